This is an optimization exercise on Yosys and OpenROAD, whose aim is small area, not a production implementation.
At most, simulation tests tie the RTL to the original design; equivalence was not proved.
Runs are listed by start time; runs that overlapped did not see each other's results, and the first one shown may already differ from the original design.
Not every run is shown, and edits may drop behaviour that the tests do not exercise.
Only the layout flow was run in runs 2 and 15; the RTL was not checked for function there.
Power and IR drop assume default switching activity.

===== run.sh =====
#!/bin/bash
# synth_recipe.tcl (not shown) runs the flow's synth.tcl, then flattens the netlist and writes it again
# the make line also repeats each setting of config.mk as NAME=value (left out here)
make -C /OpenROAD-flow-scripts/flow DESIGN_CONFIG=/design/flow/config.mk WORK_HOME=/design/flow/orfs CLKGATE_MAP_FILE= SYNTH_SCRIPT=/design/flow/synth_recipe.tcl finish

===== config.mk =====
export PLATFORM = sky130hd
export DESIGN_NAME = breakout_top
export DESIGN_NICKNAME = breakout_top
export VERILOG_FILES = /design/flow/design.v
export SDC_FILE = /design/flow/constraint.sdc
export NUM_CORES = 4
export LEC_CHECK = 0
export CAP_MARGIN = 20
export CORE_MARGIN = 2
export CORE_UTILIZATION = 40
export SLEW_MARGIN = 20

===== constraint.sdc =====
create_clock -name core_clock -period 10.0 [get_ports {clk}]
set_input_delay 2.0000 -clock core_clock [delete_from_list [all_inputs] [get_ports {clk}]]
set_output_delay 2.0000 -clock core_clock [all_outputs]
set_load 0.01 [all_outputs]

===== design.v =====
`default_nettype none
package breakout_pkg;
    localparam int coord_w    = 10;
    localparam int rgb_w      = 12;
    localparam int digit_w    = 4;
    localparam int num_bricks = 6;
    localparam logic [coord_w-1:0] x_max = 10'd639;
    localparam logic [coord_w-1:0] y_max = 10'd479;
    localparam logic [coord_w-1:0] refresh_row = 10'd481;
    localparam logic [coord_w-1:0] ball_size = 10'd8;
    localparam logic [coord_w-1:0] board_width  = 10'd64;
    localparam logic [coord_w-1:0] board_height = 10'd8;
    localparam logic [coord_w-1:0] brick_width  = 10'd30;
    localparam logic [coord_w-1:0] brick_height = 10'd30;
    localparam logic [rgb_w-1:0] board_rgb = 12'hFFF;
    localparam logic [rgb_w-1:0] brick_rgb = 12'hF00;
    localparam logic [rgb_w-1:0] ball_rgb = 12'hFF0;
    localparam logic [rgb_w-1:0] bg_rgb = 12'h000;
endpackage
`default_nettype wire
`default_nettype none
module ball_motion (
    input  logic                              clk,
    input  logic                              reset,
    input  logic                              pause,
    input  logic [breakout_pkg::coord_w-1:0]  x,
    input  logic [breakout_pkg::coord_w-1:0]  y,
    input  logic [breakout_pkg::coord_w-1:0]  board_x,
    input  logic [breakout_pkg::coord_w-1:0]  board_y,
    input  logic [breakout_pkg::num_bricks-1:0] hits,
    output logic [breakout_pkg::coord_w-1:0]  ball_x,
    output logic [breakout_pkg::coord_w-1:0]  ball_y,
    output logic                              step,
    output logic                              collision
);
    logic [breakout_pkg::coord_w-1:0] ball_r;
    logic [breakout_pkg::coord_w-1:0] ball_b;
    logic [breakout_pkg::coord_w-1:0] board_r;
    logic [breakout_pkg::coord_w-1:0] board_b;
    logic dir_x;
    logic dir_y;
    logic dir_x_next;
    logic dir_y_next;
    logic board_hit;
    assign step = (x == '0) && (y == breakout_pkg::refresh_row) && !pause;
    assign ball_r  = ball_x + breakout_pkg::ball_size - 1'b1;
    assign ball_b  = ball_y + breakout_pkg::ball_size - 1'b1;
    assign board_r = board_x + breakout_pkg::board_width - 1'b1;
    assign board_b = board_y + breakout_pkg::board_height - 1'b1;
    assign board_hit = (ball_b >= board_y) && (ball_b <= board_b) &&
                       (ball_r >= board_x) && (ball_x <= board_r);
    assign collision = step && (|hits);
    always_comb begin
        dir_x_next = dir_x;
        dir_y_next = dir_y;
        if (ball_r >= breakout_pkg::x_max) begin
            dir_x_next = 1'b0;
        end
        if (ball_x == '0) begin
            dir_x_next = 1'b1;
        end
        if (ball_b >= breakout_pkg::y_max) begin
            dir_y_next = 1'b0;
        end
        if (ball_y == '0) begin
            dir_y_next = 1'b1;
        end
        if (board_hit) begin
            dir_y_next = 1'b0;
        end
        if (|hits) begin
            dir_y_next = ~dir_y;
        end
    end
    always_ff @(posedge clk or posedge reset) begin
        if (reset) begin
            ball_x <= '0;
            ball_y <= '0;
            dir_x  <= 1'b1;
            dir_y  <= 1'b1;
        end else if (step) begin
            dir_x <= dir_x_next;
            dir_y <= dir_y_next;
            ball_x <= dir_x ? ball_x + 1'b1 : ball_x - 1'b1;
            ball_y <= dir_y ? ball_y + 1'b1 : ball_y - 1'b1;
        end
    end
endmodule
`default_nettype wire
`default_nettype none
module brick_cell (
    input  logic                             clk,
    input  logic                             reset,
    input  logic [breakout_pkg::coord_w-1:0] x,
    input  logic [breakout_pkg::coord_w-1:0] y,
    input  logic [breakout_pkg::coord_w-1:0] ball_x,
    input  logic [breakout_pkg::coord_w-1:0] ball_y,
    input  logic [breakout_pkg::coord_w-1:0] brick_x,
    input  logic [breakout_pkg::coord_w-1:0] brick_y,
    input  logic                             step,
    output logic                             hit,
    output logic                             brick_on
);
    logic visible;
    logic [breakout_pkg::coord_w-1:0] brick_r;
    logic [breakout_pkg::coord_w-1:0] brick_b;
    logic [breakout_pkg::coord_w-1:0] ball_r;
    logic [breakout_pkg::coord_w-1:0] ball_b;
    assign brick_r = brick_x + breakout_pkg::brick_width - 1'b1;
    assign brick_b = brick_y + breakout_pkg::brick_height - 1'b1;
    assign ball_r  = ball_x + breakout_pkg::ball_size - 1'b1;
    assign ball_b  = ball_y + breakout_pkg::ball_size - 1'b1;
    assign hit = visible &&
                 (ball_b >= brick_y) && (ball_b <= brick_b) &&
                 (ball_r >= brick_x) && (ball_x <= brick_r);
    assign brick_on = visible &&
                      (x >= brick_x) && (x <= brick_r) &&
                      (y >= brick_y) && (y <= brick_b);
    always_ff @(posedge clk or posedge reset) begin
        if (reset) begin
            visible <= 1'b1;
        end else if (step && hit) begin
            visible <= 1'b0;
        end
    end
endmodule
`default_nettype wire
`default_nettype none
module score_bcd (
    input  logic                             clk,
    input  logic                             reset,
    input  logic                             collision,
    output logic [breakout_pkg::digit_w-1:0] thous,
    output logic [breakout_pkg::digit_w-1:0] huns,
    output logic [breakout_pkg::digit_w-1:0] tens,
    output logic [breakout_pkg::digit_w-1:0] ones
);
    logic ones_wrap;
    logic tens_wrap;
    logic huns_wrap;
    logic thous_wrap;
    assign ones_wrap  = (ones == 4'd9);
    assign tens_wrap  = ones_wrap && (tens == 4'd9);
    assign huns_wrap  = tens_wrap && (huns == 4'd9);
    assign thous_wrap = huns_wrap && (thous == 4'd9);
    always_ff @(posedge clk or posedge reset) begin
        if (reset) begin
            ones  <= '0;
            tens  <= '0;
            huns  <= '0;
            thous <= '0;
        end else if (collision) begin
            ones <= ones_wrap ? '0 : ones + 1'b1;
            if (ones_wrap) begin
                tens <= tens_wrap ? '0 : tens + 1'b1;
            end
            if (tens_wrap) begin
                huns <= huns_wrap ? '0 : huns + 1'b1;
            end
            if (huns_wrap) begin
                thous <= thous_wrap ? '0 : thous + 1'b1;
            end
        end
    end
endmodule
`default_nettype wire
`default_nettype none
module pixel_render (
    input  logic                                video_on,
    input  logic [breakout_pkg::coord_w-1:0]    x,
    input  logic [breakout_pkg::coord_w-1:0]    y,
    input  logic [breakout_pkg::coord_w-1:0]    board_x,
    input  logic [breakout_pkg::coord_w-1:0]    board_y,
    input  logic [breakout_pkg::coord_w-1:0]    ball_x,
    input  logic [breakout_pkg::coord_w-1:0]    ball_y,
    input  logic [breakout_pkg::num_bricks-1:0] brick_on,
    output logic [breakout_pkg::rgb_w-1:0]      rgb
);
    logic [breakout_pkg::coord_w-1:0] board_r;
    logic [breakout_pkg::coord_w-1:0] board_b;
    logic [breakout_pkg::coord_w-1:0] ball_r;
    logic [breakout_pkg::coord_w-1:0] ball_b;
    logic board_on;
    logic ball_on;
    assign board_r = board_x + breakout_pkg::board_width - 1'b1;
    assign board_b = board_y + breakout_pkg::board_height - 1'b1;
    assign ball_r  = ball_x + breakout_pkg::ball_size - 1'b1;
    assign ball_b  = ball_y + breakout_pkg::ball_size - 1'b1;
    assign board_on = (x >= board_x) && (x <= board_r) &&
                      (y >= board_y) && (y <= board_b);
    assign ball_on = (x >= ball_x) && (x <= ball_r) &&
                     (y >= ball_y) && (y <= ball_b);
    always_comb begin
        if (!video_on) begin
            rgb = '0;
        end else if (board_on) begin
            rgb = breakout_pkg::board_rgb;
        end else if (|brick_on) begin
            rgb = breakout_pkg::brick_rgb;
        end else if (ball_on) begin
            rgb = breakout_pkg::ball_rgb;
        end else begin
            rgb = breakout_pkg::bg_rgb;
        end
    end
endmodule
`default_nettype wire
`default_nettype none
module breakout_top (
    input  logic                                clk,
    input  logic                                reset,
    input  logic                                pause,
    input  logic                                video_on,
    input  logic [breakout_pkg::coord_w-1:0]    x,
    input  logic [breakout_pkg::coord_w-1:0]    y,
    input  logic [breakout_pkg::coord_w-1:0]    board_x,
    input  logic [breakout_pkg::coord_w-1:0]    board_y,
    input  logic [breakout_pkg::num_bricks-1:0][breakout_pkg::coord_w-1:0] brick_x,
    input  logic [breakout_pkg::num_bricks-1:0][breakout_pkg::coord_w-1:0] brick_y,
    output logic [breakout_pkg::rgb_w-1:0]      rgb,
    output logic                                collision,
    output logic [breakout_pkg::digit_w-1:0]    thous,
    output logic [breakout_pkg::digit_w-1:0]    huns,
    output logic [breakout_pkg::digit_w-1:0]    tens,
    output logic [breakout_pkg::digit_w-1:0]    ones
);
    logic [breakout_pkg::coord_w-1:0] ball_x;
    logic [breakout_pkg::coord_w-1:0] ball_y;
    logic step;
    logic [breakout_pkg::num_bricks-1:0] hits;
    logic [breakout_pkg::num_bricks-1:0] brick_on;
    ball_motion u_ball (
        .clk       (clk),
        .reset     (reset),
        .pause     (pause),
        .x         (x),
        .y         (y),
        .board_x   (board_x),
        .board_y   (board_y),
        .hits      (hits),
        .ball_x    (ball_x),
        .ball_y    (ball_y),
        .step      (step),
        .collision (collision)
    );
    for (genvar i = 0; i < breakout_pkg::num_bricks; i++) begin : g_brick
        brick_cell u_brick (
            .clk      (clk),
            .reset    (reset),
            .x        (x),
            .y        (y),
            .ball_x   (ball_x),
            .ball_y   (ball_y),
            .brick_x  (brick_x[i]),
            .brick_y  (brick_y[i]),
            .step     (step),
            .hit      (hits[i]),
            .brick_on (brick_on[i])
        );
    end
    score_bcd u_score (
        .clk       (clk),
        .reset     (reset),
        .collision (collision),
        .thous     (thous),
        .huns      (huns),
        .tens      (tens),
        .ones      (ones)
    );
    pixel_render u_render (
        .video_on (video_on),
        .x        (x),
        .y        (y),
        .board_x  (board_x),
        .board_y  (board_y),
        .ball_x   (ball_x),
        .ball_y   (ball_y),
        .brick_on (brick_on),
        .rgb      (rgb)
    );
endmodule
`default_nettype wire

==> results of run 1 <==
-- power by group through the flow --
stage | Clock (mW) | Sequential, mW | Combinational, mW
floorplan | 0 | 0.181 | 0.428
global placement | 0 | 0.181 | 0.675
detailed placement | 0 | 0.181 | 0.695
CTS | 0.177 | 0.178 | 0.702
global route | 0.180 | 0.178 | 0.798
finish | 0.174 | 0.178 | 0.712
-- sequential cells by signal, summed over array words and instances (netlist names) --
signal,cells
g_brick.u_brick.visible,6
u_ball.ball_x,10
u_ball.ball_y,10
u_ball.dir_x,1
u_ball.dir_y,1
u_score.huns,4
u_score.ones,4
u_score.tens,4
u_score.thous,4
-- per-stage QoR --
step	cells	instance area, um^2
final	3065	21300
after global placement	3055	21100
after CTS	3063	21300
after floorplan	2245	18300
after detailed placement	3055	21100
after global routing	3065	21300
-- layout make-up --
cell class,instances,share of cell area
flip-flops and latches,44,0.0521
clock inverters,3,0.000880
well taps,600,0.0352
clock buffers,5,0.00587
repair buffers,237,0.107
inverters,248,0.0437
multi-input cells,1928,0.755
-- per-layer routing --
metal  GRT usage  wire length [um]  up-vias
li1            -                 -     8720
met1       0.362             29700     8282
met2       0.452             29100      593
met3      0.0190              3620      107
met4      0.0744              1850        0
met5           0                 0        -
-- cells in the mapped netlist (all sizes together) (7+ instances only) --
master,instances
nor2,116
a211oi,24
nand4,52
a2111oi,21
buf,14
ha,597
inv,248
o211ai,20
xnor2,135
and3,12
o21a,85
nor2b,40
mux2,9
o22ai,10
and4,7
a21boi,23
nor4,22
nor3,53
a31oi,9
or3,12
a21oi,149
o2111ai,9
a21o,61
xor2,24
dfstp,8
and2,9
dfrtp,36
o21bai,10
o21ai,121
nand2b,30
nand3,43
clkbuf,11
a221oi,18
nand2,112
maj3,18
-- layout by cell type, fill, tap and decap left out, drive strengths merged, types with 10 or more instances in the layout --
cell,instances
a2111oi,21
a211oi,24
a21boi,23
a21o,61
a21oi,149
a221oi,18
and3,12
buf,44
clkdlybuf4s50,192
dfrtp,36
ha,597
inv,248
maj3,18
nand2,112
nand2b,30
nand3,43
nand4,52
nor2,116
nor2b,40
nor3,53
nor4,22
o211ai,20
o21a,85
o21ai,121
o21bai,10
o22ai,10
or3,12
xnor2,135
xor2,24
-- cells by family after synthesis --
logic type                 Yosys count
adders and majority gates          617
AOI/OAI and AO/OA                  607
and+or+nand+nor                    533
buffers and inverters              273
xor gates and xnor gates           161
DFF                                 44
muxes                               10
-- worst reg2reg max path: cells and delay by family (launching register included) --
kind,cells,cell delay (ns)
buffers and inverters,2,0.53
AND/OR/NAND/NOR,6,1.43
adder cells (fa/ha/maj),1,0.39
AO/OA/AOI/OAI,7,1.49
flip-flops,1,0.87
XOR/XNOR,1,0.29
multiplexers,1,0.34
-- how the worst max path moves through the flow --
stage,startpoint,to,cells after the start
floorplan,brick_y[50],rgb[10],13
global placement,x[1],rgb[8],14
detailed placement,brick_x[30],rgb[4],15
CTS,brick_x[30],rgb[4],15
global route,brick_y[40],collision,12
finish,brick_y[40],collision,12
==> results.rst, run 1 <==
.. list-table::
   :header-rows: 1

   * - Metric
     - Value
   * - Worst reg-to-reg path cell count
     - 18
   * - Clock buffers created by TritonCTS
     - 5
   * - Worst reg2reg startpoint
     - u_ball.ball_x[5]
   * - Standby leakage power
     - 10.2 nW
   * - Data arrival, critical path
     - 6.86 ns
   * - Routability Congestion
     - 0.942
   * - Type of the setup path with the least slack
     - input pin to output pin
   * - Overall die height
     - 218 um
   * - Cell count of the worst hold path
     - 1
   * - Total core area
     - 45300 um^2
   * - Crit path max-delay cell type
     - a2111oi_0
   * - Crit path largest cell delay
     - 0.91 ns
   * - Worst hold-check slack
     - 0.480 ns
   * - TritonCTS Sinks
     - 44
   * - Layout area overhead
     - 16.7%
   * - Die footprint
     - 47400 um^2
   * - Initial antenna violation count
     - 0
   * - DIE WIDTH
     - 218 um
   * - Total inserted antenna cells
     - 0
   * - Total standard cell area after synthesis
     - 18300 um^2
   * - Number of DRC markers in iteration 0
     - 1321
   * - Number of library cell types mapped by synthesis
     - 88
   * - Worst min-delay path endpoint
     - g_brick[5].u_brick.visible
   * - Slew at the pin closest to its max-slew limit
     - 1.14 ns
   * - First-pass GRT wire length
     - 98600 um
   * - Fraction of layout cells with a size suffix above 1
     - 0.0410
   * - Fin Setup TNS
     - 0 ns
   * - Critical Path Sink Type
     - output pin
   * - Average wire per standard cell
     - 21.0 um
   * - Worst path cell trace
     - clkdlybuf4s50_1, a2111oi_0, xnor2_1, ha_1, a21oi_1, nor2b_1, o311ai_0, a21boi_0, o32a_1, or4_1, a21oi_2, clkdlybuf4s50_1
   * - Flop2flop setup slack
     - 4.54 ns
   * - Total chip power
     - 1.06 mW
   * - Fmax achieved
     - 0.113 GHz
   * - Combined flip-flop and latch cell area
     - 1110 um^2
   * - Sum of overflow across all layers after global routing
     - 0
   * - Drt pass-1 iters
     - 5
   * - Pre-CTS WS
     - 1.23 ns
   * - Count of final max-slew check failures
     - 0
   * - Mean post-synth cell area
     - 8.14 um^2
   * - Setup violators final
     - 0
   * - Post-synthesis share of cell area spent on xor and xnor gates
     - 0.0795
   * - Clock tree root buffer cell
     - clkbuf_16
   * - Count of nets after finishing
     - 3227
   * - Port Buf Inserts
     - 192
   * - Max-Cap Viols
     - 0
   * - Adder-cell share of the synthesized area
     - 0.421
   * - Post-cts hold buffer count
     - 0
   * - WP buf/inv
     - 2
   * - Placed wire-length estimate after detailed placement
     - 51400 um
   * - Tcrit/Tclk final
     - 0.886
   * - Number of placement rows
     - 78
   * - RSZ-0062 raised after global routing
     - false
   * - Relative contribution of combinational cells to total power
     - 0.669
   * - Required time worst endpoint
     - 8.00 ns
   * - Final Hold Viols
     - 0
   * - Routed WL
     - 64200 um
   * - Cell type with the largest total area after synthesis
     - ha_1
   * - Main area contributors after synthesis
     - ha_1 41%, xnor2_1 6.4%, inv_1 5.1%
   * - Postcts setup bufs
     - 0
   * - Most used cell along the critical path
     - clkdlybuf4s50_1
   * - Largest fanout on the critical path
     - 6
   * - Flip-flop and latch count after synthesis
     - 44
   * - Yosys synthesis warning count
     - 4
   * - Run status
     - no timing/DRC/antenna violations
   * - Clock tree from TritonCTS
     - built
   * - Remaining antenna violation count after routing
     - 0
   * - Insertion delay to the later sink of the worst-skew pair
     - 0.30 ns
   * - Worst setup slack after layout
     - 1.14 ns
   * - Post-layout util
     - 0.471
   * - Boundary pin count
     - 193
   * - Async set-or-reset flop fraction in the synthesized netlist
     - 1.00
   * - Critical path startpoint category
     - input pin
   * - Maximum number of pins on one net before global-route repair
     - 45
   * - Portion of netlist area occupied by mux cells
     - 0.00609
   * - Switching Share
     - 0.447
   * - Synthesized-area fraction occupied by ao, oa, aoi and oai cells
     - 0.224
   * - CP top delay family
     - compound AO/OA/AOI/OAI gates
   * - Multi-input gate area in the final layout
     - 16100 um^2
   * - H-tree levels
     - 2
   * - Max-slew headroom
     - 0.219
   * - Power Internal
     - 0.588 mW
   * - Global-route usage over all layers
     - 0.266
   * - Minimum period implied by the final worst setup slack
     - 8.86 ns
   * - Portion of total power attributed to sequential cells
     - 0.167
   * - Number of global-route vias before repair
     - 17400
   * - Class of the worst hold path
     - flip-flop to flip-flop
   * - Yosys top cell area share
     - 0.409
   * - Vias per Instance
     - 5.78
   * - Dominant synthesized flop cell
     - dfrtp_1
   * - Combinational family with the most area after synthesis
     - adder cells
   * - Area fraction in and, or, nand and nor cells after synthesis
     - 0.150
   * - Clk pin slew, worst setup/hold paths
     - 0.07 ns
   * - Endpoint of the worst-slack reg-to-reg timing path
     - u_score.thous[0]
   * - Power density relative to cell area
     - 49.9 nW/um^2
   * - Clock Power Share
     - 0.163
   * - Initial core utilization
     - 0.404
   * - Max IR drop VDD
     - 51.8 uV
   * - Switching pwr
     - 0.476 mW
   * - Number of DRC violations after detailed routing
     - 0
   * - Total via count after detailed routing
     - 17700
   * - Fillers
     - 4469
   * - Sequential cell area fraction in the yosys report
     - 0.0608
   * - Hold path start
     - g_brick[5].u_brick.visible
   * - Clock buffer depth
     - 2
   * - Number of enable flip-flop cells after synthesis
     - 0
   * - Worst setup skew after layout
     - 0.0124 ns
   * - Cells after synthesis
     - 2245
   * - PostCTS Resize Cnt
     - 0
==> run 2: changes to the inputs <==
==> design.v (replaced) <==
`default_nettype none
package breakout_pkg;
    localparam int coord_w    = 10;
    localparam int rgb_w      = 12;
    localparam int digit_w    = 4;
    localparam int num_bricks = 6;
    localparam logic [coord_w-1:0] x_max = 10'd639;
    localparam logic [coord_w-1:0] y_max = 10'd479;
    localparam logic [coord_w-1:0] refresh_row = 10'd481;
    localparam logic [coord_w-1:0] ball_size = 10'd8;
    localparam logic [coord_w-1:0] board_width  = 10'd64;
    localparam logic [coord_w-1:0] board_height = 10'd8;
    localparam logic [coord_w-1:0] brick_width  = 10'd30;
    localparam logic [coord_w-1:0] brick_height = 10'd30;
    localparam logic [rgb_w-1:0] board_rgb = 12'hFFF;
    localparam logic [rgb_w-1:0] brick_rgb = 12'hF00;
    localparam logic [rgb_w-1:0] ball_rgb = 12'hFF0;
    localparam logic [rgb_w-1:0] bg_rgb = 12'h000;
endpackage
`default_nettype wire
`default_nettype none
module ball_motion (
    input  logic                                clk,
    input  logic                                reset,
    input  logic                                pause,
    input  logic [breakout_pkg::coord_w-1:0]    x,
    input  logic [breakout_pkg::coord_w-1:0]    y,
    input  logic                                board_cov,
    input  logic [breakout_pkg::num_bricks-1:0] cov,
    output logic [breakout_pkg::coord_w-1:0]    ball_x,
    output logic [breakout_pkg::coord_w-1:0]    ball_y,
    output logic                                s0,
    output logic                                step,
    output logic                                collision,
    output logic [breakout_pkg::coord_w-1:0]    p,
    output logic [breakout_pkg::coord_w-1:0]    q29,
    output logic                                q29_lo,
    output logic [breakout_pkg::coord_w-1:0]    q63,
    output logic                                q63_lo,
    output logic [breakout_pkg::coord_w-1:0]    q7,
    output logic                                q7_lo,
    output logic [breakout_pkg::coord_w-1:0]    v,
    output logic [breakout_pkg::coord_w-1:0]    v29,
    output logic                                v29_lo,
    output logic [breakout_pkg::coord_w-1:0]    v7,
    output logic                                v7_lo
);
    localparam int W = breakout_pkg::coord_w;
    function automatic logic [10:0] subk(input logic [9:0] a, input logic [9:0] k);
        logic [9:0] d;
        logic b;
        b = 1'b0;
        for (int i = 0; i < 10; i++) begin
            d[i] = a[i] ^ k[i] ^ b;
            b = (~a[i] & (k[i] | b)) | (k[i] & b);
        end
        subk = {b, d};
    endfunction
    function automatic logic ge(input logic [9:0] a, input logic [9:0] b);
        logic c;
        c = 1'b1;
        for (int i = 0; i < 10; i++)
            c = (a[i] & ~b[i]) | ((a[i] | ~b[i]) & c);
        ge = c;
    endfunction
    function automatic logic [9:0] add7(input logic [9:0] a);
        logic [9:0] s;
        logic c;
        s[0] = ~a[0];
        s[1] = ~(a[1] ^ a[0]);
        c = a[1] | a[0];
        s[2] = ~(a[2] ^ c);
        c = a[2] | c;
        for (int i = 3; i < 10; i++) begin
            s[i] = a[i] ^ c;
            c = a[i] & c;
        end
        add7 = s;
    endfunction
    logic dir_x_n;   
    logic dir_y_n;   
    logic [W-1:0] ball_r;
    logic [W-1:0] ball_b;
    logic [W-1:0] q;
    logic any_hit;
    logic dx_n_next;
    logic dy_n_next;
    assign s0   = (x == 10'd0) && (y == breakout_pkg::refresh_row);
    assign step = s0 & ~pause;
    assign ball_r = add7(ball_x);
    assign ball_b = add7(ball_y);
    assign p = s0 ? ball_r : x;
    assign q = s0 ? ball_x : x;
    assign v = s0 ? ball_b : y;
    assign {q29_lo, q29} = subk(q, 10'd29);
    assign {q63_lo, q63} = subk(q, 10'd63);
    assign {q7_lo,  q7}  = subk(q, 10'd7);
    assign {v29_lo, v29} = subk(v, 10'd29);
    assign {v7_lo,  v7}  = subk(v, 10'd7);
    assign any_hit   = |cov;
    assign collision = step & any_hit;
    always_comb begin
        dx_n_next = dir_x_n;
        if (ge(ball_x, 10'd632) && ge(10'd1016, ball_x)) dx_n_next = 1'b1;
        if (ball_x == 10'd0)                          dx_n_next = 1'b0;
        dy_n_next = dir_y_n;
        if (ge(ball_y, 10'd472) && ge(10'd1016, ball_y)) dy_n_next = 1'b1;
        if (ball_y == 10'd0)                          dy_n_next = 1'b0;
        if (board_cov)                                dy_n_next = 1'b1;
        if (any_hit)                                  dy_n_next = ~dir_y_n;
    end
    function automatic logic [9:0] move1(input logic [9:0] a, input logic down);
        logic [9:0] r;
        logic t;
        t = 1'b1;
        for (int i = 0; i < 10; i++) begin
            r[i] = a[i] ^ t;
            t = t & (a[i] ^ down);
        end
        move1 = r;
    endfunction
    always_ff @(posedge clk or posedge reset) begin
        if (reset) begin
            ball_x  <= '0;
            ball_y  <= '0;
            dir_x_n <= 1'b0;
            dir_y_n <= 1'b0;
        end else if (step) begin
            dir_x_n <= dx_n_next;
            dir_y_n <= dy_n_next;
            ball_x  <= move1(ball_x, dir_x_n);
            ball_y  <= move1(ball_y, dir_y_n);
        end
    end
endmodule
`default_nettype wire
`default_nettype none
module brick_cell (
    input  logic                             clk,
    input  logic                             reset,
    input  logic [breakout_pkg::coord_w-1:0] p,
    input  logic [breakout_pkg::coord_w-1:0] q29,
    input  logic                             q29_lo,
    input  logic [breakout_pkg::coord_w-1:0] v,
    input  logic [breakout_pkg::coord_w-1:0] v29,
    input  logic                             v29_lo,
    input  logic [breakout_pkg::coord_w-1:0] brick_x,
    input  logic [breakout_pkg::coord_w-1:0] brick_y,
    input  logic                             step,
    output logic                             cov,
    output logic                             on0
);
    function automatic logic ge(input logic [9:0] a, input logic [9:0] b);
        logic c;
        c = 1'b1;
        for (int i = 0; i < 10; i++)
            c = (a[i] & ~b[i]) | ((a[i] | ~b[i]) & c);
        ge = c;
    endfunction
    logic gone;      
    logic x_in;
    logic y_in;
    logic x_wrap;    
    logic y_wrap;
    assign x_wrap = ge(brick_x, 10'd995);
    assign y_wrap = ge(brick_y, 10'd995);
    assign x_in = ge(p, brick_x) & (q29_lo | ge(brick_x, q29)) & ~x_wrap;
    assign y_in = ge(v, brick_y) & (v29_lo | ge(brick_y, v29)) & ~y_wrap;
    assign cov  = ~gone & x_in & y_in;
    assign on0 = ~gone & (brick_x == 10'd0) &
                 ge(brick_y, 10'd452) & ge(10'd481, brick_y);
    always_ff @(posedge clk or posedge reset) begin
        if (reset) begin
            gone <= 1'b0;
        end else if (step && cov) begin
            gone <= 1'b1;
        end
    end
endmodule
`default_nettype wire
`default_nettype none
module score_bcd (
    input  logic                             clk,
    input  logic                             reset,
    input  logic                             collision,
    output logic [breakout_pkg::digit_w-1:0] thous,
    output logic [breakout_pkg::digit_w-1:0] huns,
    output logic [breakout_pkg::digit_w-1:0] tens,
    output logic [breakout_pkg::digit_w-1:0] ones
);
    function automatic logic [3:0] inc(input logic [3:0] d);
        logic [3:0] n;
        logic nine;
        nine = d[3] & ~d[2] & ~d[1] & d[0];
        n[0] = ~d[0] & ~nine;
        n[1] = (d[1] ^ d[0]) & ~nine;
        n[2] = (d[2] ^ (d[1] & d[0])) & ~nine;
        n[3] = (d[3] ^ (d[2] & d[1] & d[0])) & ~nine;
        inc = n;
    endfunction
    logic ones_wrap;
    logic tens_wrap;
    logic huns_wrap;
    assign ones_wrap = (ones == 4'd9);
    assign tens_wrap = ones_wrap && (tens == 4'd9);
    assign huns_wrap = tens_wrap && (huns == 4'd9);
    always_ff @(posedge clk or posedge reset) begin
        if (reset) begin
            ones  <= '0;
            tens  <= '0;
            huns  <= '0;
            thous <= '0;
        end else if (collision) begin
            ones <= inc(ones);
            if (ones_wrap) tens  <= inc(tens);
            if (tens_wrap) huns  <= inc(huns);
            if (huns_wrap) thous <= inc(thous);
        end
    end
endmodule
`default_nettype wire
`default_nettype none
module pixel_render (
    input  logic                                video_on,
    input  logic [breakout_pkg::coord_w-1:0]    x,
    input  logic [breakout_pkg::coord_w-1:0]    y,
    input  logic                                s0,
    input  logic [breakout_pkg::coord_w-1:0]    board_x,
    input  logic [breakout_pkg::coord_w-1:0]    board_y,
    input  logic [breakout_pkg::coord_w-1:0]    p,
    input  logic [breakout_pkg::coord_w-1:0]    q63,
    input  logic                                q63_lo,
    input  logic [breakout_pkg::coord_w-1:0]    q7,
    input  logic                                q7_lo,
    input  logic [breakout_pkg::coord_w-1:0]    v,
    input  logic [breakout_pkg::coord_w-1:0]    v7,
    input  logic                                v7_lo,
    input  logic [breakout_pkg::coord_w-1:0]    ball_x,
    input  logic [breakout_pkg::coord_w-1:0]    ball_y,
    input  logic [breakout_pkg::num_bricks-1:0] cov,
    input  logic [breakout_pkg::num_bricks-1:0] on0,
    output logic                                board_cov,
    output logic [breakout_pkg::rgb_w-1:0]      rgb
);
    function automatic logic ge(input logic [9:0] a, input logic [9:0] b);
        logic c;
        c = 1'b1;
        for (int i = 0; i < 10; i++)
            c = (a[i] & ~b[i]) | ((a[i] | ~b[i]) & c);
        ge = c;
    endfunction
    logic board_on;
    logic brick_on;
    logic ball_on;
    assign board_cov = ge(p, board_x) & (q63_lo | ge(board_x, q63)) & ~ge(board_x, 10'd961) &
                       ge(v, board_y) & (v7_lo | ge(board_y, v7)) & ~ge(board_y, 10'd1017);
    assign board_on = s0 ? ((board_x == 10'd0) & ge(board_y, 10'd474) & ge(10'd481, board_y))
                         : board_cov;
    assign brick_on = s0 ? |on0 : |cov;
    assign ball_on  = s0 ? ((ball_x == 10'd0) & ge(ball_y, 10'd474) & ge(10'd481, ball_y))
                         : ge(p, ball_x) & (q7_lo | ge(ball_x, q7)) & ~ge(ball_x, 10'd1017) &
                           ge(v, ball_y) & (v7_lo | ge(ball_y, v7)) & ~ge(ball_y, 10'd1017);
    assign rgb[11:8] = {4{video_on & (board_on | brick_on | ball_on)}};
    assign rgb[7:4]  = {4{video_on & (board_on | (~brick_on & ball_on))}};
    assign rgb[3:0]  = {4{video_on & board_on}};
endmodule
`default_nettype wire
`default_nettype none
module breakout_top (
    input  logic                                clk,
    input  logic                                reset,
    input  logic                                pause,
    input  logic                                video_on,
    input  logic [breakout_pkg::coord_w-1:0]    x,
    input  logic [breakout_pkg::coord_w-1:0]    y,
    input  logic [breakout_pkg::coord_w-1:0]    board_x,
    input  logic [breakout_pkg::coord_w-1:0]    board_y,
    input  logic [breakout_pkg::num_bricks-1:0][breakout_pkg::coord_w-1:0] brick_x,
    input  logic [breakout_pkg::num_bricks-1:0][breakout_pkg::coord_w-1:0] brick_y,
    output logic [breakout_pkg::rgb_w-1:0]      rgb,
    output logic                                collision,
    output logic [breakout_pkg::digit_w-1:0]    thous,
    output logic [breakout_pkg::digit_w-1:0]    huns,
    output logic [breakout_pkg::digit_w-1:0]    tens,
    output logic [breakout_pkg::digit_w-1:0]    ones
);
    localparam int W  = breakout_pkg::coord_w;
    localparam int NB = breakout_pkg::num_bricks;
    logic [W-1:0] ball_x;
    logic [W-1:0] ball_y;
    logic         s0;
    logic         step;
    logic [W-1:0] p;         
    logic [W-1:0] q29;       
    logic         q29_lo;    
    logic [W-1:0] q63;       
    logic         q63_lo;
    logic [W-1:0] q7;        
    logic         q7_lo;
    logic [W-1:0] v;         
    logic [W-1:0] v29;       
    logic         v29_lo;
    logic [W-1:0] v7;        
    logic         v7_lo;
    logic [NB-1:0] cov;      
    logic [NB-1:0] on0;      
    logic          board_cov;
    logic          board_on0;
    ball_motion u_ball (
        .clk       (clk),
        .reset     (reset),
        .pause     (pause),
        .x         (x),
        .y         (y),
        .board_cov (board_cov),
        .cov       (cov),
        .ball_x    (ball_x),
        .ball_y    (ball_y),
        .s0        (s0),
        .step      (step),
        .collision (collision),
        .p         (p),
        .q29       (q29),
        .q29_lo    (q29_lo),
        .q63       (q63),
        .q63_lo    (q63_lo),
        .q7        (q7),
        .q7_lo     (q7_lo),
        .v         (v),
        .v29       (v29),
        .v29_lo    (v29_lo),
        .v7        (v7),
        .v7_lo     (v7_lo)
    );
    for (genvar i = 0; i < NB; i++) begin : g_brick
        brick_cell u_brick (
            .clk     (clk),
            .reset   (reset),
            .p       (p),
            .q29     (q29),
            .q29_lo  (q29_lo),
            .v       (v),
            .v29     (v29),
            .v29_lo  (v29_lo),
            .brick_x (brick_x[i]),
            .brick_y (brick_y[i]),
            .step    (step),
            .cov     (cov[i]),
            .on0     (on0[i])
        );
    end
    score_bcd u_score (
        .clk       (clk),
        .reset     (reset),
        .collision (collision),
        .thous     (thous),
        .huns      (huns),
        .tens      (tens),
        .ones      (ones)
    );
    pixel_render u_render (
        .video_on  (video_on),
        .x         (x),
        .y         (y),
        .s0        (s0),
        .board_x   (board_x),
        .board_y   (board_y),
        .p         (p),
        .q63       (q63),
        .q63_lo    (q63_lo),
        .q7        (q7),
        .q7_lo     (q7_lo),
        .v         (v),
        .v7        (v7),
        .v7_lo     (v7_lo),
        .ball_x    (ball_x),
        .ball_y    (ball_y),
        .cov       (cov),
        .on0       (on0),
        .board_cov (board_cov),
        .rgb       (rgb)
    );
endmodule
`default_nettype wire
==> run 2 against run 1 <==
  * Still clean
  * Non-clock buffer count is 82 higher
  * Highest routed layer unchanged
  * Sequential cell count stayed put
  * Clock-buffer cell count stayed put
  * Total power is 13% lower
  * Combinational power is 25% lower
  * Synthesized cell count is 36% lower
  * Register-to-register slack worse by 0.79 ns
  * Maximum frequency is 9.2% lower
  * Clock skew is 0.0031 ns lower
  * Clock power is 22% higher
  * Sequential share of layout area is 3.1 points higher
==> results.rst, run 2 <==
.. list-table::
   :header-rows: 1

   * - Metric
     - Value
   * - Run status
     - no timing/DRC/antenna violations
   * - Total core area
     - 25000 um^2 (-45%)
   * - Cell type with the largest total area after synthesis
     - dfrtp_1
   * - Clock buffers created by TritonCTS
     - 5 (unchanged)
   * - Overall die height
     - 163 um (-25%)
   * - Die footprint
     - 26400 um^2 (-44%)
   * - Async set-or-reset flop fraction in the synthesized netlist
     - 1.00 (unchanged)
   * - Endpoint of the worst-slack reg-to-reg timing path
     - u_score.thous[2]
   * - Clk pin slew, worst setup/hold paths
     - 0.08 ns (about the same)
   * - Worst min-delay path endpoint
     - g_brick[1].u_brick.gone
   * - RSZ-0062 raised after global routing
     - false
   * - Initial core utilization
     - 0.403 (-0.000603)
   * - Insertion delay to the later sink of the worst-skew pair
     - 0.31 ns (about the same)
   * - Cell Area, Placed
     - 12900 um^2 (-39%)
   * - Average wire per standard cell
     - 24.7 um (+18%)
   * - Cell count of the worst hold path
     - 1 (unchanged)
   * - Remaining antenna violation count after routing
     - 0 (unchanged)
   * - Critical Path Sink Type
     - output pin
   * - DIE WIDTH
     - 163 um (-25%)
   * - Flip-flop and latch count after synthesis
     - 44 (unchanged)
   * - Setup violators final
     - 0 (unchanged)
   * - Fmax achieved
     - 0.102 GHz (-9.2%)
   * - Hold path start
     - g_brick[1].u_brick.gone
   * - Number of enable flip-flop cells after synthesis
     - 0 (unchanged)
   * - Biggest regs
     - u_ball.ball_x x10, u_ball.ball_y x10, g_brick.u_brick.gone x6
   * - Critical path startpoint category
     - input pin
   * - Cells after synthesis
     - 1445 (-36%)
   * - Grt met3 use
     - 0.0466 (+0.0276)
   * - Clock tree root buffer cell
     - clkbuf_16
   * - Layout area overhead
     - 31.5%
   * - Count of nets after finishing
     - 1893 (-41%)
   * - Class of the worst hold path
     - flip-flop to flip-flop
   * - Yosys synthesis warning count
     - 4 (unchanged)
   * - Minimum period implied by the final worst setup slack
     - 9.76 ns (+0.900 ns)
   * - Fin Setup TNS
     - 0 ns (unchanged)
   * - Maximum number of pins on one net before global-route repair
     - 45 (unchanged)
   * - Vias per Instance
     - 6.61 (+14%)
   * - Type of the setup path with the least slack
     - input pin to output pin
   * - Number of library cell types mapped by synthesis
     - 98 (+11%)
   * - Largest fanout on the critical path
     - 9 (+3)
   * - Multi-input gate area in the final layout
     - 8330 um^2 (-48%)
   * - Worst reg2reg startpoint
     - u_ball.ball_y[1]
   * - Max IR drop VDD
     - 88.6 uV (+71%)
   * - Number of global-route vias before repair
     - 12500 (-29%)
   * - Clock buffer depth
     - 2 (unchanged)
   * - Total chip power
     - 0.922 mW (-13%)
   * - Global-route usage over all layers
     - 0.363 (+0.0969)
   * - Commonest non-fill, non-tap cell in the layout
     - clkdlybuf4s50_1
   * - Dominant synthesized flop cell
     - dfrtp_1
   * - TritonCTS Sinks
     - 44 (unchanged)
   * - Leading cell types in the layout, fill and taps excluded
     - 183 x clkdlybuf4s50_1, 127 x buf_4, 122 x nand2_1, 108 x nor2_1, 101 x a21oi_1
   * - Fraction of layout cells with a size suffix above 1
     - 0.122 (+0.0811)
   * - GRT Max-Usage Layer
     - met2
   * - Mean post-synth cell area
     - 6.96 um^2 (-14%)
   * - Final Hold Viols
     - 0 (unchanged)
   * - Power density relative to cell area
     - 69.7 nW/um^2 (+40%)
   * - Total via count after detailed routing
     - 13200 (-26%)
   * - Flop2flop setup slack
     - 3.75 ns (-0.79 ns)
   * - Port Buf Inserts
     - 192 (unchanged)
   * - Number of DRC violations after detailed routing
     - 0 (unchanged)
   * - Max-Cap Viols
     - 0 (unchanged)
   * - Worst reg-to-reg path cell count
     - 28 (+10)
   * - Combined flip-flop and latch cell area
     - 1100 um^2 (-0.90%)
   * - Routability Congestion
     - 1.02 (+8.4%)
   * - Sum of overflow across all layers after global routing
     - 0 (unchanged)
   * - Placed wire-length estimate after detailed placement
     - 39400 um (-23%)
   * - Drt pass-1 iters
     - 6 (+1)
   * - Fillers
     - 2481 (-44%)
   * - Clock tree from TritonCTS
     - built
   * - Required time worst endpoint
     - 8.00 ns (about the same)
   * - Main area contributors after synthesis
     - dfrtp_1 11%, ha_1 8.3%, a21oi_1 5.0%
   * - Routed WL
     - 49300 um (-23%)
   * - Slew at the pin closest to its max-slew limit
     - 1.02 ns (-0.122 ns)
   * - List of most frequent post-synthesis cells
     - 122 x nand2_1, 108 x nor2_1, 101 x a21oi_1
   * - Sequential cell area fraction in the yosys report
     - 0.109 (+0.0487)
   * - Post-cts hold buffer count
     - 0 (unchanged)
   * - Boundary pin count
     - 193 (unchanged)
   * - Crit path largest cell delay
     - 0.48 ns (-0.43 ns)
   * - Initial antenna violation count
     - 1 (+1)
   * - Number of placement rows
     - 58 (-26%)
   * - H-tree levels
     - 2 (unchanged)
   * - Worst setup skew after layout
     - 0.00936 ns (-0.00307 ns)
   * - First-pass GRT wire length
     - 73900 um (-25%)
   * - Total standard cell area after synthesis
     - 10100 um^2 (-45%)
   * - Crit path max-delay cell type
     - nor4_4
   * - Met1 demand-to-capacity share in global routing
     - 0.480 (+0.119)
   * - Most used cell along the critical path
     - ha_1
   * - Global Route met2 Usage
     - 0.593 (+0.142)
   * - Yosys top cell area share
     - 0.109 (-0.299)
   * - Data arrival, critical path
     - 7.76 ns (+0.90 ns)
   * - Max-slew headroom
     - 0.318 (+0.0987)
   * - Top-count cell post-synth
     - nand2_1
   * - Number of DRC markers in iteration 0
     - 1472 (+11%)
   * - Standby leakage power
     - 5.33 nW (-48%)
   * - Tcrit/Tclk final
     - 0.976 (+0.0900)
   * - Post-route cell area
     - 13200 um^2 (-38%)
   * - Count of final max-slew check failures
     - 0 (unchanged)
## run 2: cell count changes in the layout (fill, tap and decap cells not counted), moves of 46 or more
| cell | before | now |
|---|---|---|
| ha_1 | 597 | 67 |
| inv_1 | 247 | 75 |
| xnor2_1 | 132 | 19 |
| o21a_1 | 85 | 9 |
| a21oi_1 | 147 | 101 |
| a21o_1 | 61 | 12 |
| buf_4 | 43 | 127 |
## run 2: what timing repair did
item,in CTS,in global routing
resized for setup,14,25
pin swaps,6,9
endpoints found under the setup margin,9,13
setup buffers,2,1
## run 2: metrics by stage
stage	setup WS [ns]	hold WS [ns]	util	std cells
6_report	0.238	0.510	0.530	1994
5_1_grt	0.00121	0.532	0.530	1994
4_1_cts	0.00491	0.514	0.527	1992
3_5_place_dp	-0.407	0.497	0.516	1982
3_3_place_gp	-0.288	0.492	0.516	1982
2_1_floorplan	0.563	0.451	-	1445
## run 2: worst max path at each step
stage,startpoint,to,slack (ns),cells after the start
final,x[1],rgb[11],0.24,30
after global routing,x[4],rgb[1],0.001,27
after CTS,x[1],collision,0.005,30
after detailed placement,x[1],rgb[11],-0.41,29
after global placement,x[1],rgb[5],-0.29,29
after floorplan,x[5],rgb[5],0.56,27
## run 2: logic make-up after synthesis
| group | after synthesis | synth area share |
|---|---|---|
| adders and majority gates | 104 | 0.121 |
| and+or+nand+nor | 510 | 0.264 |
| AOI/OAI and AO/OA | 562 | 0.396 |
| DFF | 44 | 0.109 |
| buffers and inverters | 190 | 0.0789 |
| xor gates and xnor gates | 30 | 0.0261 |
| muxes | 5 | 0.00547 |
## run 2: area by class of cell
class / instances / share of cell area
Antenna cell: 1 / 0.000189
Clock buffer: 5 / 0.00946
Clock inverter: 3 / 0.00378
Inverter: 81 / 0.0231
Multi-Input combinational cell: 1211 / 0.630
Sequential cell: 44 / 0.0832
Tap cell: 330 / 0.0312
Timing Repair Buffer: 319 / 0.219
## run 2: where the power goes
group          switching (mW)  internal, mW  total [mW]
logic                   0.302         0.229       0.531
registers          0.00000376         0.178       0.178
clock network          0.0914         0.121       0.213
total                   0.393         0.528       0.922
## run 2: routing by layer
layer,share of wire,routed length [um],vias up
met5,0,0,-
met4,0.045,2200,0
met3,0.084,4120,122
met2,0.45,22400,698
met1,0.42,20600,6290
li1,-,-,6069
## run 2: critical path: cells and delay by family
kind,cells,cell delay (ns)
AOI/OAI and AO/OA,7,1.38
adders and majority gates,9,1.60
buffers and inverters,10,1.51
and+or+nand+nor,4,1.27
==> run 3: changes to the inputs <==
--- a/design.v
+++ b/design.v
@@ -47,4 +47,11 @@
 );
     localparam int W = breakout_pkg::coord_w;
+    function automatic logic ge(input logic [9:0] a, input logic [9:0] b);
+        logic c;
+        c = 1'b1;
+        for (int i = 0; i < 10; i++)
+            c = (a[i] & ~b[i]) | ((a[i] | ~b[i]) & c);
+        ge = c;
+    endfunction
     function automatic logic [10:0] subk(input logic [9:0] a, input logic [9:0] k);
         logic [9:0] d;
@@ -57,11 +64,4 @@
         subk = {b, d};
     endfunction
-    function automatic logic ge(input logic [9:0] a, input logic [9:0] b);
-        logic c;
-        c = 1'b1;
-        for (int i = 0; i < 10; i++)
-            c = (a[i] & ~b[i]) | ((a[i] | ~b[i]) & c);
-        ge = c;
-    endfunction
     function automatic logic [9:0] add7(input logic [9:0] a);
         logic [9:0] s;
@@ -78,19 +78,30 @@
         add7 = s;
     endfunction
-    logic dir_x_n;   
-    logic dir_y_n;   
+    function automatic logic [9:0] move1(input logic [9:0] a, input logic up);
+        logic [9:0] r;
+        logic t;
+        t = 1'b1;
+        for (int i = 0; i < 10; i++) begin
+            r[i] = a[i] ^ t;
+            t = t & ~(a[i] ^ up);
+        end
+        move1 = r;
+    endfunction
+    logic dir_x;
+    logic dir_y;
     logic [W-1:0] ball_r;
     logic [W-1:0] ball_b;
     logic [W-1:0] q;
     logic any_hit;
-    logic dx_n_next;
-    logic dy_n_next;
+    logic dir_x_next;
+    logic dir_y_next;
     assign s0   = (x == 10'd0) && (y == breakout_pkg::refresh_row);
     assign step = s0 & ~pause;
     assign ball_r = add7(ball_x);
     assign ball_b = add7(ball_y);
-    assign p = s0 ? ball_r : x;
-    assign q = s0 ? ball_x : x;
-    assign v = s0 ? ball_b : y;
+    assign p = x | ({W{s0}} & ball_r);
+    assign q = x | ({W{s0}} & ball_x);
+    assign v = (y | ({W{s0}} & ball_b & ~breakout_pkg::refresh_row)) &
+               ~({W{s0}} & ~ball_b & breakout_pkg::refresh_row);
     assign {q29_lo, q29} = subk(q, 10'd29);
     assign {q63_lo, q63} = subk(q, 10'd63);
@@ -101,34 +112,24 @@
     assign collision = step & any_hit;
     always_comb begin
-        dx_n_next = dir_x_n;
-        if (ge(ball_x, 10'd632) && ge(10'd1016, ball_x)) dx_n_next = 1'b1;
-        if (ball_x == 10'd0)                          dx_n_next = 1'b0;
-        dy_n_next = dir_y_n;
-        if (ge(ball_y, 10'd472) && ge(10'd1016, ball_y)) dy_n_next = 1'b1;
-        if (ball_y == 10'd0)                          dy_n_next = 1'b0;
-        if (board_cov)                                dy_n_next = 1'b1;
-        if (any_hit)                                  dy_n_next = ~dir_y_n;
+        dir_x_next = dir_x;
+        if (ge(ball_x, 10'd632) && ge(10'd1016, ball_x)) dir_x_next = 1'b0;
+        if (ball_x == 10'd0)                              dir_x_next = 1'b1;
+        dir_y_next = dir_y;
+        if (ge(ball_y, 10'd472) && ge(10'd1016, ball_y)) dir_y_next = 1'b0;
+        if (ball_y == 10'd0)                              dir_y_next = 1'b1;
+        if (board_cov)                                    dir_y_next = 1'b0;
+        if (any_hit)                                      dir_y_next = ~dir_y;
     end
-    function automatic logic [9:0] move1(input logic [9:0] a, input logic down);
-        logic [9:0] r;
-        logic t;
-        t = 1'b1;
-        for (int i = 0; i < 10; i++) begin
-            r[i] = a[i] ^ t;
-            t = t & (a[i] ^ down);
-        end
-        move1 = r;
-    endfunction
     always_ff @(posedge clk or posedge reset) begin
         if (reset) begin
-            ball_x  <= '0;
-            ball_y  <= '0;
-            dir_x_n <= 1'b0;
-            dir_y_n <= 1'b0;
+            ball_x <= '0;
+            ball_y <= '0;
+            dir_x  <= 1'b1;
+            dir_y  <= 1'b1;
         end else if (step) begin
-            dir_x_n <= dx_n_next;
-            dir_y_n <= dy_n_next;
-            ball_x  <= move1(ball_x, dir_x_n);
-            ball_y  <= move1(ball_y, dir_y_n);
+            dir_x  <= dir_x_next;
+            dir_y  <= dir_y_next;
+            ball_x <= move1(ball_x, dir_x);
+            ball_y <= move1(ball_y, dir_y);
         end
     end
@@ -158,21 +159,16 @@
         ge = c;
     endfunction
-    logic gone;      
+    logic visible;
     logic x_in;
     logic y_in;
-    logic x_wrap;    
-    logic y_wrap;
-    assign x_wrap = ge(brick_x, 10'd995);
-    assign y_wrap = ge(brick_y, 10'd995);
-    assign x_in = ge(p, brick_x) & (q29_lo | ge(brick_x, q29)) & ~x_wrap;
-    assign y_in = ge(v, brick_y) & (v29_lo | ge(brick_y, v29)) & ~y_wrap;
-    assign cov  = ~gone & x_in & y_in;
-    assign on0 = ~gone & (brick_x == 10'd0) &
-                 ge(brick_y, 10'd452) & ge(10'd481, brick_y);
+    assign x_in = ge(p, brick_x) & (q29_lo | ge(brick_x, q29)) & ~ge(brick_x, 10'd995);
+    assign y_in = ge(v, brick_y) & (v29_lo | ge(brick_y, v29)) & ~ge(brick_y, 10'd995);
+    assign cov  = visible & x_in & y_in;
+    assign on0 = visible & (brick_x == 10'd0) & ge(brick_y, 10'd452) & ge(10'd481, brick_y);
     always_ff @(posedge clk or posedge reset) begin
         if (reset) begin
-            gone <= 1'b0;
+            visible <= 1'b1;
         end else if (step && cov) begin
-            gone <= 1'b1;
+            visible <= 1'b0;
         end
     end
==> run 3 against run 2 <==
  * Still clean
  * Clock-buffer cell count increased by 1
  * Cell area shrank 6.6%
  * Critical path depth decreased by 3
  * Via count shrank 10%
  * Hold slack worse by 0.011 ns
  * Sequential power about the same
  * Combinational power fell by 14%
  * Register-to-register slack about the same
  * Non-clock buffer count shrank 3
  * Routed wire length down 13%
==> results.rst, run 3 <==
.. list-table::
   :header-rows: 1

   * - Metric
     - Value
   * - Clock buffers created by TritonCTS
     - 5 (unchanged)
   * - Clock tree from TritonCTS
     - built
   * - Initial antenna violation count
     - 0 (-1)
   * - Worst reg-to-reg path cell count
     - 28 (unchanged)
   * - Boundary pin count
     - 193 (unchanged)
   * - Initial core utilization
     - 0.408 (+0.00524)
   * - Class of the worst hold path
     - flip-flop to flip-flop
   * - DIE WIDTH
     - 156 um (-3.9%)
   * - Multi-input gate area in the final layout
     - 7530 um^2 (-9.7%)
   * - Leading cell types in the layout, fill and taps excluded
     - 168 x clkdlybuf4s50_1, 124 x buf_4, 103 x a21oi_1, 97 x o21ai_0, 94 x nand2_1
   * - RSZ-0062 raised after global routing
     - false
   * - Sum of overflow across all layers after global routing
     - 0 (unchanged)
   * - Number of DRC markers in iteration 0
     - 1357 (-7.8%)
   * - Clock buffer depth
     - 2 (unchanged)
   * - Max-slew headroom
     - 0.405 (+0.0874)
   * - Standby leakage power
     - 5.16 nW (-3.2%)
   * - Power density relative to cell area
     - 66.5 nW/um^2 (-4.5%)
   * - Number of library cell types mapped by synthesis
     - 89 (-9.2%)
   * - Minimum period implied by the final worst setup slack
     - 9.72 ns (-0.0453 ns)
   * - Yosys synthesis warning count
     - 4 (unchanged)
   * - Cell count of the worst hold path
     - 1 (unchanged)
   * - Insertion delay to the later sink of the worst-skew pair
     - 0.31 ns (about the same)
   * - Number of global-route vias before repair
     - 10500 (-16%)
   * - Total via count after detailed routing
     - 11800 (-10%)
   * - Cell type with the largest total area after synthesis
     - dfrtp_1
   * - Biggest regs
     - u_ball.ball_x x10, u_ball.ball_y x10, g_brick.u_brick.visible x6
   * - Clock tree root buffer cell
     - clkbuf_16
   * - Port Buf Inserts
     - 192 (unchanged)
   * - Critical Path Sink Type
     - output pin
   * - Count of final max-slew check failures
     - 0 (unchanged)
   * - Number of placement rows
     - 55 (-5.2%)
   * - H-tree levels
     - 2 (unchanged)
   * - Main area contributors after synthesis
     - dfrtp_1 9.7%, ha_1 9.2%, a21oi_1 5.6%
   * - Async set-or-reset flop fraction in the synthesized netlist
     - 1.00 (unchanged)
   * - Max-Cap Viols
     - 0 (unchanged)
   * - Routed WL
     - 43000 um (-13%)
   * - Flip-flop and latch count after synthesis
     - 44 (unchanged)
   * - Total core area
     - 22700 um^2 (-9.0%)
   * - Layout area overhead
     - 33.3%
   * - Clk pin slew, worst setup/hold paths
     - 0.07 ns (about the same)
   * - Commonest non-fill, non-tap cell in the layout
     - clkdlybuf4s50_1
   * - Setup violators final
     - 0 (unchanged)
   * - Largest fanout on the critical path
     - 7 (-2)
   * - Die footprint
     - 24400 um^2 (-7.7%)
   * - Global-route usage over all layers
     - 0.341 (-0.0217)
   * - Post-cts hold buffer count
     - 0 (unchanged)
   * - Critical path startpoint category
     - input pin
   * - Run status
     - no timing/DRC/antenna violations
   * - Number of DRC violations after detailed routing
     - 0 (unchanged)
   * - Data arrival, critical path
     - 7.72 ns (-0.04 ns)
   * - Max IR drop VDD
     - 67.7 uV (-24%)
   * - Routability Congestion
     - 1.01 (-0.63%)
   * - Top-count cell post-synth
     - a21oi_1
   * - First-pass GRT wire length
     - 64200 um (-13%)
   * - Combined flip-flop and latch cell area
     - 1110 um^2 (+0.91%)
   * - Type of the setup path with the least slack
     - input pin to output pin
   * - Sequential cell area fraction in the yosys report
     - 0.120 (+0.0104)
   * - Count of nets after finishing
     - 1781 (-5.9%)
   * - Post-layout util
     - 0.544 (+0.0144)
   * - Worst hold-check slack
     - 0.499 ns (-0.0109 ns)
   * - TritonCTS Sinks
     - 44 (unchanged)
   * - Average wire per standard cell
     - 23.4 um (-5.3%)
   * - Overall die height
     - 156 um (-3.9%)
   * - Placed wire-length estimate after detailed placement
     - 34600 um (-12%)
   * - Total standard cell area after synthesis
     - 9270 um^2 (-7.8%)
   * - Number of enable flip-flop cells after synthesis
     - 0 (unchanged)
   * - Required time worst endpoint
     - 8.00 ns (about the same)
   * - Fraction of layout cells with a size suffix above 1
     - 0.119 (-0.00271)
   * - Mean post-synth cell area
     - 7.04 um^2 (+1.2%)
   * - Dominant synthesized flop cell
     - dfrtp_1
   * - List of most frequent post-synthesis cells
     - 103 x a21oi_1, 101 x o21ai_0, 94 x nand2_1
   * - Fillers
     - 2204 (-11%)
   * - Tcrit/Tclk final
     - 0.972 (-0.00453)
   * - Fmax achieved
     - 0.103 GHz (+0.47%)
   * - Drt pass-1 iters
     - 7 (+1)
   * - Maximum number of pins on one net before global-route repair
     - 45 (unchanged)
   * - Fin Setup TNS
     - 0 ns (unchanged)
   * - Remaining antenna violation count after routing
     - 0 (unchanged)
   * - Cells after synthesis
     - 1316 (-8.9%)
   * - Final Hold Viols
     - 0 (unchanged)
   * - Total inserted antenna cells
     - 0 (-1)
   * - Slew at the pin closest to its max-slew limit
     - 0.892 ns (-0.127 ns)
   * - Vias per Instance
     - 6.44 (-2.5%)
   * - Worst setup skew after layout
     - 0.0149 ns (+0.00552 ns)
   * - Yosys top cell area share
     - 0.0972 (-0.0123)
==> run 3: changes by cell type in the layout (fill, tap and decap cells not counted), sizes merged, moves of 9 or more <==
cell / before / now
a211o: 12 / 3
a31oi: 36 / 25
a41oi: 2 / 13
and3: 9 / 22
clkdlybuf4s50: 183 / 168
dlymetal6s2s: 9 / 19
nand2: 122 / 94
nand3: 36 / 48
nand4: 25 / 15
nor2: 109 / 93
nor2b: 25 / 15
==> run 3: cell type report <==
| class | count | share of cell area |
|---|---|---|
| well taps | 285 | 0.0289 |
| clock inverters | 2 | 0.00121 |
| inverters | 84 | 0.0256 |
| flip-flops and latches | 44 | 0.0899 |
| multi-input cells | 1098 | 0.609 |
| clock buffers | 6 | 0.0112 |
| repair buffers | 316 | 0.234 |
==> run 3: cell families after synthesis <==
group / synth area share
adder cells (fa/ha/maj): 0.132
AND/OR/NAND/NOR: 0.235
XOR/XNOR: 0.0274
buffers and inverters: 0.0799
flip-flops: 0.120
AO/OA/AOI/OAI: 0.399
multiplexers: 0.00702
==> run 3: final timing paths <==
kind,startpoint,end,slack (ns)
min in group asynchronous,reset,u_score.ones[1],2.13
max in group asynchronous,reset,u_ball.ball_y[1],7.35
max reg2reg,u_ball.ball_y[0],u_score.huns[1],3.75
min,g_brick[4].u_brick.visible,g_brick[4].u_brick.visible,0.50
max,y[7],rgb[0],0.28
min reg2reg,g_brick[4].u_brick.visible,g_brick[4].u_brick.visible,0.50
==> run 3: critical path: stages <==
cell and delay (ns):
clkdlybuf4s50_1 0.50, and4b_2 0.31, and3_1 0.21, buf_4 0.16, a31o_2 0.17, buf_4 0.15
ha_1 0.15, ha_1 0.13, inv_1 0.04, ha_1 0.19, ha_1 0.20, ha_1 0.20
ha_1 0.22, ha_1 0.22, ha_1 0.24, ha_4 0.29, a221o_1 0.17, nor3_1 0.07
nor3_1 0.19, nand4_1 0.19, a2111oi_2 0.32, buf_4 0.17, nand4b_1 0.14, o31ai_2 0.30
buf_4 0.16, buf_4 0.10, clkdlybuf4s50_1 0.53
==> run 3: layer usage <==
| metal | global-route usage | vias up | part of all wire |
|---|---|---|---|
| met3 | 0.0465 | 59 | 0.093 |
| met2 | 0.516 | 698 | 0.43 |
| li1 | - | 5609 | - |
| met1 | 0.517 | 5456 | 0.46 |
| met4 | 0.0633 | 0 | 0.020 |
| met5 | 0 | - | 0 |
==> run 3: repair_timing <==
| item | 4_1_cts | 5_1_grt |
|---|---|---|
| setup endpoints to repair | 9 | 13 |
| setup buffers | 1 | 4 |
| gates resized for setup | 11 | 31 |
| pin swaps | 3 | 10 |
==> run 3: through the flow <==
stage / cell area (um^2) / setup WS (ns) / power (mW) / std cells
after floorplan: 9270 / 0.435 / 0.400 / 1316
after global placement: 12100 / -0.161 / 0.620 / 1822
after detailed placement: 12100 / -0.299 / 0.619 / 1822
after CTS: 12200 / 0.0163 / 0.811 / 1831
after global routing: 12400 / 0.0196 / 0.864 / 1835
final: 12400 / 0.283 / 0.822 / 1835
==> run 3: power breakdown <==
group | internal, mW | switching, mW
combinational | 0.200 | 0.255
clock | 0.100 | 0.0894
sequential | 0.178 | 0.00000334
==> run 4: changes to the inputs <==
--- a/config.mk
+++ b/config.mk
@@ -9,3 +9,4 @@
 export CORE_MARGIN = 2
 export CORE_UTILIZATION = 40
+export GPL_TIMING_DRIVEN = 0
 export SLEW_MARGIN = 20
==> run 4 against run 3 <==
  * Clock skew is 0.0024 ns higher
  * Hold slack worse by 0.0014 ns
  * Clock power hardly changed
  * Synthesized area stayed put
  * Non-clock buffer count is 14 lower
  * Total power is 3.0% lower
  * First-iteration DRC count is 4.5% higher
  * Clock-buffer cell count is 1 lower
  * Sequential power hardly changed
  * Final cell count is 0.71% lower
  * Critical path type unchanged
==> results.rst, run 4 <==
.. list-table::
   :header-rows: 1

   * - Metric
     - Value
   * - Initial antenna violation count
     - 1 (+1)
   * - Minimum period implied by the final worst setup slack
     - 9.75 ns (+0.0309 ns)
   * - Number of DRC markers in iteration 0
     - 1418 (+4.5%)
   * - Worst reg2reg startpoint
     - u_ball.ball_y[0]
   * - Yosys top cell area share
     - 0.0972 (unchanged)
   * - Total standard cell area after synthesis
     - 9270 um^2 (unchanged)
   * - Cell type with the largest total area after synthesis
     - dfrtp_1
   * - Drt pass-1 iters
     - 8 (+1)
   * - H-tree levels
     - 2 (unchanged)
   * - Insertion delay to the later sink of the worst-skew pair
     - 0.31 ns (about the same)
   * - Yosys synthesis warning count
     - 4 (unchanged)
   * - Flop2flop setup slack
     - 2.79 ns (-0.96 ns)
   * - Worst hold-check slack
     - 0.498 ns (-0.00141 ns)
   * - Crit path max-delay cell type
     - or4_1
   * - Required time worst endpoint
     - 8.00 ns (about the same)
   * - Max-Cap Viols
     - 0 (unchanged)
   * - Flip-flop and latch count after synthesis
     - 44 (unchanged)
   * - Total core area
     - 22700 um^2 (unchanged)
   * - Overall die height
     - 156 um (unchanged)
   * - Average wire per standard cell
     - 24.1 um (+3.1%)
   * - Die footprint
     - 24400 um^2 (unchanged)
   * - Remaining antenna violation count after routing
     - 0 (unchanged)
   * - Number of placement rows
     - 55 (unchanged)
   * - Fraction of layout cells with a size suffix above 1
     - 0.109 (-0.0106)
   * - Number of enable flip-flop cells after synthesis
     - 0 (unchanged)
   * - List of most frequent post-synthesis cells
     - 103 x a21oi_1, 101 x o21ai_0, 94 x nand2_1
   * - Largest fanout on the critical path
     - 10 (+3)
   * - Slew at the pin closest to its max-slew limit
     - 0.825 ns (-0.0668 ns)
   * - Critical Path Sink Type
     - output pin
   * - Standby leakage power
     - 4.73 nW (-8.3%)
   * - Clock buffers created by TritonCTS
     - 5 (unchanged)
   * - Dominant synthesized flop cell
     - dfrtp_1
   * - Port Buf Inserts
     - 183 (-4.7%)
   * - Count of final max-slew check failures
     - 0 (unchanged)
   * - Placed wire-length estimate after detailed placement
     - 35200 um (+1.7%)
   * - Post-route cell area
     - 12100 um^2 (-2.1%)
   * - Vias per Instance
     - 6.52 (+1.2%)
   * - Post-layout util
     - 0.533 (-0.0116)
   * - Hold path start
     - g_brick[0].u_brick.visible
   * - Worst min-delay path endpoint
     - g_brick[0].u_brick.visible
   * - RSZ-0062 raised after global routing
     - true
   * - Global-route usage over all layers
     - 0.350 (+0.00821)
   * - Leading cell types in the layout, fill and taps excluded
     - 155 x clkdlybuf4s50_1, 101 x a21oi_1, 97 x o21ai_0, 92 x nand2_1, 90 x nor2_1
   * - Routed WL
     - 44000 um (+2.3%)
   * - Clk pin slew, worst setup/hold paths
     - 0.09 ns (+0.02 ns)
   * - Cell Area, Placed
     - 11500 um^2 (-4.7%)
   * - Layout area overhead
     - 30.5%
   * - Biggest regs
     - u_ball.ball_x x10, u_ball.ball_y x10, g_brick.u_brick.visible x6
   * - Combined flip-flop and latch cell area
     - 1110 um^2 (unchanged)
   * - Clock tree root buffer cell
     - clkbuf_16
   * - Final Hold Viols
     - 0 (unchanged)
   * - Total via count after detailed routing
     - 11900 (+0.52%)
   * - Initial core utilization
     - 0.408 (unchanged)
   * - Cell count of the worst hold path
     - 1 (unchanged)
   * - Sum of overflow across all layers after global routing
     - 0 (unchanged)
   * - Count of nets after finishing
     - 1767 (-0.79%)
   * - Type of the setup path with the least slack
     - input pin to output pin
   * - Maximum number of pins on one net before global-route repair
     - 30 (-33%)
   * - Most used cell along the critical path
     - ha_1
   * - Crit path largest cell delay
     - 0.43 ns (-0.10 ns)
   * - Data arrival, critical path
     - 7.75 ns (+0.03 ns)
   * - Fin Setup TNS
     - 0 ns (unchanged)
   * - Critical path startpoint category
     - input pin
   * - Endpoint of the worst-slack reg-to-reg timing path
     - u_score.huns[1]
   * - Setup violators final
     - 0 (unchanged)
   * - Worst setup skew after layout
     - 0.0172 ns (+0.00236 ns)
   * - Total chip power
     - 0.797 mW (-3.0%)
   * - Class of the worst hold path
     - flip-flop to flip-flop
   * - Clock tree from TritonCTS
     - built
   * - DIE WIDTH
     - 156 um (unchanged)
   * - Max IR drop VDD
     - 58.0 uV (-14%)
   * - Cells after synthesis
     - 1316 (unchanged)
   * - Mean post-synth cell area
     - 7.04 um^2 (unchanged)
   * - Fmax achieved
     - 0.103 GHz (-0.32%)
   * - Clock buffer depth
     - 2 (unchanged)
   * - Async set-or-reset flop fraction in the synthesized netlist
     - 1.00 (unchanged)
   * - Fillers
     - 2261 (+2.6%)
   * - Commonest non-fill, non-tap cell in the layout
     - clkdlybuf4s50_1
   * - Number of library cell types mapped by synthesis
     - 89 (unchanged)
   * - First-pass GRT wire length
     - 65600 um (+2.2%)
   * - Number of global-route vias before repair
     - 10700 (+1.8%)
   * - Power density relative to cell area
     - 65.9 nW/um^2 (-0.90%)
   * - Max-slew headroom
     - 0.443 (+0.0373)
   * - Routability Congestion
     - 0.964 (-5.0%)
   * - Run status
     - no timing/DRC/antenna violations
   * - Multi-input gate area in the final layout
     - 7670 um^2 (+2.0%)
   * - Main area contributors after synthesis
     - dfrtp_1 9.7%, ha_1 9.2%, a21oi_1 5.6%
   * - Tcrit/Tclk final
     - 0.975 (+0.00309)
   * - Worst reg-to-reg path cell count
     - 29 (+3.6%)
   * - Boundary pin count
     - 193 (unchanged)
   * - Top-count cell post-synth
     - a21oi_1
   * - Number of DRC violations after detailed routing
     - 0 (unchanged)
   * - Sequential cell area fraction in the yosys report
     - 0.120 (unchanged)
   * - Post-cts hold buffer count
     - 0 (unchanged)
   * - TritonCTS Sinks
     - 44 (unchanged)
-- run 4: cell count changes in the layout (fill, tap and decap cells not counted), moves of 3 or more --
cell	previous run	this run
buf_1	0	4
nor2_1	93	90
clkbuf_1	0	41
clkdlybuf4s50_1	168	155
buf_12	0	3
clkbuf_2	0	14
buf_4	124	43
ha_1	67	64
dlymetal6s2s_1	19	1
buf_2	0	21
buf_6	0	3
dlygate4sd2_1	5	11
-- run 4: logic make-up (layout without fill, tap and decap cells) --
| group | count (synthesis) | in the layout | synth area share |
|---|---|---|---|
| xor+xnor | 29 | 29 | 0.0274 |
| other cells | 0 | 1 | 0 |
| buf+inv | 174 | 394 | 0.0799 |
| simple gates | 433 | 433 | 0.235 |
| fa+ha+maj | 105 | 105 | 0.132 |
| mux | 6 | 6 | 0.00702 |
| compound gates | 525 | 525 | 0.399 |
| flops | 44 | 44 | 0.120 |
-- run 4: what timing repair did --
item	in CTS	in global routing
setup endpoints to repair	13	13
setup buffers	22	9
pin swaps	19	16
resized for setup	86	51
-- run 4: final cells by class --
cell class	count	area share
antenna	1	0.000207
clock buffer	5	0.0103
buffer	87	0.0390
sequential	44	0.0919
inverter	84	0.0263
multi-input combinational	1098	0.635
timing repair buffer	215	0.166
clock inverter	3	0.00207
tap	285	0.0295
-- run 4: routing by layer --
metal / routed length, um / GRT usage / up-vias
li1: - / - / 5572
met1: 19900 / 0.514 / 5578
met2: 18800 / 0.528 / 660
met3: 3990 / 0.0476 / 73
met4: 1290 / 0.104 / 0
met5: 0 / 0 / -
-- run 4: worst max-delay path, delay by kind of cell --
kind,cells,cell delay [ns]
adders and majority gates,7,1.28
AOI/OAI and AO/OA,6,1.00
and+or+nand+nor,10,2.19
buffers and inverters,7,1.26
-- run 4: per-stage QoR --
stage,worst slack [ns],instances
after floorplan,0.435,1316
after global placement,-2.34,1784
after detailed placement,-2.36,1785
after CTS,0.00579,1813
after global routing,-0.0281,1822
final,0.252,1822
-- run 4: where the power goes --
group | internal, mW | switching, mW | leakage [nW] | total [mW]
logic | 0.178 | 0.256 | 4.13 | 0.434
registers | 0.178 | 0.00000139 | 0.529 | 0.178
clock network | 0.0950 | 0.0908 | 0.0708 | 0.186
-- run 4: worst max-delay path by stage --
| stage | start | to | slack [ns] |
|---|---|---|---|
| after global routing | y[2] | rgb[5] | -0.03 |
| after floorplan | x[8] | rgb[10] | 0.43 |
| after detailed placement | x[3] | rgb[10] | -2.36 |
| final | y[2] | rgb[7] | 0.25 |
| after CTS | x[2] | rgb[10] | 0.006 |
| after global placement | x[3] | rgb[10] | -2.34 |
==> run 5: changes to the inputs <==
--- a/design.v
+++ b/design.v
@@ -78,8 +78,8 @@
         add7 = s;
     endfunction
-    function automatic logic [9:0] move1(input logic [9:0] a, input logic up);
+    function automatic logic [9:0] move1(input logic [9:0] a, input logic up, input logic en);
         logic [9:0] r;
         logic t;
-        t = 1'b1;
+        t = en;
         for (int i = 0; i < 10; i++) begin
             r[i] = a[i] ^ t;
@@ -127,9 +127,11 @@
             dir_x  <= 1'b1;
             dir_y  <= 1'b1;
-        end else if (step) begin
-            dir_x  <= dir_x_next;
-            dir_y  <= dir_y_next;
-            ball_x <= move1(ball_x, dir_x);
-            ball_y <= move1(ball_y, dir_y);
+        end else begin
+            if (step) begin
+                dir_x <= dir_x_next;
+                dir_y <= dir_y_next;
+            end
+            ball_x <= move1(ball_x, dir_x, step);
+            ball_y <= move1(ball_y, dir_y, step);
         end
     end
@@ -169,6 +171,6 @@
         if (reset) begin
             visible <= 1'b1;
-        end else if (step && cov) begin
-            visible <= 1'b0;
+        end else begin
+            visible <= visible & ~(step & cov);
         end
     end
@@ -185,18 +187,18 @@
     output logic [breakout_pkg::digit_w-1:0] ones
 );
-    function automatic logic [3:0] inc(input logic [3:0] d);
-        logic [3:0] n;
+    function automatic logic [3:0] inc(input logic [3:0] d, input logic en);
         logic nine;
+        logic [3:0] t;
         nine = d[3] & ~d[2] & ~d[1] & d[0];
-        n[0] = ~d[0] & ~nine;
-        n[1] = (d[1] ^ d[0]) & ~nine;
-        n[2] = (d[2] ^ (d[1] & d[0])) & ~nine;
-        n[3] = (d[3] ^ (d[2] & d[1] & d[0])) & ~nine;
-        inc = n;
+        t[0] = 1'b1;
+        t[1] = d[0] & ~nine;
+        t[2] = d[1] & d[0];
+        t[3] = (d[2] & d[1] & d[0]) | nine;
+        inc = d ^ ({4{en}} & t);
     endfunction
     logic ones_wrap;
     logic tens_wrap;
     logic huns_wrap;
-    assign ones_wrap = (ones == 4'd9);
+    assign ones_wrap = collision && (ones == 4'd9);
     assign tens_wrap = ones_wrap && (tens == 4'd9);
     assign huns_wrap = tens_wrap && (huns == 4'd9);
@@ -207,9 +209,9 @@
             huns  <= '0;
             thous <= '0;
-        end else if (collision) begin
-            ones <= inc(ones);
-            if (ones_wrap) tens  <= inc(tens);
-            if (tens_wrap) huns  <= inc(huns);
-            if (huns_wrap) thous <= inc(thous);
+        end else begin
+            ones  <= inc(ones, collision);
+            tens  <= inc(tens, ones_wrap);
+            huns  <= inc(huns, tens_wrap);
+            thous <= inc(thous, huns_wrap);
         end
     end
==> flow/run.sh (new file) <==
#!/bin/bash
# Layout flow: the standard flow, with two changes.
#  1. Synthesis is the standard one (same script, same passes, same registers),
#     but ABC maps the logic for area (flow/abc_area.script) instead of the
#     speed script.
#  2. Port buffers are the smallest buffer, sky130_fd_sc_hd__buf_1.
# Each step's full output goes to a log file in this folder.
set -euo pipefail
W=$PWD

# a copy of ORFS's scripts whose ABC script is the area one
rm -rf "$W/scripts_area"
cp -r "$FLOW_HOME/scripts" "$W/scripts_area"
cp "$W/flow/abc_area.script" "$W/scripts_area/abc_speed.script"

bash standard.sh "SCRIPTS_DIR=$W/scripts_area" synth > "$W/run_synth.log" 2>&1
bash standard.sh "BUFFER_PORTS_ARGS=-buffer_cell sky130_fd_sc_hd__buf_1" finish > "$W/run_finish.log" 2>&1
==> flow/abc_area.script (new file) <==
strash
ifraig
scorr
dc2
strash
&get -n
&dch -f
&nf -a
&put
topo
==> standard.sh (new file) <==
#!/bin/bash
# synth_recipe.tcl (not shown) runs the flow's synth.tcl, then flattens the netlist and writes it again
# the make line also repeats each setting of config.mk as NAME=value (left out here)
make -C /OpenROAD-flow-scripts/flow DESIGN_CONFIG=/design/flow/config.mk WORK_HOME=/design/flow/orfs CLKGATE_MAP_FILE= SYNTH_SCRIPT=/design/flow/synth_recipe.tcl "${@:-finish}"
removed: run.sh
==> run 5 against run 4 <==
  * Critical endpoint is now rgb[11]
  * Synthesized cell count is 26% lower
  * Hold slack worse by 0.020 ns
  * Utilization is 5.1 points lower
  * Maximum frequency is 2.4% higher
  * Synthesized area is 22% lower
  * Via count is 21% lower
  * Sequential power hardly changed
  * First-iteration DRC count is 44% lower
  * Clock power is 8% higher
  * Worst setup slack better by 0.23 ns
  * Total power is 16% lower
==> results.rst, run 5 <==
.. list-table::
   :header-rows: 1

   * - Metric
     - Value
   * - Flip-flop and latch count after synthesis
     - 44 (unchanged)
   * - Clock buffers created by TritonCTS
     - 5 (unchanged)
   * - Count of nets after finishing
     - 1404 (-21%)
   * - Post-layout util
     - 0.482 (-0.0506)
   * - Hold path start
     - g_brick[5].u_brick.visible
   * - Total chip power
     - 0.669 mW (-16%)
   * - TritonCTS Sinks
     - 44 (unchanged)
   * - Count of final max-slew check failures
     - 0 (unchanged)
   * - Biggest regs
     - u_ball.ball_x x10, u_ball.ball_y x10, g_brick.u_brick.visible x6
   * - Sum of overflow across all layers after global routing
     - 0 (unchanged)
   * - Final Hold Viols
     - 0 (unchanged)
   * - Mean post-synth cell area
     - 7.45 um^2 (+5.7%)
   * - Type of the setup path with the least slack
     - input pin to output pin
   * - Port Buf Inserts
     - 192 (+4.9%)
   * - First-pass GRT wire length
     - 42400 um (-35%)
   * - Clock tree from TritonCTS
     - built
   * - Yosys synthesis warning count
     - 4 (unchanged)
   * - Data arrival, critical path
     - 7.52 ns (-0.23 ns)
   * - Number of library cell types mapped by synthesis
     - 59 (-34%)
   * - Power density relative to cell area
     - 77.6 nW/um^2 (+18%)
   * - Pre-CTS WS
     - -0.498 ns (+1.86 ns)
   * - Insertion delay to the later sink of the worst-skew pair
     - 0.30 ns (about the same)
   * - Initial core utilization
     - 0.405 (-0.00305)
   * - Number of global-route vias before repair
     - 8227 (-23%)
   * - Remaining antenna violation count after routing
     - 0 (unchanged)
   * - Global-route usage over all layers
     - 0.266 (-0.0833)
   * - Max-Cap Viols
     - 0 (unchanged)
   * - Post-cts hold buffer count
     - 0 (unchanged)
   * - Critical path startpoint category
     - input pin
   * - Critical Path Start
     - y[3]
   * - RSZ-0062 raised after global routing
     - false
   * - Overall die height
     - 139 um (-11%)
   * - Post-route cell area
     - 8630 um^2 (-29%)
   * - Initial antenna violation count
     - 0 (-1)
   * - Worst setup slack after layout
     - 0.479 ns (+0.227 ns)
   * - Largest fanout on the critical path
     - 12 (+2)
   * - Standby leakage power
     - 3.08 nW (-35%)
   * - Maximum number of pins on one net before global-route repair
     - 28 (-6.7%)
   * - Non-filler cells in the finished layout
     - 1410 (-23%)
   * - Cells after synthesis
     - 974 (-26%)
   * - Number of enable flip-flop cells after synthesis
     - 0 (unchanged)
   * - Placed wire-length estimate after detailed placement
     - 21700 um (-38%)
   * - Worst reg2reg startpoint
     - u_ball.ball_y[0]
   * - List of most frequent post-synthesis cells
     - 97 x a21oi_1, 85 x a22oi_1, 81 x o21ai_0
   * - Tcrit/Tclk final
     - 0.952 (-0.0227)
   * - Boundary pin count
     - 193 (unchanged)
   * - Total via count after detailed routing
     - 9343 (-21%)
   * - Total standard cell area after synthesis
     - 7250 um^2 (-22%)
   * - Top-count cell post-synth
     - a21oi_1
   * - Die footprint
     - 19200 um^2 (-21%)
   * - Max IR drop VDD
     - 61.3 uV (+5.7%)
   * - Number of placed instances, taps included
     - 1398 (-22%)
   * - Leading cell types in the layout, fill and taps excluded
     - 192 x buf_1, 89 x a21oi_1, 85 x a22oi_1, 78 x o22ai_1, 77 x o21ai_0
   * - Routability Congestion
     - 0.967 (+0.33%)
   * - Class of the worst hold path
     - flip-flop to flip-flop
   * - Vias per Instance
     - 6.63 (+1.6%)
   * - Minimum period implied by the final worst setup slack
     - 9.52 ns (-0.227 ns)
   * - Fmax achieved
     - 0.105 GHz (+2.4%)
   * - Routed WL
     - 27500 um (-37%)
   * - Average wire per standard cell
     - 19.5 um (-19%)
   * - Clk pin slew, worst setup/hold paths
     - 0.08 ns (about the same)
   * - Layout area overhead
     - 19.0%
   * - Required time worst endpoint
     - 8.00 ns (about the same)
   * - Dominant synthesized flop cell
     - dfrtp_1
   * - Setup violators final
     - 0 (unchanged)
   * - Crit path largest cell delay
     - 0.55 ns (+0.12 ns)
   * - Main area contributors after synthesis
     - dfrtp_1 12%, ha_1 11%, a22oi_1 8.8%
   * - Critical Path Sink Type
     - output pin
   * - Yosys top cell area share
     - 0.124 (+0.0270)
   * - Clock tree root buffer cell
     - clkbuf_16
   * - Number of placement rows
     - 49 (-11%)
   * - Flop2flop setup slack
     - 2.80 ns (about the same)
   * - Fraction of layout cells with a size suffix above 1
     - 0.0466 (-0.0621)
   * - Commonest non-fill, non-tap cell in the layout
     - buf_1
   * - Total core area
     - 17900 um^2 (-21%)
   * - Async set-or-reset flop fraction in the synthesized netlist
     - 1.00 (unchanged)
   * - Crit path max-delay cell type
     - nor3_4
   * - Number of DRC markers in iteration 0
     - 797 (-44%)
   * - Worst setup skew after layout
     - 0.0125 ns (-0.00475 ns)
   * - H-tree levels
     - 2 (unchanged)
   * - DIE WIDTH
     - 139 um (-11%)
   * - Number of DRC violations after detailed routing
     - 0 (unchanged)
   * - Cell type with the largest total area after synthesis
     - dfrtp_1
   * - Run status
     - no timing/DRC/antenna violations
   * - Sequential cell area fraction in the yosys report
     - 0.153 (+0.0333)
   * - Cell Area, Placed
     - 8380 um^2 (-27%)
   * - Slew at the pin closest to its max-slew limit
     - 0.949 ns (+0.124 ns)
   * - Max-slew headroom
     - 0.365 (-0.0777)
   * - Drt pass-1 iters
     - 6 (-2)
   * - Clock buffer depth
     - 2 (unchanged)
   * - Most used cell along the critical path
     - ha_1
run 5: cell types whose count changed in the layout (fill, tap and decap cells not counted), sizes merged, moves of 24 or more:
| cell | previous run | this run |
|---|---|---|
| clkdlybuf4s50 | 155 | 0 |
| clkbuf | 63 | 5 |
| nand2 | 94 | 49 |
| buf | 74 | 206 |
| maj3 | 37 | 9 |
| o31ai | 27 | 3 |
| o22ai | 37 | 78 |
| nor2 | 93 | 66 |
| nor3 | 61 | 16 |
| clkinv | 2 | 58 |
| a22oi | 20 | 85 |
| inv | 84 | 1 |
run 5: per-stage QoR:
step	hold WS (ns)	setup TNS (ns)
6_report	0.478	0
5_1_grt	0.487	0
4_1_cts	0.476	0
3_5_place_dp	0.466	-4.48
3_3_place_gp	0.459	-17.90
2_1_floorplan	0.443	0
run 5: final timing paths:
kind	end	cells after the start
max	rgb[11]	27
min reg2reg	g_brick[5].u_brick.visible	1
max reg2reg	u_score.thous[2]	24
min	g_brick[5].u_brick.visible	1
max in group asynchronous	u_ball.dir_y	3
min in group asynchronous	u_ball.ball_x[0]	2
run 5: cells by family (layout without fill, tap and decap cells):
family,count (synthesis),in the layout,synth area share
simple gates,257,258,0.182
buf+inv,67,272,0.0393
compound gates,496,496,0.459
mux,3,3,0.00431
flops,44,44,0.153
fa+ha+maj,70,70,0.118
xor+xnor,37,37,0.0447
other cells,0,1,0
run 5: where the power goes:
part,switching (mW),internal [mW]
clock network,0.0812,0.119
registers,0.00000133,0.178
logic,0.179,0.112
run 5: what timing repair did:
action,4_1_cts,5_1_grt
endpoints found under the setup margin,9,12
gates cloned,0,1
pin swaps,0,1
setup buffers,0,2
gates resized for setup,2,7
run 5: layout make-up:
class | instances | area (um^2)
Fill cell | 1908 | 9270
Multi-Input combinational cell | 864 | 5980
Sequential cell | 44 | 1110
Timing Repair Buffer | 197 | 787
Tap cell | 229 | 287
Inverter | 58 | 219
Clock buffer | 5 | 125
Buffer | 9 | 67.6
Clock inverter | 3 | 46.3
Antenna cell | 1 | 2.50
run 5: critical path, delay by kind of cell:
family	cells	cell delay, ns
fa+ha+maj	9	1.79
simple gates	8	2.30
compound gates	4	0.83
buf+inv	6	0.58
run 5: metal layers:
metal	track usage	part of all wire	up-vias
li1	-	-	4443
met1	0.362	0.44	4458
met2	0.442	0.46	394
met3	0.0345	0.071	48
met4	0.0813	0.029	0
met5	0	0	-
==> run 6: changes to the inputs <==
--- a/design.v
+++ b/design.v
@@ -38,11 +38,7 @@
     output logic [breakout_pkg::coord_w-1:0]    q63,
     output logic                                q63_lo,
-    output logic [breakout_pkg::coord_w-1:0]    q7,
-    output logic                                q7_lo,
     output logic [breakout_pkg::coord_w-1:0]    v,
     output logic [breakout_pkg::coord_w-1:0]    v29,
-    output logic                                v29_lo,
-    output logic [breakout_pkg::coord_w-1:0]    v7,
-    output logic                                v7_lo
+    output logic                                v29_lo
 );
     localparam int W = breakout_pkg::coord_w;
@@ -106,7 +102,5 @@
     assign {q29_lo, q29} = subk(q, 10'd29);
     assign {q63_lo, q63} = subk(q, 10'd63);
-    assign {q7_lo,  q7}  = subk(q, 10'd7);
     assign {v29_lo, v29} = subk(v, 10'd29);
-    assign {v7_lo,  v7}  = subk(v, 10'd7);
     assign any_hit   = |cov;
     assign collision = step & any_hit;
@@ -229,9 +223,5 @@
     input  logic [breakout_pkg::coord_w-1:0]    q63,
     input  logic                                q63_lo,
-    input  logic [breakout_pkg::coord_w-1:0]    q7,
-    input  logic                                q7_lo,
     input  logic [breakout_pkg::coord_w-1:0]    v,
-    input  logic [breakout_pkg::coord_w-1:0]    v7,
-    input  logic                                v7_lo,
     input  logic [breakout_pkg::coord_w-1:0]    ball_x,
     input  logic [breakout_pkg::coord_w-1:0]    ball_y,
@@ -248,15 +238,28 @@
         ge = c;
     endfunction
+    function automatic logic in8(input logic [9:0] a, input logic [9:0] o);
+        logic c;
+        logic t;
+        logic eq;
+        c = 1'b0;
+        for (int i = 0; i < 3; i++)
+            c = (~a[i] & o[i]) | ((~a[i] | o[i]) & c);
+        t = c;
+        eq = 1'b1;
+        for (int i = 3; i < 10; i++) begin
+            eq = eq & ~(a[i] ^ o[i] ^ t);
+            t = t & o[i];
+        end
+        in8 = eq & ~(&o[9:3] & |o[2:0]);
+    endfunction
     logic board_on;
     logic brick_on;
     logic ball_on;
     assign board_cov = ge(p, board_x) & (q63_lo | ge(board_x, q63)) & ~ge(board_x, 10'd961) &
-                       ge(v, board_y) & (v7_lo | ge(board_y, v7)) & ~ge(board_y, 10'd1017);
+                       in8(v, board_y);
     assign board_on = s0 ? ((board_x == 10'd0) & ge(board_y, 10'd474) & ge(10'd481, board_y))
                          : board_cov;
     assign brick_on = s0 ? |on0 : |cov;
-    assign ball_on  = s0 ? ((ball_x == 10'd0) & ge(ball_y, 10'd474) & ge(10'd481, ball_y))
-                         : ge(p, ball_x) & (q7_lo | ge(ball_x, q7)) & ~ge(ball_x, 10'd1017) &
-                           ge(v, ball_y) & (v7_lo | ge(ball_y, v7)) & ~ge(ball_y, 10'd1017);
+    assign ball_on  = in8(x, ball_x) & in8(y, ball_y);
     assign rgb[11:8] = {4{video_on & (board_on | brick_on | ball_on)}};
     assign rgb[7:4]  = {4{video_on & (board_on | (~brick_on & ball_on))}};
@@ -294,11 +297,7 @@
     logic [W-1:0] q63;       
     logic         q63_lo;
-    logic [W-1:0] q7;        
-    logic         q7_lo;
     logic [W-1:0] v;         
     logic [W-1:0] v29;       
     logic         v29_lo;
-    logic [W-1:0] v7;        
-    logic         v7_lo;
     logic [NB-1:0] cov;      
     logic [NB-1:0] on0;      
@@ -323,11 +322,7 @@
         .q63       (q63),
         .q63_lo    (q63_lo),
-        .q7        (q7),
-        .q7_lo     (q7_lo),
         .v         (v),
         .v29       (v29),
-        .v29_lo    (v29_lo),
-        .v7        (v7),
-        .v7_lo     (v7_lo)
+        .v29_lo    (v29_lo)
     );
     for (genvar i = 0; i < NB; i++) begin : g_brick
@@ -367,9 +362,5 @@
         .q63       (q63),
         .q63_lo    (q63_lo),
-        .q7        (q7),
-        .q7_lo     (q7_lo),
         .v         (v),
-        .v7        (v7),
-        .v7_lo     (v7_lo),
         .ball_x    (ball_x),
         .ball_y    (ball_y),
==> run 6 against run 5 <==
  * Maximum frequency decreased by 1.4%
  * Highest routed layer is now met5
  * Cell area is 3.2% lower
  * Largest power group unchanged
  * Combinational power fell by 5%
  * Routed wire length is 5.9% lower
  * Critical path type unchanged
  * Sequential share of layout area rose by 0.43 points
  * Utilization up 0.41 points
  * First-iteration DRC count is 28% lower
==> results.rst, run 6 <==
.. list-table::
   :header-rows: 1

   * - Metric
     - Value
   * - Run status
     - no timing/DRC/antenna violations
   * - Cells after synthesis
     - 954 (-2.1%)
   * - Slew at the pin closest to its max-slew limit
     - 1.02 ns (+0.0748 ns)
   * - Number of DRC markers in iteration 0
     - 574 (-28%)
   * - Post-cts hold buffer count
     - 0 (unchanged)
   * - Count of final max-slew check failures
     - 0 (unchanged)
   * - Number of enable flip-flop cells after synthesis
     - 0 (unchanged)
   * - Total inserted antenna cells
     - 0 (-1)
   * - Vias per Instance
     - 6.35 (-4.2%)
   * - Dominant synthesized flop cell
     - dfrtp_1
   * - Total standard cell area after synthesis
     - 7000 um^2 (-3.5%)
   * - Total chip power
     - 0.624 mW (-6.8%)
   * - Fmax achieved
     - 0.104 GHz (-1.4%)
   * - Remaining antenna violation count after routing
     - 0 (unchanged)
   * - Clock buffers created by TritonCTS
     - 5 (unchanged)
   * - List of most frequent post-synthesis cells
     - 85 x a21oi_1, 81 x o22ai_1, 74 x a22oi_1
   * - Max IR drop VDD
     - 56.3 uV (-8.1%)
   * - Worst min-delay path endpoint
     - g_brick[0].u_brick.visible
   * - Routed WL
     - 25900 um (-5.9%)
   * - Non-filler cells in the finished layout
     - 1387 (-1.6%)
   * - Count of nets after finishing
     - 1369 (-2.5%)
   * - Hold path start
     - g_brick[0].u_brick.visible
   * - Mean post-synth cell area
     - 7.34 um^2 (-1.4%)
   * - Initial antenna violation count
     - 1 (+1)
   * - Worst hold-check slack
     - 0.469 ns (-0.00860 ns)
   * - Sequential cell area fraction in the yosys report
     - 0.159 (+0.00547)
   * - DIE WIDTH
     - 136 um (-1.7%)
   * - Required time worst endpoint
     - 8.00 ns (about the same)
   * - Leading cell types in the layout, fill and taps excluded
     - 192 x buf_1, 81 x o22ai_1, 79 x a21oi_1, 74 x a22oi_1, 69 x nand2_1
   * - Worst reg2reg startpoint
     - u_ball.ball_y[0]
   * - Yosys synthesis warning count
     - 4 (unchanged)
   * - Biggest regs
     - u_ball.ball_x x10, u_ball.ball_y x10, g_brick.u_brick.visible x6
   * - Yosys top cell area share
     - 0.129 (+0.00444)
   * - Overall die height
     - 136 um (-1.7%)
   * - Die footprint
     - 18600 um^2 (-3.4%)
   * - Max-slew headroom
     - 0.315 (-0.0500)
   * - Flop2flop setup slack
     - 3.70 ns (+0.90 ns)
   * - First-pass GRT wire length
     - 40300 um (-4.9%)
   * - Boundary pin count
     - 193 (unchanged)
   * - Type of the setup path with the least slack
     - input pin to output pin
   * - Critical Path Sink Type
     - output pin
   * - Number of global-route vias before repair
     - 8028 (-2.4%)
   * - Cell count of the worst hold path
     - 1 (unchanged)
   * - Fillers
     - 1867 (-2.1%)
   * - Critical path startpoint category
     - input pin
   * - Initial core utilization
     - 0.408 (+0.00255)
   * - Max-Cap Viols
     - 0 (unchanged)
   * - Top-count cell post-synth
     - a21oi_1
   * - Tcrit/Tclk final
     - 0.965 (+0.0134)
   * - Clock tree from TritonCTS
     - built
   * - Post-layout util
     - 0.486 (+0.00412)
   * - Async set-or-reset flop fraction in the synthesized netlist
     - 1.00 (unchanged)
   * - Insertion delay to the later sink of the worst-skew pair
     - 0.30 ns (about the same)
   * - Average wire per standard cell
     - 18.7 um (-4.3%)
   * - Number of placement rows
     - 48 (-2.0%)
   * - Power density relative to cell area
     - 74.7 nW/um^2 (-3.7%)
   * - Cell type with the largest total area after synthesis
     - dfrtp_1
   * - Flip-flop and latch count after synthesis
     - 44 (unchanged)
   * - Fraction of layout cells with a size suffix above 1
     - 0.0491 (+0.00244)
   * - Total core area
     - 17200 um^2 (-4.1%)
   * - TritonCTS Sinks
     - 44 (unchanged)
   * - Number of library cell types mapped by synthesis
     - 57 (-3.4%)
   * - Clock tree root buffer cell
     - clkbuf_16
   * - Drt pass-1 iters
     - 5 (-1)
   * - Layout area overhead
     - 19.2%
   * - Setup violators final
     - 0 (unchanged)
   * - Routability Congestion
     - 0.932 (-3.6%)
   * - Data arrival, critical path
     - 7.65 ns (+0.13 ns)
   * - Class of the worst hold path
     - flip-flop to flip-flop
   * - Worst reg-to-reg path cell count
     - 23 (-4.2%)
   * - Total via count after detailed routing
     - 8808 (-5.7%)
   * - Clock buffer depth
     - 2 (unchanged)
   * - Global-route usage over all layers
     - 0.271 (+0.00448)
   * - Maximum number of pins on one net before global-route repair
     - 36 (+29%)
   * - Number of placed instances, taps included
     - 1377 (-1.5%)
   * - Standby leakage power
     - 2.99 nW (-3.2%)
   * - Commonest non-fill, non-tap cell in the layout
     - buf_1
   * - Clk pin slew, worst setup/hold paths
     - 0.06 ns (-0.02 ns)
   * - Minimum period implied by the final worst setup slack
     - 9.65 ns (+0.134 ns)
   * - H-tree levels
     - 2 (unchanged)
   * - Largest fanout on the critical path
     - 12 (unchanged)
   * - Endpoint of the worst-slack reg-to-reg timing path
     - u_score.thous[1]
   * - Critical Path Start
     - y[7]
   * - Placed wire-length estimate after detailed placement
     - 20700 um (-4.5%)
   * - Number of DRC violations after detailed routing
     - 0 (unchanged)
   * - Worst setup skew after layout
     - 0.00898 ns (-0.00352 ns)
   * - Final Hold Viols
     - 0 (unchanged)
   * - Port Buf Inserts
     - 192 (unchanged)
   * - Sum of overflow across all layers after global routing
     - 0 (unchanged)
   * - Main area contributors after synthesis
     - dfrtp_1 13%, a22oi_1 7.9%, ha_1 7.9%
## run 6: cell type report
class / instances / area [um^2] / share of cell area
plain buffers: 9 / 67.6 / 0.00809
clock buffers: 5 / 125 / 0.0150
clock inverters: 3 / 23.8 / 0.00285
multi-input cells: 852 / 5750 / 0.689
inverters: 49 / 189 / 0.0226
repair buffers: 200 / 797 / 0.0955
well taps: 225 / 282 / 0.0337
flip-flops and latches: 44 / 1110 / 0.133
## run 6: worst max path at each step
stage	slack (ns)	endpoint	cells after the start
2_1_floorplan	0.70	rgb[5]	23
3_3_place_gp	-0.66	rgb[5]	25
3_5_place_dp	-0.79	rgb[5]	26
4_1_cts	0.06	rgb[5]	26
5_1_grt	-0.001	rgb[7]	26
6_report	0.35	rgb[9]	26
## run 6: worst max-delay path: stages
cell and delay, ns:
buf_1 0.25, nand4b_1 0.25, nor4_4 0.41, nand2_1 0.31, o21ai_1 0.31, clkinv_1 0.11, ha_1 0.20, clkinv_1 0.04
ha_1 0.12, ha_1 0.14, ha_1 0.14, clkinv_1 0.06, ha_1 0.17, ha_1 0.18, ha_1 0.18, ha_1 0.18
ha_1 0.44, o22a_1 0.27, a221o_1 0.32, and4_1 0.17, or3_1 0.42, nor2_4 0.27, a21oi_1 0.17, o21a_1 0.27
buf_4 0.14, buf_1 0.12
## run 6: where the power goes
| part | total, mW | internal (mW) | switching, mW |
|---|---|---|---|
| sequential | 0.178 | 0.178 | 0.00000127 |
| clock | 0.171 | 0.0931 | 0.0775 |
| combinational | 0.275 | 0.107 | 0.168 |
## run 6: stage by stage
step | setup TNS [ns] | area (um^2) | worst slack (ns)
3_5_place_dp | -5.91 | 8100 | -0.787
3_3_place_gp | -4.83 | 8010 | -0.664
6_report | 0 | 8350 | 0.346
4_1_cts | 0 | 8280 | 0.0596
5_1_grt | -0.00127 | 8350 | -0.00127
2_1_floorplan | 0 | 7000 | 0.698
## run 6: metal layers
layer  up-vias  share of wire  GRT usage
li1       4276              -          -
met1      4177           0.43      0.352
met2       316           0.48      0.464
met3        37          0.071     0.0474
met4         2          0.019     0.0654
met5         -        0.00046          0
## run 6: cells by family (layout without fill, tap and decap cells)
logic type,count (synthesis),count (layout),synth area share
multiplexers,3,3,0.00482
AND/OR/NAND/NOR,291,291,0.213
flip-flops,44,44,0.159
adder cells (fa/ha/maj),47,47,0.0829
buffers and inverters,58,266,0.0359
AO/OA/AOI/OAI,445,445,0.423
XOR/XNOR,66,66,0.0825
## run 6: what timing repair did
action	CTS	global route
resized for setup	6	10
setup buffers	1	0
endpoints found under the setup margin	9	8
pin swaps	1	1
==> run 7: changes to the inputs <==
--- a/design.v
+++ b/design.v
@@ -29,9 +29,11 @@
     input  logic [breakout_pkg::num_bricks-1:0] cov,
     output logic [breakout_pkg::coord_w-1:0]    ball_x,
-    output logic [breakout_pkg::coord_w-1:0]    ball_y,
+    output logic [breakout_pkg::coord_w-1:0]    ball_b,
     output logic                                s0,
     output logic                                step,
     output logic                                collision,
     output logic [breakout_pkg::coord_w-1:0]    p,
+    output logic [breakout_pkg::coord_w-1:0]    p994,
+    output logic [breakout_pkg::coord_w-1:0]    v994,
     output logic [breakout_pkg::coord_w-1:0]    q29,
     output logic                                q29_lo,
@@ -87,5 +89,4 @@
     logic dir_y;
     logic [W-1:0] ball_r;
-    logic [W-1:0] ball_b;
     logic [W-1:0] q;
     logic any_hit;
@@ -95,9 +96,10 @@
     assign step = s0 & ~pause;
     assign ball_r = add7(ball_x);
-    assign ball_b = add7(ball_y);
     assign p = x | ({W{s0}} & ball_r);
     assign q = x | ({W{s0}} & ball_x);
     assign v = (y | ({W{s0}} & ball_b & ~breakout_pkg::refresh_row)) &
                ~({W{s0}} & ~ball_b & breakout_pkg::refresh_row);
+    assign p994 = ge(p, 10'd994) ? 10'd994 : p;
+    assign v994 = ge(v, 10'd994) ? 10'd994 : v;
     assign {q29_lo, q29} = subk(q, 10'd29);
     assign {q63_lo, q63} = subk(q, 10'd63);
@@ -110,6 +112,6 @@
         if (ball_x == 10'd0)                              dir_x_next = 1'b1;
         dir_y_next = dir_y;
-        if (ge(ball_y, 10'd472) && ge(10'd1016, ball_y)) dir_y_next = 1'b0;
-        if (ball_y == 10'd0)                              dir_y_next = 1'b1;
+        if (ge(ball_b, 10'd479))                          dir_y_next = 1'b0;
+        if (ball_b == 10'd7)                              dir_y_next = 1'b1;
         if (board_cov)                                    dir_y_next = 1'b0;
         if (any_hit)                                      dir_y_next = ~dir_y;
@@ -118,5 +120,5 @@
         if (reset) begin
             ball_x <= '0;
-            ball_y <= '0;
+            ball_b <= 10'd7;
             dir_x  <= 1'b1;
             dir_y  <= 1'b1;
@@ -127,5 +129,5 @@
             end
             ball_x <= move1(ball_x, dir_x, step);
-            ball_y <= move1(ball_y, dir_y, step);
+            ball_b <= move1(ball_b, dir_y, step);
         end
     end
@@ -136,8 +138,8 @@
     input  logic                             clk,
     input  logic                             reset,
-    input  logic [breakout_pkg::coord_w-1:0] p,
+    input  logic [breakout_pkg::coord_w-1:0] p994,
     input  logic [breakout_pkg::coord_w-1:0] q29,
     input  logic                             q29_lo,
-    input  logic [breakout_pkg::coord_w-1:0] v,
+    input  logic [breakout_pkg::coord_w-1:0] v994,
     input  logic [breakout_pkg::coord_w-1:0] v29,
     input  logic                             v29_lo,
@@ -158,6 +160,6 @@
     logic x_in;
     logic y_in;
-    assign x_in = ge(p, brick_x) & (q29_lo | ge(brick_x, q29)) & ~ge(brick_x, 10'd995);
-    assign y_in = ge(v, brick_y) & (v29_lo | ge(brick_y, v29)) & ~ge(brick_y, 10'd995);
+    assign x_in = ge(p994, brick_x) & (q29_lo | ge(brick_x, q29));
+    assign y_in = ge(v994, brick_y) & (v29_lo | ge(brick_y, v29));
     assign cov  = visible & x_in & y_in;
     assign on0 = visible & (brick_x == 10'd0) & ge(brick_y, 10'd452) & ge(10'd481, brick_y);
@@ -225,5 +227,5 @@
     input  logic [breakout_pkg::coord_w-1:0]    v,
     input  logic [breakout_pkg::coord_w-1:0]    ball_x,
-    input  logic [breakout_pkg::coord_w-1:0]    ball_y,
+    input  logic [breakout_pkg::coord_w-1:0]    ball_b,
     input  logic [breakout_pkg::num_bricks-1:0] cov,
     input  logic [breakout_pkg::num_bricks-1:0] on0,
@@ -253,4 +255,19 @@
         in8 = eq & ~(&o[9:3] & |o[2:0]);
     endfunction
+    function automatic logic upto8(input logic [9:0] a, input logic [9:0] b);
+        logic c;
+        logic t;
+        logic eq;
+        c = 1'b0;
+        for (int i = 0; i < 3; i++)
+            c = (~b[i] & a[i]) | ((~b[i] | a[i]) & c);
+        t = c;
+        eq = 1'b1;
+        for (int i = 3; i < 10; i++) begin
+            eq = eq & ~(b[i] ^ a[i] ^ t);
+            t = t & a[i];
+        end
+        upto8 = eq & ~t & ~(~|b[9:3] & ~&b[2:0]);
+    endfunction
     logic board_on;
     logic brick_on;
@@ -261,5 +278,5 @@
                          : board_cov;
     assign brick_on = s0 ? |on0 : |cov;
-    assign ball_on  = in8(x, ball_x) & in8(y, ball_y);
+    assign ball_on  = in8(x, ball_x) & upto8(y, ball_b);
     assign rgb[11:8] = {4{video_on & (board_on | brick_on | ball_on)}};
     assign rgb[7:4]  = {4{video_on & (board_on | (~brick_on & ball_on))}};
@@ -289,8 +306,10 @@
     localparam int NB = breakout_pkg::num_bricks;
     logic [W-1:0] ball_x;
-    logic [W-1:0] ball_y;
+    logic [W-1:0] ball_b;     
     logic         s0;
     logic         step;
     logic [W-1:0] p;         
+    logic [W-1:0] p994;      
+    logic [W-1:0] v994;
     logic [W-1:0] q29;       
     logic         q29_lo;    
@@ -313,9 +332,11 @@
         .cov       (cov),
         .ball_x    (ball_x),
-        .ball_y    (ball_y),
+        .ball_b    (ball_b),
         .s0        (s0),
         .step      (step),
         .collision (collision),
         .p         (p),
+        .p994      (p994),
+        .v994      (v994),
         .q29       (q29),
         .q29_lo    (q29_lo),
@@ -330,8 +351,8 @@
             .clk     (clk),
             .reset   (reset),
-            .p       (p),
+            .p994    (p994),
             .q29     (q29),
             .q29_lo  (q29_lo),
-            .v       (v),
+            .v994    (v994),
             .v29     (v29),
             .v29_lo  (v29_lo),
@@ -364,5 +385,5 @@
         .v         (v),
         .ball_x    (ball_x),
-        .ball_y    (ball_y),
+        .ball_b    (ball_b),
         .cov       (cov),
         .on0       (on0),
==> flow/abc_area.script (replaced) <==
strash
ifraig
scorr
dc2
drw
drf
dc2
strash
&get -n
&dch -f
&nf -a -R 1000
&put
topo
--- a/config.mk
+++ b/config.mk
@@ -8,5 +8,6 @@
 export CAP_MARGIN = 20
 export CORE_MARGIN = 2
-export CORE_UTILIZATION = 40
+export CORE_UTILIZATION = 55
+export CTS_BUF_LIST = sky130_fd_sc_hd__clkbuf_8
 export GPL_TIMING_DRIVEN = 0
 export SLEW_MARGIN = 20
==> run 7 against run 6 <==
  * Critical path type unchanged
  * First-iteration DRC count is 21% higher
  * Non-clock buffer count grew 5
  * Clock-buffer cell count did not move
  * Utilization increased by 18 points
  * Synthesized cell count down 5.1%
  * Via count shrank 4.0%
  * Total power decreased by 5.8%
  * Sequential cell count unchanged
  * Sequential share of layout area is 1.2 points higher
  * Still clean on timing, DRC and antenna
  * Highest routed layer is now met4
  * Final cell count shrank 9.0%
  * Worst setup slack better by 0.20 ns
  * Routed wire length fell by 16%
==> results.rst, run 7 <==
.. list-table::
   :header-rows: 1

   * - Metric
     - Value
   * - Final Hold Viols
     - 0 (unchanged)
   * - Worst reg-to-reg path cell count
     - 35 (+52%)
   * - Routability Congestion
     - 0.895 (-3.9%)
   * - Max-Cap Viols
     - 0 (unchanged)
   * - WP buf/inv
     - 7 (+1)
   * - Number of global-route vias before repair
     - 7102 (-12%)
   * - Overall die height
     - 113 um (-17%)
   * - Leading cell types in the layout, fill and taps excluded
     - 192 x buf_1, 100 x o22ai_1, 77 x nand2_1, 75 x a21oi_1, 74 x o21ai_0
   * - Initial antenna violation count
     - 0 (-1)
   * - Global Route met2 Usage
     - 0.567 (+0.103)
   * - Worst min-delay path endpoint
     - g_brick[3].u_brick.visible
   * - Met1 demand-to-capacity share in global routing
     - 0.422 (+0.0699)
   * - Class of the worst hold path
     - flip-flop to flip-flop
   * - GRT Max-Usage Layer
     - met2
   * - Total core area
     - 11500 um^2 (-33%)
   * - DIE WIDTH
     - 113 um (-17%)
   * - Endpoint of the worst-slack reg-to-reg timing path
     - u_score.thous[3]
   * - Setup violators final
     - 0 (unchanged)
   * - Total standard cell area after synthesis
     - 6550 um^2 (-6.5%)
   * - Number of placement rows
     - 39 (-19%)
   * - Layout area overhead
     - 17.8%
   * - Post-layout util
     - 0.669 (+0.183)
   * - Total inserted antenna cells
     - 0 (unchanged)
   * - Data arrival, critical path
     - 7.45 ns (-0.20 ns)
   * - Mean post-synth cell area
     - 7.23 um^2 (-1.5%)
   * - Standby leakage power
     - 2.81 nW (-5.8%)
   * - Post-cts hold buffer count
     - 0 (unchanged)
   * - Boundary pin count
     - 193 (unchanged)
   * - Non-filler cells in the finished layout
     - 1262 (-9.0%)
   * - Yosys synthesis warning count
     - 4 (unchanged)
   * - Global-route usage over all layers
     - 0.321 (+0.0501)
   * - Number of DRC violations after detailed routing
     - 0 (unchanged)
   * - Worst reg2reg startpoint
     - u_ball.ball_x[0]
   * - Cell type with the largest total area after synthesis
     - dfrtp_1
   * - CP top delay family
     - simple AND/OR/NAND/NOR gates
   * - Critical Path Sink Type
     - output pin
   * - Top-count cell post-synth
     - o22ai_1
   * - First-pass GRT wire length
     - 33900 um (-16%)
   * - Slew at the pin closest to its max-slew limit
     - 1.17 ns (+0.142 ns)
   * - Minimum period implied by the final worst setup slack
     - 9.45 ns (-0.200 ns)
   * - Type of the setup path with the least slack
     - input pin to output pin
   * - Largest fanout on the critical path
     - 12 (unchanged)
   * - H-tree levels
     - 2 (unchanged)
   * - Average wire per standard cell
     - 17.2 um (-7.6%)
   * - Critical path startpoint category
     - input pin
   * - Clock buffer depth
     - 2 (unchanged)
   * - Required time worst endpoint
     - 8.00 ns (about the same)
   * - Worst hold-check slack
     - 0.499 ns (+0.0301 ns)
   * - TritonCTS Sinks
     - 44 (unchanged)
   * - Number of placed instances, taps included
     - 1245 (-9.6%)
   * - List of most frequent post-synthesis cells
     - 100 x o22ai_1, 80 x a21oi_1, 78 x o21ai_0
   * - Count of nets after finishing
     - 1318 (-3.7%)
   * - Fraction of layout cells with a size suffix above 1
     - 0.0465 (-0.00258)
   * - Flip-flop and latch count after synthesis
     - 44 (unchanged)
   * - Placed wire-length estimate after detailed placement
     - 17100 um (-17%)
   * - Number of DRC markers in iteration 0
     - 694 (+21%)
   * - Max IR drop VDD
     - 60.3 uV (+7.0%)
   * - Number of library cell types mapped by synthesis
     - 53 (-7.0%)
   * - Cell count of the worst hold path
     - 1 (unchanged)
   * - Worst setup slack after layout
     - 0.546 ns (+0.200 ns)
   * - Routed WL
     - 21700 um (-16%)
   * - RSZ-0062 raised after global routing
     - false
   * - Clock tree from TritonCTS
     - built
   * - Clock tree root buffer cell
     - clkbuf_8
   * - Stages on worst setup path
     - 28 (+7.7%)
   * - Maximum number of pins on one net before global-route repair
     - 27 (-25%)
   * - Dominant synthesized flop cell
     - dfrtp_1
   * - Most used cell along the critical path
     - ha_1
   * - Crit path max-delay cell type
     - or4b_1
   * - Tcrit/Tclk final
     - 0.945 (-0.0200)
   * - Sum of overflow across all layers after global routing
     - 0 (unchanged)
   * - Power density relative to cell area
     - 76.2 nW/um^2 (+2.0%)
   * - Cells after synthesis
     - 905 (-5.1%)
   * - Fillers
     - 1121 (-40%)
   * - Drt pass-1 iters
     - 16 (+11)
   * - Crit path largest cell delay
     - 0.56 ns (+0.12 ns)
   * - Flop2flop setup slack
     - 2.52 ns (-1.18 ns)
   * - Max-slew headroom
     - 0.220 (-0.0953)
   * - Biggest regs
     - u_ball.ball_b x10, u_ball.ball_x x10, g_brick.u_brick.visible x6
   * - Commonest non-fill, non-tap cell in the layout
     - buf_1
   * - Hold path start
     - g_brick[3].u_brick.visible
   * - Clock buffers created by TritonCTS
     - 5 (unchanged)
   * - Initial core utilization
     - 0.568 (+0.161)
   * - Async set-or-reset flop fraction in the synthesized netlist
     - 1.00 (unchanged)
   * - Sequential cell area fraction in the yosys report
     - 0.170 (+0.0116)
   * - Die footprint
     - 12800 um^2 (-31%)
   * - Port Buf Inserts
     - 192 (unchanged)
   * - Main area contributors after synthesis
     - dfrtp_1 13%, o22ai_1 9.6%, ha_1 6.9%
   * - Insertion delay to the later sink of the worst-skew pair
     - 0.32 ns (+0.02 ns)
   * - Run status
     - no timing/DRC/antenna violations
   * - Clk pin slew, worst setup/hold paths
     - 0.11 ns (+0.05 ns)
   * - Total via count after detailed routing
     - 8453 (-4.0%)
   * - Vias per Instance
     - 6.70 (+5.5%)
   * - Remaining antenna violation count after routing
     - 0 (unchanged)
   * - Worst setup skew after layout
     - 0.0183 ns (+0.00936 ns)
   * - Number of enable flip-flop cells after synthesis
     - 0 (unchanged)
   * - Yosys top cell area share
     - 0.126 (-0.00249)
   * - Count of final max-slew check failures
     - 0 (unchanged)
   * - Grt met3 use
     - 0.0300 (-0.0174)
   * - Pre-CTS WS
     - -0.0941 ns (+0.693 ns)
   * - Fmax achieved
     - 0.106 GHz (+2.1%)
## run 7: worst max-delay path by stage
stage                     startpoint      end
after floorplan                 y[9]  rgb[10]
after global placement          y[9]   rgb[9]
after detailed placement        x[8]  rgb[11]
after CTS                       x[8]  rgb[11]
after global routing            x[8]  rgb[10]
final                           x[8]  rgb[11]
## run 7: area by class of cell
type	count	area [um^2]	area share
Clock buffer	5	68.8	0.00893
Clock inverter	3	46.3	0.00600
Tap cell	143	179	0.0232
Inverter	39	148	0.0191
Timing Repair Buffer	205	831	0.108
Multi-Input combinational cell	814	5260	0.682
Buffer	9	67.6	0.00876
Sequential cell	44	1110	0.145
## run 7: logic make-up after synthesis
| group | after synthesis | synth area share |
|---|---|---|
| XOR/XNOR | 65 | 0.0870 |
| adder cells (fa/ha/maj) | 55 | 0.0979 |
| buffers and inverters | 48 | 0.0327 |
| AND/OR/NAND/NOR | 296 | 0.225 |
| AO/OA/AOI/OAI | 395 | 0.384 |
| flip-flops | 44 | 0.170 |
| multiplexers | 2 | 0.00344 |
## run 7: per-layer routing
metal | wire [um] | share of wire
met1 | 9080 | 0.42
met2 | 10900 | 0.50
met3 | 1420 | 0.065
met4 | 357 | 0.016
met5 | 0 | 0
## run 7: report_power, final
part | internal (mW) | leakage [nW] | switching [mW]
Combinational | 0.102 | 2.19 | 0.157
Clock | 0.0755 | 0.0548 | 0.0744
Sequential | 0.178 | 0.569 | 0.00000530
Total | 0.356 | 2.81 | 0.232
## run 7: stage by stage
step | cell area [um^2] | setup TNS [ns] | total power, mW
floorplan | 6550 | 0 | 0.342
global placement | 7450 | -1.03 | 0.429
detailed placement | 7500 | -0.343 | 0.434
CTS | 7620 | 0 | 0.582
global route | 7710 | 0 | 0.622
finish | 7710 | 0 | 0.587
## run 7: repair_timing
| action | CTS | global route |
|---|---|---|
| gates cloned | 0 | 1 |
| setup buffers | 0 | 7 |
| endpoints found under the setup margin | 7 | 9 |
| gates resized for setup | 1 | 4 |
==> run 8: changes to the inputs <==
--- a/config.mk
+++ b/config.mk
@@ -8,5 +8,5 @@
 export CAP_MARGIN = 20
 export CORE_MARGIN = 2
-export CORE_UTILIZATION = 55
+export CORE_UTILIZATION = 40
 export CTS_BUF_LIST = sky130_fd_sc_hd__clkbuf_8
 export GPL_TIMING_DRIVEN = 0
==> run 8 against run 7 <==
  * Largest power group unchanged
  * Critical path depth up 2
  * Sequential cell count unchanged
  * Still clean on timing, DRC and antenna
  * Clock skew up 0.0072 ns
  * Synthesized cell count unchanged
  * Total power up 0.84%
==> results.rst, run 8 <==
.. list-table::
   :header-rows: 1

   * - Metric
     - Value
   * - Biggest regs
     - u_ball.ball_b x10, u_ball.ball_x x10, g_brick.u_brick.visible x6
   * - Max-slew headroom
     - 0.424 (+0.204)
   * - Number of DRC violations after detailed routing
     - 0 (unchanged)
   * - Fraction of layout cells with a size suffix above 1
     - 0.0466 (+0.0000832)
   * - Yosys synthesis warning count
     - 4 (unchanged)
   * - Main area contributors after synthesis
     - dfrtp_1 13%, o22ai_1 9.6%, ha_1 6.9%
   * - Mean post-synth cell area
     - 7.23 um^2 (unchanged)
   * - Routability Congestion
     - 0.927 (+3.6%)
   * - Portion of total power attributed to sequential cells
     - 0.301 (-0.002)
   * - Post-cts hold buffer count
     - 0 (unchanged)
   * - Count of nets after finishing
     - 1316 (-0.15%)
   * - Clock Power Share
     - 0.257 (+0.002)
   * - Clock buffers created by TritonCTS
     - 5 (unchanged)
   * - Power density relative to cell area
     - 76.0 nW/um^2 (-0.23%)
   * - Worst setup skew after layout
     - 0.0255 ns (+0.00717 ns)
   * - Setup violators final
     - 0 (unchanged)
   * - First-pass GRT wire length
     - 37700 um (+11%)
   * - Worst setup slack after layout
     - 0.495 ns (-0.0509 ns)
   * - Largest fanout on the critical path
     - 12 (unchanged)
   * - Switching Share
     - 0.400 (+0.00512)
   * - Sum of overflow across all layers after global routing
     - 0 (unchanged)
   * - Average wire per standard cell
     - 17.7 um (+2.6%)
   * - Count of final max-slew check failures
     - 0 (unchanged)
   * - Clock tree from TritonCTS
     - built
   * - Slew at the pin closest to its max-slew limit
     - 0.856 ns (-0.311 ns)
   * - Class of the worst hold path
     - flip-flop to flip-flop
   * - H-tree levels
     - 2 (unchanged)
   * - Switching pwr
     - 0.237 mW (+2.1%)
   * - Pre-CTS WS
     - -0.202 ns (-0.108 ns)
   * - Initial antenna violation count
     - 1 (+1)
   * - List of most frequent post-synthesis cells
     - 100 x o22ai_1, 80 x a21oi_1, 78 x o21ai_0
   * - Cells after synthesis
     - 905 (unchanged)
   * - Minimum period implied by the final worst setup slack
     - 9.51 ns (+0.0509 ns)
   * - Initial core utilization
     - 0.411 (-0.158)
   * - Total via count after detailed routing
     - 8301 (-1.8%)
   * - Critical Path Sink Type
     - output pin
   * - DIE WIDTH
     - 132 um (+17%)
   * - Total chip power
     - 0.592 mW (+0.84%)
   * - Sequential cell area fraction in the yosys report
     - 0.170 (unchanged)
   * - Tcrit/Tclk final
     - 0.951 (+0.00509)
   * - Relative contribution of combinational cells to total power
     - 0.442 (about the same)
   * - Most used cell along the critical path
     - ha_1
   * - Clock tree root buffer cell
     - clkbuf_8
   * - Data arrival, critical path
     - 7.51 ns (+0.06 ns)
   * - Number of library cell types mapped by synthesis
     - 53 (unchanged)
   * - Clk pin slew, worst setup/hold paths
     - 0.11 ns (about the same)
   * - Max-Cap Viols
     - 0 (unchanged)
   * - Commonest non-fill, non-tap cell in the layout
     - buf_1
   * - Flip-flop and latch count after synthesis
     - 44 (unchanged)
   * - Overall die height
     - 132 um (+17%)
   * - Crit path largest cell delay
     - 0.56 ns (about the same)
   * - Number of global-route vias before repair
     - 7475 (+5.3%)
   * - Routed WL
     - 23600 um (+8.4%)
   * - Die footprint
     - 17400 um^2 (+36%)
   * - Boundary pin count
     - 193 (unchanged)
   * - Async set-or-reset flop fraction in the synthesized netlist
     - 1.00 (unchanged)
   * - Total core area
     - 15900 um^2 (+38%)
   * - Top-count cell post-synth
     - o22ai_1
   * - Standby leakage power
     - 2.80 nW (-0.40%)
   * - Required time worst endpoint
     - 8.00 ns (about the same)
   * - Insertion delay to the later sink of the worst-skew pair
     - 0.33 ns (about the same)
   * - Fmax achieved
     - 0.105 GHz (-0.54%)
   * - Clock buffer depth
     - 2 (unchanged)
   * - Vias per Instance
     - 6.23 (-7.0%)
   * - Number of DRC markers in iteration 0
     - 607 (-13%)
   * - Placed wire-length estimate after detailed placement
     - 18900 um (+10%)
   * - Layout area overhead
     - 19.0%
   * - Remaining antenna violation count after routing
     - 0 (unchanged)
   * - Yosys top cell area share
     - 0.126 (unchanged)
   * - Cell type with the largest total area after synthesis
     - dfrtp_1
   * - Run status
     - no timing/DRC/antenna violations
   * - Total inserted antenna cells
     - 0 (unchanged)
   * - Global-route usage over all layers
     - 0.260 (-0.0606)
   * - Number of placement rows
     - 46 (+18%)
   * - Type of the setup path with the least slack
     - input pin to output pin
   * - Dominant synthesized flop cell
     - dfrtp_1
   * - Power Internal
     - 0.356 mW (about the same)
   * - Critical path startpoint category
     - input pin
   * - Final Hold Viols
     - 0 (unchanged)
   * - Max IR drop VDD
     - 64.0 uV (+6.1%)
   * - TritonCTS Sinks
     - 44 (unchanged)
   * - Maximum number of pins on one net before global-route repair
     - 27 (unchanged)
   * - Port Buf Inserts
     - 192 (unchanged)
   * - Number of enable flip-flop cells after synthesis
     - 0 (unchanged)
   * - Leading cell types in the layout, fill and taps excluded
     - 192 x buf_1, 100 x o22ai_1, 77 x nand2_1, 74 x a21oi_1, 74 x o21ai_0
   * - Total standard cell area after synthesis
     - 6550 um^2 (unchanged)
   * - Crit path max-delay cell type
     - or4b_1
   * - Drt pass-1 iters
     - 6 (-10)
run 8: cell counts after synthesis:
Identical to the previous run, type by type.
run 8: cells by family after synthesis:
kind of cell | synth area share
compound gates | 0.384
xor+xnor | 0.0870
fa+ha+maj | 0.0979
buf+inv | 0.0327
flops | 0.170
mux | 0.00344
simple gates | 0.225
run 8: power groups by stage:
stage / registers (mW) / logic, mW / clock network, mW
floorplan: 0.181 / 0.160 / 0
global placement: 0.181 / 0.253 / 0
detailed placement: 0.181 / 0.258 / 0
CTS: 0.178 / 0.259 / 0.154
global route: 0.178 / 0.295 / 0.160
finish: 0.178 / 0.262 / 0.153
run 8: final timing paths:
check                      cells past startpoint                          to                        from  slack, ns
setup / recovery                              30                      rgb[9]                        x[8]       0.49
max in group asynchronous                      3            u_ball.ball_b[2]                       reset       7.86
setup reg to reg                              35            u_score.thous[3]            u_ball.ball_x[0]       2.58
min in group asynchronous                      2            u_ball.ball_x[5]                       reset       1.61
hold reg to reg                                1  g_brick[2].u_brick.visible  g_brick[2].u_brick.visible       0.50
hold / removal                                 1  g_brick[2].u_brick.visible  g_brick[2].u_brick.visible       0.50
run 8: area by class of cell:
| class | instances | area (um^2) |
|---|---|---|
| Buffer | 9 | 67.6 |
| Clock buffer | 5 | 68.8 |
| Clock inverter | 3 | 46.3 |
| Fill cell | 1694 | 8150 |
| Inverter | 39 | 148 |
| Multi-Input combinational cell | 814 | 5260 |
| Sequential cell | 44 | 1110 |
| Tap cell | 216 | 270 |
| Timing Repair Buffer | 203 | 816 |
run 8: through the flow:
step | utilization | area (um^2) | setup TNS [ns] | hold WS, ns | std cells
2_1_floorplan | - | 6550 | 0 | 0.468 | 905
3_3_place_gp | 0.473 | 7540 | -1.84 | 0.476 | 1313
3_5_place_dp | 0.476 | 7600 | -1.07 | 0.484 | 1318
4_1_cts | 0.484 | 7710 | 0 | 0.498 | 1326
5_1_grt | 0.489 | 7790 | -0.0151 | 0.505 | 1333
6_report | 0.489 | 7790 | 0 | 0.499 | 1333
run 8: what timing repair did:
item,4_1_cts,5_1_grt
resized for setup,1,4
gates cloned,0,1
setup buffers,0,6
endpoints found under the setup margin,7,9
run 8: worst max-delay path: cells and delay by family:
kind                       cells  cell delay (ns)
buffers and inverters          7             0.80
AOI/OAI and AO/OA              7             1.25
and+or+nand+nor                7             1.67
adders and majority gates      9             1.74
run 8: per-layer routing:
metal	part of all wire	global-route usage	vias up
li1	-	-	4037
met1	0.44	0.353	3936
met2	0.47	0.433	281
met3	0.059	0.0254	45
met4	0.030	0.0864	2
met5	0.00064	0	-
==> run 9: changes to the inputs <==
--- a/flow/run.sh
+++ b/flow/run.sh
@@ -3,5 +3,6 @@
 #  1. Synthesis is the standard one (same script, same passes, same registers),
 #     but ABC maps the logic for area (flow/abc_area.script) instead of the
-#     speed script.
+#     speed script, and it also maps the adders (no separate half/full adder
+#     cell step).
 #  2. Port buffers are the smallest buffer, sky130_fd_sc_hd__buf_1.
 # Each step's full output goes to a log file in this folder.
@@ -14,4 +15,4 @@
 cp "$W/flow/abc_area.script" "$W/scripts_area/abc_speed.script"
 
-bash standard.sh "SCRIPTS_DIR=$W/scripts_area" synth > "$W/run_synth.log" 2>&1
+bash standard.sh "SCRIPTS_DIR=$W/scripts_area" "ADDER_MAP_FILE=" synth > "$W/run_synth.log" 2>&1
 bash standard.sh "BUFFER_PORTS_ARGS=-buffer_cell sky130_fd_sc_hd__buf_1" finish > "$W/run_finish.log" 2>&1
==> flow/abc_area.script (replaced) <==
strash
ifraig
scorr
dc2
drw
drf
dc2
drw
drf
dc2
strash
&get -n
&dch -f
&nf -a -R 1000
&put
strash
dc2
drw
drf
dc2
&get -n
&dch -f
&nf -a -R 1000
&put
topo
==> run 9 against run 8 <==
  * Maximum frequency shrank 0.25%
  * Global-route usage grew 0.47 points
  * Hold slack lost 0.029 ns
  * Clock skew down 0.012 ns
  * Synthesized cell count is 1.4% lower
  * Largest cell class unchanged
  * Combinational power barely moved
  * Clock-buffer cell count unchanged
  * Register-to-register slack improved by 0.69 ns
  * Via count is 1.9% higher
  * Final cell count down 1.4%
  * Synthesized area down 2.2%
==> results.rst, run 9 <==
.. list-table::
   :header-rows: 1

   * - Metric
     - Value
   * - Run status
     - no timing/DRC/antenna violations
   * - First-pass GRT wire length
     - 36400 um (-3.4%)
   * - Max-Cap Viols
     - 0 (unchanged)
   * - Vias per Instance
     - 6.43 (+3.3%)
   * - Power Internal
     - 0.355 mW (-0.27%)
   * - Port Buf Inserts
     - 192 (unchanged)
   * - Fillers
     - 1718 (+1.4%)
   * - Power density relative to cell area
     - 77.9 nW/um^2 (+2.5%)
   * - Placed wire-length estimate after detailed placement
     - 18800 um (-0.31%)
   * - Max IR drop VDD
     - 63.8 uV (-0.23%)
   * - Fraction of layout cells with a size suffix above 1
     - 0.0474 (+0.000806)
   * - Endpoint of the worst-slack reg-to-reg timing path
     - u_score.thous[3]
   * - Insertion delay to the later sink of the worst-skew pair
     - 0.33 ns (about the same)
   * - H-tree levels
     - 2 (unchanged)
   * - List of most frequent post-synthesis cells
     - 82 x nor2_1, 82 x o22ai_1, 81 x a21oi_1
   * - Async set-or-reset flop fraction in the synthesized netlist
     - 1.00 (unchanged)
   * - Average wire per standard cell
     - 18.2 um (+3.1%)
   * - Routed WL
     - 23900 um (+1.6%)
   * - Yosys synthesis warning count
     - 4 (unchanged)
   * - Number of DRC markers in iteration 0
     - 648 (+6.8%)
   * - Class of the worst hold path
     - flip-flop to flip-flop
   * - Fin Setup TNS
     - 0 ns (unchanged)
   * - Clock buffers created by TritonCTS
     - 5 (unchanged)
   * - Maximum number of pins on one net before global-route repair
     - 33 (+22%)
   * - Biggest regs
     - u_ball.ball_b x10, u_ball.ball_x x10, g_brick.u_brick.visible x6
   * - Number of library cell types mapped by synthesis
     - 57 (+7.5%)
   * - Sequential cell area fraction in the yosys report
     - 0.174 (+0.00383)
   * - RSZ-0062 raised after global routing
     - false
   * - Clock tree root buffer cell
     - clkbuf_8
   * - Yosys top cell area share
     - 0.129 (+0.00284)
   * - Total standard cell area after synthesis
     - 6400 um^2 (-2.2%)
   * - TritonCTS Sinks
     - 44 (unchanged)
   * - Fmax achieved
     - 0.105 GHz (-0.25%)
   * - Post-layout util
     - 0.487 (-0.00155)
   * - Worst reg2reg startpoint
     - u_ball.ball_x[0]
   * - Die footprint
     - 17000 um^2 (-2.1%)
   * - Global-route usage over all layers
     - 0.265 (+0.00465)
   * - Portion of total power attributed to sequential cells
     - 0.297 (-0.004)
   * - Hold path start
     - g_brick[1].u_brick.visible
   * - Boundary pin count
     - 193 (unchanged)
   * - Switching Share
     - 0.408 (+0.00796)
   * - Crit path largest cell delay
     - 0.67 ns (+0.11 ns)
   * - Required time worst endpoint
     - 8.00 ns (about the same)
   * - Minimum period implied by the final worst setup slack
     - 9.53 ns (+0.0242 ns)
   * - Count of nets after finishing
     - 1261 (-4.2%)
   * - Flop2flop setup slack
     - 3.27 ns (+0.69 ns)
   * - Sum of overflow across all layers after global routing
     - 0 (unchanged)
   * - Clock tree from TritonCTS
     - built
   * - Remaining antenna violation count after routing
     - 0 (unchanged)
   * - Max-slew headroom
     - 0.270 (-0.153)
   * - Main area contributors after synthesis
     - dfrtp_1 13%, o22ai_1 8.0%, a221oi_1 6.6%
   * - DIE WIDTH
     - 131 um (-1.1%)
   * - Final Hold Viols
     - 0 (unchanged)
   * - Cell Area, Placed
     - 7450 um^2 (-1.9%)
   * - Flip-flop and latch count after synthesis
     - 44 (unchanged)
   * - Number of enable flip-flop cells after synthesis
     - 0 (unchanged)
   * - Clk pin slew, worst setup/hold paths
     - 0.11 ns (about the same)
   * - Switching pwr
     - 0.244 mW (+3.1%)
   * - Dominant synthesized flop cell
     - dfrtp_1
   * - Crit path max-delay cell type
     - nor4_1
   * - Post-route cell area
     - 7680 um^2 (-1.4%)
   * - Number of placement rows
     - 46 (unchanged)
   * - Worst reg-to-reg path cell count
     - 25 (-29%)
   * - Number of DRC violations after detailed routing
     - 0 (unchanged)
   * - Data arrival, critical path
     - 7.53 ns (+0.02 ns)
   * - Critical Path Sink Type
     - output pin
   * - Drt pass-1 iters
     - 5 (-1)
   * - Worst path cell trace
     - buf_1, nor4_1, and4_4, a21o_1, o21ai_1, nor3_2, nor2_1, and3_1, nor2_2, o22ai_1, a21oi_1, a221oi_1, o21ai_0, o2111a_1, o221ai_1, and4_1, nand3_1, clkinv_1, a21oi_1, nor2b_1, or2_0, buf_4, buf_1
   * - Cell type with the largest total area after synthesis
     - dfrtp_1
   * - Standby leakage power
     - 2.57 nW (-8.2%)
   * - Routability Congestion
     - 0.929 (+0.12%)
   * - Worst min-delay path endpoint
     - g_brick[1].u_brick.visible
   * - Commonest non-fill, non-tap cell in the layout
     - buf_1
   * - Tcrit/Tclk final
     - 0.953 (+0.00242)
   * - Overall die height
     - 131 um (-1.1%)
   * - Clock Power Share
     - 0.262 (+0.005)
   * - Type of the setup path with the least slack
     - input pin to output pin
   * - Total chip power
     - 0.599 mW (+1.1%)
   * - Mean post-synth cell area
     - 7.18 um^2 (-0.77%)
   * - Initial core utilization
     - 0.406 (-0.00463)
   * - Critical path startpoint category
     - input pin
   * - Largest fanout on the critical path
     - 16 (+4)
   * - Cells after synthesis
     - 892 (-1.4%)
   * - Total via count after detailed routing
     - 8455 (+1.9%)
   * - Total inserted antenna cells
     - 0 (unchanged)
   * - Initial antenna violation count
     - 0 (-1)
   * - Worst setup skew after layout
     - 0.0131 ns (-0.0124 ns)
   * - Slew at the pin closest to its max-slew limit
     - 1.09 ns (+0.235 ns)
   * - Clock buffer depth
     - 2 (unchanged)
   * - Layout area overhead
     - 20.0%
   * - Total core area
     - 15800 um^2 (-1.1%)
   * - Relative contribution of combinational cells to total power
     - 0.441 (about the same)
   * - Count of final max-slew check failures
     - 0 (unchanged)
   * - Setup violators final
     - 0 (unchanged)
   * - Number of global-route vias before repair
     - 7272 (-2.7%)
   * - Leading cell types in the layout, fill and taps excluded
     - 192 x buf_1, 82 x o22ai_1, 81 x nor2_1, 79 x a21oi_1, 73 x o21ai_0
   * - Cell count of the worst hold path
     - 2 (+1)
==> run 9: layer usage <==
metal  GRT usage  vias to the layer above  share of wire
met5           0                        -              0
met4      0.0663                        0          0.020
met3      0.0297                       35          0.066
met2       0.450                      327           0.47
met1       0.361                     4007           0.44
li1            -                     4086              -
==> run 9: how the worst max path moves through the flow <==
| stage | start | end | slack (ns) | depth (start not counted) |
|---|---|---|---|---|
| 2_1_floorplan | y[3] | rgb[5] | 1.15 | 20 |
| 3_3_place_gp | y[3] | rgb[9] | -0.64 | 23 |
| 3_5_place_dp | x[9] | rgb[7] | -0.48 | 23 |
| 4_1_cts | x[9] | rgb[7] | 0.06 | 23 |
| 5_1_grt | x[6] | rgb[5] | 0.02 | 25 |
| 6_report | x[6] | rgb[7] | 0.47 | 23 |
==> run 9: cell type report <==
class	instances	area (um^2)	share of cell area
sequential	44	1110	0.145
buffer	9	67.6	0.00879
inverter	20	76.3	0.00993
tap	216	270	0.0352
timing repair buffer	197	771	0.100
clock inverter	3	50.0	0.00651
clock buffer	5	68.8	0.00896
multi-input combinational	820	5270	0.685
==> run 9: kinds of logic after synthesis <==
kind of cell    share of synthesized area
xor+xnor                           0.0971
mux                               0.00821
fa+ha+maj                         0.00782
flops                               0.174
buf+inv                            0.0223
compound gates                      0.453
simple gates                        0.238
==> run 9: repair_timing <==
action,CTS,global route
cloned,0,1
hold buffers,0,0
endpoints found under the setup margin,9,9
pin swaps,0,2
resized for setup,3,12
setup buffers,0,2
==> run 9: worst max-delay path: cells and delay by family <==
family	cells	cell delay, ns
AND/OR/NAND/NOR	10	3.12
buffers and inverters	4	0.55
AO/OA/AOI/OAI	9	1.83
==> run 9: per-stage QoR <==
| stage | hold slack [ns] | cells | setup slack (ns) |
|---|---|---|---|
| 2_1_floorplan | 0.438 | 892 | 1.15 |
| 3_3_place_gp | 0.455 | 1300 | -0.638 |
| 3_5_place_dp | 0.456 | 1303 | -0.478 |
| 4_1_cts | 0.472 | 1311 | 0.0595 |
| 5_1_grt | 0.491 | 1314 | 0.0220 |
| 6_report | 0.470 | 1314 | 0.471 |
==> run 9: power groups by stage <==
stage | combinational, mW | clock, mW | sequential (mW)
2_1_floorplan | 0.157 | 0 | 0.181
4_1_cts | 0.257 | 0.160 | 0.178
5_1_grt | 0.293 | 0.168 | 0.178
3_5_place_dp | 0.256 | 0 | 0.181
6_report | 0.264 | 0.157 | 0.178
3_3_place_gp | 0.252 | 0 | 0.181
==> run 10: changes to the inputs <==
--- a/design.v
+++ b/design.v
@@ -86,4 +86,6 @@
         move1 = r;
     endfunction
+    logic left;
+    logic up;
     logic dir_x;
     logic dir_y;
@@ -105,4 +107,6 @@
     assign {q63_lo, q63} = subk(q, 10'd63);
     assign {v29_lo, v29} = subk(v, 10'd29);
+    assign dir_x = ~left;
+    assign dir_y = ~up;
     assign any_hit   = |cov;
     assign collision = step & any_hit;
@@ -121,10 +125,10 @@
             ball_x <= '0;
             ball_b <= 10'd7;
-            dir_x  <= 1'b1;
-            dir_y  <= 1'b1;
+            left   <= 1'b0;
+            up     <= 1'b0;
         end else begin
             if (step) begin
-                dir_x <= dir_x_next;
-                dir_y <= dir_y_next;
+                left <= ~dir_x_next;
+                up   <= ~dir_y_next;
             end
             ball_x <= move1(ball_x, dir_x, step);
@@ -157,4 +161,5 @@
         ge = c;
     endfunction
+    logic gone;      
     logic visible;
     logic x_in;
@@ -162,11 +167,12 @@
     assign x_in = ge(p994, brick_x) & (q29_lo | ge(brick_x, q29));
     assign y_in = ge(v994, brick_y) & (v29_lo | ge(brick_y, v29));
+    assign visible = ~gone;
     assign cov  = visible & x_in & y_in;
     assign on0 = visible & (brick_x == 10'd0) & ge(brick_y, 10'd452) & ge(10'd481, brick_y);
     always_ff @(posedge clk or posedge reset) begin
         if (reset) begin
-            visible <= 1'b1;
+            gone <= 1'b0;
         end else begin
-            visible <= visible & ~(step & cov);
+            gone <= gone | (step & cov);
         end
     end
==> flow/abc_area.script (replaced) <==
strash
ifraig
scorr
dc2
drw
drf
dc2
drw
drf
dc2
strash
&get -n
&dch -f
&nf -a -R 1000
&put
strash
&get -n
&dc2
&dch -f
&nf -a -R 1000
&put
topo
==> run 10 against run 9 <==
  * Clock-buffer cell count did not move
  * Critical endpoint unchanged
  * Sequential power hardly changed
  * Combinational power rose by 2%
  * Register-to-register slack improved by 0.32 ns
  * Final cell count is 0.99% lower
  * Largest power group unchanged
  * Maximum frequency down 0.82%
  * Still clean
==> results.rst, run 10 <==
.. list-table::
   :header-rows: 1

   * - Metric
     - Value
   * - Run status
     - no timing/DRC/antenna violations
   * - Number of DRC markers in iteration 0
     - 634 (-2.2%)
   * - Initial core utilization
     - 0.404 (-0.00241)
   * - Cell type with the largest total area after synthesis
     - dfrtp_1
   * - H-tree levels
     - 2 (unchanged)
   * - Number of library cell types mapped by synthesis
     - 58 (+1.8%)
   * - Tcrit/Tclk final
     - 0.961 (+0.00786)
   * - Max-slew headroom
     - 0.310 (+0.0394)
   * - Clock buffer depth
     - 2 (unchanged)
   * - Crit path largest cell delay
     - 0.74 ns (+0.07 ns)
   * - Routability Congestion
     - 0.927 (-0.12%)
   * - Mean post-synth cell area
     - 7.21 um^2 (+0.39%)
   * - Biggest regs
     - u_ball.ball_b x10, u_ball.ball_x x10, g_brick.u_brick.gone x6
   * - DIE WIDTH
     - 130 um (-0.47%)
   * - Drt pass-1 iters
     - 5 (unchanged)
   * - Worst setup slack after layout
     - 0.392 ns (-0.0786 ns)
   * - Max IR drop VDD
     - 68.7 uV (+7.6%)
   * - Class of the worst hold path
     - flip-flop to flip-flop
   * - Clk pin slew, worst setup/hold paths
     - 0.10 ns (about the same)
   * - Number of DRC violations after detailed routing
     - 0 (unchanged)
   * - Layout area overhead
     - 19.8%
   * - Total inserted antenna cells
     - 0 (unchanged)
   * - Required time worst endpoint
     - 8.00 ns (about the same)
   * - Crit path max-delay cell type
     - xor2_1
   * - Setup violators final
     - 0 (unchanged)
   * - Critical Path Start
     - x[9]
   * - Fmax achieved
     - 0.104 GHz (-0.82%)
   * - Overall die height
     - 130 um (-0.47%)
   * - Clock tree from TritonCTS
     - built
   * - Routed WL
     - 23700 um (-1.1%)
   * - Clock tree root buffer cell
     - clkbuf_8
   * - Total core area
     - 15700 um^2 (-0.36%)
   * - Standby leakage power
     - 2.57 nW (about the same)
   * - Leading cell types in the layout, fill and taps excluded
     - 192 x buf_1, 79 x o22ai_1, 76 x a21oi_1, 74 x nand2_1, 74 x o21ai_0
   * - Remaining antenna violation count after routing
     - 0 (unchanged)
   * - Post-layout util
     - 0.484 (-0.00371)
   * - Minimum period implied by the final worst setup slack
     - 9.61 ns (+0.0786 ns)
   * - Port Buf Inserts
     - 192 (unchanged)
   * - Placed wire-length estimate after detailed placement
     - 18600 um (-0.87%)
   * - Fillers
     - 1725 (+0.41%)
   * - Global-route usage over all layers
     - 0.271 (+0.00573)
   * - First-pass GRT wire length
     - 37100 um (+1.8%)
   * - List of most frequent post-synthesis cells
     - 79 x a21oi_1, 79 x o22ai_1, 78 x o21ai_0
   * - Worst reg2reg startpoint
     - u_ball.ball_x[6]
   * - Insertion delay to the later sink of the worst-skew pair
     - 0.32 ns (about the same)
   * - Post-cts hold buffer count
     - 0 (unchanged)
   * - Number of enable flip-flop cells after synthesis
     - 0 (unchanged)
   * - Clock buffers created by TritonCTS
     - 5 (unchanged)
   * - Die footprint
     - 16900 um^2 (-0.93%)
   * - Async set-or-reset flop fraction in the synthesized netlist
     - 1.00 (unchanged)
   * - Dominant synthesized flop cell
     - dfrtp_1
   * - Multi-input gate area in the final layout
     - 5210 um^2 (-1.0%)
   * - Number of placement rows
     - 46 (unchanged)
   * - Maximum number of pins on one net before global-route repair
     - 31 (-6.1%)
   * - Flip-flop and latch count after synthesis
     - 44 (unchanged)
   * - Main area contributors after synthesis
     - dfrtp_1 16%, o22ai_1 7.8%, xnor2_1 7.3%
   * - Critical Path Sink Type
     - output pin
   * - Count of final max-slew check failures
     - 0 (unchanged)
   * - Total standard cell area after synthesis
     - 6340 um^2 (-0.96%)
   * - Vias per Instance
     - 6.44 (about the same)
   * - Sum of overflow across all layers after global routing
     - 0 (unchanged)
   * - Worst setup skew after layout
     - 0.0191 ns (+0.00606 ns)
   * - Yosys synthesis warning count
     - 4 (unchanged)
   * - Type of the setup path with the least slack
     - input pin to output pin
   * - Max-Cap Viols
     - 0 (unchanged)
   * - Hold path start
     - g_brick[4].u_brick.gone
   * - Critical path startpoint category
     - input pin
   * - Average wire per standard cell
     - 18.2 um (-0.16%)
   * - Combined flip-flop and latch cell area
     - 1100 um^2 (-0.90%)
   * - Yosys top cell area share
     - 0.162 (+0.0328)
   * - Largest fanout on the critical path
     - 30 (+14)
   * - Fraction of layout cells with a size suffix above 1
     - 0.0369 (-0.0105)
   * - Total via count after detailed routing
     - 8375 (-0.95%)
   * - Sequential cell area fraction in the yosys report
     - 0.174 (about the same)
   * - Commonest non-fill, non-tap cell in the layout
     - buf_1
   * - Data arrival, critical path
     - 7.61 ns (+0.08 ns)
   * - Fin Setup TNS
     - 0 ns (unchanged)
   * - Slew at the pin closest to its max-slew limit
     - 1.03 ns (-0.0625 ns)
   * - TritonCTS Sinks
     - 44 (unchanged)
   * - Initial antenna violation count
     - 1 (+1)
   * - Worst path cell trace
     - buf_1, nor4_1, and4_4, a21o_1, nor2_1, nor4_1, nor2b_1, xor2_1, o22ai_1, o21ai_0, o221ai_1, nand4_1, o211ai_1, a21oi_1, o221ai_1, nand3_1, nor4b_4, a21oi_1, nor2b_1, or2_0, buf_4, buf_1
   * - Cells after synthesis
     - 880 (-1.3%)
   * - Power density relative to cell area
     - 78.9 nW/um^2 (+1.3%)
   * - Number of global-route vias before repair
     - 7432 (+2.2%)
   * - Boundary pin count
     - 193 (unchanged)
   * - Final Hold Viols
     - 0 (unchanged)
   * - Pre-CTS WS
     - -0.643 ns (-0.165 ns)
   * - Count of nets after finishing
     - 1248 (-1.0%)
==> run 10: worst paths after layout <==
check                      slack [ns]                      end  depth (start not counted)
min reg2reg                      0.50  g_brick[4].u_brick.gone                          1
min                              0.50  g_brick[4].u_brick.gone                          1
max reg2reg                      3.59         u_score.thous[3]                         25
max                              0.39                   rgb[7]                         22
max in group asynchronous        7.85         u_ball.ball_b[2]                          3
min in group asynchronous        1.62  g_brick[3].u_brick.gone                          2
==> run 10: final cells by class <==
type / instances / share of cell area
clock buffers: 5 / 0.00906
clock inverters: 3 / 0.00609
plain buffers: 9 / 0.00889
well taps: 216 / 0.0356
inverters: 15 / 0.00758
multi-input cells: 812 / 0.686
flip-flops and latches: 44 / 0.145
repair buffers: 197 / 0.101
==> run 10: what timing repair did <==
| item | 4_1_cts | 5_1_grt |
|---|---|---|
| endpoints found under the setup margin | 9 | 8 |
| pin swaps | 0 | 1 |
| setup buffers | 0 | 2 |
| resized for setup | 6 | 6 |
==> run 10: metrics by stage <==
step	total power [mW]	hold WS [ns]	instance area [um^2]	cells
floorplan	0.343	0.450	6340	880
global placement	0.439	0.475	7330	1288
detailed placement	0.442	0.480	7390	1291
CTS	0.596	0.503	7540	1299
global route	0.639	0.515	7600	1301
finish	0.600	0.499	7600	1301
==> run 10: worst max-delay path, delay by kind of cell <==
kind                   cells  cell delay [ns]
AO/OA/AOI/OAI              8             1.56
XOR/XNOR                   1             0.74
buffers and inverters      3             0.42
AND/OR/NAND/NOR           10             2.88
==> run 10: power breakdown <==
group	internal [mW]	switching, mW
clock network	0.0755	0.0762
logic	0.103	0.167
registers	0.178	0.00000676
total	0.357	0.243
==> run 10: cells by family after synthesis <==
family,after synthesis,share of synthesized area
adder cells (fa/ha/maj),1,0.00158
buffers and inverters,24,0.0195
multiplexers,1,0.00178
XOR/XNOR,79,0.109
flip-flops,44,0.174
AND/OR/NAND/NOR,297,0.235
AO/OA/AOI/OAI,434,0.459
==> run 10: layer usage <==
| layer | share of wire | up-vias | track usage | wire [um] |
|---|---|---|---|---|
| li1 | - | 4044 | - | - |
| met1 | 0.43 | 3990 | 0.359 | 10300 |
| met2 | 0.47 | 293 | 0.451 | 11100 |
| met5 | 0.00063 | - | 0 | 15 |
| met4 | 0.033 | 2 | 0.0936 | 775 |
| met3 | 0.063 | 46 | 0.0394 | 1500 |
==> run 11: changes to the inputs <==
--- a/config.mk
+++ b/config.mk
@@ -6,8 +6,8 @@
 export NUM_CORES = 4
 export LEC_CHECK = 0
-export CAP_MARGIN = 20
+export CAP_MARGIN = 0
 export CORE_MARGIN = 2
 export CORE_UTILIZATION = 40
 export CTS_BUF_LIST = sky130_fd_sc_hd__clkbuf_8
 export GPL_TIMING_DRIVEN = 0
-export SLEW_MARGIN = 20
+export SLEW_MARGIN = 0
==> run 11 against run 10 <==
  * Sequential share of layout area rose by 0.055 points
  * Cell area fell by 0.38%
  * Worst setup slack improved by 0.11 ns
  * Final cell count rose by 0.15%
  * Clock-buffer cell count did not move
  * Non-clock buffer count rose by 2
  * Routed wire length fell by 0.79%
  * Sequential cell count did not move
  * Die area did not move
  * Largest cell class unchanged
  * Largest power group unchanged
==> results.rst, run 11 <==
.. list-table::
   :header-rows: 1

   * - Metric
     - Value
   * - Run status
     - no timing/DRC/antenna violations
   * - Initial core utilization
     - 0.404 (unchanged)
   * - Largest fanout on the critical path
     - 30 (unchanged)
   * - Minimum period implied by the final worst setup slack
     - 9.49 ns (-0.114 ns)
   * - Sequential cell area fraction in the yosys report
     - 0.174 (unchanged)
   * - Cells after synthesis
     - 880 (unchanged)
   * - Routed WL
     - 23500 um (-0.79%)
   * - Total chip power
     - 0.599 mW (-0.11%)
   * - Number of global-route vias before repair
     - 7449 (+0.23%)
   * - Required time worst endpoint
     - 8.00 ns (about the same)
   * - Grt met3 use
     - 0.0426 (+0.00328)
   * - Layout area overhead
     - 19.4%
   * - Cell count of the worst hold path
     - 1 (unchanged)
   * - Worst setup skew after layout
     - 0.00797 ns (-0.0112 ns)
   * - Cell type with the largest total area after synthesis
     - dfrtp_1
   * - Number of placed instances, taps included
     - 1292 (+0.077%)
   * - Global Route met2 Usage
     - 0.442 (-0.00955)
   * - Remaining antenna violation count after routing
     - 0 (unchanged)
   * - Clock buffer depth
     - 2 (unchanged)
   * - Vias per Instance
     - 6.49 (+0.81%)
   * - Critical Path Sink Type
     - output pin
   * - Total inserted antenna cells
     - 0 (unchanged)
   * - Global-route usage over all layers
     - 0.267 (-0.00404)
   * - Yosys top cell area share
     - 0.162 (unchanged)
   * - Leading cell types in the layout, fill and taps excluded
     - 192 x buf_1, 79 x o22ai_1, 77 x a21oi_1, 74 x nand2_1, 74 x o21ai_0
   * - Clock buffers created by TritonCTS
     - 5 (unchanged)
   * - Port Buf Inserts
     - 192 (unchanged)
   * - TritonCTS Sinks
     - 44 (unchanged)
   * - Slew at the pin closest to its max-slew limit
     - 1.32 ns (+0.297 ns)
   * - Crit path max-delay cell type
     - or4b_1
   * - Max IR drop VDD
     - 71.6 uV (+4.2%)
   * - List of most frequent post-synthesis cells
     - 79 x a21oi_1, 79 x o22ai_1, 78 x o21ai_0
   * - Main area contributors after synthesis
     - dfrtp_1 16%, o22ai_1 7.8%, xnor2_1 7.3%
   * - Multi-input gate area in the final layout
     - 5180 um^2 (-0.67%)
   * - Die footprint
     - 16900 um^2 (unchanged)
   * - Initial antenna violation count
     - 2 (+1)
   * - Clock tree root buffer cell
     - clkbuf_8
   * - Critical path startpoint category
     - input pin
   * - Boundary pin count
     - 193 (unchanged)
   * - Data arrival, critical path
     - 7.49 ns (-0.12 ns)
   * - Power density relative to cell area
     - 79.1 nW/um^2 (+0.27%)
   * - Number of DRC markers in iteration 0
     - 622 (-1.9%)
   * - Number of enable flip-flop cells after synthesis
     - 0 (unchanged)
   * - Total standard cell area after synthesis
     - 6340 um^2 (unchanged)
   * - Worst reg-to-reg path cell count
     - 26 (+4.0%)
   * - Number of DRC violations after detailed routing
     - 0 (unchanged)
   * - Insertion delay to the later sink of the worst-skew pair
     - 0.32 ns (about the same)
   * - Number of placement rows
     - 46 (unchanged)
   * - Max-slew headroom
     - 0.117 (-0.193)
   * - Drt pass-1 iters
     - 5 (unchanged)
   * - Overall die height
     - 130 um (unchanged)
   * - Commonest non-fill, non-tap cell in the layout
     - buf_1
   * - RSZ-0062 raised after global routing
     - false
   * - Tcrit/Tclk final
     - 0.949 (-0.0114)
   * - Met1 demand-to-capacity share in global routing
     - 0.348 (-0.0105)
   * - Async set-or-reset flop fraction in the synthesized netlist
     - 1.00 (unchanged)
   * - Number of library cell types mapped by synthesis
     - 58 (unchanged)
   * - Mean post-synth cell area
     - 7.21 um^2 (unchanged)
   * - Crit path largest cell delay
     - 0.56 ns (-0.18 ns)
   * - Yosys synthesis warning count
     - 4 (unchanged)
   * - Dominant synthesized flop cell
     - dfrtp_1
   * - Total via count after detailed routing
     - 8456 (+0.97%)
   * - Clk pin slew, worst setup/hold paths
     - 0.09 ns (about the same)
   * - Count of final max-slew check failures
     - 0 (unchanged)
   * - Fmax achieved
     - 0.105 GHz (+1.2%)
   * - Setup violators final
     - 0 (unchanged)
   * - First-pass GRT wire length
     - 36500 um (-1.5%)
   * - Biggest regs
     - u_ball.ball_b x10, u_ball.ball_x x10, g_brick.u_brick.gone x6
   * - Fraction of layout cells with a size suffix above 1
     - 0.0350 (-0.00191)
   * - Placed wire-length estimate after detailed placement
     - 18600 um (-0.49%)
   * - Routability Congestion
     - 0.927 (unchanged)
   * - Average wire per standard cell
     - 18.0 um (-0.94%)
   * - Final Hold Viols
     - 0 (unchanged)
   * - H-tree levels
     - 2 (unchanged)
   * - Non-filler cells in the finished layout
     - 1303 (+0.15%)
   * - Count of nets after finishing
     - 1250 (+0.16%)
   * - Flip-flop and latch count after synthesis
     - 44 (unchanged)
   * - Post-cts hold buffer count
     - 0 (unchanged)
   * - Combined flip-flop and latch cell area
     - 1100 um^2 (unchanged)
   * - Max-Cap Viols
     - 0 (unchanged)
   * - Most used cell along the critical path
     - nor2_1
   * - DIE WIDTH
     - 130 um (unchanged)
   * - Maximum number of pins on one net before global-route repair
     - 45 (+45%)
   * - Sum of overflow across all layers after global routing
     - 0 (unchanged)
   * - Clock tree from TritonCTS
     - built
   * - Type of the setup path with the least slack
     - input pin to output pin
   * - Fillers
     - 1709 (-0.93%)
   * - Standby leakage power
     - 2.57 nW (+0.12%)
   * - Class of the worst hold path
     - flip-flop to flip-flop
   * - GRT Max-Usage Layer
     - met2
   * - Total core area
     - 15700 um^2 (unchanged)
[run 11: cell counts after synthesis]
Identical to the previous run, type by type.
[run 11: metrics by stage]
stage | TNS, ns | cell area [um^2] | util | setup WS [ns] | hold WS (ns)
floorplan | 0 | 6340 | - | 0.801 | 0.450
global placement | -12.47 | 7330 | 0.467 | -1.48 | 0.475
detailed placement | -5.80 | 7360 | 0.469 | -0.740 | 0.475
CTS | 0 | 7500 | 0.477 | 0.0399 | 0.498
global route | 0 | 7570 | 0.482 | 0.0458 | 0.500
finish | 0 | 7570 | 0.482 | 0.506 | 0.497
[run 11: repair_timing]
action / CTS / global route
setup buffers: 0 / 3
pin swaps: 0 / 1
endpoints found under the setup margin: 9 / 9
resized for setup: 3 / 8
hold endpoints to repair: 0 / 0
[run 11: cell families after synthesis]
| family | synth area share |
|---|---|
| AO/OA/AOI/OAI | 0.459 |
| AND/OR/NAND/NOR | 0.235 |
| XOR/XNOR | 0.109 |
| flip-flops | 0.174 |
| buffers and inverters | 0.0195 |
| multiplexers | 0.00178 |
| adder cells (fa/ha/maj) | 0.00158 |
[run 11: final cells by class]
type,instances,area share
Inverter,15,0.00760
Buffer,9,0.00893
Clock buffer,5,0.00909
Clock inverter,3,0.00661
Tap cell,216,0.0357
Multi-Input combinational cell,812,0.684
Timing Repair Buffer,199,0.102
Sequential cell,44,0.146
[run 11: power by group]
| part | total (mW) | switching, mW | leakage, nW | internal [mW] |
|---|---|---|---|---|
| clock | 0.153 | 0.0753 | 0.0607 | 0.0772 |
| combinational | 0.268 | 0.166 | 1.92 | 0.103 |
| sequential | 0.178 | 0.00000645 | 0.588 | 0.178 |
| total | 0.599 | 0.241 | 2.57 | 0.358 |
[run 11: per-layer routing]
| layer | wire length (um) | vias to the layer above |
|---|---|---|
| li1 | - | 4067 |
| met1 | 10100 | 4003 |
| met5 | 27 | - |
| met4 | 929 | 4 |
| met3 | 1580 | 56 |
| met2 | 10800 | 326 |
[run 11: final timing paths]
path | from | end | slack (ns)
max | x[8] | rgb[7] | 0.51
min | g_brick[4].u_brick.gone | g_brick[4].u_brick.gone | 0.50
max reg2reg | u_ball.ball_x[0] | u_score.thous[3] | 3.50
min reg2reg | g_brick[4].u_brick.gone | g_brick[4].u_brick.gone | 0.50
max in group asynchronous | reset | g_brick[1].u_brick.gone | 7.76
min in group asynchronous | reset | u_score.thous[3] | 1.77
[run 11: worst max-delay path, delay by kind of cell]
family | cells | cell delay [ns]
and+or+nand+nor | 16 | 4.00
buffers and inverters | 3 | 0.43
AOI/OAI and AO/OA | 6 | 1.04
==> run 12: changes to the inputs <==
==> flow/abc_area.script (replaced) <==
strash
ifraig
scorr
dc2
&get -n
&deepsyn -T 60
&put
strash
&get -n
&dch -f
&nf -a -R 1000
&put
strash
&get -n
&dc2
&dch -f
&nf -a -R 1000
&put
topo
==> run 12 against run 11 <==
  * Non-clock buffer count is 3 higher
  * Sequential share of layout area is 0.29 points higher
  * Utilization is 0.65 points higher
  * Final cell count is 1.1% lower
  * Clock power is 19% lower
  * Combinational power hardly changed
  * Register-to-register slack worse by 0.90 ns
  * Hold slack worse by 0.0039 ns
  * Worst setup slack better by 0.014 ns
  * Global-route usage is 0.63 points higher
  * Synthesized cell count is 1.0% higher
  * Critical path type unchanged
==> results.rst, run 12 <==
.. list-table::
   :header-rows: 1

   * - Metric
     - Value
   * - Post-cts hold buffer count
     - 0 (unchanged)
   * - Data arrival, critical path
     - 7.48 ns (about the same)
   * - Initial antenna violation count
     - 1 (-1)
   * - Switching pwr
     - 0.243 mW (+0.54%)
   * - Yosys synthesis warning count
     - 4 (unchanged)
   * - Stages on worst setup path
     - 26 (+4.0%)
   * - Dominant synthesized flop cell
     - dfrtp_1
   * - Most used cell along the critical path
     - o21a_1
   * - Maximum number of pins on one net before global-route repair
     - 45 (unchanged)
   * - DIE WIDTH
     - 129 um (-1.0%)
   * - Relative contribution of combinational cells to total power
     - 0.470 (+0.022)
   * - Boundary pin count
     - 193 (unchanged)
   * - Largest fanout on the critical path
     - 15 (-50%)
   * - Hold path start
     - u_score.tens[0]
   * - Power Internal
     - 0.326 mW (-8.8%)
   * - Fillers
     - 1660 (-2.9%)
   * - Yosys top cell area share
     - 0.165 (+0.00356)
   * - Fmax achieved
     - 0.105 GHz (+0.14%)
   * - Max IR drop VDD
     - 50.2 uV (-30%)
   * - Crit path largest cell delay
     - 0.44 ns (-0.12 ns)
   * - Required time worst endpoint
     - 8.00 ns (about the same)
   * - Sum of overflow across all layers after global routing
     - 0 (unchanged)
   * - Number of DRC markers in iteration 0
     - 744 (+20%)
   * - Met1 demand-to-capacity share in global routing
     - 0.405 (+0.0566)
   * - Power density relative to cell area
     - 76.6 nW/um^2 (-3.1%)
   * - Cell type with the largest total area after synthesis
     - dfrtp_1
   * - Worst setup skew after layout
     - 0.0141 ns (+0.00616 ns)
   * - Initial core utilization
     - 0.408 (+0.00458)
   * - CP top delay family
     - compound AO/OA/AOI/OAI gates
   * - Count of nets after finishing
     - 1263 (+1.0%)
   * - Cells after synthesis
     - 889 (+1.0%)
   * - Number of placement rows
     - 45 (-2.2%)
   * - Setup violators final
     - 0 (unchanged)
   * - Routed WL
     - 23800 um (+1.2%)
   * - Flop2flop setup slack
     - 2.60 ns (-0.90 ns)
   * - GRT Max-Usage Layer
     - met2
   * - Critical Path Start
     - x[8]
   * - First-pass GRT wire length
     - 37000 um (+1.5%)
   * - Sequential cell area fraction in the yosys report
     - 0.178 (+0.00383)
   * - Clk pin slew, worst setup/hold paths
     - 0.10 ns (about the same)
   * - Max-Cap Viols
     - 0 (unchanged)
   * - Drt pass-1 iters
     - 6 (+1)
   * - Switching Share
     - 0.426 (+0.0236)
   * - Critical Path Sink Type
     - output pin
   * - Insertion delay to the later sink of the worst-skew pair
     - 0.32 ns (about the same)
   * - Mean post-synth cell area
     - 6.98 um^2 (-3.1%)
   * - Leading cell types in the layout, fill and taps excluded
     - 192 x buf_1, 103 x nor2_1, 89 x a21oi_1, 83 x o21ai_0, 77 x nand2_1
   * - Clock Power Share
     - 0.217 (-0.038)
   * - Type of the setup path with the least slack
     - input pin to output pin
   * - Grt met3 use
     - 0.0378 (-0.00480)
   * - Number of enable flip-flop cells after synthesis
     - 0 (unchanged)
   * - Slew at the pin closest to its max-slew limit
     - 0.985 ns (-0.339 ns)
   * - Clock buffers created by TritonCTS
     - 5 (unchanged)
   * - Main area contributors after synthesis
     - dfrtp_1 17%, a21oi_1 7.3%, o22ai_1 7.3%
   * - Layout area overhead
     - 19.6%
   * - Crit path max-delay cell type
     - and4_4
   * - Average wire per standard cell
     - 18.4 um (+2.3%)
   * - Standby leakage power
     - 2.61 nW (+1.5%)
   * - Number of library cell types mapped by synthesis
     - 57 (-1.7%)
   * - Worst min-delay path endpoint
     - u_score.tens[0]
   * - Remaining antenna violation count after routing
     - 0 (unchanged)
   * - Global-route usage over all layers
     - 0.273 (+0.00627)
   * - Async set-or-reset flop fraction in the synthesized netlist
     - 1.00 (unchanged)
   * - Port Buf Inserts
     - 192 (unchanged)
   * - Top-count cell post-synth
     - nor2_1
   * - Placed wire-length estimate after detailed placement
     - 18500 um (-0.31%)
   * - Clock buffer depth
     - 2 (unchanged)
   * - Worst reg-to-reg path cell count
     - 35 (+35%)
   * - Die footprint
     - 16500 um^2 (-2.1%)
   * - Number of DRC violations after detailed routing
     - 0 (unchanged)
   * - Clock tree root buffer cell
     - clkbuf_8
   * - Critical path startpoint category
     - input pin
   * - Clock tree from TritonCTS
     - built
   * - Post-layout util
     - 0.488 (+0.00655)
   * - Total via count after detailed routing
     - 8140 (-3.7%)
   * - Class of the worst hold path
     - flip-flop to flip-flop
   * - Endpoint of the worst-slack reg-to-reg timing path
     - u_score.thous[3]
   * - Total standard cell area after synthesis
     - 6200 um^2 (-2.2%)
   * - WP buf/inv
     - 3 (unchanged)
   * - Overall die height
     - 129 um (-1.0%)
   * - RSZ-0062 raised after global routing
     - false
   * - Vias per Instance
     - 6.31 (-2.7%)
   * - H-tree levels
     - 2 (unchanged)
   * - Count of final max-slew check failures
     - 0 (unchanged)
   * - Biggest regs
     - u_ball.ball_b x10, u_ball.ball_x x10, g_brick.u_brick.gone x6
   * - TritonCTS Sinks
     - 44 (unchanged)
   * - Global Route met2 Usage
     - 0.431 (-0.0108)
   * - Worst reg2reg startpoint
     - u_ball.ball_x[0]
   * - Minimum period implied by the final worst setup slack
     - 9.48 ns (-0.0135 ns)
   * - List of most frequent post-synthesis cells
     - 103 x nor2_1, 91 x a21oi_1, 89 x o21ai_0
   * - Final Hold Viols
     - 0 (unchanged)
   * - Flip-flop and latch count after synthesis
     - 44 (unchanged)
   * - Number of global-route vias before repair
     - 7145 (-4.1%)
   * - Tcrit/Tclk final
     - 0.948 (-0.00135)
   * - Max-slew headroom
     - 0.341 (+0.224)
   * - Run status
     - no timing/DRC/antenna violations
   * - Commonest non-fill, non-tap cell in the layout
     - buf_1
   * - Portion of total power attributed to sequential cells
     - 0.313 (+0.016)
   * - Worst hold-check slack
     - 0.493 ns (-0.00393 ns)
   * - Fraction of layout cells with a size suffix above 1
     - 0.0373 (+0.00231)
   * - Total core area
     - 15200 um^2 (-3.2%)
   * - Cell count of the worst hold path
     - 1 (unchanged)
   * - Routability Congestion
     - 0.931 (+0.33%)
## run 12: cell types whose count changed after synthesis, moves of 7 or more
cell,previous run,this run
a21oi_1,79,91
nor2_1,67,103
a31oi_1,3,10
o21ai_0,78,89
xnor2_1,53,38
o221ai_1,28,20
nand4_1,19,11
nand3_1,22,15
a21o_1,7,15
a211o_1,11,1
a22oi_1,60,50
o22ai_1,79,72
## run 12: how the worst max path moves through the flow
| stage | to | slack (ns) |
|---|---|---|
| 3_3_place_gp | rgb[10] | -1.14 |
| 4_1_cts | rgb[10] | 0.04 |
| 5_1_grt | rgb[10] | 0.03 |
| 3_5_place_dp | rgb[10] | -0.57 |
| 2_1_floorplan | rgb[10] | 0.92 |
| 6_report | rgb[10] | 0.52 |
## run 12: cell families after synthesis
logic type	after synthesis	share of synthesized area
multiplexers	1	0.00161
XOR/XNOR	63	0.0889
buffers and inverters	29	0.0230
AND/OR/NAND/NOR	309	0.237
adder cells (fa/ha/maj)	4	0.00645
AO/OA/AOI/OAI	439	0.465
flip-flops	44	0.178
## run 12: final cells by class
cell class	instances	area, um^2	share of cell area
multi-input combinational	817	5050	0.681
inverter	20	76.3	0.0103
tap	188	235	0.0317
antenna	1	2.50	0.000337
clock inverter	3	20.0	0.00270
clock buffer	5	68.8	0.00927
sequential	44	1100	0.149
buffer	9	67.6	0.00910
timing repair buffer	202	796	0.107
## run 12: per-stage QoR
step	total power, mW	setup WS, ns	TNS [ns]	area [um^2]	instances
2_1_floorplan	0.340	0.920	0	6200	889
6_report	0.569	0.520	0	7420	1289
5_1_grt	0.604	0.0330	0	7420	1288
4_1_cts	0.560	0.0383	0	7330	1285
3_3_place_gp	0.435	-1.14	-8.97	7160	1269
3_5_place_dp	0.437	-0.568	-3.67	7200	1273
## run 12: what timing repair did
item	4_1_cts	5_1_grt
pin swaps	1	1
gates cloned	0	1
gates resized for setup	5	12
setup endpoints to repair	8	11
setup buffers	4	1
## run 12: power by group through the flow
stage / clock network [mW] / logic (mW) / registers [mW]
6_report: 0.124 / 0.267 / 0.178
5_1_grt: 0.130 / 0.296 / 0.178
4_1_cts: 0.124 / 0.259 / 0.178
3_5_place_dp: 0 / 0.256 / 0.181
3_3_place_gp: 0 / 0.254 / 0.181
2_1_floorplan: 0 / 0.158 / 0.181
## run 12: routing by layer
metal  wire length [um]  share of wire
met5                  0              0
met4                262          0.011
met3               2010          0.085
met2              10300           0.43
met1              11200           0.47
==> run 13: changes to the inputs <==
--- a/flow/run.sh
+++ b/flow/run.sh
@@ -4,5 +4,6 @@
 #     but ABC maps the logic for area (flow/abc_area.script) instead of the
 #     speed script, and it also maps the adders (no separate half/full adder
-#     cell step).
+#     cell step), and the buffers it puts between output ports that carry
+#     the same signal are the smallest buffer.
 #  2. Port buffers are the smallest buffer, sky130_fd_sc_hd__buf_1.
 # Each step's full output goes to a log file in this folder.
@@ -15,4 +16,5 @@
 cp "$W/flow/abc_area.script" "$W/scripts_area/abc_speed.script"
 
-bash standard.sh "SCRIPTS_DIR=$W/scripts_area" "ADDER_MAP_FILE=" synth > "$W/run_synth.log" 2>&1
+bash standard.sh "SCRIPTS_DIR=$W/scripts_area" "ADDER_MAP_FILE=" \
+    "MIN_BUF_CELL_AND_PORTS=sky130_fd_sc_hd__buf_1 A X" synth > "$W/run_synth.log" 2>&1
 bash standard.sh "BUFFER_PORTS_ARGS=-buffer_cell sky130_fd_sc_hd__buf_1" finish > "$W/run_finish.log" 2>&1
==> run 13 against run 12 <==
  * Still clean
  * Utilization barely moved
  * Cell area fell by 0.32%
  * Synthesized cell count did not move
  * Largest cell class unchanged
==> results.rst, run 13 <==
.. list-table::
   :header-rows: 1

   * - Metric
     - Value
   * - Clock buffer depth
     - 2 (unchanged)
   * - Standby leakage power
     - 2.58 nW (-1.4%)
   * - Number of library cell types mapped by synthesis
     - 57 (unchanged)
   * - Flop2flop setup slack
     - 2.80 ns (+0.20 ns)
   * - Yosys synthesis warning count
     - 4 (unchanged)
   * - First-pass GRT wire length
     - 36600 um (-1.2%)
   * - List of most frequent post-synthesis cells
     - 103 x nor2_1, 91 x a21oi_1, 89 x o21ai_0
   * - Worst setup skew after layout
     - 0.00838 ns (-0.00575 ns)
   * - Vias per Instance
     - 6.31 (-0.15%)
   * - Async set-or-reset flop fraction in the synthesized netlist
     - 1.00 (unchanged)
   * - Switching Share
     - 0.422 (-0.00449)
   * - Largest fanout on the critical path
     - 14 (-1)
   * - Clock tree root buffer cell
     - clkbuf_8
   * - Portion of total power attributed to sequential cells
     - 0.317 (+0.004)
   * - Clock buffers created by TritonCTS
     - 5 (unchanged)
   * - Port Buf Inserts
     - 192 (unchanged)
   * - Power Internal
     - 0.324 mW (-0.56%)
   * - Fraction of layout cells with a size suffix above 1
     - 0.0345 (-0.00276)
   * - Sum of overflow across all layers after global routing
     - 0 (unchanged)
   * - Max-slew headroom
     - 0.319 (-0.0216)
   * - Flip-flop and latch count after synthesis
     - 44 (unchanged)
   * - Critical Path Sink Type
     - output pin
   * - Placed wire-length estimate after detailed placement
     - 18200 um (-1.4%)
   * - Boundary pin count
     - 193 (unchanged)
   * - Cells after synthesis
     - 889 (unchanged)
   * - Total inserted antenna cells
     - 0 (-1)
   * - Relative contribution of combinational cells to total power
     - 0.471 (about the same)
   * - Fmax achieved
     - 0.105 GHz (-0.16%)
   * - GRT Max-Usage Layer
     - met2
   * - Insertion delay to the later sink of the worst-skew pair
     - 0.31 ns (about the same)
   * - Die footprint
     - 16400 um^2 (-0.53%)
   * - Cell type with the largest total area after synthesis
     - dfrtp_1
   * - Drt pass-1 iters
     - 5 (-1)
   * - Layout area overhead
     - 19.9%
   * - Routed WL
     - 23400 um (-1.5%)
   * - Post-route cell area
     - 7400 um^2 (-0.32%)
   * - Maximum number of pins on one net before global-route repair
     - 45 (unchanged)
   * - Main area contributors after synthesis
     - dfrtp_1 17%, a21oi_1 7.4%, o22ai_1 7.3%
   * - Remaining antenna violation count after routing
     - 0 (unchanged)
   * - Dominant synthesized flop cell
     - dfrtp_1
   * - Average wire per standard cell
     - 18.2 um (-1.5%)
   * - Final Hold Viols
     - 0 (unchanged)
   * - Post-cts hold buffer count
     - 0 (unchanged)
   * - Yosys top cell area share
     - 0.166 (+0.000905)
   * - Switching pwr
     - 0.237 mW (-2.4%)
   * - Cell Area, Placed
     - 7160 um^2 (-0.47%)
   * - Total chip power
     - 0.561 mW (-1.3%)
   * - Routability Congestion
     - 0.920 (-1.1%)
   * - Required time worst endpoint
     - 8.00 ns (about the same)
   * - Number of DRC markers in iteration 0
     - 760 (+2.2%)
   * - Total via count after detailed routing
     - 8128 (-0.15%)
   * - Count of nets after finishing
     - 1264 (+0.079%)
   * - Commonest non-fill, non-tap cell in the layout
     - buf_1
   * - Max IR drop VDD
     - 52.2 uV (+4.1%)
   * - Total core area
     - 15100 um^2 (-0.37%)
   * - Worst setup slack after layout
     - 0.504 ns (-0.0155 ns)
   * - Overall die height
     - 128 um (-0.26%)
   * - Clock tree from TritonCTS
     - built
   * - Count of final max-slew check failures
     - 0 (unchanged)
   * - Global-route usage over all layers
     - 0.272 (-0.000784)
   * - Data arrival, critical path
     - 7.50 ns (+0.02 ns)
   * - Post-layout util
     - 0.488 (about the same)
   * - Run status
     - no timing/DRC/antenna violations
   * - Sequential cell area fraction in the yosys report
     - 0.179 (+0.000975)
   * - Critical path startpoint category
     - input pin
   * - Minimum period implied by the final worst setup slack
     - 9.50 ns (+0.0155 ns)
   * - Grt met3 use
     - 0.0438 (+0.00599)
   * - Fillers
     - 1633 (-1.6%)
   * - Power density relative to cell area
     - 75.9 nW/um^2 (-1.0%)
   * - Number of global-route vias before repair
     - 7103 (-0.59%)
   * - Type of the setup path with the least slack
     - input pin to output pin
   * - Slew at the pin closest to its max-slew limit
     - 1.02 ns (+0.0326 ns)
   * - Met1 demand-to-capacity share in global routing
     - 0.406 (+0.00152)
   * - Initial antenna violation count
     - 0 (-1)
   * - Worst hold-check slack
     - 0.489 ns (-0.00327 ns)
   * - Number of placement rows
     - 45 (unchanged)
   * - Tcrit/Tclk final
     - 0.950 (+0.00155)
   * - Biggest regs
     - u_ball.ball_b x10, u_ball.ball_x x10, g_brick.u_brick.gone x6
   * - Class of the worst hold path
     - flip-flop to flip-flop
   * - Top-count cell post-synth
     - nor2_1
   * - Total standard cell area after synthesis
     - 6170 um^2 (-0.54%)
   * - TritonCTS Sinks
     - 44 (unchanged)
   * - Setup violators final
     - 0 (unchanged)
   * - Clk pin slew, worst setup/hold paths
     - 0.09 ns (about the same)
   * - Initial core utilization
     - 0.407 (-0.000713)
   * - H-tree levels
     - 2 (unchanged)
   * - Max-Cap Viols
     - 0 (unchanged)
   * - Leading cell types in the layout, fill and taps excluded
     - 201 x buf_1, 102 x nor2_1, 88 x a21oi_1, 83 x o21ai_0, 77 x nand2_1
   * - Pre-CTS WS
     - -0.566 ns (+0.00188 ns)
   * - Mean post-synth cell area
     - 6.94 um^2 (-0.54%)
   * - DIE WIDTH
     - 128 um (-0.26%)
   * - Number of enable flip-flop cells after synthesis
     - 0 (unchanged)
   * - Global Route met2 Usage
     - 0.415 (-0.0156)
   * - Clock Power Share
     - 0.212 (-0.005)
   * - Number of DRC violations after detailed routing
     - 0 (unchanged)
==> run 13: changes by cell type in the layout (fill, tap and decap cells not counted), sizes merged <==
cell / before / now
diode: 1 / 0
buf: 211 / 212
==> run 13: final cells by class <==
cell class	instances	area, um^2	area share
multi-input cells	817	5060	0.683
clock inverters	3	20.0	0.00271
flip-flops and latches	44	1100	0.149
repair buffers	203	803	0.109
plain buffers	9	33.8	0.00457
inverters	20	76.3	0.0103
clock buffers	5	68.8	0.00930
well taps	188	235	0.0318
==> run 13: power groups by stage <==
| stage | sequential (mW) | combinational (mW) | clock, mW |
|---|---|---|---|
| global route | 0.178 | 0.295 | 0.131 |
| floorplan | 0.181 | 0.157 | 0 |
| CTS | 0.178 | 0.257 | 0.122 |
| global placement | 0.181 | 0.252 | 0 |
| detailed placement | 0.181 | 0.254 | 0 |
| finish | 0.178 | 0.265 | 0.119 |
==> run 13: cell families after synthesis <==
group,Yosys count,share of synthesized area
multiplexers,1,0.00162
flip-flops,44,0.179
XOR/XNOR,63,0.0894
adder cells (fa/ha/maj),4,0.00649
AO/OA/AOI/OAI,439,0.468
buffers and inverters,29,0.0176
AND/OR/NAND/NOR,309,0.238
==> run 13: path summary, 6_finish.rpt <==
path / from / cells after the start / end
max: x[8] / 28 / rgb[11]
min: u_score.tens[0] / 1 / u_score.tens[0]
max reg2reg: u_ball.ball_x[0] / 35 / u_score.thous[3]
min reg2reg: u_score.tens[0] / 1 / u_score.tens[0]
max in group asynchronous: reset / 2 / u_ball.up
min in group asynchronous: reset / 2 / u_score.tens[3]
==> run 13: timing repair <==
action / CTS / global route
setup buffers: 0 / 7
setup endpoints to repair: 8 / 11
cloned: 0 / 1
resized for setup: 5 / 15
pin swaps: 0 / 3
==> run 13: per-stage QoR <==
| step | cells | TNS, ns |
|---|---|---|
| after floorplan | 889 | 0 |
| after global placement | 1269 | -7.89 |
| after detailed placement | 1273 | -3.60 |
| after CTS | 1281 | 0 |
| after global routing | 1289 | -0.0796 |
| final | 1289 | 0 |
==> run 13: per-layer routing <==
metal | wire length, um | share of wire
met4 | 325 | 0.014
met5 | 0 | 0
met3 | 1980 | 0.085
met2 | 10100 | 0.43
met1 | 11000 | 0.47
==> run 13: worst max-delay path: stages <==
cell and delay, ns:
buf_1 0.17, nor2_1 0.18, nand3_1 0.11, nor4_2 0.41, nand4_1 0.17, buf_4 0.23
buf_4 0.15, o21ai_1 0.29, buf_4 0.27, nor2_1 0.08, nand2_1 0.10, a41o_1 0.12
and2_0 0.48, a22oi_1 0.17, o21ai_0 0.17, o21ai_0 0.12, a21oi_1 0.18, a221oi_1 0.08
nor2_1 0.13, a221oi_1 0.06, o311a_1 0.38, nor3_1 0.14, nand4bb_1 0.32, o21a_1 0.32
o22ai_2 0.20, o21a_1 0.20, buf_1 0.10, buf_1 0.15
==> run 14: changes to the inputs <==
--- a/flow/run.sh
+++ b/flow/run.sh
@@ -6,5 +6,6 @@
 #     cell step), and the buffers it puts between output ports that carry
 #     the same signal are the smallest buffer.
-#  2. Port buffers are the smallest buffer, sky130_fd_sc_hd__buf_1.
+#  2. Port buffers are the smallest buffer, sky130_fd_sc_hd__buf_1, and the
+#     floorplan step removes the buffers synthesis inserted.
 # Each step's full output goes to a log file in this folder.
 set -euo pipefail
@@ -18,3 +19,3 @@
 bash standard.sh "SCRIPTS_DIR=$W/scripts_area" "ADDER_MAP_FILE=" \
     "MIN_BUF_CELL_AND_PORTS=sky130_fd_sc_hd__buf_1 A X" synth > "$W/run_synth.log" 2>&1
-bash standard.sh "BUFFER_PORTS_ARGS=-buffer_cell sky130_fd_sc_hd__buf_1" finish > "$W/run_finish.log" 2>&1
+bash standard.sh "BUFFER_PORTS_ARGS=-buffer_cell sky130_fd_sc_hd__buf_1" "REMOVE_ABC_BUFFERS=1" finish > "$W/run_finish.log" 2>&1
==> run 14 against run 13 <==
  * Still clean on timing, DRC and antenna
  * Die area is the same
  * Critical path depth shrank 5
  * Maximum frequency shrank 0.22%
  * First-iteration DRC count shrank 1.7%
  * Utilization shrank 0.33 points
  * Combinational power is essentially flat
  * Largest power group unchanged
==> results.rst, run 14 <==
.. list-table::
   :header-rows: 1

   * - Metric
     - Value
   * - Run status
     - no timing/DRC/antenna violations
   * - Top-count cell post-synth
     - nor2_1
   * - H-tree levels
     - 2 (unchanged)
   * - Main area contributors after synthesis
     - dfrtp_1 17%, a21oi_1 7.4%, o22ai_1 7.3%
   * - Tcrit/Tclk final
     - 0.952 (+0.00212)
   * - Number of library cell types mapped by synthesis
     - 57 (unchanged)
   * - Routability Congestion
     - 0.909 (-1.2%)
   * - Clock buffer depth
     - 2 (unchanged)
   * - Initial antenna violation count
     - 1 (+1)
   * - Minimum period implied by the final worst setup slack
     - 9.52 ns (+0.0212 ns)
   * - Type of the setup path with the least slack
     - input pin to output pin
   * - Flip-flop and latch count after synthesis
     - 44 (unchanged)
   * - Most used cell along the critical path
     - a21oi_1
   * - Total core area
     - 15100 um^2 (unchanged)
   * - DIE WIDTH
     - 128 um (unchanged)
   * - RSZ-0062 raised after global routing
     - false
   * - Clock tree root buffer cell
     - clkbuf_8
   * - TritonCTS Sinks
     - 44 (unchanged)
   * - Cell type with the largest total area after synthesis
     - dfrtp_1
   * - Number of placed instances, taps included
     - 1264 (-0.71%)
   * - Routed WL
     - 23400 um (+0.18%)
   * - Commonest non-fill, non-tap cell in the layout
     - buf_1
   * - Dominant synthesized flop cell
     - dfrtp_1
   * - Number of placement rows
     - 45 (unchanged)
   * - Critical Path Sink Type
     - output pin
   * - Crit path largest cell delay
     - 0.66 ns (+0.18 ns)
   * - List of most frequent post-synthesis cells
     - 103 x nor2_1, 91 x a21oi_1, 89 x o21ai_0
   * - Average wire per standard cell
     - 18.3 um (+0.89%)
   * - Maximum number of pins on one net before global-route repair
     - 45 (unchanged)
   * - Worst setup skew after layout
     - 0.00915 ns (+0.000771 ns)
   * - Non-filler cells in the finished layout
     - 1280 (-0.70%)
   * - Cells after synthesis
     - 889 (unchanged)
   * - Fmax achieved
     - 0.105 GHz (-0.22%)
   * - Boundary pin count
     - 193 (unchanged)
   * - Leading cell types in the layout, fill and taps excluded
     - 192 x buf_1, 103 x nor2_1, 89 x a21oi_1, 84 x o21ai_0, 77 x nand2_1
   * - Overall die height
     - 128 um (unchanged)
   * - Critical path startpoint category
     - input pin
   * - Post-route cell area
     - 7350 um^2 (-0.68%)
   * - Worst path cell trace
     - buf_1, nor4_1, and4_4, a21oi_1, nand2_1, xor2_4, a21oi_1, a41oi_2, or2_1, o211ai_1, a21oi_1, a221oi_1, nor2_1, a221oi_1, o21ai_0, o221ai_1, o311a_1, nor3_1, nand4bb_1, o21a_1, o22ai_1, o21a_1, buf_1
   * - Class of the worst hold path
     - flip-flop to flip-flop
   * - Number of DRC markers in iteration 0
     - 747 (-1.7%)
   * - Sum of overflow across all layers after global routing
     - 0 (unchanged)
   * - Number of enable flip-flop cells after synthesis
     - 0 (unchanged)
   * - Cell Area, Placed
     - 7130 um^2 (-0.47%)
   * - Power density relative to cell area
     - 76.5 nW/um^2 (+0.89%)
   * - Global-route usage over all layers
     - 0.271 (-0.00128)
   * - Max-Cap Viols
     - 0 (unchanged)
   * - Fraction of layout cells with a size suffix above 1
     - 0.0302 (-0.00427)
   * - First-pass GRT wire length
     - 36100 um (-1.2%)
   * - Worst hold-check slack
     - 0.490 ns (+0.00100 ns)
   * - Max-slew headroom
     - 0.113 (-0.206)
   * - Final Hold Viols
     - 0 (unchanged)
   * - Layout area overhead
     - 19.1%
   * - Standby leakage power
     - 2.56 nW (-0.59%)
   * - Count of final max-slew check failures
     - 0 (unchanged)
   * - Crit path max-delay cell type
     - nor4_1
   * - Number of DRC violations after detailed routing
     - 0 (unchanged)
   * - Drt pass-1 iters
     - 8 (+3)
   * - Largest fanout on the critical path
     - 14 (unchanged)
   * - Initial core utilization
     - 0.407 (unchanged)
   * - Yosys top cell area share
     - 0.166 (unchanged)
   * - Total standard cell area after synthesis
     - 6170 um^2 (unchanged)
   * - Number of global-route vias before repair
     - 6953 (-2.1%)
   * - Max IR drop VDD
     - 63.8 uV (+22%)
   * - Required time worst endpoint
     - 8.00 ns (about the same)
   * - Count of nets after finishing
     - 1254 (-0.79%)
   * - Port Buf Inserts
     - 192 (unchanged)
   * - Die footprint
     - 16400 um^2 (unchanged)
   * - Sequential cell area fraction in the yosys report
     - 0.179 (unchanged)
   * - Slew at the pin closest to its max-slew limit
     - 1.32 ns (+0.299 ns)
   * - Vias per Instance
     - 6.35 (+0.65%)
   * - Total via count after detailed routing
     - 8124 (-0.049%)
   * - Placed wire-length estimate after detailed placement
     - 18300 um (+0.38%)
   * - Clock buffers created by TritonCTS
     - 5 (unchanged)
   * - Setup violators final
     - 0 (unchanged)
   * - Remaining antenna violation count after routing
     - 0 (unchanged)
   * - Clock tree from TritonCTS
     - built
   * - Data arrival, critical path
     - 7.52 ns (+0.02 ns)
   * - Insertion delay to the later sink of the worst-skew pair
     - 0.31 ns (about the same)
   * - Biggest regs
     - u_ball.ball_b x10, u_ball.ball_x x10, g_brick.u_brick.gone x6
   * - Clk pin slew, worst setup/hold paths
     - 0.09 ns (about the same)
   * - Mean post-synth cell area
     - 6.94 um^2 (unchanged)
   * - Async set-or-reset flop fraction in the synthesized netlist
     - 1.00 (unchanged)
   * - Yosys synthesis warning count
     - 4 (unchanged)
-- run 14: area by class of cell --
class                           instances  area [um^2]
Tap cell                              188          235
Multi-Input combinational cell        817         5040
Timing Repair Buffer                  202          796
Clock buffer                            5         68.8
Clock inverter                          3         20.0
Antenna cell                            1         2.50
Fill cell                            1622         7800
Sequential cell                        44         1100
Inverter                               20         76.3
-- run 14: per-stage QoR --
step	setup TNS, ns	total power [mW]	utilization	setup slack, ns
final	0	0.562	0.485	0.483
after global routing	0	0.602	0.485	0.0264
after CTS	0	0.559	0.477	0.0619
after detailed placement	-2.74	0.435	0.471	-0.437
after global placement	-8.21	0.433	0.468	-1.03
after floorplan	0	0.337	-	0.585
-- run 14: power by group --
group / switching [mW] / leakage, nW / internal [mW]
Clock: 0.0719 / 0.0455 / 0.0489
Combinational: 0.167 / 1.93 / 0.0966
Sequential: 0.00000153 / 0.583 / 0.178
-- run 14: repair_timing --
item | in CTS | in global routing
setup buffers | 0 | 6
gates cloned | 0 | 1
pin swaps | 0 | 1
hold buffers | 0 | 0
resized for setup | 4 | 13
endpoints found under the setup margin | 8 | 9
endpoints found under the hold margin | 0 | 0
-- run 14: critical path, delay by kind of cell --
| family | cells | cell delay (ns) |
|---|---|---|
| compound gates | 13 | 2.57 |
| buf+inv | 2 | 0.29 |
| simple gates | 7 | 2.33 |
| xor+xnor | 1 | 0.31 |
-- run 14: worst paths after layout --
kind                                   from  slack, ns  depth (start not counted)                       to
max reg2reg                u_ball.ball_x[0]       2.37                         33         u_score.thous[3]
max                                    x[2]       0.48                         23                  rgb[10]
min                         u_score.tens[0]       0.49                          1          u_score.tens[0]
max in group asynchronous             reset       7.74                          2  g_brick[1].u_brick.gone
min in group asynchronous             reset       1.78                          2         u_ball.ball_b[9]
min reg2reg                 u_score.tens[0]       0.49                          1          u_score.tens[0]
-- run 14: layer usage --
metal	part of all wire	track usage	up-vias
met5	0	0	-
met3	0.089	0.0384	25
met1	0.47	0.407	3706
met2	0.43	0.410	380
met4	0.013	0.0556	0
li1	-	-	4013
-- run 14: logic make-up (layout without fill, tap and decap cells) --
logic type | after synthesis | after routing | synth area share
AOI/OAI and AO/OA | 439 | 439 | 0.468
and+or+nand+nor | 309 | 310 | 0.238
xor gates and xnor gates | 63 | 63 | 0.0894
DFF | 44 | 44 | 0.179
buffers and inverters | 29 | 230 | 0.0176
adders and majority gates | 4 | 4 | 0.00649
muxes | 1 | 1 | 0.00162
other | 0 | 1 | 0
==> run 15: changes to the inputs <==
--- a/design.v
+++ b/design.v
@@ -113,5 +113,5 @@
     always_comb begin
         dir_x_next = dir_x;
-        if (ge(ball_x, 10'd632) && ge(10'd1016, ball_x)) dir_x_next = 1'b0;
+        if (ge(ball_r, 10'd639))                          dir_x_next = 1'b0;
         if (ball_x == 10'd0)                              dir_x_next = 1'b1;
         dir_y_next = dir_y;
--- a/config.mk
+++ b/config.mk
@@ -10,4 +10,6 @@
 export CORE_UTILIZATION = 40
 export CTS_BUF_LIST = sky130_fd_sc_hd__clkbuf_8
+export CTS_CLUSTER_DIAMETER = 200
+export CTS_CLUSTER_SIZE = 22
 export GPL_TIMING_DRIVEN = 0
 export SLEW_MARGIN = 0
==> run 15 against run 14 <==
  * Still clean
  * Hold slack better by 0.015 ns
  * Synthesized cell count is 0.11% lower
  * Worst setup slack worse by 0.0049 ns
  * Die area is 0.67% higher
  * Sequential share of layout area is 0.18 points lower
  * Clock skew is 0.0037 ns lower
  * Synthesized area is 0.69% higher
  * First-iteration DRC count is 6.2% lower
  * Utilization is 0.42 points higher
  * Global-route usage is 0.52 points higher
  * Total power is 0.97% higher
  * Critical path type unchanged
  * Critical endpoint is now rgb[11]
  * Highest routed layer unchanged
==> results.rst, run 15 <==
.. list-table::
   :header-rows: 1

   * - Metric
     - Value
   * - Drt pass-1 iters
     - 6 (-2)
   * - Largest fanout on the critical path
     - 14 (unchanged)
   * - Multi-input gate area in the final layout
     - 5160 um^2 (+2.3%)
   * - First-pass GRT wire length
     - 36900 um (+2.0%)
   * - Total chip power
     - 0.568 mW (+0.97%)
   * - Insertion delay to the later sink of the worst-skew pair
     - 0.31 ns (about the same)
   * - Number of placement rows
     - 45 (unchanged)
   * - Crit path max-delay cell type
     - or4_1
   * - Clk pin slew, worst setup/hold paths
     - 0.09 ns (about the same)
   * - Die footprint
     - 16500 um^2 (+0.67%)
   * - Tcrit/Tclk final
     - 0.952 (about the same)
   * - Minimum period implied by the final worst setup slack
     - 9.52 ns (+0.00494 ns)
   * - Clock tree from TritonCTS
     - built
   * - Yosys synthesis warning count
     - 4 (unchanged)
   * - H-tree levels
     - 2 (unchanged)
   * - Fmax achieved
     - 0.105 GHz (about the same)
   * - Clock tree root buffer cell
     - clkbuf_8
   * - Critical path startpoint category
     - input pin
   * - Setup violators final
     - 0 (unchanged)
   * - Async set-or-reset flop fraction in the synthesized netlist
     - 1.00 (unchanged)
   * - Critical Path Sink Type
     - output pin
   * - Non-filler cells in the finished layout
     - 1275 (-0.39%)
   * - Maximum number of pins on one net before global-route repair
     - 45 (unchanged)
   * - Vias per Instance
     - 6.54 (+3.0%)
   * - Max-Cap Viols
     - 0 (unchanged)
   * - TritonCTS Sinks
     - 44 (unchanged)
   * - Fillers
     - 1643 (+1.3%)
   * - Mean post-synth cell area
     - 7.00 um^2 (+0.80%)
   * - Sequential cell area fraction in the yosys report
     - 0.178 (-0.00123)
   * - Remaining antenna violation count after routing
     - 0 (unchanged)
   * - Run status
     - no timing/DRC/antenna violations
   * - Max-slew headroom
     - 0.270 (+0.158)
   * - Initial core utilization
     - 0.409 (+0.00129)
   * - RSZ-0062 raised after global routing
     - false
   * - Number of library cell types mapped by synthesis
     - 55 (-3.5%)
   * - Slew at the pin closest to its max-slew limit
     - 1.09 ns (-0.230 ns)
   * - Global-route usage over all layers
     - 0.276 (+0.00523)
   * - Leading cell types in the layout, fill and taps excluded
     - 191 x buf_1, 98 x a21oi_1, 95 x nor2_1, 71 x nand2_1, 61 x o22ai_1
   * - Worst setup slack after layout
     - 0.478 ns (-0.00494 ns)
   * - Flip-flop and latch count after synthesis
     - 44 (unchanged)
   * - Worst hold-check slack
     - 0.505 ns (+0.0149 ns)
   * - Top-count cell post-synth
     - a21oi_1
   * - Initial antenna violation count
     - 0 (-1)
   * - Standby leakage power
     - 2.54 nW (-0.65%)
   * - Number of DRC violations after detailed routing
     - 0 (unchanged)
   * - Type of the setup path with the least slack
     - input pin to output pin
   * - Final Hold Viols
     - 0 (unchanged)
   * - Number of placed instances, taps included
     - 1264 (unchanged)
   * - Pre-CTS WS
     - -0.895 ns (-0.458 ns)
   * - Power density relative to cell area
     - 76.3 nW/um^2 (-0.27%)
   * - Data arrival, critical path
     - 7.52 ns (about the same)
   * - Required time worst endpoint
     - 8.00 ns (about the same)
   * - Post-cts hold buffer count
     - 0 (unchanged)
   * - Total standard cell area after synthesis
     - 6210 um^2 (+0.69%)
   * - Class of the worst hold path
     - flip-flop to flip-flop
   * - Cell type with the largest total area after synthesis
     - dfrtp_1
   * - Placed wire-length estimate after detailed placement
     - 18900 um (+3.0%)
   * - Yosys top cell area share
     - 0.165 (-0.00114)
   * - Max IR drop VDD
     - 54.6 uV (-14%)
   * - Combined flip-flop and latch cell area
     - 1100 um^2 (unchanged)
   * - Total inserted antenna cells
     - 0 (-1)
   * - Overall die height
     - 129 um (+0.34%)
   * - Fin Setup TNS
     - 0 ns (unchanged)
   * - Layout area overhead
     - 19.7%
   * - List of most frequent post-synthesis cells
     - 101 x a21oi_1, 99 x nor2_1, 71 x nand2_1
   * - Port Buf Inserts
     - 192 (unchanged)
   * - Boundary pin count
     - 193 (unchanged)
   * - DIE WIDTH
     - 129 um (+0.34%)
   * - Routability Congestion
     - 0.912 (+0.32%)
   * - Count of nets after finishing
     - 1250 (-0.32%)
   * - Clock buffer depth
     - 2 (unchanged)
   * - Average wire per standard cell
     - 18.8 um (+2.6%)
   * - Cells after synthesis
     - 888 (-0.11%)
   * - Fraction of layout cells with a size suffix above 1
     - 0.0377 (+0.00747)
   * - Crit path largest cell delay
     - 0.53 ns (-0.13 ns)
   * - Total via count after detailed routing
     - 8338 (+2.6%)
   * - Count of final max-slew check failures
     - 0 (unchanged)
   * - Routed WL
     - 24000 um (+2.2%)
   * - Biggest regs
     - u_ball.ball_b x10, u_ball.ball_x x10, g_brick.u_brick.gone x6
   * - Sum of overflow across all layers after global routing
     - 0 (unchanged)
   * - Dominant synthesized flop cell
     - dfrtp_1
   * - Main area contributors after synthesis
     - dfrtp_1 17%, a21oi_1 8.1%, xnor2_1 6.6%
   * - Number of DRC markers in iteration 0
     - 701 (-6.2%)
   * - Worst setup skew after layout
     - 0.00542 ns (-0.00373 ns)
   * - Total core area
     - 15200 um^2 (+0.37%)
   * - Number of global-route vias before repair
     - 7330 (+5.4%)
   * - Commonest non-fill, non-tap cell in the layout
     - buf_1
   * - Number of enable flip-flop cells after synthesis
     - 0 (unchanged)
   * - Clock buffers created by TritonCTS
     - 5 (unchanged)
==> run 15: cell types whose count changed in the layout (fill, tap and decap cells not counted), moves of 7 or more <==
cell,before,now
o21ai_0,84,55
o221ai_1,20,31
nor3_1,21,30
a31oi_1,9,16
a211oi_1,1,9
o211ai_1,5,12
a221oi_1,36,29
o22ai_1,72,61
nor2_1,103,95
a22oi_1,50,43
a21oi_1,89,98
==> run 15: critical path, delay by kind of cell <==
kind | cells | cell delay [ns]
buf+inv | 4 | 0.63
simple gates | 11 | 2.05
fa+ha+maj | 2 | 0.77
compound gates | 13 | 2.06
==> run 15: path summary, 6_finish.rpt <==
check,start,to,slack (ns),cells past startpoint
max,x[1],rgb[11],0.48,30
min,g_brick[3].u_brick.gone,g_brick[3].u_brick.gone,0.51,1
max reg2reg,u_ball.ball_x[0],u_score.thous[3],2.16,38
min reg2reg,g_brick[3].u_brick.gone,g_brick[3].u_brick.gone,0.51,1
max in group asynchronous,reset,u_ball.left,7.72,2
min in group asynchronous,reset,u_score.tens[3],1.78,2
==> run 15: layer usage <==
metal	global-route usage	vias up	routed length, um
met4	0.0786	0	552
met3	0.0320	34	1960
li1	-	3983	-
met2	0.477	363	11300
met1	0.364	3958	10100
met5	0	-	0
==> run 15: cell type report <==
class	instances	area share
clock inverter	2	0.00151
tap	188	0.0316
clock buffer	6	0.0111
timing repair buffer	200	0.106
inverter	16	0.00824
multi-input combinational	819	0.693
sequential	44	0.149
==> run 15: stage by stage <==
step,area (um^2),util
2_1_floorplan,6180,-
3_5_place_dp,7190,0.473
5_1_grt,7440,0.489
3_3_place_gp,7140,0.469
4_1_cts,7330,0.482
6_report,7440,0.489
==> run 15: cell families (layout without fill, tap and decap cells) <==
group,Yosys count,count (layout),share of synthesized area
and+or+nand+nor,317,317,0.244
adders and majority gates,4,4,0.00644
xor gates and xnor gates,69,69,0.0973
DFF,44,44,0.178
muxes,2,2,0.00322
buffers and inverters,25,224,0.0151
AOI/OAI and AO/OA,427,427,0.457
==> run 15: report_power, final <==
part / leakage (nW) / total, mW / switching, mW / internal, mW
Clock: 0.0486 / 0.124 / 0.0683 / 0.0553
Sequential: 0.583 / 0.178 / 0.0000215 / 0.178
Combinational: 1.91 / 0.266 / 0.169 / 0.0979
==> run 15: repair_timing <==
item	in CTS	in global routing
setup buffers	1	2
setup endpoints to repair	12	12
pin swaps	1	3
resized for setup	11	22

-- separate check: timing with driven ports --
How much do the figures lean on ideal ports? The routed layouts below were timed once more, with nothing changed but the port constraints. Step 1, drivers: a clkbuf_16 drives clk and a buf_2 each remaining input, both assumed. Step 2 also shifts input and output timing later by t, the mid clock arrival at the registers, as if the neighbouring blocks saw the same clock. a / b / c = no drivers / after step 1 / after step 2; a / b = the first two.
| run | t, ns | setup slack, ns | worst setup path after step 2 | clock arrival spread, ns |
|---|---|---|---|---|
| run 1 | 0.336 | 1.138 / 1.115 / 1.115 | input to output | 0.013 / 0.013 |
| run 2 | 0.346 | 0.238 / 0.214 / 0.214 | input to output | 0.009 / 0.009 |
| run 3 | 0.345 | 0.283 / 0.256 / 0.256 | input to output | 0.015 / 0.015 |
| run 4 | 0.347 | 0.252 / 0.222 / 0.222 | input to output | 0.018 / 0.017 |
| run 5 | 0.345 | 0.479 / 0.447 / 0.447 | input to output | 0.013 / 0.012 |
| run 6 | 0.334 | 0.346 / 0.323 / 0.323 | input to output | 0.009 / 0.009 |
| run 7 | 0.352 | 0.546 / 0.525 / 0.525 | input to output | 0.019 / 0.019 |
| run 8 | 0.351 | 0.495 / 0.469 / 0.469 | input to output | 0.025 / 0.025 |
| run 9 | 0.355 | 0.471 / 0.451 / 0.451 | input to output | 0.013 / 0.013 |
| run 10 | 0.349 | 0.392 / 0.373 / 0.373 | input to output | 0.019 / 0.019 |
| run 11 | 0.350 | 0.506 / 0.480 / 0.480 | input to output | 0.008 / 0.008 |
| run 12 | 0.347 | 0.520 / 0.500 / 0.500 | input to output | 0.015 / 0.015 |
| run 13 | 0.347 | 0.504 / 0.483 / 0.483 | input to output | 0.009 / 0.009 |
| run 14 | 0.344 | 0.483 / 0.461 / 0.461 | input to output | 0.009 / 0.010 |
| run 15 | 0.347 | 0.478 / 0.455 / 0.455 | input to output | 0.006 / 0.005 |
After both steps every run listed still meets setup and hold. For run 5, which loses most, drivers alone change the setup slack by -0.032 ns; drivers and shift together by -0.032 ns.
